Background: an optimization exercise with open tools, aiming at small area, a short achievable clock period and few clock cycles. Do not read the settings as production practice. At most, simulation tests tie the RTL to the original design; equivalence was not proved. Runs are listed by start time; runs that overlapped did not see each other's results, and the first one shown may already differ from the original design. Some runs may be left out. An edit can pass the tests and still lose a function that they never use. Only the layout flow was run in runs 2 to 4 and 6; the RTL was not checked for function there.

File: flow/run.sh
#!/bin/bash
# synth_recipe.tcl (not shown) runs the flow's synth.tcl, then flattens the netlist and writes it again
# the make line also repeats each setting of config.mk as NAME=value (left out here)
make -C /OpenROAD-flow-scripts/flow DESIGN_CONFIG=/design/flow/config.mk WORK_HOME=/design/flow/orfs CLKGATE_MAP_FILE= SYNTH_SCRIPT=/design/flow/synth_recipe.tcl finish
File: flow/constraint.sdc
create_clock -name core_clock -period 10.0 [get_ports {aclk}]
set_input_delay 2.0000 -clock core_clock [delete_from_list [all_inputs] [get_ports {aclk}]]
set_output_delay 2.0000 -clock core_clock [all_outputs]
set_load 0.01 [all_outputs]
File: flow/design.v
package fdc_pkg;
    localparam int FDC_DIGITS = 4;
    localparam int DATA_W     = 32;
    localparam int STEP_W     = 4;
    localparam logic [3:0] MAX_DIGIT = 4'd9;
    localparam logic [1:0] ACT_DIGIT = 2'd0;
    localparam logic [1:0] ACT_OPER  = 2'd1;
    localparam logic [1:0] ACT_APPLY = 2'd2;
    localparam logic [1:0] ACT_CLEAR = 2'd3;
    localparam logic [1:0] OP_ADD = 2'd0;
    localparam logic [1:0] OP_MUL = 2'd1;
    localparam logic [1:0] OP_SUB = 2'd2;
    localparam logic [1:0] OP_DIV = 2'd3;
    localparam logic [STEP_W-1:0] S_DIGIT     = 4'd0;
    localparam logic [STEP_W-1:0] S_DIG_RCP   = 4'd1;
    localparam logic [STEP_W-1:0] S_DIG_REM   = 4'd2;
    localparam logic [STEP_W-1:0] S_DIG_DONE  = 4'd3;
    localparam logic [STEP_W-1:0] S_OPER      = 4'd4;
    localparam logic [STEP_W-1:0] S_CLEAR     = 4'd5;
    localparam logic [STEP_W-1:0] S_APPLY     = 4'd6;
    localparam logic [STEP_W-1:0] S_CHK_FAULT = 4'd7;
    localparam logic [STEP_W-1:0] S_QDIV      = 4'd8;
    localparam logic [STEP_W-1:0] S_QWAIT     = 4'd9;
    localparam logic [STEP_W-1:0] S_QUOT      = 4'd10;
    localparam logic [STEP_W-1:0] S_CHK_NEG   = 4'd11;
    localparam logic [STEP_W-1:0] S_MOD       = 4'd12;
    localparam logic [STEP_W-1:0] S_TAKE_REM  = 4'd13;
    localparam logic [STEP_W-1:0] S_COMMIT    = 4'd14;
    typedef logic [3:0] uop_t;
    localparam uop_t U_NOP     = 4'd0;
    localparam uop_t U_X10     = 4'd1;   
    localparam uop_t U_RCP     = 4'd2;   
    localparam uop_t U_WAIT    = 4'd3;   
    localparam uop_t U_DIGIT   = 4'd4;   
    localparam uop_t U_OPNEXT  = 4'd5;   
    localparam uop_t U_CLEAR   = 4'd6;   
    localparam uop_t U_ARITH   = 4'd7;   
    localparam uop_t U_DIV_ENT = 4'd8;   
    localparam uop_t U_QUOT    = 4'd9;   
    localparam uop_t U_REM     = 4'd10;   
    localparam uop_t U_COMMIT  = 4'd11;   
    typedef logic [1:0] cond_t;
    localparam cond_t C_NONE   = 2'd0;
    localparam cond_t C_NOTDIV = 2'd1;
    localparam cond_t C_FAULT  = 2'd2;
    localparam cond_t C_NEG    = 2'd3;
    typedef struct packed {
        uop_t              op;
        cond_t             cond;
        logic [STEP_W-1:0] target;
        logic              fin;
    } ucode_t;
    typedef struct packed {
        uop_t op;
        logic fire;
        logic fin;
    } ctrl_t;
    typedef struct packed {
        logic not_div;
        logic fault;
        logic w_neg;
        logic div_busy;
    } stat_t;
    typedef struct packed {
        logic [DATA_W-1:0] shown;
        logic [1:0]        op_index;
        logic              name;
        logic              fault;
    } res_t;
endpackage
module fdc_div (
    input  logic                      aclk,
    input  logic                      aresetn,
    input  logic                      start,
    input  logic [fdc_pkg::DATA_W-1:0] dividend,
    input  logic [fdc_pkg::DATA_W-1:0] divisor,
    output logic                      busy,
    output logic [fdc_pkg::DATA_W-1:0] quot
);
    localparam int W     = fdc_pkg::DATA_W;
    localparam int CNT_W = $clog2(W + 1);
    logic             busy_reg;
    logic [CNT_W-1:0] cnt_reg;
    logic [W-1:0]     q_reg;
    logic [W-1:0]     r_reg;
    logic [W-1:0]     d_reg;
    logic [W:0]       shifted;
    logic [W:0]       diff;
    assign shifted = {r_reg, q_reg[W-1]};
    assign diff    = shifted - {1'b0, d_reg};
    always_ff @(posedge aclk) begin
        if (!aresetn) begin
            busy_reg <= 1'b0;
            cnt_reg  <= '0;
        end else if (start) begin
            busy_reg <= 1'b1;
            cnt_reg  <= CNT_W'(W);
        end else if (busy_reg) begin
            cnt_reg <= cnt_reg - 1'b1;
            if (cnt_reg == CNT_W'(1)) begin
                busy_reg <= 1'b0;
            end
        end
    end
    always_ff @(posedge aclk) begin
        if (start) begin
            q_reg <= dividend;
            r_reg <= '0;
            d_reg <= divisor;
        end else if (busy_reg) begin
            if (!diff[W]) begin
                r_reg <= diff[W-1:0];
                q_reg <= {q_reg[W-2:0], 1'b1};
            end else begin
                r_reg <= shifted[W-1:0];
                q_reg <= {q_reg[W-2:0], 1'b0};
            end
        end
    end
    assign busy = busy_reg;
    assign quot = q_reg;
endmodule
module fdc_seq (
    input  logic                 aclk,
    input  logic                 aresetn,
    input  logic                 start,
    input  logic [1:0]           action,
    input  fdc_pkg::stat_t       stat,
    input  logic                 out_free,
    output fdc_pkg::ctrl_t       ctrl,
    output logic                 busy
);
    logic                        busy_reg;
    logic [fdc_pkg::STEP_W-1:0]  step_reg;
    fdc_pkg::ucode_t             word;
    logic                        fire;
    logic                        cond_true;
    logic [fdc_pkg::STEP_W-1:0]  entry_pt;
    always_comb begin
        word.op = fdc_pkg::U_NOP; word.cond = fdc_pkg::C_NONE; word.target = fdc_pkg::S_DIGIT; word.fin = 1'b0;
        unique case (step_reg)
            fdc_pkg::S_DIGIT:     word.op = fdc_pkg::U_X10;
            fdc_pkg::S_DIG_RCP:   word.op = fdc_pkg::U_RCP;
            fdc_pkg::S_DIG_REM:   word.op = fdc_pkg::U_REM;
            fdc_pkg::S_DIG_DONE:  begin word.op = fdc_pkg::U_DIGIT;  word.fin = 1'b1; end
            fdc_pkg::S_OPER:      begin word.op = fdc_pkg::U_OPNEXT; word.fin = 1'b1; end
            fdc_pkg::S_CLEAR:     begin word.op = fdc_pkg::U_CLEAR;  word.fin = 1'b1; end
            fdc_pkg::S_APPLY:     begin
                word.op = fdc_pkg::U_ARITH; word.cond = fdc_pkg::C_NOTDIV; word.target = fdc_pkg::S_CHK_NEG;
            end
            fdc_pkg::S_CHK_FAULT: begin word.cond = fdc_pkg::C_FAULT; word.target = fdc_pkg::S_COMMIT; end
            fdc_pkg::S_QDIV:      word.op = fdc_pkg::U_DIV_ENT;
            fdc_pkg::S_QWAIT:     word.op = fdc_pkg::U_WAIT;
            fdc_pkg::S_QUOT:      word.op = fdc_pkg::U_QUOT;
            fdc_pkg::S_CHK_NEG:   begin word.cond = fdc_pkg::C_NEG; word.target = fdc_pkg::S_COMMIT; end
            fdc_pkg::S_MOD:       word.op = fdc_pkg::U_RCP;
            fdc_pkg::S_TAKE_REM:  word.op = fdc_pkg::U_REM;
            default:     begin word.op = fdc_pkg::U_COMMIT; word.fin = 1'b1; end
        endcase
    end
    always_comb begin
        unique case (action)
            fdc_pkg::ACT_DIGIT: entry_pt = fdc_pkg::S_DIGIT;
            fdc_pkg::ACT_OPER:  entry_pt = fdc_pkg::S_OPER;
            fdc_pkg::ACT_APPLY: entry_pt = fdc_pkg::S_APPLY;
            default:            entry_pt = fdc_pkg::S_CLEAR;
        endcase
    end
    assign fire = busy_reg && (!word.fin || out_free)
                  && !(word.op == fdc_pkg::U_WAIT && stat.div_busy);
    always_comb begin
        unique case (word.cond)
            fdc_pkg::C_NOTDIV: cond_true = stat.not_div;
            fdc_pkg::C_FAULT:  cond_true = stat.fault;
            fdc_pkg::C_NEG:    cond_true = stat.w_neg;
            default:           cond_true = 1'b0;
        endcase
    end
    always_ff @(posedge aclk) begin
        if (!aresetn) begin
            busy_reg <= 1'b0;
            step_reg <= '0;
        end else if (start) begin
            busy_reg <= 1'b1;
            step_reg <= entry_pt;
        end else if (fire) begin
            if (word.fin) begin
                busy_reg <= 1'b0;
            end else if (cond_true) begin
                step_reg <= word.target;
            end else begin
                step_reg <= step_reg + 1'b1;
            end
        end
    end
    assign ctrl.op   = word.op;
    assign ctrl.fire = fire;
    assign ctrl.fin  = word.fin;
    assign busy      = busy_reg;
endmodule
module fdc_dpath #(
    parameter int DIGITS = fdc_pkg::FDC_DIGITS
) (
    input  logic           aclk,
    input  logic           aresetn,
    input  logic           start,
    input  logic [3:0]     digit_in,
    input  fdc_pkg::ctrl_t ctrl,
    output fdc_pkg::stat_t stat,
    output fdc_pkg::res_t  res
);
    localparam int W       = fdc_pkg::DATA_W;
    localparam int MODV    = 10 ** DIGITS;
    localparam int ENTRY_W = $clog2(MODV);
    localparam logic [W-1:0] MOD = W'(MODV);
    localparam int PROD_W  = 2 * W;
    localparam int SHIFT   = (W - 1) + ENTRY_W;
    localparam logic [PROD_W-1:0] RECIP_FULL =
        ((PROD_W'(1) << SHIFT) + PROD_W'(MODV) - PROD_W'(1)) / PROD_W'(MODV);
    localparam logic [W-1:0] RECIP = W'(RECIP_FULL);
    logic [ENTRY_W-1:0] entry_reg, entry_next;
    logic [W-1:0]       acc_reg, acc_next;
    logic [1:0]         opsel_reg, opsel_next;
    logic               fault_reg, fault_next;
    logic [W-1:0]       w_reg, w_next;
    logic               neg_reg, neg_next;
    logic [PROD_W-1:0]  prod_reg, prod_next;
    logic [W-1:0]       quot_est;
    logic [3:0]         digit_reg;
    logic [3:0]         digit_sat;
    logic [W-1:0]       entry_x;
    logic               div_start;
    logic               div_busy;
    logic [W-1:0]       div_quot;
    logic               go;
    assign entry_x   = {{(W-ENTRY_W){1'b0}}, entry_reg};
    assign digit_sat = (digit_reg > fdc_pkg::MAX_DIGIT) ? fdc_pkg::MAX_DIGIT : digit_reg;
    assign go        = ctrl.fire;
    assign quot_est  = W'(prod_reg >> SHIFT);
    assign div_start = go && (ctrl.op == fdc_pkg::U_DIV_ENT);
    fdc_div u_div (
        .aclk     (aclk),
        .aresetn  (aresetn),
        .start    (div_start),
        .dividend (w_reg),
        .divisor  (entry_x),
        .busy     (div_busy),
        .quot     (div_quot)
    );
    always_comb begin
        entry_next = entry_reg;
        acc_next   = acc_reg;
        opsel_next = opsel_reg;
        fault_next = fault_reg;
        w_next     = w_reg;
        neg_next   = neg_reg;
        prod_next  = prod_reg;
        res        = '0;
        if (start) begin
            fault_next = 1'b0;
        end
        if (go) begin
            unique case (ctrl.op)
                fdc_pkg::U_X10: begin
                    w_next = (entry_x << 3) + (entry_x << 1);
                end
                fdc_pkg::U_RCP: begin
                    prod_next = PROD_W'(w_reg[W-2:0]) * PROD_W'(RECIP);
                end
                fdc_pkg::U_DIGIT: begin
                    entry_next = ENTRY_W'(w_reg) + ENTRY_W'(digit_sat);
                end
                fdc_pkg::U_OPNEXT: begin
                    opsel_next = opsel_reg + 2'd1;
                end
                fdc_pkg::U_CLEAR: begin
                    entry_next = '0;
                    acc_next   = '0;
                    opsel_next = fdc_pkg::OP_ADD;
                end
                fdc_pkg::U_ARITH: begin
                    neg_next = acc_reg[W-1];
                    case (opsel_reg)
                        fdc_pkg::OP_ADD: w_next = acc_reg + entry_x;
                        fdc_pkg::OP_MUL: w_next = acc_reg * entry_x;
                        fdc_pkg::OP_SUB: w_next = acc_reg - entry_x;
                        default: begin
                            w_next     = acc_reg[W-1] ? (~acc_reg + 1'b1) : acc_reg;
                            fault_next = (entry_reg == '0);
                        end
                    endcase
                end
                fdc_pkg::U_QUOT: begin
                    w_next = neg_reg ? (~div_quot + 1'b1) : div_quot;
                end
                fdc_pkg::U_REM: begin
                    w_next = w_reg - quot_est * MOD;
                end
                fdc_pkg::U_COMMIT: begin
                    if (!fault_reg) begin
                        acc_next = w_reg;
                    end
                    entry_next = '0;
                end
                default: ;
            endcase
        end
        res.op_index = opsel_next;
        res.fault    = fault_reg;
        case (ctrl.op)
            fdc_pkg::U_DIGIT:  res.shown = {{(W-ENTRY_W){1'b0}}, entry_next};
            fdc_pkg::U_OPNEXT: res.name  = 1'b1;
            fdc_pkg::U_COMMIT: res.shown = acc_next;
            default: ;
        endcase
        if (ctrl.op != fdc_pkg::U_COMMIT) begin
            res.fault = 1'b0;
        end
    end
    always_ff @(posedge aclk) begin
        if (!aresetn) begin
            entry_reg <= '0;
            acc_reg   <= '0;
            opsel_reg <= fdc_pkg::OP_ADD;
            fault_reg <= 1'b0;
        end else begin
            entry_reg <= entry_next;
            acc_reg   <= acc_next;
            opsel_reg <= opsel_next;
            fault_reg <= fault_next;
        end
    end
    always_ff @(posedge aclk) begin
        w_reg    <= w_next;
        neg_reg  <= neg_next;
        prod_reg <= prod_next;
        if (start) begin
            digit_reg <= digit_in;
        end
    end
    assign stat.not_div  = (opsel_reg != fdc_pkg::OP_DIV);
    assign stat.fault    = fault_reg;
    assign stat.w_neg    = w_reg[W-1];
    assign stat.div_busy = div_busy;
endmodule
module four_digit_calculator_core #(
    parameter int DIGITS = fdc_pkg::FDC_DIGITS
) (
    input  logic        aclk,
    input  logic        aresetn,
    input  logic        s_tvalid,
    output logic        s_tready,
    input  logic [7:0]  s_tdata,    
    input  logic [1:0]  s_tuser,    
    output logic        m_tvalid,
    input  logic        m_tready,
    output logic [31:0] m_tdata,    
    output logic [3:0]  m_tuser     
);
    localparam logic [31:0] MOD = 32'(10 ** DIGITS);
    logic           accept;
    logic           out_free;
    logic           seq_busy;
    fdc_pkg::ctrl_t ctrl;
    fdc_pkg::stat_t stat;
    fdc_pkg::res_t  res;
    logic           m_tvalid_reg;
    logic [31:0]    m_tdata_reg;
    logic [3:0]     m_tuser_reg;
    assign s_tready = !seq_busy;
    assign accept   = s_tvalid && s_tready;
    assign out_free = !m_tvalid_reg || m_tready;
    fdc_seq u_seq (
        .aclk     (aclk),
        .aresetn  (aresetn),
        .start    (accept),
        .action   (s_tuser),
        .stat     (stat),
        .out_free (out_free),
        .ctrl     (ctrl),
        .busy     (seq_busy)
    );
    fdc_dpath #(
        .DIGITS (DIGITS)
    ) u_dpath (
        .aclk     (aclk),
        .aresetn  (aresetn),
        .start    (accept),
        .digit_in (s_tdata[3:0]),
        .ctrl     (ctrl),
        .stat     (stat),
        .res      (res)
    );
    always_ff @(posedge aclk) begin
        if (!aresetn) begin
            m_tvalid_reg <= 1'b0;
        end else if (ctrl.fire && ctrl.fin) begin
            m_tvalid_reg <= 1'b1;
        end else if (m_tready) begin
            m_tvalid_reg <= 1'b0;
        end
    end
    always_ff @(posedge aclk) begin
        if (ctrl.fire && ctrl.fin) begin
            m_tdata_reg <= res.shown;
            m_tuser_reg <= {res.fault, res.name, res.op_index};
        end
    end
    assign m_tvalid = m_tvalid_reg;
    assign m_tdata  = m_tdata_reg;
    assign m_tuser  = m_tuser_reg;
endmodule
File: flow/config.mk
export PLATFORM = sky130hd
export DESIGN_NAME = four_digit_calculator_core
export DESIGN_NICKNAME = four_digit_calculator_core
export VERILOG_FILES = /design/flow/design.v
export SDC_FILE = /design/flow/constraint.sdc
export NUM_CORES = 4
export LEC_CHECK = 0
export CAP_MARGIN = 20
export CORE_MARGIN = 2
export CORE_UTILIZATION = 40
export SLEW_MARGIN = 20
==> results of run 1 <==
worst max-delay path: cells and delay by family (launching register included):
family,cells,cell delay [ns]
fa+ha+maj,9,4.21
buf+inv,8,0.67
simple gates,5,1.37
compound gates,5,1.11
xor+xnor,1,0.14
flops,1,0.97
how the worst max path moves through the flow:
stage	start	end	slack [ns]	cells after the start
after floorplan	u_dpath.w_reg[7]	u_dpath.prod_reg[55]	2.79	25
after global routing	u_dpath.w_reg[16]	u_dpath.prod_reg[57]	0.72	28
final	u_dpath.w_reg[16]	u_dpath.prod_reg[57]	1.23	28
after global placement	u_dpath.w_reg[16]	u_dpath.prod_reg[57]	1.27	28
after detailed placement	u_dpath.w_reg[16]	u_dpath.prod_reg[57]	1.24	28
after CTS	u_dpath.w_reg[16]	u_dpath.prod_reg[57]	1.14	28
Yosys cell counts, types with 45 or more instances:
master / count / area, sq um
a21o_1: 81 / 608
a21oi_1: 182 / 911
a22oi_1: 55 / 413
and2_1: 166 / 1040
clkbuf_1: 164 / 616
dfxtp_1: 103 / 2060
edfxtp_1: 137 / 4110
fa_1: 740 / 14800
ha_1: 601 / 7520
inv_1: 1066 / 4000
nand2_1: 419 / 1570
nand2b_1: 49 / 307
nand3_1: 51 / 255
nor2_1: 143 / 537
nor2b_1: 64 / 400
nor3_1: 45 / 225
o21ai_0: 159 / 796
xnor2_1: 154 / 1350
xor2_1: 111 / 972
metal layers:
| layer | share of wire | vias to the layer above | track usage | routed length (microns) |
|---|---|---|---|---|
| met1 | 0.45 | 16918 | 0.313 | 57800 |
| met5 | 0 | - | 0 | 0 |
| li1 | - | 15705 | - | - |
| met2 | 0.47 | 923 | 0.373 | 60700 |
| met4 | 0.026 | 0 | 0.0564 | 3430 |
| met3 | 0.061 | 173 | 0.0305 | 7860 |
cells by family (layout without fill, tap and decap cells):
logic type | after synthesis | after routing | synth area share
adder cells (fa/ha/maj) | 1341 | 1341 | 0.487
buffers and inverters | 1245 | 1247 | 0.102
AND/OR/NAND/NOR | 1036 | 1036 | 0.110
AO/OA/AOI/OAI | 766 | 766 | 0.109
XOR/XNOR | 265 | 265 | 0.0506
flip-flops | 240 | 240 | 0.135
multiplexers | 34 | 34 | 0.00747
layout make-up:
type	count	area share
tap	1512	0.0384
inverter	1066	0.0812
timing repair buffer	129	0.0222
sequential	240	0.125
clock inverter	19	0.00602
clock buffer	33	0.0146
multi-input combinational	3442	0.712
metrics by stage:
| step | cell area, sq um | utilization |
|---|---|---|
| 6_report | 49300 | 0.432 |
| 2_1_floorplan | 45900 | - |
| 3_5_place_dp | 48200 | 0.423 |
| 3_3_place_gp | 48200 | 0.423 |
| 4_1_cts | 49300 | 0.432 |
| 5_1_grt | 49300 | 0.432 |
==> reports/qor.txt, run 1 <==
Yosys reg bits: 240
Count of final hold-check violations: 0
Iter 0 DRT Violations: 2241
Synth Flop Type: edfxtp_1
Area of the core: 114000 sq um
Number of global-route vias before repair: 35189
WL/cell: 20.1 microns
Critical Path Source Type: flop
Share of layout cells above drive strength 1: 0.0347
Worst min-delay path class: flop to flop
Post-Route WL: 130000 microns
Setup ws final: 1.23 ns
Max frequency: 114 MHz
Share of flip-flops with an asynchronous set or reset: 0
CP Data Required Time: 10.30 ns
Post-synthesis sequential area ratio: 0.135
Net Count, Synth: 6282
Clk sinks: 240
Mean post-synth cell area: 9.32 sq um
Io pins: 52
Post-DP HPWL: 106000 microns
Critical Path AT: 9.08 ns
Number of synthesized flops with an enable pin: 137
Final non-filler cell total: 6441
Clock-pin transition on the worst setup and hold timing paths: 0.06 ns
R2r startpoint: u_dpath.w_reg[16]
Leading cell types in the layout, fill and taps excluded: inv_1, fa_1, ha_1
Number of cell rows: 124
Max Cap Viol: 0
Tmin final: 8.77 ns
Unique masters post-synth: 75
Critical Path End Type: flop
Area growth from synthesis to final layout: 7.31%
# fillers: 11142
Sum Neg Setup Slack: 0 ns
Total number of vias: 33719
WHS Path Cells: 2
IO Port Bufs: 47
Die area: 117000 sq um
First-pass GRT wire length: 205000 microns
RePlAce Congestion: 0.939
Unrepaired setup endpoints after global routing: false
Drt via density: 5.24
Final clock skew: 0.0426 ns
Placed cells: 6389
Root Driver: clkbuf_16
Overflow left after global routing: 0
Worst hold endpoint: u_dpath.u_div.r_reg[1]
Fin. max-slew vios: 0
Clk buf depth: 3
Run status: complete, no violations
TritonCTS clock tree: done
H-tree depth: 1
Post-route DRC: 0
R2R Setup Slk: 1.23 ns
Worst Setup Path Type: flop to flop
Post-CTS Resized: 0
Total GRT Usage: 0.226
Die X: 343 microns
Routed Antenna Nets: 0
Cell count after synthesis: 4927
Clock latency on the worst-skew pair: 0.59 ns
Pre-Repair DR Iteration Count: 8
Number of diodes: 0
Min Hold Slack: 0.499 ns
Post CTS Setup Buffer Count: 0
Worst rel slew slack: 0.273
Starting density of the core: 0.403
CP Max Fanout: 10
Period utilisation layout: 0.877
Dpl ws: 1.24 ns
Nets: 6262
Largest net degree at the start of global routing: 73
Area of the multi-input gates: 35100 sq um
Worst hold start: u_dpath.u_div.r_reg[1]
Cts bufs inserted: 28
Mapped cell area: 45900 sq um
Final setup viols: 0
Synth Warn #: 4
Crit path max-delay cell type: edfxtp_1
Reg area: 6180 sq um
Worst-Margin Slew: 1.08 ns
Critical R2R Capture: u_dpath.prod_reg[57]
Antenna violations before repair: 0
Worst Reg-to-Reg Cells: 28
Commonest non-fill, non-tap cell in the layout: inv_1
Hold Buf Count CTS: 0
Crit path largest cell delay: 0.97 ns
Die height: 343 microns
Testbench counts, summed over its fixed seeds: cycles 17,856.
Power of run 1 is not shown: default switching activity piles up to over one toggle a cycle in this logic, so the estimate is an artifact.
==> run 2: changes to the inputs <==
==> flow/design.v (replaced) <==
package fdc_pkg;
    localparam logic [1:0] ACT_DIGIT = 2'd0;
    localparam logic [1:0] ACT_OPER  = 2'd1;
    localparam logic [1:0] ACT_APPLY = 2'd2;
    localparam logic [1:0] ACT_CLEAR = 2'd3;
endpackage
module four_digit_calculator_core (
    input  logic        aclk,
    input  logic        aresetn,
    input  logic        s_tvalid,
    output logic        s_tready,
    input  logic [7:0]  s_tdata,
    input  logic [1:0]  s_tuser,
    output logic        m_tvalid,
    input  logic        m_tready,
    output logic [31:0] m_tdata,
    output logic [3:0]  m_tuser
);
    localparam logic [1:0] OP_ADD = 2'd0;
    localparam logic [1:0] OP_MUL = 2'd1;
    localparam logic [1:0] OP_SUB = 2'd2;
    localparam logic [1:0] OP_DIV = 2'd3;
    localparam logic [3:0] ST_IDLE   = 4'd0;
    localparam logic [3:0] ST_MUL    = 4'd1;
    localparam logic [3:0] ST_MULFIN = 4'd2;
    localparam logic [3:0] ST_RED    = 4'd3;
    localparam logic [3:0] ST_NEG    = 4'd4;
    localparam logic [3:0] ST_DCMP   = 4'd5;
    localparam logic [3:0] ST_DIV    = 4'd6;
    localparam logic [3:0] ST_QNEG   = 4'd7;
    localparam logic [3:0] ST_MODFIN = 4'd8;
    localparam logic [1:0] DM_L = 2'd0;
    localparam logic [1:0] DM_S = 2'd1;
    localparam logic [1:0] DM_T = 2'd2;
    logic       q0_v, q1_v;
    logic [5:0] q0, q1;           
    logic [3:0] in_dig;
    logic       pop;
    assign in_dig   = (s_tdata[3:0] > 4'd9) ? 4'd9 : s_tdata[3:0];
    assign s_tready = !q1_v;
    always_ff @(posedge aclk) begin
        if (!aresetn) begin
            q0_v <= 1'b0;
            q1_v <= 1'b0;
        end else begin
            if (q1_v) begin
                if (pop) begin
                    q0   <= q1;
                    q1_v <= 1'b0;
                end
            end else if (q0_v) begin
                if (pop) begin
                    q0_v <= s_tvalid;
                    q0   <= {s_tuser, in_dig};
                end else if (s_tvalid) begin
                    q1_v <= 1'b1;
                    q1   <= {s_tuser, in_dig};
                end
            end else begin
                q0_v <= s_tvalid;
                q0   <= {s_tuser, in_dig};
            end
        end
    end
    logic [31:0] acc;             
    logic [13:0] ent;             
    logic [1:0]  opr;             
    logic [31:0] w;               
    logic [3:0]  st;
    logic [4:0]  cnt;
    logic [2:0]  bd;              
    logic        modr;            
    logic        negq;            
    logic        modd;            
    logic [1:0]  dm;              
    logic        vld;             
    logic        show_a, show_e, name_r, fault_r;
    logic [1:0]  h_act;
    logic [3:0]  h_dig;
    logic        idle, out_free, exec;
    logic        h_digit, h_apply;
    assign h_act    = q0[5:4];
    assign h_dig    = q0[3:0];
    assign idle     = (st == ST_IDLE);
    assign out_free = !vld || m_tready;
    assign exec     = q0_v && idle && out_free;
    assign pop      = exec;
    assign h_digit  = (h_act == fdc_pkg::ACT_DIGIT);
    assign h_apply  = (h_act == fdc_pkg::ACT_APPLY);
    logic [16:0] ebits;           
    logic [3:0]  ndig;            
    logic        one_dig, top2;
    logic [2:0]  top_win, first_win, next_win;
    assign ebits = {2'b00, ent, 1'b0};
    always_comb begin
        if      (ent[13])            ndig = 4'd8;
        else if (ent[12:11] != 2'd0) ndig = 4'd7;
        else if (ent[10:9]  != 2'd0) ndig = 4'd6;
        else if (ent[8:7]   != 2'd0) ndig = 4'd5;
        else if (ent[6:5]   != 2'd0) ndig = 4'd4;
        else if (ent[4:3]   != 2'd0) ndig = 4'd3;
        else                         ndig = 4'd2;
    end
    function automatic logic [2:0] win(input logic [16:0] eb, input logic [2:0] i);
        win = eb[{i, 1'b0} +: 3];
    endfunction
    assign one_dig   = (ent[13:1] == 13'd0);
    assign top_win   = win(ebits, 3'(ndig - 4'd1));
    assign top2      = top_win[1] && top_win[0];           
    assign first_win = win(ebits, 3'(ndig - 4'd2));
    assign next_win  = win(ebits, 3'(cnt[2:0] - 3'd1));
    logic [31:0] kmul;
    logic [4:0]  mt;
    assign mt = w[16:12];
    always_comb begin
        kmul = 32'd0;
        if (mt == 5'h1b) kmul = 32'h00015f90;    
        if (mt == 5'h1c) kmul = 32'h00011170;    
        if (mt == 5'h1d) kmul = 32'h0000c350;    
        if (mt == 5'h1e) kmul = 32'h00009c40;    
        if (mt == 5'h1f) kmul = 32'h00004e20;    
        if (mt == 5'h01) kmul = 32'hffffd8f0;    
        if (mt == 5'h02) kmul = 32'hffff8ad0;    
        if (mt == 5'h03) kmul = 32'hffff63c0;    
        if (mt == 5'h04) kmul = 32'hffff15a0;    
        if (mt == 5'h05) kmul = 32'hfffec780;    
        if (mt == 5'h06) kmul = 32'hfffea070;    
        if (mt == 5'h07) kmul = 32'hfffe5250;    
        if (mt == 5'h08) kmul = 32'hfffe0430;    
        if (mt == 5'h09) kmul = 32'hfffddd20;    
        if (mt == 5'h0a) kmul = 32'hfffd8f00;    
        if (mt == 5'h0b) kmul = 32'hfffd40e0;    
    end
    logic [31:0] kfin;
    always_comb begin
        if      ($signed(w[17:0]) < -18'sd10000) kfin = 32'd20000;
        else if (w[17])                          kfin = 32'd10000;
        else if (w[17:0] < 18'd10000)            kfin = 32'd0;
        else if (w[17:0] < 18'd20000)            kfin = 32'hffffd8f0;    
        else if (w[17:0] < 18'd30000)            kfin = 32'hffffb1e0;    
        else if (w[17:0] < 18'd40000)            kfin = 32'hffff8ad0;    
        else                                     kfin = 32'hffff63c0;    
    end
    logic [9:0]  ege;             
    logic [31:0] kdig;
    always_comb begin
        ege[0] = 1'b1;
        for (int j = 1; j < 10; j++) ege[j] = (ent >= 14'(1000 * j));
        kdig = {28'd0, h_dig[3], 3'd0};
        for (int j = 1; j < 10; j++) begin
            kdig = kdig | ({32{ege[j] && (j == 9 || !ege[(j + 1) % 10])}} & 32'(-10000 * j));
        end
    end
    logic [31:0] x, y, k, s;
    logic        inv;
    logic        bneg;
    logic [13:0] dvs;
    logic        abit;
    assign bneg = bd[2] && !(bd[1] && bd[0]);
    assign dvs  = modd ? 14'd10000 : ent;
    always_comb begin
        case (dm)
            DM_L:    abit = acc[31];
            DM_S:    abit = acc[13];
            default: abit = acc[7];
        endcase
    end
    always_comb begin
        x   = 32'd0;
        y   = 32'd0;
        k   = 32'd0;
        inv = 1'b0;
        case (st)
            ST_IDLE: begin
                if (h_digit) begin
                    x = {15'd0, ent, h_dig[2:0]};
                    y = {17'd0, ent, 1'b0};
                    k = kdig;
                end else if (opr == OP_MUL) begin
                    y = top2 ? {acc[30:0], 1'b0} : acc;
                end else if (opr == OP_DIV && acc[31]) begin
                    y   = acc;
                    inv = 1'b1;
                end else begin
                    x   = acc;
                    y   = {18'd0, ent};
                    inv = (opr != OP_ADD);
                end
            end
            ST_MUL: begin
                x   = {w[29:0], 2'b00};
                inv = bneg;
                case (bd)
                    3'b001, 3'b010, 3'b101, 3'b110: y = acc;
                    3'b011, 3'b100:                 y = {acc[30:0], 1'b0};
                    default:                        y = 32'd0;
                endcase
                if (modr) k = kmul;
            end
            ST_MULFIN: begin
                x = w;
                if (modr) k = kfin;
            end
            ST_RED: begin
                x = acc;
                k = -32'd10000;
            end
            ST_NEG, ST_QNEG: begin
                y   = acc;
                inv = 1'b1;
            end
            ST_DCMP: begin
                x   = acc;
                y   = {18'd0, ent};
                inv = 1'b1;
            end
            ST_DIV: begin
                x   = {w[30:0], abit};
                y   = {18'd0, dvs};
                inv = !w[31];
            end
            default: begin   
                x = w;
                k = w[31] ? 32'd10000 : 32'd0;
            end
        endcase
    end
    assign s = x + (inv ? ~y : y) + {31'd0, inv} + k;
    logic acc_zero, ent_zero, acc_neg, s_neg, s_ge_10k, qb;
    assign ent_zero = (ent == 14'd0);
    assign acc_zero = (acc == 32'd0);
    assign acc_neg  = acc[31];
    assign s_neg    = s[31];
    assign s_ge_10k = (s[14:0] >= 15'd10000);    
    assign qb       = !s[31];
    logic [31:0] acc_nx, w_nx;
    logic [13:0] ent_nx;
    logic [3:0]  st_nx;
    logic [4:0]  cnt_nx;
    logic [2:0]  bd_nx;
    logic        modr_nx, negq_nx, modd_nx;
    logic [1:0]  dm_nx;
    logic        fin, fin_fault, divgo;
    always_comb begin
        acc_nx    = acc;
        w_nx      = w;
        ent_nx    = ent;
        st_nx     = st;
        cnt_nx    = cnt;
        bd_nx     = bd;
        modr_nx   = modr;
        negq_nx   = negq;
        modd_nx   = modd;
        dm_nx     = dm;
        fin       = 1'b0;
        fin_fault = 1'b0;
        divgo     = 1'b0;
        case (st)
            ST_IDLE: begin
                if (exec) begin
                    case (h_act)
                        fdc_pkg::ACT_DIGIT: ent_nx = s[13:0];
                        fdc_pkg::ACT_CLEAR: begin
                            ent_nx = 14'd0;
                            acc_nx = 32'd0;
                        end
                        fdc_pkg::ACT_APPLY: begin
                            case (opr)
                                OP_ADD: begin
                                    acc_nx = s;
                                    ent_nx = 14'd0;
                                    if (!acc_neg && s_ge_10k) st_nx = ST_RED;
                                    else                      fin   = 1'b1;
                                end
                                OP_SUB: begin
                                    acc_nx = s;
                                    ent_nx = 14'd0;
                                    if (acc_neg && !s_neg) begin
                                        st_nx   = ST_DIV;
                                        modd_nx = 1'b1;
                                        negq_nx = 1'b0;
                                        dm_nx   = DM_L;
                                        cnt_nx  = 5'd31;
                                        w_nx    = 32'd0;
                                    end else begin
                                        fin = 1'b1;
                                    end
                                end
                                OP_MUL: begin
                                    modr_nx = !acc_neg;
                                    if (ent_zero || acc_zero) begin
                                        acc_nx = 32'd0;
                                        fin    = 1'b1;
                                    end else begin
                                        w_nx = s;             
                                        if (one_dig) begin
                                            st_nx = ST_MULFIN;
                                        end else begin
                                            st_nx  = ST_MUL;
                                            cnt_nx = 5'(ndig - 4'd2);
                                            bd_nx  = first_win;
                                        end
                                    end
                                end
                                default: begin   
                                    modd_nx = 1'b0;
                                    negq_nx = acc_neg;
                                    if (ent_zero) begin
                                        fin       = 1'b1;
                                        fin_fault = 1'b1;
                                    end else if (acc_neg) begin
                                        acc_nx = s;           
                                        st_nx  = ST_DCMP;
                                    end else if (s_neg) begin
                                        acc_nx = 32'd0;       
                                        fin    = 1'b1;
                                    end else begin
                                        divgo = 1'b1;
                                    end
                                end
                            endcase
                        end
                        default: ;
                    endcase
                end
            end
            ST_MUL: begin
                w_nx   = s;
                bd_nx  = next_win;
                cnt_nx = cnt - 5'd1;
                if (cnt[2:0] == 3'd0) st_nx = ST_MULFIN;
            end
            ST_MULFIN: begin
                acc_nx = s;
                if (!modr && !w[31]) begin
                    st_nx   = ST_DIV;
                    modd_nx = 1'b1;
                    negq_nx = 1'b0;
                    dm_nx   = DM_L;
                    cnt_nx  = 5'd31;
                    w_nx    = 32'd0;
                end else begin
                    st_nx = ST_IDLE;
                    fin   = 1'b1;
                end
            end
            ST_DCMP: begin
                if (s_neg) begin
                    acc_nx = 32'd0;
                    st_nx  = ST_IDLE;
                    fin    = 1'b1;
                end else begin
                    divgo = 1'b1;
                end
            end
            ST_DIV: begin
                w_nx   = s;
                case (dm)
                    DM_L:    acc_nx = {acc[30:0], qb};
                    DM_S:    acc_nx = {acc[31:14], acc[12:0], qb};
                    default: acc_nx = {acc[31:8], acc[6:0], qb};
                endcase
                cnt_nx = cnt - 5'd1;
                if (cnt == 5'd0) begin
                    if (modd)      st_nx = ST_MODFIN;
                    else if (negq) st_nx = ST_QNEG;
                    else begin
                        st_nx = ST_IDLE;
                        fin   = 1'b1;
                    end
                end
            end
            ST_NEG: begin
                acc_nx = s;
                st_nx  = ST_DCMP;
            end
            default: begin   
                acc_nx = s;
                st_nx  = ST_IDLE;
                fin    = 1'b1;
            end
        endcase
        if (divgo) begin
            st_nx = ST_DIV;
            if (acc[31:14] != 18'd0) begin
                dm_nx  = DM_L;
                cnt_nx = 5'd31;
                w_nx   = 32'd0;
            end else if (ent[13:6] != 8'd0) begin
                dm_nx  = DM_T;
                cnt_nx = 5'd7;
                w_nx   = {26'd0, acc[13:8]};
                acc_nx = {acc[31:14], 6'd0, acc[7:0]};
            end else begin
                dm_nx  = DM_S;
                cnt_nx = 5'd13;
                w_nx   = 32'd0;
            end
        end
        if (fin) ent_nx = 14'd0;
    end
    always_ff @(posedge aclk) begin
        if (!aresetn) begin
            acc     <= 32'd0;
            ent     <= 14'd0;
            opr     <= OP_ADD;
            st      <= ST_IDLE;
            vld     <= 1'b0;
            show_a  <= 1'b0;
            show_e  <= 1'b0;
            name_r  <= 1'b0;
            fault_r <= 1'b0;
        end else begin
            acc <= acc_nx;
            ent <= ent_nx;
            st  <= st_nx;
            if (exec && h_act == fdc_pkg::ACT_OPER)  opr <= opr + 2'd1;
            if (exec && h_act == fdc_pkg::ACT_CLEAR) opr <= OP_ADD;
            if (exec && !h_apply) begin
                vld     <= 1'b1;
                show_a  <= 1'b0;
                show_e  <= h_digit;
                name_r  <= (h_act == fdc_pkg::ACT_OPER);
                fault_r <= 1'b0;
            end else if (fin) begin
                vld     <= 1'b1;
                show_a  <= 1'b1;
                show_e  <= 1'b0;
                name_r  <= 1'b0;
                fault_r <= fin_fault;
            end else if (m_tready) begin
                vld <= 1'b0;
            end
        end
    end
    always_ff @(posedge aclk) begin
        w    <= w_nx;
        cnt  <= cnt_nx;
        bd   <= bd_nx;
        modr <= modr_nx;
        negq <= negq_nx;
        modd <= modd_nx;
        dm   <= dm_nx;
    end
    assign m_tvalid = vld;
    assign m_tdata  = ({32{show_a}} & acc) | ({32{show_e}} & {18'd0, ent});
    assign m_tuser  = {fault_r, name_r, opr};
endmodule
--- a/flow/config.mk
+++ b/flow/config.mk
@@ -7,2 +7,3 @@
 export LEC_CHECK = 0
+export ABC_AREA = 1
 export CAP_MARGIN = 20
@@ -10,2 +11,3 @@
 export CORE_UTILIZATION = 40
+export SETUP_SLACK_MARGIN = 5
 export SLEW_MARGIN = 20
==> reports/qor.txt, run 2 <==
Nets: 2566 (-59%)
Antenna violations before repair: 0 (unchanged)
Placed cells: 2800 (-56%)
Final non-filler cell total: 2960 (-54%)
Die X: 197 microns (-43%)
Total number of vias: 18980 (-44%)
Tmin final: 5.95 ns (-2.83 ns)
Unrepaired setup endpoints after global routing: true
Net Count, Synth: 2490 (-60%)
Area of the core: 36500 sq um (-68%)
Max frequency: 168 MHz (+48%)
Die area: 38600 sq um (-67%)
Synth top cells by count: nand2_1, inv_1, o21ai_0
Max Cap Viol: 0 (unchanged)
Critical Path Source Type: flop
WL/cell: 24.8 microns (+23%)
Post-synthesis sequential area ratio: 0.195 (+0.0606)
Post-Route WL: 73400 microns (-43%)
Worst path top cell family by delay: buffers and inverters
Overflow left after global routing: 0 (unchanged)
Iter 0 DRT Violations: 2995 (+34%)
Worst Setup Path Type: flop to flop
Cts bufs inserted: 17 (-39%)
Hold Buf Count CTS: 0 (unchanged)
Cell mode on critical path: nand2_2
Critical Path AT: 6.16 ns (-2.92 ns)
Number of diodes: 0 (unchanged)
RePlAce Congestion: 1.00 (+6.6%)
TritonCTS clock tree: done
Largest net degree at the start of global routing: 44 (-40%)
Io pins: 52 (unchanged)
Most common cell in the netlist: nand2_1
Final clock skew: 0.0147 ns (-0.0279 ns)
Clock-pin transition on the worst setup and hold timing paths: 0.07 ns (about the same)
CP Data Required Time: 10.21 ns (-0.09 ns)
Worst rel slew slack: 0.199 (-0.0748)
Critical path depth: 35 (+25%)
Total GRT Usage: 0.379 (+0.153)
Commonest non-fill, non-tap cell in the layout: nand2_1
Synth Flop Type: dfxtp_1
Mean post-synth cell area: 6.17 sq um (-34%)
Post-DP HPWL: 50200 microns (-53%)
Area contributors post-synth: nand2_1, edfxtp_1, dfxtp_1
Period utilisation layout: 0.595 (-0.283)
Yosys top cell area share: 0.129 (-0.194)
Number of synthesized flops with an enable pin: 57 (-58%)
Number of global-route vias before repair: 17876 (-49%)
Crit path max-delay cell type: fa_1
Biggest registers after layout: acc (32), w (32), ent (14)
Mapped cell area: 14800 sq um (-68%)
Area growth from synthesis to final layout: 28.1%
CP Max Fanout: 40 (+30)
Leading cell types in the layout, fill and taps excluded: nand2_1, inv_1, o21ai_0
Pre-Repair DR Iteration Count: 7 (-1)
Clk sinks: 116 (-52%)
Starting density of the core: 0.406 (+0.00330)
Final setup viols: 0 (unchanged)
Sum Neg Setup Slack: 0 ns (unchanged)
IO Port Bufs: 47 (unchanged)
Cell count after synthesis: 2403 (-51%)
Fin. max-slew vios: 0 (unchanged)
Number of cell rows: 70 (-44%)
Worst min-delay path class: flop to flop
Share of layout cells above drive strength 1: 0.205 (+0.170)
Critical Path End Type: flop
Die height: 197 microns (-43%)
Count of final hold-check violations: 0 (unchanged)
Clock latency on the worst-skew pair: 0.45 ns (-0.14 ns)
Synth Warn #: 1 (-3)
Run status: complete, no violations
Crit path largest cell delay: 0.46 ns (-0.51 ns)
Worst-Margin Slew: 1.20 ns (+0.116 ns)
Drt via density: 6.41 (+22%)
Post-route DRC: 0 (unchanged)
WHS Path Cells: 2 (unchanged)
H-tree depth: 4 (+3)
First-pass GRT wire length: 111000 microns (-46%)
Root Driver: clkbuf_16
CP Buf/Inv Count: 12 (+4)
Routed Antenna Nets: 0 (unchanged)
Yosys reg bits: 116 (-52%)
Unique masters post-synth: 67 (-11%)
Clk buf depth: 2 (-1)
Worst Reg-to-Reg Cells: 35 (+25%)
Cell taking the most area after synthesis: nand2_1
Share of flip-flops with an asynchronous set or reset: 0 (unchanged)
[run 2: changes by cell type after synthesis, moves of 80 or more]
cell	previous run	this run
xnor2_1	154	7
fa_1	740	29
ha_1	601	44
edfxtp_1	137	57
inv_1	1066	277
and2_1	166	1
nand2_1	419	510
[run 2: metal layers]
metal | share of wire | vias to the layer above | global-route usage | routed length [microns]
met3 | 0.14 | 295 | 0.0980 | 10500
met2 | 0.41 | 1540 | 0.548 | 29900
met4 | 0.055 | 0 | 0.185 | 4020
met5 | 0 | - | 0 | 0
met1 | 0.39 | 8748 | 0.523 | 29000
li1 | - | 8397 | - | -
[run 2: metrics by stage]
step	area, sq um	hold slack [ns]	setup slack [ns]	utilization
after detailed placement	15900	0.483	1.90	0.434
final	19000	0.503	4.05	0.520
after global placement	15900	0.477	1.93	0.434
after global routing	19000	0.510	3.75	0.520
after floorplan	15300	0.460	4.41	-
after CTS	18600	0.500	4.19	0.510
[run 2: tightest hold or removal path: cells and delay by family (launching register included)]
kind,cells,cell delay [ns]
simple gates,1,0.08
flops,1,0.32
compound gates,1,0.06
[run 2: logic make-up (layout without fill, tap and decap cells)]
kind of cell | after synthesis | in the layout | synth area share
mux | 2 | 2 | 0.00135
simple gates | 982 | 992 | 0.286
fa+ha+maj | 73 | 73 | 0.0763
compound gates | 715 | 715 | 0.290
buf+inv | 466 | 545 | 0.122
flops | 116 | 116 | 0.195
xor+xnor | 49 | 49 | 0.0290
[run 2: area by class of cell]
cell class	instances	area, sq um
inverter	316	1270
clock buffer	17	425
clock inverter	15	181
fill	3659	17500
timing repair buffer	194	1850
tap	468	586
timing repair inverter	3	22.5
sequential	116	2940
multi-input combinational	1831	11700
[run 2: final timing paths]
| check | start | endpoint | slack (ns) |
|---|---|---|---|
| worst max-delay path | st[3] | w[0] | 4.05 |
| worst min-delay path | name_r | name_r | 0.50 |
| worst max register to register | st[3] | w[0] | 4.05 |
| worst min register to register | name_r | name_r | 0.50 |
[run 2: repair_timing]
action	in CTS	in global routing
resized for setup	270	58
cloned	15	0
pin swaps	72	28
setup buffers	100	13
endpoints found under the setup margin	135	135
Power of run 2 is left out for the same reason.
==> run 3: changes to the inputs <==
--- a/flow/config.mk
+++ b/flow/config.mk
@@ -7,3 +7,3 @@
 export LEC_CHECK = 0
-export ABC_AREA = 1
+export ABC_CLOCK_PERIOD_IN_PS = 4000
 export CAP_MARGIN = 20
==> reports/qor.txt, run 3 <==
Final setup viols: 0 (unchanged)
Leading cell types in the layout, fill and taps excluded: nand2_1, nor2_1, buf_4
WL/cell: 27.2 microns (+9.6%)
Clk buf depth: 2 (unchanged)
Fin. max-slew vios: 0 (unchanged)
Tmin final: 7.07 ns (+1.12 ns)
Worst-Margin Slew: 1.14 ns (-0.0601 ns)
Count of final hold-check violations: 0 (unchanged)
Worst Setup Path Type: flop to flop
Area contributors post-synth: edfxtp_1, dfxtp_1, nand2_1
Crit path max-delay cell type: fa_1
Final non-filler cell total: 2368 (-20%)
Sum Neg Setup Slack: 0 ns (unchanged)
H-tree depth: 4 (unchanged)
Yosys reg bits: 116 (unchanged)
Post-DP HPWL: 40600 microns (-19%)
Synth top cells by count: nand2_1, nor2_1, clkbuf_1
Area of the multi-input gates: 11200 sq um (-4.5%)
TritonCTS clock tree: done
Unique masters post-synth: 91 (+36%)
Starting density of the core: 0.407 (+0.000775)
Placed cells: 2201 (-21%)
IO Port Bufs: 47 (unchanged)
Post-Route WL: 64400 microns (-12%)
Post-synthesis sequential area ratio: 0.212 (+0.0165)
Worst Reg-to-Reg Cells: 30 (-14%)
Commonest non-fill, non-tap cell in the layout: nand2_1
Overflow left after global routing: 0 (unchanged)
Synth Flop Type: dfxtp_1
Cell taking the most area after synthesis: edfxtp_1
Post-route DRC: 0 (unchanged)
Largest net degree at the start of global routing: 57 (+30%)
Crit. Startpoint: ent[10]
Max frequency: 141 MHz (-16%)
Crit path largest cell delay: 0.65 ns (+0.19 ns)
Synth Warn #: 1 (unchanged)
Critical Path AT: 7.40 ns (+1.24 ns)
First-pass GRT wire length: 95700 microns (-14%)
Worst rel slew slack: 0.240 (+0.0412)
Max Cap Viol: 0 (unchanged)
Clk sinks: 116 (unchanged)
Biggest registers after layout: acc (32), w (32), ent (14)
Number of synthesized flops with an enable pin: 57 (unchanged)
Routed Antenna Nets: 0 (unchanged)
R2r startpoint: ent[10]
Die height: 189 microns (-3.9%)
# fillers: 3004 (-18%)
Number of global-route vias before repair: 15123 (-15%)
Worst Setup EP: show_a
Net Count, Synth: 1931 (-22%)
Period utilisation layout: 0.707 (+0.112)
Yosys top cell area share: 0.125 (-0.00393)
Clock latency on the worst-skew pair: 0.44 ns (about the same)
Mean post-synth cell area: 7.41 sq um (+20%)
Worst min-delay path class: flop to flop
Share of layout cells above drive strength 1: 0.232 (+0.0271)
Critical Path End Type: flop
Number of diodes: 0 (unchanged)
R2R Setup Slk: 2.93 ns (-1.12 ns)
Unrepaired setup endpoints after global routing: true
Iter 0 DRT Violations: 3125 (+4.3%)
Reg area: 2920 sq um (-0.60%)
Total GRT Usage: 0.349 (-0.0298)
Most common cell in the netlist: nand2_1
Nets: 1994 (-22%)
RePlAce Congestion: 0.971 (-3.1%)
Total number of vias: 16741 (-12%)
Die area: 35700 sq um (-7.6%)
Pre-Repair DR Iteration Count: 12 (+5)
Share of flip-flops with an asynchronous set or reset: 0 (unchanged)
Root Driver: clkbuf_16
Cell count after synthesis: 1844 (-23%)
Area of the core: 33600 sq um (-8.0%)
Die X: 189 microns (-3.9%)
Io pins: 52 (unchanged)
Run status: complete, no violations
Mapped cell area: 13700 sq um (-7.8%)
Area growth from synthesis to final layout: 29.5%
Drt via density: 7.07 (+10%)
Critical Path Source Type: flop
Cts bufs inserted: 17 (unchanged)
Antenna violations before repair: 1 (+1)
Clock-pin transition on the worst setup and hold timing paths: 0.07 ns (about the same)
CP Data Required Time: 10.32 ns (+0.11 ns)
CP Max Fanout: 8 (-80%)
Number of cell rows: 67 (-4.3%)
Critical R2R Capture: show_a
Hold Buf Count CTS: 0 (unchanged)
Final clock skew: 0.0131 ns (-0.00152 ns)
==> run 3: cell count changes after synthesis, sizes merged, moves of 32 or more <==
cell    previous run  this run
a21oi            222       133
inv              305        76
a222oi             0        32
and2               1        34
nor2             213       168
o21ai            232       137
nand2            528       182
nand3            136        51
==> run 3: what timing repair did <==
| action | CTS | global route |
|---|---|---|
| resized for setup | 168 | 152 |
| setup buffers | 83 | 36 |
| setup endpoints to repair | 134 | 134 |
| pin swaps | 60 | 92 |
| gates cloned | 14 | 1 |
==> run 3: critical path: cells and delay by family (launching register included) <==
family	cells	cell delay (ns)
compound gates	16	3.44
xor+xnor	1	0.49
fa+ha+maj	3	1.18
buf+inv	5	0.73
flops	1	0.36
mux	1	0.17
simple gates	4	0.53
==> run 3: layer usage <==
metal / track usage / vias up / share of wire
met2: 0.515 / 1403 / 0.42
met1: 0.474 / 7934 / 0.38
li1: - / 7106 / -
met5: 0 / - / 0
met3: 0.0819 / 298 / 0.14
met4: 0.182 / 0 / 0.064
==> run 3: per-stage QoR <==
step,setup slack (ns),hold slack [ns],util,instance area (sq um)
after CTS,3.25,0.539,0.497,16700
after global routing,2.87,0.573,0.526,17700
after floorplan,3.60,0.455,-,13900
after global placement,1.30,0.499,0.431,14500
after detailed placement,1.22,0.499,0.431,14500
final,2.93,0.548,0.526,17700
==> run 3: cells by family (layout without fill, tap and decap cells) <==
group,after synthesis,count (layout),synth area share
muxes,28,28,0.0217
DFF,116,116,0.212
AOI/OAI and AO/OA,680,683,0.348
and+or+nand+nor,626,626,0.221
adders and majority gates,73,73,0.0827
buffers and inverters,262,333,0.0751
xor gates and xnor gates,59,61,0.0405
==> run 3: area by class of cell <==
| type | instances | area share |
|---|---|---|
| inverter | 76 | 0.0174 |
| tap | 448 | 0.0317 |
| multi-input combinational | 1471 | 0.632 |
| clock inverter | 15 | 0.00764 |
| clock buffer | 17 | 0.0240 |
| timing repair buffer | 224 | 0.122 |
| sequential | 116 | 0.165 |
| timing repair inverter | 1 | 0.000636 |
==> run 3: worst min-delay path by stage <==
stage                   to  cells past startpoint  slack (ns)   start
finish               q0[5]                      1        0.55   q1[5]
global route         q0[3]                      1        0.57   q1[3]
CTS                   q0_v                      2        0.54    q0_v
detailed placement  name_r                      2        0.50  name_r
global placement    name_r                      2        0.50  name_r
floorplan           name_r                      2        0.46  name_r
Power of run 3 is not shown: the default activity estimate is doubtful for this run.
==> run 4: changes to the inputs <==
--- a/flow/design.v
+++ b/flow/design.v
@@ -179,3 +179,3 @@
                 end else if (opr == OP_MUL) begin
-                    y = top2 ? {acc[30:0], 1'b0} : acc;
+                    y = acc;
                 end else if (opr == OP_DIV && acc[31]) begin
@@ -235,2 +235,4 @@
     assign qb       = !s[31];
+    logic  acc_lt_ent;
+    assign acc_lt_ent = (acc[31:14] == 18'd0) && (acc[13:0] < ent);
     logic [31:0] acc_nx, w_nx;
@@ -245,3 +247,3 @@
         acc_nx    = acc;
-        w_nx      = w;
+        w_nx      = s;            
         ent_nx    = ent;
@@ -277,2 +279,3 @@
                                     ent_nx = 14'd0;
+                                    w_nx   = 32'd0;
                                     if (acc_neg && !s_neg) begin
@@ -294,6 +297,12 @@
                                     end else begin
-                                        w_nx = s;             
                                         if (one_dig) begin
+                                            w_nx  = s;        
                                             st_nx = ST_MULFIN;
+                                        end else if (top2) begin
+                                            w_nx   = 32'd0;
+                                            st_nx  = ST_MUL;
+                                            cnt_nx = 5'(ndig - 4'd1);
+                                            bd_nx  = top_win;
                                         end else begin
+                                            w_nx   = s;       
                                             st_nx  = ST_MUL;
@@ -313,3 +322,3 @@
                                         st_nx  = ST_DCMP;
-                                    end else if (s_neg) begin
+                                    end else if (acc_lt_ent) begin
                                         acc_nx = 32'd0;       
@@ -330,3 +339,21 @@
                 cnt_nx = cnt - 5'd1;
-                if (cnt[2:0] == 3'd0) st_nx = ST_MULFIN;
+                if (cnt[2:0] == 3'd0) begin
+                    if (modr) begin
+                        st_nx = ST_MULFIN;
+                    end else begin
+                        acc_nx = s;
+                        w_nx   = 32'd0;
+                        if (!s_neg) begin
+                            st_nx   = ST_DIV;
+                            modd_nx = 1'b1;
+                            negq_nx = 1'b0;
+                            dm_nx   = DM_L;
+                            cnt_nx  = 5'd31;
+                            w_nx    = 32'd0;
+                        end else begin
+                            st_nx = ST_IDLE;
+                            fin   = 1'b1;
+                        end
+                    end
+                end
             end
@@ -334,2 +361,3 @@
                 acc_nx = s;
+                w_nx   = 32'd0;
                 if (!modr && !w[31]) begin
@@ -347,3 +375,3 @@
             ST_DCMP: begin
-                if (s_neg) begin
+                if (acc_lt_ent) begin
                     acc_nx = 32'd0;
--- a/flow/config.mk
+++ b/flow/config.mk
@@ -7,3 +7,3 @@
 export LEC_CHECK = 0
-export ABC_CLOCK_PERIOD_IN_PS = 4000
+export ABC_AREA = 1
 export CAP_MARGIN = 20
==> reports/qor.txt, run 4 <==
Synth top cells by count: nand2_1, inv_1, a21oi_1
Nets: 2570 (+29%)
Crit path largest cell delay: 0.57 ns (-0.08 ns)
Number of diodes: 0 (unchanged)
RePlAce Congestion: 0.988 (+1.8%)
Unrepaired setup endpoints after global routing: true
Hold Buf Count CTS: 0 (unchanged)
Routed Antenna Nets: 0 (unchanged)
Cell mode on critical path: nand2_2
Critical Path Source Type: flop
WL/cell: 24.8 microns (-8.7%)
Pre-Repair DR Iteration Count: 6 (-6)
Area contributors post-synth: nand2_1, dfxtp_1, inv_1
Largest net degree at the start of global routing: 45 (-21%)
R2R Setup Slk: 4.94 ns (+2.02 ns)
Synth Flop Type: dfxtp_1
Final clock skew: 0.0116 ns (-0.00158 ns)
CP Max Fanout: 24 (+16)
Mean post-synth cell area: 6.20 sq um (-16%)
Cts bufs inserted: 17 (unchanged)
Commonest non-fill, non-tap cell in the layout: nand2_1
Root Driver: clkbuf_16
Most common cell in the netlist: nand2_1
Share of flip-flops with an asynchronous set or reset: 0 (unchanged)
Crit. Startpoint: q0[5]
Die area: 38200 sq um (+7.2%)
Number of cell rows: 70 (+4.5%)
Worst rel slew slack: 0.316 (+0.0764)
Critical Path End Type: flop
Yosys top cell area share: 0.129 (+0.00348)
Post-route DRC: 0 (unchanged)
Clk sinks: 116 (unchanged)
Starting density of the core: 0.404 (-0.00302)
Worst-Margin Slew: 1.02 ns (-0.121 ns)
Total number of vias: 19056 (+14%)
Antenna violations before repair: 0 (-1)
Die X: 196 microns (+3.5%)
Net Count, Synth: 2466 (+28%)
Number of synthesized flops with an enable pin: 25 (-56%)
Leading cell types in the layout, fill and taps excluded: nand2_1, inv_1, a21oi_1
Mapped cell area: 14700 sq um (+7.3%)
Number of global-route vias before repair: 17492 (+16%)
Max Cap Viol: 0 (unchanged)
First-pass GRT wire length: 106000 microns (+11%)
TritonCTS clock tree: done
Unique masters post-synth: 66 (-27%)
Cell count after synthesis: 2365 (+28%)
Area growth from synthesis to final layout: 28.2%
Post-DP HPWL: 49600 microns (+22%)
Critical Path AT: 5.44 ns (-1.96 ns)
CP Data Required Time: 10.39 ns (+0.07 ns)
Cell taking the most area after synthesis: nand2_1
Worst hold start: name_r
Crit path max-delay cell type: fa_2
Clock latency on the worst-skew pair: 0.45 ns (about the same)
Overflow left after global routing: 0 (unchanged)
Clock-pin transition on the worst setup and hold timing paths: 0.06 ns (about the same)
Post-Route WL: 73200 microns (+14%)
Max frequency: 198 MHz (+40%)
Clk buf depth: 2 (unchanged)
R2r startpoint: q0[5]
IO Port Bufs: 47 (unchanged)
Drt via density: 6.46 (-8.6%)
Synth Warn #: 1 (unchanged)
Area of the core: 36300 sq um (+8.1%)
Fin. max-slew vios: 0 (unchanged)
Yosys reg bits: 116 (unchanged)
Run status: complete, no violations
Worst min-delay path class: flop to flop
H-tree depth: 4 (unchanged)
Total GRT Usage: 0.362 (+0.0128)
Io pins: 52 (unchanged)
Count of final hold-check violations: 0 (unchanged)
Iter 0 DRT Violations: 2800 (-10%)
Post-synthesis sequential area ratio: 0.175 (-0.0363)
Final setup viols: 0 (unchanged)
Share of layout cells above drive strength 1: 0.214 (-0.0174)
Period utilisation layout: 0.506 (-0.202)
Die height: 196 microns (+3.5%)
Biggest registers after layout: acc (32), w (32), ent (14)
Tmin final: 5.06 ns (-2.02 ns)
Sum Neg Setup Slack: 0 ns (unchanged)
Worst Setup Path Type: flop to flop
-- run 4: cell types whose count changed after synthesis, sizes merged, moves of 63 or more --
| cell | before | now |
|---|---|---|
| nand3 | 51 | 117 |
| nand2 | 182 | 517 |
| clkbuf | 149 | 84 |
| a21oi | 133 | 224 |
| o21ai | 137 | 200 |
| inv | 76 | 338 |
-- run 4: cell families after synthesis --
group	Yosys count	synth area share
AO/OA/AOI/OAI	712	0.299
XOR/XNOR	46	0.0275
adder cells (fa/ha/maj)	87	0.0890
buffers and inverters	469	0.128
flip-flops	116	0.175
AND/OR/NAND/NOR	935	0.281
-- run 4: critical path: cells and delay by family, from the launching register on --
| kind | cells | cell delay [ns] |
|---|---|---|
| compound gates | 6 | 0.93 |
| xor+xnor | 2 | 0.35 |
| simple gates | 12 | 1.44 |
| buf+inv | 8 | 1.09 |
| fa+ha+maj | 2 | 0.79 |
| flops | 1 | 0.36 |
-- run 4: through the flow --
step / setup WS, ns / instances / area, sq um / utilization / hold slack [ns]
3_3_place_gp: 3.26 / 2785 / 15400 / 0.422 / 0.481
3_5_place_dp: 3.22 / 2785 / 15400 / 0.423 / 0.489
5_1_grt: 4.79 / 2950 / 18800 / 0.518 / 0.525
6_report: 4.94 / 2950 / 18800 / 0.518 / 0.501
2_1_floorplan: 5.02 / 2365 / 14700 / - / 0.462
4_1_cts: 5.01 / 2872 / 17200 / 0.472 / 0.496
-- run 4: timing repair --
item	CTS	global route
gates resized for setup	186	263
gates cloned	2	8
setup buffers	53	70
setup endpoints to repair	95	63
pin swaps	28	96
-- run 4: path summary, 6_finish.rpt --
kind / to / cells after the start
max reg2reg: ent[9] / 30
min reg2reg: name_r / 2
max: ent[9] / 30
min: name_r / 2
-- run 4: final cells by class --
| class | count | area (sq um) |
|---|---|---|
| Fill cell | 3660 | 17500 |
| Multi-Input combinational cell | 1785 | 11600 |
| Clock buffer | 23 | 489 |
| Tap cell | 468 | 586 |
| Sequential cell | 116 | 2640 |
| Clock inverter | 9 | 125 |
| Inverter | 351 | 1460 |
| Timing Repair Buffer | 198 | 1870 |
-- run 4: layer usage --
metal	share of wire	wire length, microns	global-route usage
met1	0.38	27900	0.468
met2	0.43	31200	0.543
met3	0.12	9130	0.0851
met4	0.068	5010	0.230
met5	0	0	0
Power of run 4 is not shown: default switching activity piles up to over one toggle a cycle in this logic, so the estimate is an artifact.
==> run 5: changes to the inputs <==
--- a/flow/design.v
+++ b/flow/design.v
@@ -31,7 +31,9 @@
     localparam logic [3:0] ST_MODFIN = 4'd8;
-    localparam logic [1:0] DM_L = 2'd0;
-    localparam logic [1:0] DM_S = 2'd1;
-    localparam logic [1:0] DM_T = 2'd2;
-    logic       q0_v, q1_v;
-    logic [5:0] q0, q1;           
+    localparam logic [2:0] DM_L = 3'd0;    
+    localparam logic [2:0] DM_M = 3'd1;    
+    localparam logic [2:0] DM_S = 3'd2;    
+    localparam logic [2:0] DM_T = 3'd3;    
+    localparam logic [2:0] DM_U = 3'd4;    
+    logic       q0_v;
+    logic [5:0] q0;               
     logic [3:0] in_dig;
@@ -39,3 +41,3 @@
     assign in_dig   = (s_tdata[3:0] > 4'd9) ? 4'd9 : s_tdata[3:0];
-    assign s_tready = !q1_v;
+    assign s_tready = !q0_v || pop;
     always_ff @(posedge aclk) begin
@@ -43,21 +45,5 @@
             q0_v <= 1'b0;
-            q1_v <= 1'b0;
-        end else begin
-            if (q1_v) begin
-                if (pop) begin
-                    q0   <= q1;
-                    q1_v <= 1'b0;
-                end
-            end else if (q0_v) begin
-                if (pop) begin
-                    q0_v <= s_tvalid;
-                    q0   <= {s_tuser, in_dig};
-                end else if (s_tvalid) begin
-                    q1_v <= 1'b1;
-                    q1   <= {s_tuser, in_dig};
-                end
-            end else begin
-                q0_v <= s_tvalid;
-                q0   <= {s_tuser, in_dig};
-            end
+        end else if (s_tready) begin
+            q0_v <= s_tvalid;
+            q0   <= {s_tuser, in_dig};
         end
@@ -74,3 +60,3 @@
     logic        modd;            
-    logic [1:0]  dm;              
+    logic [2:0]  dm;              
     logic        vld;             
@@ -135,3 +121,3 @@
     always_comb begin
-        if      ($signed(w[17:0]) < -18'sd10000) kfin = 32'd20000;
+        if      (w[17] && w[17:0] < 18'd252144)   kfin = 32'd20000;    
         else if (w[17])                          kfin = 32'd10000;
@@ -163,4 +149,6 @@
             DM_L:    abit = acc[31];
+            DM_M:    abit = acc[23];
             DM_S:    abit = acc[13];
-            default: abit = acc[7];
+            DM_T:    abit = acc[7];
+            default: abit = acc[3];
         endcase
@@ -243,3 +231,3 @@
     logic        modr_nx, negq_nx, modd_nx;
-    logic [1:0]  dm_nx;
+    logic [2:0]  dm_nx;
     logic        fin, fin_fault, divgo;
@@ -387,4 +375,6 @@
                     DM_L:    acc_nx = {acc[30:0], qb};
+                    DM_M:    acc_nx = {acc[31:24], acc[22:0], qb};
                     DM_S:    acc_nx = {acc[31:14], acc[12:0], qb};
-                    default: acc_nx = {acc[31:8], acc[6:0], qb};
+                    DM_T:    acc_nx = {acc[31:8], acc[6:0], qb};
+                    default: acc_nx = {acc[31:4], acc[2:0], qb};
                 endcase
@@ -412,3 +402,3 @@
             st_nx = ST_DIV;
-            if (acc[31:14] != 18'd0) begin
+            if (acc[31:24] != 8'd0) begin
                 dm_nx  = DM_L;
@@ -416,2 +406,11 @@
                 w_nx   = 32'd0;
+            end else if (acc[23:14] != 10'd0) begin
+                dm_nx  = DM_M;
+                cnt_nx = 5'd23;
+                w_nx   = 32'd0;
+            end else if (ent[13:10] != 4'd0) begin
+                dm_nx  = DM_U;
+                cnt_nx = 5'd3;
+                w_nx   = {22'd0, acc[13:4]};
+                acc_nx = {acc[31:14], 10'd0, acc[3:0]};
             end else if (ent[13:6] != 8'd0) begin
==> reports/qor.txt, run 5 <==
Synth top cells by count: nand2_1, inv_1, a21oi_1
Critical Path Source Type: flop
Worst-Margin Slew: 1.11 ns (+0.0984 ns)
Period utilisation layout: 0.514 (+0.00832)
Post-route DRC: 0 (unchanged)
Total GRT Usage: 0.407 (+0.0450)
GR met1 Demand/Resource: 0.499 (+0.0310)
Die area: 39300 sq um (+2.9%)
Synth Flop Type: dfxtp_1
Die X: 198 microns (+1.5%)
Crit path max-delay cell type: fa_1
Yosys top cell area share: 0.141 (+0.0124)
Synth Warn #: 1 (unchanged)
Root Driver: clkbuf_16
Share of flip-flops with an asynchronous set or reset: 0 (unchanged)
Share of layout cells above drive strength 1: 0.207 (-0.00736)
Final clock skew: 0.0148 ns (+0.00325 ns)
Post-Layout Inst Area: 19300 sq um (+2.8%)
Unrepaired setup endpoints after global routing: true
Overflow left after global routing: 0 (unchanged)
First-pass GRT wire length: 119000 microns (+12%)
Cts bufs inserted: 9 (-8)
Area of the core: 37400 sq um (+2.9%)
RePlAce Congestion: 1.01 (+1.8%)
Max Cap Viol: 0 (unchanged)
Min Hold Slack: 0.477 ns (-0.0238 ns)
Most used routing layer: met2
Mapped cell area: 15100 sq um (+3.0%)
Clk buf depth: 2 (unchanged)
Cell count after synthesis: 2575 (+8.9%)
Area contributors post-synth: nand2_1, dfxtp_1, a21oi_1
Post-Route WL: 82300 microns (+12%)
Area after DPL: 15900 sq um (+3.2%)
Number of cell rows: 71 (+1.4%)
Worst rel slew slack: 0.256 (-0.0601)
CP Max Fanout: 8 (-67%)
Post-DP HPWL: 54600 microns (+10%)
Number of synthesized flops with an enable pin: 20 (-20%)
Cell mode on critical path: nand2_1
Critical Path End Type: flop
Yosys reg bits: 110 (-5.2%)
Final non-filler cell total: 3173 (+7.6%)
WL/cell: 25.9 microns (+4.5%)
Met2 GRT Util: 0.616 (+0.0727)
Worst Setup Path Type: flop to flop
Crit path largest cell delay: 0.50 ns (-0.07 ns)
TritonCTS clock tree: done
Routed Antenna Nets: 0 (unchanged)
Pre-Repair DR Iteration Count: 9 (+3)
Drt via density: 6.44 (-0.31%)
Critical Path AT: 5.43 ns (about the same)
Mean post-synth cell area: 5.87 sq um (-5.4%)
Placed cells: 3017 (+8.3%)
Biggest registers after layout: acc (32), w (32), ent (14)
Unique masters post-synth: 58 (-12%)
Most common cell in the netlist: nand2_1
Die height: 198 microns (+1.5%)
Tmin final: 5.14 ns (+0.0832 ns)
Iter 0 DRT Violations: 2827 (+0.96%)
Antenna violations before repair: 2 (+2)
R2R Setup Slk: 4.86 ns (-0.08 ns)
Io pins: 52 (unchanged)
Final setup viols: 0 (unchanged)
Run status: complete, no violations
Number of global-route vias before repair: 19125 (+9.3%)
Starting density of the core: 0.404 (about the same)
Met3 Track Usage GR: 0.110 (+0.0252)
Clock latency on the worst-skew pair: 0.39 ns (-0.06 ns)
Commonest non-fill, non-tap cell in the layout: nand2_1
Max frequency: 195 MHz (-1.6%)
Net Count, Synth: 2675 (+8.5%)
Largest net degree at the start of global routing: 51 (+13%)
H-tree depth: 3 (-1)
IO Port Bufs: 47 (unchanged)
Post-synthesis sequential area ratio: 0.159 (-0.0163)
Cell taking the most area after synthesis: nand2_1
Clock-pin transition on the worst setup and hold timing paths: 0.09 ns (+0.03 ns)
Nets: 2757 (+7.3%)
Hold Buf Count CTS: 0 (unchanged)
Total number of vias: 20432 (+7.2%)
Count of final hold-check violations: 0 (unchanged)
Worst min-delay path class: flop to flop
Leading cell types in the layout, fill and taps excluded: nand2_1, inv_1, a21oi_1
CP Data Required Time: 10.29 ns (-0.10 ns)
# fillers: 3838 (+4.9%)
Fin. max-slew vios: 0 (unchanged)
Sum Neg Setup Slack: 0 ns (unchanged)
Number of diodes: 0 (unchanged)
Area growth from synthesis to final layout: 28.0%
Clk sinks: 110 (-5.2%)
==> run 5: cell count changes after synthesis, moves of 24 or more <==
cell and delta:
a21oi_1 +41, clkbuf_1 +25, nand2_1 +65, nand3_1 +36
o21ai_0 +43, o221ai_1 -24
==> run 5: cells by family after synthesis <==
kind of cell,count (synthesis),synth area share
AO/OA/AOI/OAI,758,0.294
XOR/XNOR,45,0.0261
adder cells (fa/ha/maj),86,0.0856
buffers and inverters,513,0.131
flip-flops,110,0.159
AND/OR/NAND/NOR,1063,0.304
==> run 5: critical path: cells and delay by family (launching register included) <==
family,cells,cell delay (ns)
AO/OA/AOI/OAI,2,0.65
XOR/XNOR,1,0.19
AND/OR/NAND/NOR,20,2.11
flip-flops,1,0.38
buffers and inverters,8,0.85
adder cells (fa/ha/maj),2,0.82
==> run 5: path summary, 6_finish.rpt <==
check	startpoint	to	cells past startpoint
setup / recovery	st[1]	show_a	33
hold / removal	fault_r	fault_r	2
setup reg to reg	st[1]	show_a	33
hold reg to reg	fault_r	fault_r	2
==> run 5: timing repair <==
item,CTS,global route
resized for setup,275,218
gates cloned,10,2
setup buffers,76,52
endpoints found under the setup margin,105,103
pin swaps,31,79
==> run 5: stage by stage <==
stage               worst slack, ns  utilization
floorplan                      5.13            -
CTS                            5.01        0.483
global route                   4.66        0.517
global placement               2.59        0.424
detailed placement             2.61        0.424
finish                         4.86        0.517
==> run 5: layout make-up <==
type                       instances  area [sq um]  share of cell area
clock buffer                       9           225              0.0116
clock inverter                     7          53.8             0.00278
inverter                         369          1500              0.0777
multi-input combinational       1955         12400               0.640
sequential                       110          2470               0.128
tap                              511           639              0.0331
timing repair buffer             210          2060               0.106
timing repair inverter             2          16.3            0.000841
==> run 5: metal layers <==
| metal | up-vias | share of wire |
|---|---|---|
| met1 | 9463 | 0.36 |
| li1 | 8914 | - |
| met5 | - | 0.00030 |
| met3 | 473 | 0.13 |
| met4 | 4 | 0.087 |
| met2 | 1578 | 0.42 |
Testbench counts for the RTL of run 5, summed over its fixed seeds: cycles 4,458.
Power of run 5 is not shown: the default activity estimate is doubtful for this run.
==> run 6: changes to the inputs <==
--- a/flow/design.v
+++ b/flow/design.v
@@ -155,63 +155,26 @@
     end
+    logic sx_acc, sx_entd, sx_w4, sx_w, sx_wab;
+    logic sy_ent, sy_ent2, sy_acc, sy_acc2, sy_dvs;
+    logic sinv, sdiv, sk_dig, sk_mul, sk_fin, sk_red, sk_mod;
     always_comb begin
-        x   = 32'd0;
-        y   = 32'd0;
-        k   = 32'd0;
-        inv = 1'b0;
-        case (st)
-            ST_IDLE: begin
-                if (h_digit) begin
-                    x = {15'd0, ent, h_dig[2:0]};
-                    y = {17'd0, ent, 1'b0};
-                    k = kdig;
-                end else if (opr == OP_MUL) begin
-                    y = acc;
-                end else if (opr == OP_DIV && acc[31]) begin
-                    y   = acc;
-                    inv = 1'b1;
-                end else begin
-                    x   = acc;
-                    y   = {18'd0, ent};
-                    inv = (opr != OP_ADD);
-                end
-            end
-            ST_MUL: begin
-                x   = {w[29:0], 2'b00};
-                inv = bneg;
-                case (bd)
-                    3'b001, 3'b010, 3'b101, 3'b110: y = acc;
-                    3'b011, 3'b100:                 y = {acc[30:0], 1'b0};
-                    default:                        y = 32'd0;
-                endcase
-                if (modr) k = kmul;
-            end
-            ST_MULFIN: begin
-                x = w;
-                if (modr) k = kfin;
-            end
-            ST_RED: begin
-                x = acc;
-                k = -32'd10000;
-            end
-            ST_NEG, ST_QNEG: begin
-                y   = acc;
-                inv = 1'b1;
-            end
-            ST_DCMP: begin
-                x   = acc;
-                y   = {18'd0, ent};
-                inv = 1'b1;
-            end
-            ST_DIV: begin
-                x   = {w[30:0], abit};
-                y   = {18'd0, dvs};
-                inv = !w[31];
-            end
-            default: begin   
-                x = w;
-                k = w[31] ? 32'd10000 : 32'd0;
-            end
-        endcase
+        x = ({32{sx_acc}}  & acc)
+          | ({32{sx_entd}} & {15'd0, ent, h_dig[2:0]})        
+          | ({32{sx_w4}}   & {w[29:0], 2'b00})
+          | ({32{sx_w}}    & w)
+          | ({32{sx_wab}}  & {w[30:0], abit});
+        y = ({32{sy_ent}}  & {18'd0, ent})
+          | ({32{sy_ent2}} & {17'd0, ent, 1'b0})              
+          | ({32{sy_acc}}  & acc)
+          | ({32{sy_acc2}} & {acc[30:0], 1'b0})
+          | ({32{sy_dvs}}  & {18'd0, dvs});
+        inv = sinv || (sdiv && !w[31]);
+        k = ({32{sk_dig}} & kdig)
+          | ({32{sk_mul}} & kmul)
+          | ({32{sk_fin}} & kfin)
+          | ({32{sk_red}} & 32'hffffd8f0)                     
+          | ({32{sk_mod && w[31]}} & 32'd10000);
     end
-    assign s = x + (inv ? ~y : y) + {31'd0, inv} + k;
+    assign s = x + (inv ? ~y : y) + {31'd0, inv} + {12'd0, k[19:0]};
+    logic [31:0] s_small;         
+    assign s_small = {18'd0, s[13:0]};
     logic acc_zero, ent_zero, acc_neg, s_neg, s_ge_10k, qb;
@@ -348,3 +311,3 @@
             ST_MULFIN: begin
-                acc_nx = s;
+                acc_nx = modr ? s_small : s;
                 w_nx   = 32'd0;
@@ -395,3 +358,3 @@
             default: begin   
-                acc_nx = s;
+                acc_nx = (st == ST_QNEG) ? s : s_small;
                 st_nx  = ST_IDLE;
@@ -428,2 +391,38 @@
     end
+    logic [1:0] opr_nx, nh_act;
+    logic       idle_n, dig_n, app_n, as_n, md_n, bneg_n, bsel1_n, bsel2_n;
+    always_comb begin
+        opr_nx = opr;
+        if (exec && h_act == fdc_pkg::ACT_OPER)  opr_nx = opr + 2'd1;
+        if (exec && h_act == fdc_pkg::ACT_CLEAR) opr_nx = OP_ADD;
+    end
+    assign nh_act  = s_tready ? s_tuser : h_act;
+    assign idle_n  = (st_nx == ST_IDLE);
+    assign dig_n   = idle_n && (nh_act == fdc_pkg::ACT_DIGIT);
+    assign app_n   = idle_n && (nh_act != fdc_pkg::ACT_DIGIT);
+    assign as_n    = app_n && !opr_nx[0];                  
+    assign md_n    = app_n && opr_nx[0];                   
+    assign bneg_n  = bd_nx[2] && !(bd_nx[1] && bd_nx[0]);
+    assign bsel1_n = (bd_nx[0] != bd_nx[1]);
+    assign bsel2_n = (bd_nx == 3'b011) || (bd_nx == 3'b100);
+    always_ff @(posedge aclk) begin
+        sx_acc  <= as_n || (st_nx == ST_RED) || (st_nx == ST_DCMP);
+        sx_entd <= dig_n;
+        sx_w4   <= (st_nx == ST_MUL);
+        sx_w    <= (st_nx == ST_MULFIN) || (st_nx == ST_MODFIN);
+        sx_wab  <= (st_nx == ST_DIV);
+        sy_ent  <= as_n || (st_nx == ST_DCMP);
+        sy_ent2 <= dig_n;
+        sy_acc  <= md_n || (st_nx == ST_NEG) || (st_nx == ST_QNEG) || ((st_nx == ST_MUL) && bsel1_n);
+        sy_acc2 <= (st_nx == ST_MUL) && bsel2_n;
+        sy_dvs  <= (st_nx == ST_DIV);
+        sinv    <= (app_n && opr_nx[1]) || (st_nx == ST_NEG) || (st_nx == ST_QNEG) || (st_nx == ST_DCMP)
+                   || ((st_nx == ST_MUL) && bneg_n);
+        sdiv    <= (st_nx == ST_DIV);
+        sk_dig  <= dig_n;
+        sk_mul  <= (st_nx == ST_MUL) && modr_nx;
+        sk_fin  <= (st_nx == ST_MULFIN) && modr_nx;
+        sk_red  <= (st_nx == ST_RED);
+        sk_mod  <= (st_nx == ST_MODFIN);
+    end
     always_ff @(posedge aclk) begin
@@ -443,4 +442,3 @@
             st  <= st_nx;
-            if (exec && h_act == fdc_pkg::ACT_OPER)  opr <= opr + 2'd1;
-            if (exec && h_act == fdc_pkg::ACT_CLEAR) opr <= OP_ADD;
+            opr <= opr_nx;
             if (exec && !h_apply) begin
==> reports/qor.txt, run 6 <==
Run status: complete, no violations
Critical Path End Type: output port
Net Count, Synth: 2518 (-5.9%)
Worst Setup Path Type: primary input to output port
Yosys reg bits: 123 (+12%)
Final clock skew: 0.00935 ns (-0.00545 ns)
First-pass GRT wire length: 102000 microns (-14%)
Clk sinks: 123 (+12%)
CP Data Required Time: 8.00 ns (-2.29 ns)
Drt via density: 6.28 (-2.5%)
Mapped cell area: 14900 sq um (-1.5%)
H-tree depth: 4 (+1)
Post-route DRC: 0 (unchanged)
Starting density of the core: 0.406 (+0.00239)
Root Driver: clkbuf_16
Share of flip-flops with an asynchronous set or reset: 0 (unchanged)
Largest family of logic cells by synthesized area: compound AO/OA/AOI/OAI gates
Biggest registers after layout: acc (32), w (32), ent (14)
Compound-Gate Fraction of Synth Area: 0.299 (+0.00525)
Die height: 197 microns (-0.75%)
Unique masters post-synth: 69 (+19%)
Iter 0 DRT Violations: 2752 (-2.7%)
Area contributors post-synth: dfxtp_1, nand2_1, inv_1
Unrepaired setup endpoints after global routing: true
Commonest non-fill, non-tap cell in the layout: nand2_1
Number of global-route vias before repair: 17071 (-11%)
RePlAce Congestion: 0.969 (-3.7%)
Max frequency: 203 MHz (+4.5%)
Cell taking the most area after synthesis: dfxtp_1
Clock-pin transition on the worst setup and hold timing paths: 0.06 ns (-0.03 ns)
Cts bufs inserted: 17 (+8)
WL/cell: 23.4 microns (-9.6%)
Clk buf depth: 2 (unchanged)
Final setup viols: 0 (unchanged)
Post-synthesis sequential area ratio: 0.176 (+0.0173)
Number of synthesized flops with an enable pin: 16 (-20%)
IO Port Bufs: 47 (unchanged)
Critical Path AT: 2.92 ns (-2.51 ns)
Total number of vias: 18582 (-9.1%)
Die area: 38700 sq um (-1.5%)
Mean post-synth cell area: 6.15 sq um (+4.8%)
Period utilisation layout: 0.492 (-0.0221)
Count of final hold-check violations: 0 (unchanged)
Fin. max-slew vios: 0 (unchanged)
Worst rel slew slack: 0.306 (+0.0499)
Synth Warn #: 1 (unchanged)
Io pins: 52 (unchanged)
Die X: 197 microns (-0.75%)
Post-Route WL: 69400 microns (-16%)
Leading cell types in the layout, fill and taps excluded: nand2_1, inv_1, a21oi_1
Share of layout cells above drive strength 1: 0.189 (-0.0180)
Routed Antenna Nets: 0 (unchanged)
Adder-cell share of the synthesized area: 0.0806 (-0.00506)
Area growth from synthesis to final layout: 22.4%
Max Cap Viol: 0 (unchanged)
Total GRT Usage: 0.345 (-0.0624)
Min Hold Slack: 0.465 ns (-0.0123 ns)
Clock latency on the worst-skew pair: 0.45 ns (+0.06 ns)
Synth Flop Type: dfxtp_1
Worst min-delay path class: flop to flop
Nets: 2578 (-6.5%)
Simple-gate share of the synthesized area: 0.290 (-0.0144)
Cell count after synthesis: 2419 (-6.1%)
Number of diodes: 0 (unchanged)
Synth top cells by count: nand2_1, inv_1, a21oi_1
Mux cell area share after synthesis: 0 (unchanged)
TritonCTS clock tree: done
Critical Path Source Type: primary input
XOR/XNOR share of the synthesized area: 0.0304 (+0.00427)
Number of cell rows: 70 (-1.4%)
Antenna violations before repair: 0 (-2)
Yosys top cell area share: 0.144 (+0.00287)
CP Max Fanout: 5 (-3)
Area of the core: 36600 sq um (-2.1%)
Pre-Repair DR Iteration Count: 7 (-2)
Post-DP HPWL: 49700 microns (-9.0%)
Sum Neg Setup Slack: 0 ns (unchanged)
Most common cell in the netlist: nand2_1
Worst-Margin Slew: 1.04 ns (-0.0750 ns)
Tmin final: 4.92 ns (-0.221 ns)
Largest net degree at the start of global routing: 37 (-27%)
Overflow left after global routing: 0 (unchanged)
## run 6: cell count changes in the layout (fill, tap and decap cells not counted), moves of 16 or more
cell / before / now
a21oi_1: 230 / 214
buf_4: 137 / 98
dfxtp_1: 66 / 86
ha_1: 35 / 53
nand2_1: 504 / 457
nand3_1: 137 / 109
nor2_1: 169 / 146
o221ai_1: 20 / 40
## run 6: final timing paths
kind | cells past startpoint | slack [ns] | endpoint | start
worst max-delay path | 6 | 5.08 | s_tready | m_tready
worst min-delay path | 2 | 0.46 | name_r | name_r
worst max register to register | 28 | 5.17 | negq | w[6]
worst min register to register | 2 | 0.46 | name_r | name_r
## run 6: kinds of logic (layout without fill, tap and decap cells)
| logic type | after synthesis | in the layout |
|---|---|---|
| AO/OA/AOI/OAI | 734 | 734 |
| XOR/XNOR | 49 | 49 |
| adder cells (fa/ha/maj) | 85 | 85 |
| buffers and inverters | 465 | 538 |
| flip-flops | 123 | 123 |
| AND/OR/NAND/NOR | 963 | 963 |
## run 6: critical path: stages
cell and delay, ns:
clkdlybuf4s50_1 0.47, nor2_1 0.07, nor3_4 0.13, inv_2 0.07, nand2_4 0.08, buf_6 0.10
## run 6: area by class of cell
type | count | area [sq um]
fillers | 3719 | 18400
multi-input cells | 1831 | 11600
flip-flops and latches | 123 | 2680
inverters | 353 | 1390
repair buffers | 151 | 1290
well taps | 468 | 586
clock buffers | 20 | 468
clock inverters | 12 | 138
repair inverters | 2 | 10.0
## run 6: stage by stage
step | utilization | worst slack, ns | cells | area [sq um]
after floorplan | - | 5.02 | 2419 | 14900
after global placement | 0.427 | 3.65 | 2849 | 15600
after detailed placement | 0.427 | 3.56 | 2849 | 15600
after CTS | 0.466 | 5.00 | 2911 | 17100
after global routing | 0.497 | 4.87 | 2960 | 18200
final | 0.497 | 5.08 | 2960 | 18200
## run 6: repair_timing
action | CTS | global route
pin swaps | 22 | 75
setup buffers | 29 | 48
hold buffers | 0 | 0
cloned | 1 | 1
resized for setup | 163 | 189
endpoints found under the setup margin | 98 | 75
## run 6: metal layers
layer	global-route usage	vias up	wire length, microns
li1	-	8416	-
met1	0.458	8581	27400
met2	0.535	1314	29600
met3	0.0659	271	8350
met4	0.170	0	4010
met5	0	-	0
Power of run 6 is not shown: the default activity estimate is doubtful for this run.
==> run 7: changes to the inputs <==
--- a/flow/design.v
+++ b/flow/design.v
@@ -31,2 +31,3 @@
     localparam logic [3:0] ST_MODFIN = 4'd8;
+    localparam logic [3:0] ST_CHKW   = 4'd9;    
     localparam logic [2:0] DM_L = 3'd0;    
@@ -52,2 +53,3 @@
     logic [13:0] ent;             
+    logic [15:0] bcd;             
     logic [1:0]  opr;             
@@ -129,11 +131,17 @@
     end
-    logic [9:0]  ege;             
     logic [31:0] kdig;
     always_comb begin
-        ege[0] = 1'b1;
-        for (int j = 1; j < 10; j++) ege[j] = (ent >= 14'(1000 * j));
-        kdig = {28'd0, h_dig[3], 3'd0};
-        for (int j = 1; j < 10; j++) begin
-            kdig = kdig | ({32{ege[j] && (j == 9 || !ege[(j + 1) % 10])}} & 32'(-10000 * j));
-        end
+        case (bcd[15:12])
+            4'd1:    kdig = 32'hffffd8f0;
+            4'd2:    kdig = 32'hffffb1e0;
+            4'd3:    kdig = 32'hffff8ad0;
+            4'd4:    kdig = 32'hffff63c0;
+            4'd5:    kdig = 32'hffff3cb0;
+            4'd6:    kdig = 32'hffff15a0;
+            4'd7:    kdig = 32'hfffeee90;
+            4'd8:    kdig = 32'hfffec780;
+            4'd9:    kdig = 32'hfffea070;
+            default: kdig = 32'd0;
+        endcase
+        kdig[3] = h_dig[3];
     end
@@ -179,3 +187,3 @@
     assign s_small = {18'd0, s[13:0]};
-    logic acc_zero, ent_zero, acc_neg, s_neg, s_ge_10k, qb;
+    logic acc_zero, ent_zero, acc_neg, s_neg, qb;
     assign ent_zero = (ent == 14'd0);
@@ -184,3 +192,6 @@
     assign s_neg    = s[31];
-    assign s_ge_10k = (s[14:0] >= 15'd10000);    
+    logic  add_ge, near_min, small_neg;
+    assign add_ge    = ({1'b0, acc[13:0]} + {1'b0, ent}) >= 15'd10000;
+    assign near_min  = (acc[31:14] == 18'h20000);
+    assign small_neg = (acc[31:17] == 15'h7fff);
     assign qb       = !s[31];
@@ -224,4 +235,4 @@
                                     ent_nx = 14'd0;
-                                    if (!acc_neg && s_ge_10k) st_nx = ST_RED;
-                                    else                      fin   = 1'b1;
+                                    if (!acc_neg && add_ge) st_nx = ST_RED;
+                                    else                    fin   = 1'b1;
                                 end
@@ -231,12 +242,4 @@
                                     w_nx   = 32'd0;
-                                    if (acc_neg && !s_neg) begin
-                                        st_nx   = ST_DIV;
-                                        modd_nx = 1'b1;
-                                        negq_nx = 1'b0;
-                                        dm_nx   = DM_L;
-                                        cnt_nx  = 5'd31;
-                                        w_nx    = 32'd0;
-                                    end else begin
-                                        fin = 1'b1;
-                                    end
+                                    if (near_min) st_nx = ST_CHKW;
+                                    else          fin   = 1'b1;
                                 end
@@ -246,2 +249,3 @@
                                         acc_nx = 32'd0;
+                                        ent_nx = 14'd0;
                                         fin    = 1'b1;
@@ -268,3 +272,3 @@
                                     if (ent_zero) begin
-                                        fin       = 1'b1;
+                                        fin       = 1'b1;    
                                         fin_fault = 1'b1;
@@ -275,2 +279,3 @@
                                         acc_nx = 32'd0;       
+                                        ent_nx = 14'd0;
                                         fin    = 1'b1;
@@ -291,3 +296,3 @@
                 if (cnt[2:0] == 3'd0) begin
-                    if (modr) begin
+                    if (modr || !small_neg) begin
                         st_nx = ST_MULFIN;
@@ -295,14 +300,5 @@
                         acc_nx = s;
-                        w_nx   = 32'd0;
-                        if (!s_neg) begin
-                            st_nx   = ST_DIV;
-                            modd_nx = 1'b1;
-                            negq_nx = 1'b0;
-                            dm_nx   = DM_L;
-                            cnt_nx  = 5'd31;
-                            w_nx    = 32'd0;
-                        end else begin
-                            st_nx = ST_IDLE;
-                            fin   = 1'b1;
-                        end
+                        ent_nx = 14'd0;
+                        st_nx  = ST_IDLE;
+                        fin    = 1'b1;
                     end
@@ -312,2 +308,3 @@
                 acc_nx = modr ? s_small : s;
+                ent_nx = 14'd0;
                 w_nx   = 32'd0;
@@ -328,2 +325,3 @@
                     acc_nx = 32'd0;
+                    ent_nx = 14'd0;
                     st_nx  = ST_IDLE;
@@ -345,2 +343,3 @@
                 if (cnt == 5'd0) begin
+                    ent_nx = 14'd0;
                     if (modd)      st_nx = ST_MODFIN;
@@ -357,2 +356,15 @@
             end
+            ST_CHKW: begin
+                if (!acc_neg) begin
+                    st_nx   = ST_DIV;
+                    modd_nx = 1'b1;
+                    negq_nx = 1'b0;
+                    dm_nx   = DM_L;
+                    cnt_nx  = 5'd31;
+                    w_nx    = 32'd0;
+                end else begin
+                    st_nx = ST_IDLE;
+                    fin   = 1'b1;
+                end
+            end
             default: begin   
@@ -389,3 +401,2 @@
         end
-        if (fin) ent_nx = 14'd0;
     end
@@ -431,2 +442,3 @@
             ent     <= 14'd0;
+            bcd     <= 16'd0;
             opr     <= OP_ADD;
@@ -441,2 +453,6 @@
             ent <= ent_nx;
+            if (exec) begin
+                if (h_digit) bcd <= {bcd[11:0], h_dig};
+                else if (h_act != fdc_pkg::ACT_OPER) bcd <= 16'd0;
+            end
             st  <= st_nx;
==> reports/qor.txt, run 7 <==
Crit path max-delay cell type: clkdlybuf4s50_1
Number of global-route vias before repair: 16493 (-3.4%)
Share of layout cells above drive strength 1: 0.0899 (-0.0991)
Mapped cell area: 15300 sq um (+2.9%)
Number of diodes: 0 (unchanged)
Post-DP HPWL: 50800 microns (+2.2%)
WL/cell: 23.1 microns (-1.3%)
Post-Route WL: 68400 microns (-1.3%)
CP Max Fanout: 2 (-3)
CP Data Required Time: 8.00 ns (about the same)
Critical Path Source Type: primary input
Worst Setup Path Type: primary input to output port
Fin. max-slew vios: 0 (unchanged)
IO Port Bufs: 47 (unchanged)
CP cell instances: clkdlybuf4s50_1 > inv_1 > nand2_2 > nand3_4 > nand2_4 > clkbuf_2
Worst hold start: name_r
Clk sinks: 153 (+24%)
Leading cell types in the layout, fill and taps excluded: nand2_1, inv_1, a21oi_1
Critical Path AT: 2.92 ns (about the same)
Max frequency: 203 MHz (-0.11%)
Starting density of the core: 0.407 (about the same)
Clock-pin transition on the worst setup and hold timing paths: 0.07 ns (about the same)
R2r startpoint: sy_acc2
Worst min-delay path class: flop to flop
Yosys top cell area share: 0.179 (+0.0351)
Tmin final: 4.92 ns (+0.00549 ns)
Worst rel slew slack: 0.312 (+0.00670)
Sum Neg Setup Slack: 0 ns (unchanged)
Cts bufs inserted: 17 (unchanged)
RePlAce Congestion: 0.978 (+0.95%)
Max Cap Viol: 0 (unchanged)
Root Driver: clkbuf_16
Area after DPL: 16200 sq um (+3.5%)
Nets: 2556 (-0.85%)
Most common cell in the netlist: nand2_1
Period utilisation layout: 0.492 (+0.000549)
Critical Path End Type: output port
Final clock skew: 0.0132 ns (+0.00386 ns)
Area growth from synthesis to final layout: 13.3%
Total GRT Usage: 0.343 (-0.00188)
TritonCTS clock tree: done
First-pass GRT wire length: 101000 microns (-0.77%)
Cell count after synthesis: 2418 (-0.041%)
Post-route DRC: 0 (unchanged)
Synth Warn #: 1 (unchanged)
Die area: 39900 sq um (+2.9%)
Cell taking the most area after synthesis: dfxtp_1
Area contributors post-synth: dfxtp_1, nand2_1, inv_1
Final setup viols: 0 (unchanged)
Overflow left after global routing: 0 (unchanged)
Share of flip-flops with an asynchronous set or reset: 0 (unchanged)
Worst-Margin Slew: 1.03 ns (-0.0121 ns)
Pre-Repair DR Iteration Count: 6 (-1)
Post-synthesis sequential area ratio: 0.210 (+0.0342)
Synth Flop Type: dfxtp_1
Antenna violations before repair: 0 (unchanged)
Clock latency on the worst-skew pair: 0.47 ns (+0.02 ns)
Routed Antenna Nets: 0 (unchanged)
Unrepaired setup endpoints after global routing: true
Die height: 200 microns (+1.4%)
Io pins: 52 (unchanged)
Largest net degree at the start of global routing: 48 (+30%)
Drt via density: 6.07 (-3.3%)
Crit. Startpoint: m_tready
Mean post-synth cell area: 6.33 sq um (+3.0%)
Clk buf depth: 2 (unchanged)
H-tree depth: 4 (unchanged)
Net Count, Synth: 2540 (+0.87%)
Area of the core: 37700 sq um (+2.9%)
Number of cell rows: 71 (+1.4%)
Commonest non-fill, non-tap cell in the layout: nand2_1
Total number of vias: 17965 (-3.3%)
Run status: complete, no violations
Biggest registers after layout: acc (32), w (32), bcd (16)
Yosys reg bits: 153 (+24%)
Crit path largest cell delay: 0.46 ns (about the same)
Iter 0 DRT Violations: 2411 (-12%)
Synth top cells by count: nand2_1, inv_1, a21oi_1
Die X: 200 microns (+1.4%)
Post-Layout Inst Area: 17300 sq um (-4.7%)
Number of synthesized flops with an enable pin: 16 (unchanged)
Unique masters post-synth: 67 (-2.9%)
Count of final hold-check violations: 0 (unchanged)
## run 7: changes by cell type after synthesis, moves of 14 or more
cell	delta
dfxtp_1	+30
nand2_1	-37
o21ai_1	+15
o211ai_1	-14
o2111ai_1	-14
nor2_1	+25
nand3_1	-18
o21ai_0	-28
o32ai_1	+19
inv_1	+46
nor2_2	-26
ha_1	+22
## run 7: what timing repair did
item	4_1_cts	5_1_grt
cloned	2	0
pin swaps	4	7
setup buffers	4	21
resized for setup	27	75
endpoints found under the setup margin	50	59
hold buffers	0	0
## run 7: stage by stage
step	setup slack [ns]	utilization	std cells	hold WS [ns]
finish	5.08	0.460	2958	0.462
global route	4.85	0.460	2958	0.479
CTS	4.89	0.449	2937	0.463
detailed placement	4.26	0.430	2899	0.452
global placement	4.37	0.430	2899	0.449
floorplan	5.58	-	2418	0.439
## run 7: critical path, delay by kind of cell
kind                   cells  cell delay [ns]
AND/OR/NAND/NOR            3             0.28
buffers and inverters      3             0.63
## run 7: layout make-up
| type | count | area [sq um] |
|---|---|---|
| Sequential cell | 153 | 3240 |
| Clock inverter | 13 | 128 |
| Multi-Input combinational cell | 1777 | 10600 |
| Timing Repair inverter | 1 | 5.00 |
| Timing Repair Buffer | 93 | 818 |
| Fill cell | 4079 | 20300 |
| Tap cell | 511 | 639 |
| Inverter | 391 | 1490 |
| Clock buffer | 19 | 443 |
## run 7: logic make-up (layout without fill, tap and decap cells)
group	count (synthesis)	count (layout)	share of synthesized area
xor+xnor	63	63	0.0360
buf+inv	489	517	0.123
fa+ha+maj	108	108	0.0976
compound gates	715	715	0.282
simple gates	890	891	0.251
flops	153	153	0.210
## run 7: per-layer routing
metal / share of wire / routed length (microns) / vias up / global-route usage
met4: 0.064 / 4370 / 0 / 0.206
met1: 0.42 / 29000 / 8464 / 0.459
li1: - / - / 8245 / -
met3: 0.097 / 6660 / 220 / 0.0758
met5: 0 / 0 / - / 0
met2: 0.42 / 28400 / 1036 / 0.501
## run 7: final timing paths
check                  end  slack (ns)  cells past startpoint
setup / recovery  s_tready        5.08                      6
hold / removal      name_r        0.46                      2
setup reg to reg   acc[21]        5.10                     21
hold reg to reg     name_r        0.46                      2
Testbench counts for the RTL of run 7, summed over its fixed seeds: cycles 4,468.
Power of run 7 is not shown: the default activity estimate is doubtful for this run.
==> run 8: changes to the inputs <==
--- a/flow/config.mk
+++ b/flow/config.mk
@@ -7,3 +7,2 @@
 export LEC_CHECK = 0
-export ABC_AREA = 1
 export CAP_MARGIN = 20
==> reports/qor.txt, run 8 <==
Post-synthesis sequential area ratio: 0.228 (+0.0177)
Run status: complete, no violations
Iter 0 DRT Violations: 1907 (-21%)
Die height: 192 microns (-3.9%)
Share of flip-flops with an asynchronous set or reset: 0 (unchanged)
Mapped cell area: 14100 sq um (-7.8%)
Routed Antenna Nets: 0 (unchanged)
Die X: 192 microns (-3.9%)
Io pins: 52 (unchanged)
Critical Path End Type: flop
Cell count after synthesis: 1842 (-24%)
Yosys reg bits: 153 (unchanged)
Most common cell in the netlist: nor2_1
Max Cap Viol: 0 (unchanged)
Clock-pin transition on the worst setup and hold timing paths: 0.07 ns (about the same)
Tmin final: 5.01 ns (+0.0884 ns)
Final Util: 0.468 (+0.00784)
Drt via density: 6.57 (+8.2%)
Root Driver: clkbuf_16
Cell taking the most area after synthesis: dfxtp_1
Final setup viols: 0 (unchanged)
RePlAce Congestion: 1.00 (+2.6%)
Clk sinks: 153 (unchanged)
Synth Flop Type: dfxtp_1
Overflow left after global routing: 0 (unchanged)
First-pass GRT wire length: 83800 microns (-17%)
Number of diodes: 0 (unchanged)
CP Buf/Inv Count: 1 (-2)
Count of final hold-check violations: 0 (unchanged)
Synth top cells by count: nor2_1, nand2_1, a21oi_1
Share of layout cells above drive strength 1: 0.123 (+0.0332)
Critical Path AT: 5.35 ns (+2.43 ns)
Total number of vias: 15002 (-16%)
Yosys top cell area share: 0.194 (+0.0151)
Max frequency: 200 MHz (-1.8%)
Worst rel slew slack: 0.166 (-0.146)
H-tree depth: 4 (unchanged)
Post-Route WL: 55600 microns (-19%)
Clock latency on the worst-skew pair: 0.44 ns (-0.03 ns)
Post-route DRC: 0 (unchanged)
Net Count, Synth: 1964 (-23%)
Critical Path Source Type: flop
Number of cell rows: 68 (-4.2%)
Crit path max-delay cell type: fa_1
Starting density of the core: 0.408 (+0.00130)
CP Max Fanout: 6 (+4)
WL/cell: 24.4 microns (+5.4%)
Worst min-delay path class: flop to flop
Nets: 1936 (-24%)
Worst path top cell family by delay: compound AO/OA/AOI/OAI gates
Fin. max-slew vios: 0 (unchanged)
Biggest registers after layout: acc (32), w (32), bcd (16)
Area of the core: 34600 sq um (-8.1%)
Period utilisation layout: 0.501 (+0.00884)
IO Port Bufs: 47 (unchanged)
Unique masters post-synth: 100 (+49%)
CP Data Required Time: 10.34 ns (+2.34 ns)
Clk buf depth: 2 (unchanged)
Die area: 36800 sq um (-7.6%)
Mean post-synth cell area: 7.67 sq um (+21%)
Area contributors post-synth: dfxtp_1, ha_1, a22oi_1
Post-DP HPWL: 39400 microns (-23%)
Crit path largest cell delay: 0.50 ns (+0.04 ns)
Leading cell types in the layout, fill and taps excluded: nor2_1, nand2_1, a21oi_1
Worst-Margin Slew: 1.23 ns (+0.206 ns)
TritonCTS clock tree: done
Sum Neg Setup Slack: 0 ns (unchanged)
Synth Warn #: 1 (unchanged)
Commonest non-fill, non-tap cell in the layout: nor2_1
CP cell instances: nor4_4 > nor2_2 > nor4b_4 > nand2b_4 > nor2_4 > or2_4 > a221o_1 > fa_1 > ha_4 > o2111ai_4 > a2111oi_4 > nor3_4 > buf_12 > o311ai_4 > nand2_2 > o21a_1 > o211a_4 > and2_4 > o221a_4
Cts bufs inserted: 17 (unchanged)
Worst Setup Path Type: flop to flop
Total GRT Usage: 0.296 (-0.0465)
Largest net degree at the start of global routing: 46 (-4.2%)
Unrepaired setup endpoints after global routing: true
Antenna violations before repair: 1 (+1)
Final clock skew: 0.0125 ns (-0.000759 ns)
Number of global-route vias before repair: 13875 (-16%)
Pre-Repair DR Iteration Count: 7 (+1)
Number of synthesized flops with an enable pin: 16 (unchanged)
Area growth from synthesis to final layout: 14.8%
[run 8: cell count changes after synthesis, moves of 34 or more]
cell / before / now
and2_1: 3 / 41
a21oi_1: 230 / 138
a222oi_1: 0 / 34
a22oi_1: 8 / 108
inv_1: 355 / 91
nor2_1: 206 / 160
o22ai_1: 84 / 9
nand3_1: 108 / 40
o21ai_0: 185 / 107
nand2_1: 470 / 152
clkbuf_1: 66 / 129
[run 8: area by class of cell]
| class | count | area [sq um] |
|---|---|---|
| Tap cell | 455 | 569 |
| Fill cell | 3345 | 18400 |
| Inverter | 92 | 345 |
| Multi-Input combinational cell | 1441 | 10500 |
| Timing Repair Buffer | 109 | 967 |
| Clock inverter | 13 | 155 |
| Sequential cell | 153 | 3240 |
| Clock buffer | 19 | 433 |
[run 8: cells by family after synthesis]
logic type	count (synthesis)	share of synthesized area
XOR/XNOR	71	0.0440
flip-flops	153	0.228
AO/OA/AOI/OAI	661	0.331
buffers and inverters	249	0.0688
multiplexers	19	0.0190
AND/OR/NAND/NOR	581	0.203
adder cells (fa/ha/maj)	108	0.106
[run 8: worst paths after layout]
path / start / to / slack (ns) / cells after the start
max: w[4] / acc[0] / 4.99 / 19
min: bcd[2] / bcd[6] / 0.50 / 2
max reg2reg: w[4] / acc[0] / 4.99 / 19
min reg2reg: bcd[2] / bcd[6] / 0.50 / 2
[run 8: timing repair]
item / 4_1_cts / 5_1_grt
cloned: 0 / 1
hold buffers: 0 / 0
setup endpoints to repair: 54 / 47
setup buffers: 6 / 18
gates resized for setup: 44 / 76
pin swaps: 15 / 44
[run 8: metal layers]
| metal | track usage | wire (microns) | vias up | part of all wire |
|---|---|---|---|---|
| met1 | 0.408 | 23600 | 7178 | 0.42 |
| met5 | 0 | 13 | - | 0.00023 |
| met3 | 0.0581 | 5840 | 142 | 0.10 |
| met4 | 0.135 | 2410 | 2 | 0.043 |
| met2 | 0.446 | 23800 | 886 | 0.43 |
| li1 | - | - | 6794 | - |
[run 8: tightest hold or removal path, stage by stage, from the launching register on]
cell and delay (ns):
dfxtp_1 0.33, a22oi_1 0.07, nor2_1 0.07
[run 8: through the flow]
stage	std cells	hold slack (ns)	instance area (sq um)	worst slack (ns)
CTS	2263	0.501	15700	4.93
floorplan	1842	0.466	14100	5.08
global route	2282	0.534	16200	4.79
finish	2282	0.500	16200	4.99
global placement	2225	0.473	14800	3.94
detailed placement	2225	0.483	14800	3.90
Power of run 8 is not shown: the default activity estimate is doubtful for this run.
==> run 9: changes to the inputs <==
--- a/flow/config.mk
+++ b/flow/config.mk
@@ -12 +12,2 @@
 export SLEW_MARGIN = 20
+export TNS_END_PERCENT = 5
==> reports/qor.txt, run 9 <==
Synth Warn #: 1 (unchanged)
Dpl ws: 3.90 ns (unchanged)
Post-DP HPWL: 39400 microns (unchanged)
Cts bufs inserted: 17 (unchanged)
Worst hold endpoint: bcd[6]
Cell count after synthesis: 1842 (unchanged)
Final Util: 0.463 (-0.00546)
Starting density of the core: 0.408 (unchanged)
Root Driver: clkbuf_16
# fillers: 3367 (+0.66%)
Count of final hold-check violations: 0 (unchanged)
Worst Reg-to-Reg Cells: 17 (-2)
Clk sinks: 153 (unchanged)
RePlAce Congestion: 1.00 (unchanged)
Synth Flop Type: dfxtp_1
Number of cell rows: 68 (unchanged)
Routed Antenna Nets: 0 (unchanged)
Period utilisation layout: 0.497 (-0.00375)
Post-synthesis sequential area ratio: 0.228 (unchanged)
Die X: 192 microns (unchanged)
Total GRT Usage: 0.296 (about the same)
Number of global-route vias before repair: 13847 (-0.20%)
Nets: 1928 (-0.41%)
Biggest registers after layout: acc (32), w (32), bcd (16)
Synth top cells by count: nor2_1, nand2_1, a21oi_1
Cell taking the most area after synthesis: dfxtp_1
Yosys reg bits: 153 (unchanged)
Net Count, Synth: 1964 (unchanged)
Max Cap Viol: 0 (unchanged)
Clock-pin transition on the worst setup and hold timing paths: 0.07 ns (about the same)
Final clock skew: 0.0134 ns (+0.000902 ns)
Reg area: 3240 sq um (unchanged)
Number of diodes: 0 (unchanged)
R2R Setup Slk: 5.03 ns (+0.04 ns)
Number of synthesized flops with an enable pin: 16 (unchanged)
Die area: 36800 sq um (unchanged)
Worst min-delay path class: flop to flop
Share of flip-flops with an asynchronous set or reset: 0 (unchanged)
Area of the core: 34600 sq um (unchanged)
Unique masters post-synth: 100 (unchanged)
Run status: complete, no violations
Area of the multi-input gates: 10400 sq um (-1.1%)
GR met1 Demand/Resource: 0.410 (+0.00203)
Commonest non-fill, non-tap cell in the layout: nor2_1
Most common cell in the netlist: nor2_1
Setup ws final: 5.03 ns (+0.0375 ns)
Area growth from synthesis to final layout: 13.5%
Final setup viols: 0 (unchanged)
Io pins: 52 (unchanged)
Leading cell types in the layout, fill and taps excluded: nor2_1, nand2_1, a21oi_1
IO Port Bufs: 47 (unchanged)
Hold Buf Count CTS: 0 (unchanged)
Pre-Repair DR Iteration Count: 6 (-1)
Mean post-synth cell area: 7.67 sq um (unchanged)
Crit path max-delay cell type: fa_1
Critical Path AT: 5.32 ns (-0.03 ns)
Overflow left after global routing: 0 (unchanged)
Sum Neg Setup Slack: 0 ns (unchanged)
Most used routing layer: met2
First-pass GRT wire length: 83800 microns (about the same)
Die height: 192 microns (unchanged)
Post-Route WL: 55300 microns (-0.60%)
Critical Path Source Type: flop
Met2 GRT Util: 0.449 (+0.00278)
TritonCTS clock tree: done
CP Max Fanout: 11 (+5)
Yosys top cell area share: 0.194 (unchanged)
Tmin final: 4.97 ns (-0.0375 ns)
Unrepaired setup endpoints after global routing: true
Fin. max-slew vios: 0 (unchanged)
Clock latency on the worst-skew pair: 0.44 ns (about the same)
Worst Setup Path Type: flop to flop
Met3 Track Usage GR: 0.0539 (-0.00420)
Crit. Startpoint: w[17]
Clk buf depth: 2 (unchanged)
WHS Path Cells: 2 (unchanged)
R2r startpoint: w[17]
Area contributors post-synth: dfxtp_1, ha_1, a22oi_1
CP cell instances: or3_4 > nor4b_4 > nand2b_4 > nor2_4 > or2_4 > a221o_1 > fa_1 > ha_4 > o2111ai_4 > a2111oi_4 > nor3_4 > o311ai_4 > nand2_2 > o21a_1 > o211a_1 > and2_4 > o221a_4
Max frequency: 201 MHz (+0.75%)
Drt via density: 6.58 (+0.16%)
Critical R2R Capture: acc[0]
Share of layout cells above drive strength 1: 0.111 (-0.0127)
Largest net degree at the start of global routing: 46 (unchanged)
Crit path largest cell delay: 0.50 ns (about the same)
Worst rel slew slack: 0.188 (+0.0222)
WL/cell: 24.3 microns (-0.25%)
CP Data Required Time: 10.34 ns (about the same)
Total number of vias: 14973 (-0.19%)
Worst-Margin Slew: 1.20 ns (-0.0329 ns)
Critical Path End Type: flop
H-tree depth: 4 (unchanged)
Antenna violations before repair: 1 (unchanged)
Mapped cell area: 14100 sq um (unchanged)
Worst hold start: bcd[2]
Iter 0 DRT Violations: 2018 (+5.8%)
Post-route DRC: 0 (unchanged)
==> run 9: cell counts after synthesis <==
Identical to the previous run, type by type.
==> run 9: layer usage <==
metal,wire [microns],up-vias
met1,23800,7243
met4,2160,2
met2,23800,835
li1,-,6782
met3,5600,111
met5,13,-
==> run 9: stage by stage <==
step                      cell area [sq um]  std cells  hold slack (ns)
after global routing                  16000       2274            0.534
after global placement                14800       2225            0.473
after CTS                             15700       2262            0.501
final                                 16000       2274            0.499
after detailed placement              14800       2225            0.483
after floorplan                       14100       1842            0.466
==> run 9: kinds of logic (layout without fill, tap and decap cells) <==
family | count (synthesis) | in the layout | share of synthesized area
flip-flops | 153 | 153 | 0.228
multiplexers | 19 | 19 | 0.0190
buffers and inverters | 249 | 226 | 0.0688
adder cells (fa/ha/maj) | 108 | 108 | 0.106
AND/OR/NAND/NOR | 581 | 581 | 0.203
AO/OA/AOI/OAI | 661 | 661 | 0.331
XOR/XNOR | 71 | 71 | 0.0440
==> run 9: worst max-delay path: cells and delay by family, from the launching register on <==
kind | cells | cell delay [ns]
fa+ha+maj | 2 | 0.82
compound gates | 7 | 2.04
simple gates | 8 | 1.60
flops | 1 | 0.41
==> run 9: cell type report <==
cell class / count / share of cell area
clock buffers: 19 / 0.0270
clock inverters: 13 / 0.00968
flip-flops and latches: 153 / 0.202
inverters: 92 / 0.0215
well taps: 455 / 0.0355
multi-input cells: 1440 / 0.648
repair buffers: 102 / 0.0561
==> run 9: worst max-delay path by stage <==
stage | end | slack (ns) | cells past startpoint
floorplan | acc[0] | 5.08 | 21
global placement | acc[0] | 3.94 | 17
detailed placement | acc[0] | 3.90 | 17
CTS | sinv | 4.93 | 13
global route | acc[30] | 4.84 | 21
finish | acc[0] | 5.03 | 17
==> run 9: repair_timing <==
action / 4_1_cts / 5_1_grt
pin swaps: 9 / 32
setup buffers: 5 / 12
resized for setup: 38 / 57
endpoints found under the setup margin: 54 / 59
Power of run 9 is not shown: the default activity estimate is doubtful for this run.
==> run 10: changes to the inputs <==
--- a/flow/design.v
+++ b/flow/design.v
@@ -32,7 +32,4 @@
     localparam logic [3:0] ST_CHKW   = 4'd9;    
-    localparam logic [2:0] DM_L = 3'd0;    
-    localparam logic [2:0] DM_M = 3'd1;    
-    localparam logic [2:0] DM_S = 3'd2;    
-    localparam logic [2:0] DM_T = 3'd3;    
-    localparam logic [2:0] DM_U = 3'd4;    
+    localparam logic DM_L = 1'b0;    
+    localparam logic DM_S = 1'b1;    
     logic       q0_v;
@@ -62,3 +59,3 @@
     logic        modd;            
-    logic [2:0]  dm;              
+    logic        dm;              
     logic        vld;             
@@ -155,9 +152,3 @@
     always_comb begin
-        case (dm)
-            DM_L:    abit = acc[31];
-            DM_M:    abit = acc[23];
-            DM_S:    abit = acc[13];
-            DM_T:    abit = acc[7];
-            default: abit = acc[3];
-        endcase
+        abit = (dm == DM_S) ? acc[13] : acc[31];
     end
@@ -205,3 +196,3 @@
     logic        modr_nx, negq_nx, modd_nx;
-    logic [2:0]  dm_nx;
+    logic        dm_nx;
     logic        fin, fin_fault, divgo;
@@ -334,9 +325,3 @@
                 w_nx   = s;
-                case (dm)
-                    DM_L:    acc_nx = {acc[30:0], qb};
-                    DM_M:    acc_nx = {acc[31:24], acc[22:0], qb};
-                    DM_S:    acc_nx = {acc[31:14], acc[12:0], qb};
-                    DM_T:    acc_nx = {acc[31:8], acc[6:0], qb};
-                    default: acc_nx = {acc[31:4], acc[2:0], qb};
-                endcase
+                acc_nx = (dm == DM_S) ? {acc[31:14], acc[12:0], qb} : {acc[30:0], qb};
                 cnt_nx = cnt - 5'd1;
@@ -377,3 +362,3 @@
             st_nx = ST_DIV;
-            if (acc[31:24] != 8'd0) begin
+            if (acc[31:14] != 18'd0) begin
                 dm_nx  = DM_L;
@@ -381,16 +366,2 @@
                 w_nx   = 32'd0;
-            end else if (acc[23:14] != 10'd0) begin
-                dm_nx  = DM_M;
-                cnt_nx = 5'd23;
-                w_nx   = 32'd0;
-            end else if (ent[13:10] != 4'd0) begin
-                dm_nx  = DM_U;
-                cnt_nx = 5'd3;
-                w_nx   = {22'd0, acc[13:4]};
-                acc_nx = {acc[31:14], 10'd0, acc[3:0]};
-            end else if (ent[13:6] != 8'd0) begin
-                dm_nx  = DM_T;
-                cnt_nx = 5'd7;
-                w_nx   = {26'd0, acc[13:8]};
-                acc_nx = {acc[31:14], 6'd0, acc[7:0]};
             end else begin
==> reports/qor.txt, run 10 <==
Clk buf depth: 2 (unchanged)
Worst hold start: name_r
Max Cap Viol: 0 (unchanged)
Mean post-synth cell area: 7.83 sq um (+2.1%)
Cell taking the most area after synthesis: dfxtp_1
Cell count after synthesis: 1645 (-11%)
Most used routing layer: met2
Die area: 33600 sq um (-8.7%)
Number of global-route vias before repair: 11589 (-16%)
Run status: complete, no violations
Dpl ws: 4.25 ns (+0.358 ns)
Yosys top cell area share: 0.213 (+0.0188)
Unique masters post-synth: 83 (-17%)
Critical Path Source Type: primary input
Tmin final: 5.01 ns (+0.0387 ns)
Number of synthesized flops with an enable pin: 14 (-2)
Critical Path End Type: flop
Area growth from synthesis to final layout: 12.9%
Starting density of the core: 0.407 (-0.000866)
Number of diodes: 0 (unchanged)
Routed Antenna Nets: 0 (unchanged)
WL/cell: 21.4 microns (-12%)
Synth Flop Type: dfxtp_1
Unrepaired setup endpoints after global routing: true
Final non-filler cell total: 2032 (-11%)
Root Driver: clkbuf_16
R2r startpoint: w[4]
Clk sinks: 151 (-1.3%)
Final Util: 0.460 (-0.00318)
Post-Route WL: 43600 microns (-21%)
RePlAce Congestion: 0.953 (-5.0%)
Total GRT Usage: 0.257 (-0.0396)
Io pins: 52 (unchanged)
Synth top cells by count: nand2_1, nor2_1, dfxtp_1
Post-DP HPWL: 30800 microns (-22%)
Antenna violations before repair: 0 (-1)
Yosys reg bits: 151 (-1.3%)
Setup ws final: 4.99 ns (-0.0387 ns)
Post-synthesis sequential area ratio: 0.246 (+0.0174)
IO Port Bufs: 47 (unchanged)
Worst min-delay path class: flop to flop
Leading cell types in the layout, fill and taps excluded: nand2_1, nor2_1, dfxtp_1
GR met1 Demand/Resource: 0.366 (-0.0439)
CP Max Fanout: 12 (+1)
Die X: 183 microns (-4.4%)
Drt via density: 6.28 (-4.6%)
Crit. Startpoint: m_tready
Area contributors post-synth: dfxtp_1, ha_1, a22oi_1
Share of layout cells above drive strength 1: 0.0791 (-0.0314)
Critical Path AT: 5.35 ns (+0.03 ns)
Number of cell rows: 65 (-4.4%)
Final clock skew: 0.00860 ns (-0.00476 ns)
First-pass GRT wire length: 67500 microns (-19%)
Largest net degree at the start of global routing: 78 (+70%)
Worst Reg-to-Reg Cells: 19 (+2)
Post-route DRC: 0 (unchanged)
Count of final hold-check violations: 0 (unchanged)
Final setup viols: 0 (unchanged)
WHS Path Cells: 2 (unchanged)
Clock latency on the worst-skew pair: 0.44 ns (about the same)
Cts bufs inserted: 17 (unchanged)
Pre-Repair DR Iteration Count: 10 (+4)
Met2 GRT Util: 0.403 (-0.0454)
Clock-pin transition on the worst setup and hold timing paths: 0.06 ns (about the same)
Share of flip-flops with an asynchronous set or reset: 0 (unchanged)
Commonest non-fill, non-tap cell in the layout: nand2_1
CP Data Required Time: 10.33 ns (about the same)
Placed cells: 1992 (-10%)
Period utilisation layout: 0.501 (+0.00387)
Worst Setup Path Type: primary input to flop
Most common cell in the netlist: nand2_1
Biggest registers after layout: acc (32), w (32), bcd (16)
Worst-Margin Slew: 0.933 ns (-0.268 ns)
Net Count, Synth: 1767 (-10%)
Iter 0 DRT Violations: 1691 (-16%)
Met3 Track Usage GR: 0.0405 (-0.0134)
Worst rel slew slack: 0.372 (+0.184)
Nets: 1739 (-9.8%)
TritonCTS clock tree: done
Overflow left after global routing: 0 (unchanged)
Total number of vias: 12767 (-15%)
Fin. max-slew vios: 0 (unchanged)
H-tree depth: 4 (unchanged)
Synth Warn #: 1 (unchanged)
Area of the core: 31600 sq um (-8.6%)
Mapped cell area: 12900 sq um (-8.8%)
Max frequency: 199 MHz (-0.77%)
Sum Neg Setup Slack: 0 ns (unchanged)
Die height: 183 microns (-4.4%)
run 10: cell count changes after synthesis, moves of 13 or more:
| cell | delta |
|---|---|
| o211a_1 | +16 |
| inv_1 | -29 |
| o21bai_1 | -13 |
| o21ai_0 | -22 |
| a221oi_1 | -22 |
| a21oi_1 | -53 |
| nor2b_1 | +31 |
| nand2_1 | +14 |
| clkbuf_1 | -22 |
| nor2_1 | -22 |
run 10: layout make-up:
cell class              count  area (sq um)
fillers                  3085         17100
multi-input cells        1305          9240
flip-flops and latches    151          3180
repair buffers             79           711
well taps                 402           503
clock buffers              18           429
clock inverters            14           244
inverters                  63           236
run 10: per-stage QoR:
stage / area, sq um / hold slack (ns)
2_1_floorplan: 12900 / 0.429
5_1_grt: 14500 / 0.498
6_report: 14500 / 0.456
3_5_place_dp: 13600 / 0.444
3_3_place_gp: 13600 / 0.443
4_1_cts: 14400 / 0.457
run 10: routing by layer:
metal / vias to the layer above / share of wire
met2: 559 / 0.45
met4: 0 / 0.015
li1: 6028 / -
met5: - / 0
met3: 51 / 0.077
met1: 6129 / 0.46
run 10: kinds of logic (layout without fill, tap and decap cells):
family | after synthesis | count (layout) | synth area share
compound gates | 539 | 539 | 0.299
xor+xnor | 72 | 72 | 0.0490
fa+ha+maj | 108 | 108 | 0.116
buf+inv | 189 | 174 | 0.0569
flops | 151 | 151 | 0.246
mux | 22 | 22 | 0.0194
simple gates | 564 | 564 | 0.214
run 10: final timing paths:
kind	to	slack, ns
max	sx_acc	4.99
min	name_r	0.46
max reg2reg	acc[31]	5.03
min reg2reg	name_r	0.46
run 10: worst max-delay path, stage by stage:
cell,delay (ns)
clkdlybuf4s50_1,0.45
nand2b_4,0.14
nand3_4,0.08
buf_4,0.19
or4b_1,0.58
a21boi_1,0.21
nand2_1,0.30
o311a_1,0.21
nor4_1,0.24
and2_2,0.36
mux2_1,0.40
a21o_1,0.18
run 10: repair_timing:
item,CTS,global route
hold buffers,0,0
endpoints found under the setup margin,24,44
hold endpoints to repair,0,0
setup buffers,4,4
gates resized for setup,27,36
pin swaps,8,10
Testbench counts for the RTL of run 10, summed over its fixed seeds: cycles 4,700.
Power of run 10 is not shown: the default activity estimate is doubtful for this run.
==> run 11: changes to the inputs <==
--- a/flow/config.mk
+++ b/flow/config.mk
@@ -12,2 +12,2 @@
 export SLEW_MARGIN = 20
-export TNS_END_PERCENT = 5
+export TNS_END_PERCENT = 0
==> reports/qor.txt, run 11 <==
Run status: complete, no violations
Cell count after synthesis: 1645 (unchanged)
Worst rel slew slack: 0.378 (+0.00537)
Fin. max-slew vios: 0 (unchanged)
Critical Path AT: 5.37 ns (+0.02 ns)
Number of cell rows: 65 (unchanged)
Share of layout cells above drive strength 1: 0.0755 (-0.00368)
Largest net degree at the start of global routing: 78 (unchanged)
Mapped cell area: 12900 sq um (unchanged)
Routed Antenna Nets: 0 (unchanged)
Root Driver: clkbuf_16
Total GRT Usage: 0.257 (unchanged)
R2R Setup Slk: 4.95 ns (-0.08 ns)
Worst hold start: name_r
TritonCTS clock tree: done
Yosys top cell area share: 0.213 (unchanged)
WL/cell: 21.4 microns (-0.12%)
Tmin final: 5.05 ns (+0.0353 ns)
Share of flip-flops with an asynchronous set or reset: 0 (unchanged)
Max Cap Viol: 0 (unchanged)
Io pins: 52 (unchanged)
CP Data Required Time: 10.32 ns (about the same)
Worst-Margin Slew: 0.919 ns (-0.0140 ns)
Mean post-synth cell area: 7.83 sq um (unchanged)
Starting density of the core: 0.407 (unchanged)
Period utilisation layout: 0.505 (+0.00353)
Final clock skew: 0.00936 ns (+0.000756 ns)
R2r startpoint: w[4]
Die area: 33600 sq um (unchanged)
Biggest registers after layout: acc (32), w (32), bcd (16)
Sum Neg Setup Slack: 0 ns (unchanged)
Worst Reg-to-Reg Cells: 19 (unchanged)
RePlAce Congestion: 0.953 (unchanged)
Post-route DRC: 0 (unchanged)
IO Port Bufs: 47 (unchanged)
Unique masters post-synth: 83 (unchanged)
Pre-Repair DR Iteration Count: 8 (-2)
Number of global-route vias before repair: 11589 (unchanged)
H-tree depth: 4 (unchanged)
Dpl ws: 4.25 ns (unchanged)
Critical Path Source Type: flop
Worst min-delay path class: flop to flop
Count of final hold-check violations: 0 (unchanged)
Final setup viols: 0 (unchanged)
Die X: 183 microns (unchanged)
Cts bufs inserted: 17 (unchanged)
Commonest non-fill, non-tap cell in the layout: nand2_1
Leading cell types in the layout, fill and taps excluded: nand2_1, nor2_1, dfxtp_1
Synth top cells by count: nand2_1, nor2_1, dfxtp_1
Clock latency on the worst-skew pair: 0.44 ns (about the same)
Critical Path End Type: flop
Post-synthesis sequential area ratio: 0.246 (unchanged)
Synth Warn #: 1 (unchanged)
Net Count, Synth: 1767 (unchanged)
Post-Route WL: 43500 microns (-0.12%)
Total number of vias: 12688 (-0.62%)
Worst Setup Path Type: flop to flop
Die height: 183 microns (unchanged)
Clk buf depth: 2 (unchanged)
Nets: 1739 (unchanged)
Unrepaired setup endpoints after global routing: true
Area of the core: 31600 sq um (unchanged)
Drt via density: 6.24 (-0.62%)
Max frequency: 198 MHz (-0.70%)
WHS Path Cells: 2 (unchanged)
Area growth from synthesis to final layout: 12.6%
Critical R2R Capture: acc[31]
Iter 0 DRT Violations: 1632 (-3.5%)
Synth Flop Type: dfxtp_1
Post-DP HPWL: 30800 microns (unchanged)
CP Max Fanout: 6 (-6)
Overflow left after global routing: 0 (unchanged)
Most common cell in the netlist: nand2_1
Yosys reg bits: 151 (unchanged)
Clock-pin transition on the worst setup and hold timing paths: 0.07 ns (about the same)
Worst hold endpoint: name_r
First-pass GRT wire length: 67500 microns (unchanged)
Antenna violations before repair: 0 (unchanged)
Cell taking the most area after synthesis: dfxtp_1
Setup ws final: 4.95 ns (-0.0353 ns)
Area contributors post-synth: dfxtp_1, ha_1, a22oi_1
Clk sinks: 151 (unchanged)
Number of synthesized flops with an enable pin: 14 (unchanged)
Number of diodes: 0 (unchanged)
run 11: kinds of logic after synthesis:
| family | count (synthesis) | synth area share |
|---|---|---|
| AO/OA/AOI/OAI | 539 | 0.299 |
| XOR/XNOR | 72 | 0.0490 |
| adder cells (fa/ha/maj) | 108 | 0.116 |
| buffers and inverters | 189 | 0.0569 |
| flip-flops | 151 | 0.246 |
| multiplexers | 22 | 0.0194 |
| AND/OR/NAND/NOR | 564 | 0.214 |
run 11: worst max path at each step:
| stage | cells after the start | start | end |
|---|---|---|---|
| after CTS | 20 | w[4] | acc[31] |
| after floorplan | 20 | w[6] | acc[29] |
| after global routing | 18 | w[4] | acc[27] |
| after detailed placement | 17 | w[12] | acc[31] |
| after global placement | 5 | m_tready | s_tready |
| final | 19 | w[4] | acc[31] |
run 11: timing repair:
| item | 4_1_cts | 5_1_grt |
|---|---|---|
| hold buffers | 0 | 0 |
| setup buffers | 4 | 4 |
| setup endpoints to repair | 24 | 44 |
| pin swaps | 8 | 7 |
| resized for setup | 27 | 23 |
run 11: routing by layer:
layer | track usage | share of wire
met2 | 0.403 | 0.45
met5 | 0 | 0
met1 | 0.366 | 0.46
met4 | 0.0650 | 0.016
met3 | 0.0405 | 0.079
run 11: layout make-up:
class | instances | area (sq um)
tap | 402 | 503
fill | 3087 | 17100
multi-input combinational | 1305 | 9200
sequential | 151 | 3170
clock buffer | 18 | 429
timing repair buffer | 79 | 707
inverter | 63 | 236
clock inverter | 14 | 244
run 11: metrics by stage:
step / utilization / instances / instance area, sq um / hold WS (ns)
3_5_place_dp: 0.429 / 1992 / 13600 / 0.444
3_3_place_gp: 0.429 / 1992 / 13600 / 0.443
5_1_grt: 0.458 / 2032 / 14500 / 0.498
4_1_cts: 0.454 / 2028 / 14400 / 0.457
2_1_floorplan: - / 1645 / 12900 / 0.429
6_report: 0.458 / 2032 / 14500 / 0.455
run 11: worst max-delay path, cell delays in order, from the launching register on:
cell,delay [ns]
dfxtp_2,0.37
nor4_2,0.27
o21ai_1,0.12
a21oi_2,0.20
nand2b_4,0.18
nor2_1,0.07
a222oi_1,0.44
nand3_1,0.21
fa_1,0.63
ha_4,0.24
o21ai_0,0.15
nor2_1,0.10
or4_4,0.44
a32oi_4,0.33
a21boi_2,0.13
or3_4,0.41
a31oi_4,0.20
xnor2_2,0.15
a2bb2oi_1,0.20
a21oi_1,0.08
Power of run 11 is not shown: the default activity estimate is doubtful for this run.
==> run 12: changes to the inputs <==
--- a/flow/config.mk
+++ b/flow/config.mk
@@ -10,4 +10,5 @@
 export CORE_UTILIZATION = 40
+export PLACE_DENSITY = 0.75
 export SETUP_SLACK_MARGIN = 5
 export SLEW_MARGIN = 20
-export TNS_END_PERCENT = 0
+export TNS_END_PERCENT = 5
==> reports/qor.txt, run 12 <==
Run status: complete, no violations
Area of the core: 31600 sq um (unchanged)
Final clock skew: 0.00941 ns (+0.0000571 ns)
Fin. max-slew vios: 0 (unchanged)
Biggest registers after layout: acc (32), w (32), bcd (16)
First-pass GRT wire length: 66200 microns (-2.0%)
Count of final hold-check violations: 0 (unchanged)
Yosys top cell area share: 0.213 (unchanged)
Number of global-route vias before repair: 12286 (+6.0%)
CP Max Fanout: 12 (+6)
WHS Path Cells: 2 (unchanged)
Overflow left after global routing: 0 (unchanged)
Die X: 183 microns (unchanged)
Tmin final: 4.98 ns (-0.0647 ns)
Total GRT Usage: 0.245 (-0.0119)
Synth Flop Type: dfxtp_1
WL/cell: 20.6 microns (-3.8%)
Max frequency: 201 MHz (+1.3%)
Share of flip-flops with an asynchronous set or reset: 0 (unchanged)
Most common cell in the netlist: nand2_1
Period utilisation layout: 0.498 (-0.00647)
Area growth from synthesis to final layout: 11.9%
Sum Neg Setup Slack: 0 ns (unchanged)
H-tree depth: 4 (unchanged)
Iter 0 DRT Violations: 1925 (+18%)
Nets: 1734 (-0.29%)
Synth top cells by count: nand2_1, nor2_1, dfxtp_1
Root Driver: clkbuf_16
Worst rel slew slack: 0.358 (-0.0194)
Clk sinks: 151 (unchanged)
Worst Setup Path Type: primary input to flop
Number of cell rows: 65 (unchanged)
Number of synthesized flops with an enable pin: 14 (unchanged)
Starting density of the core: 0.407 (unchanged)
Routed Antenna Nets: 0 (unchanged)
Synth Warn #: 1 (unchanged)
CP cell instances: clkdlybuf4s50_1 > nand2b_4 > nand3_4 > buf_4 > or4b_1 > a21boi_1 > nand2_1 > o311a_1 > nor4_1 > and2_2 > mux2_1 > a21o_1
Hold Buf Count CTS: 0 (unchanged)
Total number of vias: 13166 (+3.8%)
Mapped cell area: 12900 sq um (unchanged)
CP Data Required Time: 10.34 ns (+0.02 ns)
Clock-pin transition on the worst setup and hold timing paths: 0.07 ns (about the same)
TritonCTS clock tree: done
Cell count after synthesis: 1645 (unchanged)
Commonest non-fill, non-tap cell in the layout: nand2_1
Pre-Repair DR Iteration Count: 6 (-2)
Critical Path Source Type: primary input
Final setup viols: 0 (unchanged)
Drt via density: 6.50 (+4.0%)
Io pins: 52 (unchanged)
Crit path max-delay cell type: or4b_1
Unique masters post-synth: 83 (unchanged)
Cts bufs inserted: 17 (unchanged)
Die area: 33600 sq um (unchanged)
Worst Reg-to-Reg Cells: 20 (+1)
Critical Path End Type: flop
Largest net degree at the start of global routing: 78 (unchanged)
Leading cell types in the layout, fill and taps excluded: nand2_1, nor2_1, dfxtp_1
Worst-Margin Slew: 0.948 ns (+0.0287 ns)
Yosys reg bits: 151 (unchanged)
Critical Path AT: 5.32 ns (-0.05 ns)
Cell taking the most area after synthesis: dfxtp_1
Unrepaired setup endpoints after global routing: true
Share of layout cells above drive strength 1: 0.0720 (-0.00346)
RePlAce Congestion: 0.990 (+4.0%)
Clock latency on the worst-skew pair: 0.44 ns (about the same)
Antenna violations before repair: 0 (unchanged)
Clk buf depth: 2 (unchanged)
# fillers: 3036 (-1.7%)
Number of diodes: 0 (unchanged)
Max Cap Viol: 0 (unchanged)
Post-route DRC: 0 (unchanged)
Post-synthesis sequential area ratio: 0.246 (unchanged)
Crit path largest cell delay: 0.57 ns (-0.06 ns)
Area contributors post-synth: dfxtp_1, ha_1, a22oi_1
Post-Route WL: 41800 microns (-4.0%)
Worst min-delay path class: flop to flop
IO Port Bufs: 47 (unchanged)
Mean post-synth cell area: 7.83 sq um (unchanged)
Die height: 183 microns (unchanged)
Post-DP HPWL: 29200 microns (-5.1%)
Net Count, Synth: 1767 (unchanged)
[run 12: cell types whose count changed in the layout (fill, tap and decap cells not counted), moves of 2 or more]
cell	previous run	this run
a21boi_1	1	3
a21boi_2	3	1
a21oi_2	5	3
buf_4	32	27
bufinv_16	6	3
clkbuf_8	0	2
clkinv_4	0	3
dfxtp_1	130	128
inv_6	5	3
o21ai_0	83	79
o21ai_1	7	11
[run 12: area by class of cell]
type / instances / area (sq um) / share of cell area
multi-input combinational: 1305 / 9210 / 0.639
sequential: 151 / 3180 / 0.221
timing repair buffer: 74 / 663 / 0.0460
tap: 402 / 503 / 0.0349
clock buffer: 19 / 453 / 0.0314
inverter: 63 / 236 / 0.0164
clock inverter: 13 / 166 / 0.0116
[run 12: per-stage QoR]
stage                     worst slack [ns]  instance area, sq um  instances  hold WS [ns]  utilization
final                                 5.02                 14400       2027         0.462        0.455
after global routing                  4.81                 14400       2027         0.502        0.455
after CTS                             4.98                 14200       2023         0.464        0.450
after detailed placement              4.23                 13500       1986         0.453        0.427
after global placement                4.24                 13500       1986         0.445        0.427
after floorplan                       5.25                 12900       1645         0.429            -
[run 12: logic make-up (layout without fill, tap and decap cells)]
logic type	Yosys count	after routing	synth area share
AOI/OAI and AO/OA	539	539	0.299
xor gates and xnor gates	72	72	0.0490
adders and majority gates	108	108	0.116
buffers and inverters	189	169	0.0569
DFF	151	151	0.246
muxes	22	22	0.0194
and+or+nand+nor	564	564	0.214
[run 12: worst paths after layout]
check	start	end	slack, ns
max	m_tready	sx_acc	5.02
min	name_r	name_r	0.46
max reg2reg	w[4]	acc[31]	5.10
min reg2reg	name_r	name_r	0.46
[run 12: metal layers]
| layer | up-vias | part of all wire | track usage |
|---|---|---|---|
| met5 | - | 0 | 0 |
| met4 | 0 | 0.042 | 0.125 |
| met3 | 131 | 0.097 | 0.0342 |
| met2 | 830 | 0.45 | 0.390 |
| met1 | 6188 | 0.41 | 0.324 |
| li1 | 6017 | - | - |
[run 12: repair_timing]
action	CTS	global route
cloned	0	0
setup endpoints to repair	21	44
resized for setup	25	30
setup buffers	5	4
pin swaps	6	15
[run 12: critical path: cells and delay by family]
kind                   cells  cell delay, ns
AND/OR/NAND/NOR            6            1.66
buffers and inverters      2            0.66
multiplexers               1            0.39
AO/OA/AOI/OAI              3            0.60
Power of run 12 is not shown: the default activity estimate is doubtful for this run.
==> run 13: changes to the inputs <==
--- a/flow/config.mk
+++ b/flow/config.mk
@@ -10,3 +10,4 @@
 export CORE_UTILIZATION = 40
-export PLACE_DENSITY = 0.75
+export CTS_BUF_LIST = sky130_fd_sc_hd__clkbuf_4 sky130_fd_sc_hd__clkbuf_8
+export CTS_CLUSTER_SIZE = 30
 export SETUP_SLACK_MARGIN = 5
==> reports/qor.txt, run 13 <==
Clock latency on the worst-skew pair: 0.47 ns (+0.03 ns)
Area of the multi-input gates: 9240 sq um (+0.33%)
Clk buf depth: 2 (unchanged)
Net Count, Synth: 1767 (unchanged)
Synth top cells by count: nand2_1, nor2_1, dfxtp_1
Io pins: 52 (unchanged)
Unique masters post-synth: 83 (unchanged)
Die height: 183 microns (unchanged)
Clock-pin transition on the worst setup and hold timing paths: 0.09 ns (+0.02 ns)
Commonest non-fill, non-tap cell in the layout: nand2_1
Wire length on met1: 20200 microns (+18%)
Die X: 183 microns (unchanged)
Mapped cell area: 12900 sq um (unchanged)
Cts bufs inserted: 17 (unchanged)
CP Data Required Time: 8.00 ns (-2.34 ns)
Synth Warn #: 1 (unchanged)
Worst rel slew slack: 0.351 (-0.00717)
Critical Path AT: 2.99 ns (-2.33 ns)
Max Cap Viol: 0 (unchanged)
Number of diodes: 0 (unchanged)
Worst min-delay path class: flop to flop
Iter 0 DRT Violations: 1707 (-11%)
Share of layout cells above drive strength 1: 0.0798 (+0.00775)
Post-route DRC: 0 (unchanged)
Metal2 WL: 19600 microns (+4.0%)
Biggest registers after layout: acc (32), w (32), bcd (16)
Routed Antenna Nets: 0 (unchanged)
Antenna violations before repair: 0 (unchanged)
Count of final hold-check violations: 0 (unchanged)
TritonCTS clock tree: done
Synth Flop Type: dfxtp_1
Total GRT Usage: 0.256 (+0.0108)
RePlAce Congestion: 0.953 (-3.8%)
Post-Route WL: 43700 microns (+4.6%)
Tmin final: 4.99 ns (+0.00226 ns)
Overflow left after global routing: 0 (unchanged)
Leading cell types in the layout, fill and taps excluded: nand2_1, nor2_1, dfxtp_1
CP Max Fanout: 4 (-8)
Cell count after synthesis: 1645 (unchanged)
Number of cell rows: 65 (unchanged)
Total number of vias: 12720 (-3.4%)
Post-synthesis sequential area ratio: 0.246 (unchanged)
Mean post-synth cell area: 7.83 sq um (unchanged)
Hold Buf Count CTS: 0 (unchanged)
Cell taking the most area after synthesis: dfxtp_1
Number of global-route vias before repair: 11556 (-5.9%)
Unrepaired setup endpoints after global routing: true
Worst Setup Path Type: primary input to output port
Starting density of the core: 0.407 (unchanged)
Max frequency: 201 MHz (about the same)
Post-DP HPWL: 30800 microns (+5.4%)
# fillers: 3106 (+2.3%)
Area growth from synthesis to final layout: 11.5%
Drt via density: 6.26 (-3.6%)
Number of synthesized flops with an enable pin: 14 (unchanged)
H-tree depth: 4 (unchanged)
Fin. max-slew vios: 0 (unchanged)
Root Driver: clkbuf_8
Sum Neg Setup Slack: 0 ns (unchanged)
Area of the core: 31600 sq um (unchanged)
WL met3: 3250 microns (-20%)
Most common cell in the netlist: nand2_1
Pre-Repair DR Iteration Count: 9 (+3)
IO Port Bufs: 47 (unchanged)
Period utilisation layout: 0.499 (about the same)
Yosys reg bits: 151 (unchanged)
Critical Path Source Type: primary input
Largest net degree at the start of global routing: 78 (unchanged)
Nets: 1739 (+0.29%)
Reg area: 3190 sq um (+0.20%)
Area contributors post-synth: dfxtp_1, ha_1, a22oi_1
Share of flip-flops with an asynchronous set or reset: 0 (unchanged)
Yosys top cell area share: 0.213 (unchanged)
Critical Path End Type: output port
Final clock skew: 0.0108 ns (+0.00137 ns)
Worst-Margin Slew: 0.958 ns (+0.0106 ns)
Run status: complete, no violations
First-pass GRT wire length: 67400 microns (+1.8%)
Clk sinks: 151 (unchanged)
WL/cell: 21.5 microns (+4.3%)
Top routing layer used: met4
Die area: 33600 sq um (unchanged)
Final setup viols: 0 (unchanged)
==> run 13: logic make-up after synthesis <==
logic type	synth area share
simple gates	0.214
fa+ha+maj	0.116
mux	0.0194
buf+inv	0.0569
compound gates	0.299
flops	0.246
xor+xnor	0.0490
==> run 13: layer usage <==
metal	vias up	track usage
met4	0	0.0656
met2	549	0.401
met5	-	0
li1	6022	-
met3	46	0.0383
met1	6103	0.366
==> run 13: final timing paths <==
| path | slack (ns) | start | cells after the start | endpoint |
|---|---|---|---|---|
| max reg2reg | 5.06 | w[4] | 21 | acc[24] |
| min reg2reg | 0.46 | name_r | 2 | name_r |
| min | 0.46 | name_r | 2 | name_r |
| max | 5.01 | m_tready | 5 | s_tready |
==> run 13: what timing repair did <==
item	4_1_cts	5_1_grt
setup endpoints to repair	24	44
pin swaps	8	10
gates cloned	0	0
resized for setup	27	37
setup buffers	4	4
==> run 13: area by class of cell <==
class                      count  area share
clock buffer                  18      0.0168
sequential                   151       0.222
multi-input combinational   1305       0.643
tap                          402      0.0350
clock inverter                14      0.0170
timing repair buffer          79      0.0495
inverter                      63      0.0165
==> run 13: per-stage QoR <==
step / worst slack, ns / util / std cells / cell area, sq um / hold WS, ns
3_3_place_gp: 4.30 / 0.429 / 1992 / 13600 / 0.443
3_5_place_dp: 4.25 / 0.429 / 1992 / 13600 / 0.444
4_1_cts: 4.94 / 0.448 / 2028 / 14200 / 0.461
5_1_grt: 4.82 / 0.454 / 2032 / 14400 / 0.502
6_report: 5.01 / 0.454 / 2032 / 14400 / 0.458
2_1_floorplan: 5.25 / - / 1645 / 12900 / 0.429
==> run 13: worst max-delay path: stages <==
cell             delay, ns
clkdlybuf4s50_1       0.45
nand2b_4              0.14
nand3_4               0.08
nand2_4               0.09
clkdlybuf4s15_2       0.22
Power of run 13 is not shown: the default activity estimate is doubtful for this run.
==> run 14: changes to the inputs <==
--- a/flow/config.mk
+++ b/flow/config.mk
@@ -12,2 +12,3 @@
 export CTS_CLUSTER_SIZE = 30
+export PLACE_DENSITY = 0.75
 export SETUP_SLACK_MARGIN = 5
==> reports/qor.txt, run 14 <==
Synth Flop Type: dfxtp_1
Final Util: 0.450 (-0.00336)
Routed Antenna Nets: 0 (unchanged)
IO Port Bufs: 47 (unchanged)
Io pins: 52 (unchanged)
Root Driver: clkbuf_8
Max Cap Viol: 0 (unchanged)
Number of global-route vias before repair: 12213 (+5.7%)
Number of diodes: 0 (unchanged)
Starting density of the core: 0.407 (unchanged)
Worst hold start: name_r
Worst Reg-to-Reg Cells: 19 (-9.5%)
Mean post-synth cell area: 7.83 sq um (unchanged)
Share of layout cells above drive strength 1: 0.0751 (-0.00463)
CP Data Required Time: 10.36 ns (+2.36 ns)
Synth Warn #: 1 (unchanged)
Largest net degree at the start of global routing: 78 (unchanged)
Sum Neg Setup Slack: 0 ns (unchanged)
Critical Path Source Type: flop
Post-DP HPWL: 29200 microns (-5.1%)
Post-route DRC: 0 (unchanged)
Die X: 183 microns (unchanged)
Worst hold endpoint: name_r
Worst rel slew slack: 0.366 (+0.0152)
Hold Buf Count CTS: 0 (unchanged)
R2R Setup Slk: 5.04 ns (-0.02 ns)
Yosys top cell area share: 0.213 (unchanged)
Area contributors post-synth: dfxtp_1, ha_1, a22oi_1
Die area: 33600 sq um (unchanged)
Number of synthesized flops with an enable pin: 14 (unchanged)
Cts bufs inserted: 17 (unchanged)
Area growth from synthesis to final layout: 10.7%
Clock-pin transition on the worst setup and hold timing paths: 0.09 ns (about the same)
# fillers: 3056 (-1.6%)
Synth top cells by count: nand2_1, nor2_1, dfxtp_1
Final setup viols: 0 (unchanged)
Cell taking the most area after synthesis: dfxtp_1
Cell count after synthesis: 1645 (unchanged)
Net Count, Synth: 1767 (unchanged)
Biggest registers after layout: acc (32), w (32), bcd (16)
Total GRT Usage: 0.242 (-0.0133)
Critical Path End Type: flop
Antenna violations before repair: 0 (unchanged)
RePlAce Congestion: 0.990 (+4.0%)
Yosys reg bits: 151 (unchanged)
Final clock skew: 0.0148 ns (+0.00403 ns)
Total number of vias: 13129 (+3.2%)
WHS Path Cells: 2 (unchanged)
Critical R2R Capture: acc[23]
Max frequency: 202 MHz (+0.59%)
Period utilisation layout: 0.496 (-0.00292)
Leading cell types in the layout, fill and taps excluded: nand2_1, nor2_1, dfxtp_1
First-pass GRT wire length: 65600 microns (-2.6%)
Unrepaired setup endpoints after global routing: true
Iter 0 DRT Violations: 1913 (+12%)
Worst-Margin Slew: 0.949 ns (-0.00899 ns)
Drt via density: 6.48 (+3.5%)
H-tree depth: 4 (unchanged)
Tmin final: 4.96 ns (-0.0292 ns)
Post-synthesis sequential area ratio: 0.246 (unchanged)
TritonCTS clock tree: done
Worst min-delay path class: flop to flop
Pre-Repair DR Iteration Count: 13 (+4)
Clk sinks: 151 (unchanged)
Overflow left after global routing: 0 (unchanged)
Commonest non-fill, non-tap cell in the layout: nand2_1
WL/cell: 20.5 microns (-4.5%)
Run status: complete, no violations
Share of flip-flops with an asynchronous set or reset: 0 (unchanged)
Nets: 1733 (-0.35%)
Number of cell rows: 65 (unchanged)
Most common cell in the netlist: nand2_1
R2r startpoint: w[4]
Area of the core: 31600 sq um (unchanged)
Die height: 183 microns (unchanged)
Fin. max-slew vios: 0 (unchanged)
Clock latency on the worst-skew pair: 0.46 ns (about the same)
Worst Setup Path Type: flop to flop
Critical Path AT: 5.32 ns (+2.33 ns)
Mapped cell area: 12900 sq um (unchanged)
Count of final hold-check violations: 0 (unchanged)
Post-Route WL: 41600 microns (-4.8%)
Unique masters post-synth: 83 (unchanged)
CP Max Fanout: 6 (+2)
Clk buf depth: 2 (unchanged)
-- run 14: changes by cell type in the layout (fill, tap and decap cells not counted), moves of 2 or more --
cell	previous run	this run
a21oi_2	6	4
buf_4	31	26
bufinv_16	6	3
clkbuf_8	17	19
clkinv_4	0	3
dfxtp_2	3	5
inv_6	5	3
o21ai_0	81	79
-- run 14: what timing repair did --
| action | in CTS | in global routing |
|---|---|---|
| pin swaps | 4 | 18 |
| setup buffers | 4 | 4 |
| hold endpoints to repair | 0 | 0 |
| resized for setup | 25 | 40 |
| setup endpoints to repair | 21 | 44 |
-- run 14: worst max-delay path by stage --
stage	slack (ns)	endpoint	from	cells after the start
after floorplan	5.25	acc[29]	w[6]	20
after global placement	4.24	s_tready	m_tready	5
after detailed placement	4.23	s_tready	m_tready	5
after CTS	4.98	acc[31]	w[4]	21
after global routing	4.74	acc[25]	w[4]	21
final	5.04	acc[23]	w[4]	19
-- run 14: metal layers --
metal | wire length [microns] | GRT usage | vias up
li1 | - | - | 6024
met1 | 17000 | 0.324 | 6132
met2 | 18700 | 0.387 | 846
met3 | 4200 | 0.0320 | 127
met4 | 1700 | 0.115 | 0
met5 | 0 | 0 | -
-- run 14: cell families (layout without fill, tap and decap cells) --
logic type / Yosys count / in the layout / synth area share
and+or+nand+nor: 564 / 564 / 0.214
DFF: 151 / 151 / 0.246
muxes: 22 / 22 / 0.0194
adders and majority gates: 108 / 108 / 0.116
AOI/OAI and AO/OA: 539 / 539 / 0.299
xor gates and xnor gates: 72 / 72 / 0.0490
buffers and inverters: 189 / 168 / 0.0569
-- run 14: through the flow --
stage               hold WS (ns)  setup WS, ns  cell area [sq um]  std cells
detailed placement         0.453          4.23              13500       1986
finish                     0.462          5.04              14200       2026
global placement           0.445          4.24              13500       1986
floorplan                  0.429          5.25              12900       1645
global route               0.506          4.74              14200       2026
CTS                        0.466          4.98              14000       2022
-- run 14: final cells by class --
type / instances / area (sq um) / share of cell area
clock buffers: 19 / 262 / 0.0184
clock inverters: 13 / 166 / 0.0117
inverters: 63 / 236 / 0.0166
multi-input cells: 1305 / 9240 / 0.649
flip-flops and latches: 151 / 3180 / 0.223
well taps: 402 / 503 / 0.0353
repair buffers: 73 / 656 / 0.0460
-- run 14: worst max-delay path, cell delays in order (launching register included) --
cell and delay [ns]:
dfxtp_4 0.39, a211o_1 0.29, a21o_1 0.17, a21oi_1 0.18, o21ai_2 0.12, o311ai_1 0.44, fa_1 0.51, ha_1 0.41
a211oi_2 0.27, nor2_2 0.09, or4_4 0.50, a32oi_4 0.31, buf_4 0.16, buf_4 0.12, a21oi_1 0.06, nor2b_1 0.20
buf_4 0.15, xor2_1 0.19, o211ai_1 0.12, o211a_1 0.15
Power of run 14 is not shown: the default activity estimate is doubtful for this run.
==> run 15: changes to the inputs <==
--- a/flow/config.mk
+++ b/flow/config.mk
@@ -12,3 +12,3 @@
 export CTS_CLUSTER_SIZE = 30
-export PLACE_DENSITY = 0.75
+export PLACE_DENSITY = 0.8
 export SETUP_SLACK_MARGIN = 5
==> reports/qor.txt, run 15 <==
Max frequency: 199 MHz (-1.4%)
R2r startpoint: ent[7]
Die area: 33600 sq um (unchanged)
R2R Setup Slk: 5.11 ns (+0.07 ns)
Simple-gate share of the synthesized area: 0.214 (unchanged)
Cts bufs inserted: 17 (unchanged)
Hold Buf Count CTS: 0 (unchanged)
Critical R2R Capture: w[5]
Number of global-route vias before repair: 12561 (+2.8%)
Adder-cell share of the synthesized area: 0.116 (unchanged)
CP Max Fanout: 4 (-2)
Clk sinks: 151 (unchanged)
Final clock skew: 0.0179 ns (+0.00307 ns)
Area of the core: 31600 sq um (unchanged)
TritonCTS clock tree: done
Fin. max-slew vios: 0 (unchanged)
Number of diodes: 0 (unchanged)
Cell count after synthesis: 1645 (unchanged)
Max Cap Viol: 0 (unchanged)
H-tree depth: 4 (unchanged)
Number of synthesized flops with an enable pin: 14 (unchanged)
Leading cell types in the layout, fill and taps excluded: nand2_1, nor2_1, dfxtp_1
Pre-Repair DR Iteration Count: 9 (-4)
Root Driver: clkbuf_8
Share of flip-flops with an asynchronous set or reset: 0 (unchanged)
Overflow left after global routing: 0 (unchanged)
Unique masters post-synth: 83 (unchanged)
Count of final hold-check violations: 0 (unchanged)
Run status: complete, no violations
Share of layout cells above drive strength 1: 0.0735 (-0.00167)
Area growth from synthesis to final layout: 9.58%
Critical Path End Type: output port
Synth Flop Type: dfxtp_1
Starting density of the core: 0.407 (unchanged)
WL/cell: 20.6 microns (+0.21%)
Yosys reg bits: 151 (unchanged)
Reg area: 3180 sq um (about the same)
CP Data Required Time: 8.00 ns (-2.36 ns)
RePlAce Congestion: 0.969 (-2.2%)
Drt via density: 6.58 (+1.5%)
Period utilisation layout: 0.503 (+0.00717)
Post-synthesis sequential area ratio: 0.246 (unchanged)
Clk buf depth: 2 (unchanged)
# fillers: 3061 (+0.16%)
Mux cell area share after synthesis: 0.0194 (unchanged)
Worst Reg-to-Reg Cells: 13 (-6)
Tmin final: 5.03 ns (+0.0717 ns)
Worst min-delay path class: flop to flop
Die height: 183 microns (unchanged)
First-pass GRT wire length: 66100 microns (+0.70%)
Most common cell in the netlist: nand2_1
Post-DP HPWL: 29000 microns (-0.61%)
WHS Path Cells: 2 (unchanged)
Total GRT Usage: 0.243 (about the same)
Commonest non-fill, non-tap cell in the layout: nand2_1
Cell taking the most area after synthesis: dfxtp_1
Sum Neg Setup Slack: 0 ns (unchanged)
Antenna violations before repair: 0 (unchanged)
Clock-pin transition on the worst setup and hold timing paths: 0.08 ns (about the same)
Io pins: 52 (unchanged)
Mapped cell area: 12900 sq um (unchanged)
Net Count, Synth: 1767 (unchanged)
Area contributors post-synth: dfxtp_1, ha_1, a22oi_1
Worst rel slew slack: 0.353 (-0.0133)
Clock latency on the worst-skew pair: 0.47 ns (about the same)
Yosys top cell area share: 0.213 (unchanged)
Critical Path AT: 3.03 ns (-2.29 ns)
Worst hold endpoint: name_r
Number of cell rows: 65 (unchanged)
Area of the multi-input gates: 9200 sq um (-0.50%)
Critical Path Source Type: primary input
Unrepaired setup endpoints after global routing: true
Routed Antenna Nets: 0 (unchanged)
Worst Setup Path Type: primary input to output port
Final setup viols: 0 (unchanged)
Worst-Margin Slew: 0.962 ns (+0.0124 ns)
Compound-Gate Fraction of Synth Area: 0.299 (unchanged)
Synth top cells by count: nand2_1, nor2_1, dfxtp_1
Biggest registers after layout: acc (32), w (32), bcd (16)
IO Port Bufs: 47 (unchanged)
Worst hold start: name_r
Mean post-synth cell area: 7.83 sq um (unchanged)
Nets: 1729 (-0.23%)
XOR/XNOR share of the synthesized area: 0.0490 (unchanged)
Total number of vias: 13304 (+1.3%)
Iter 0 DRT Violations: 1759 (-8.1%)
Largest family of logic cells by synthesized area: compound AO/OA/AOI/OAI gates
Post-Route WL: 41600 microns (about the same)
Die X: 183 microns (unchanged)
Synth Warn #: 1 (unchanged)
Largest net degree at the start of global routing: 78 (unchanged)
Post-route DRC: 0 (unchanged)
run 15: what timing repair did:
| action | in CTS | in global routing |
|---|---|---|
| cloned | 0 | 0 |
| pin swaps | 5 | 9 |
| gates resized for setup | 28 | 30 |
| hold endpoints to repair | 0 | 0 |
| setup buffers | 5 | 1 |
| setup endpoints to repair | 27 | 49 |
run 15: metrics by stage:
step	std cells	setup slack (ns)	area (sq um)	util	hold slack, ns
6_report	2022	4.97	14100	0.446	0.457
5_1_grt	2022	4.84	14100	0.446	0.514
3_3_place_gp	1984	4.20	13500	0.427	0.444
2_1_floorplan	1645	5.25	12900	-	0.429
3_5_place_dp	1984	4.18	13500	0.427	0.443
4_1_cts	2021	4.98	14000	0.442	0.462
run 15: routing by layer:
metal	share of wire	routed length, microns	global-route usage
met4	0.046	1920	0.132
met1	0.40	16800	0.307
met3	0.099	4130	0.0494
met2	0.45	18700	0.387
met5	0	0	0
run 15: cell families after synthesis:
family	Yosys count
AND/OR/NAND/NOR	564
AO/OA/AOI/OAI	539
buffers and inverters	189
flip-flops	151
adder cells (fa/ha/maj)	108
XOR/XNOR	72
multiplexers	22
run 15: area by class of cell:
cell class / count / area share
sequential: 151 / 0.226
clock buffer: 22 / 0.0201
clock inverter: 10 / 0.00523
timing repair buffer: 69 / 0.0448
multi-input combinational: 1305 / 0.652
inverter: 63 / 0.0168
tap: 402 / 0.0357
run 15: worst max-delay path by stage:
stage	startpoint	end	slack, ns	depth (start not counted)
after floorplan	w[6]	acc[29]	5.25	20
final	m_tready	s_tready	4.97	5
after detailed placement	m_tready	s_tready	4.18	5
after global placement	m_tready	s_tready	4.20	5
after global routing	ent[5]	sinv	4.84	15
after CTS	m_tready	s_tready	4.98	5
run 15: critical path, cell delays in order:
cell	delay [ns]
clkdlybuf4s50_1	0.46
nand2b_4	0.16
nand3_4	0.09
nand2_2	0.09
clkdlybuf4s15_2	0.22
Power of run 15 is not shown: the default activity estimate is doubtful for this run.

## port drivers added, routing unchanged
No port has a modelled driver above. Below, the same layouts with a new extraction and two added sets of constraints.
Step 1 (the two cells are an assumption about what drives the block):
set clk [get_ports {aclk}]
set_driving_cell -lib_cell sky130_fd_sc_hd__clkbuf_16 $clk
set_driving_cell -lib_cell sky130_fd_sc_hd__buf_2 [delete_from_list [all_inputs] $clk]
Step 2 moves the port delays by t, midway between the first and last clock arrival at a register: inputs arrive t later, outputs are due t later. That takes back most of the time a late clock gives input paths.
Three values: no drivers, after step 1, after step 2; two values: the first two.
| run | t, ns | setup WS [ns] | hold slack, ns | cell pins on the clock port's net |
|---|---|---|---|---|
| run 1 | 0.630 | 1.226 / 1.226 / 1.226 | 0.499 / 0.499 / 0.499 | 1 |
| run 2 | 0.493 | 4.051 / 4.051 / 4.051 | 0.503 / 0.503 / 0.503 | 1 |
| run 3 | 0.488 | 2.928 / 2.928 / 2.928 | 0.548 / 0.548 / 0.548 | 1 |
| run 4 | 0.506 | 4.944 / 4.944 / 4.944 | 0.501 / 0.501 / 0.501 | 1 |
| run 5 | 0.435 | 4.861 / 4.861 / 4.861 | 0.477 / 0.477 / 0.477 | 1 |
| run 6 | 0.493 | 5.082 / 5.058 / 4.735 | 0.465 / 0.465 / 0.465 | 1 |
| run 7 | 0.522 | 5.076 / 5.049 / 4.749 | 0.462 / 0.462 / 0.462 | 1 |
| run 8 | 0.484 | 4.988 / 4.988 / 4.714 | 0.500 / 0.500 / 0.500 | 1 |
| run 9 | 0.485 | 5.025 / 5.010 / 4.592 | 0.499 / 0.499 / 0.499 | 1 |
| run 10 | 0.483 | 4.987 / 4.990 / 4.529 | 0.456 / 0.456 / 0.456 | 1 |
| run 11 | 0.485 | 4.951 / 4.951 / 4.540 | 0.455 / 0.455 / 0.455 | 1 |
| run 12 | 0.486 | 5.016 / 5.034 / 4.551 | 0.462 / 0.462 / 0.462 | 1 |
| run 13 | 0.516 | 5.014 / 4.991 / 4.535 | 0.458 / 0.458 / 0.458 | 1 |
| run 14 | 0.500 | 5.043 / 5.041 / 4.598 | 0.462 / 0.462 / 0.462 | 1 |
| run 15 | 0.508 | 4.971 / 4.944 / 4.517 | 0.457 / 0.457 / 0.457 | 1 |
After both steps setup and hold are still met in every run listed. The setup slack of run 13, which loses most, moves by -0.023 ns with the drivers and by -0.479 ns with both steps.
